What follows belongs to an exercise in optimizing a design on an open flow for small area; a production flow would make more cautious choices.
At most, simulation tests tie the RTL to the original design; equivalence was not proved.
Order is by start time. A run may have started before the one above it ended, and the first run may already hold edits.
Not every run is shown, and edits may drop behaviour that the tests do not exercise.
For runs 2 to 4, only the layout was checked, not whether the RTL still works. The flow treats the clock pin as an ideal source, which a real chip does not have.

[design.v]
`default_nettype none
package stpm_pkg;
    localparam int Capacity = 64;
    localparam int IdxW     = $clog2(Capacity);
    localparam int CntW     = 7;
    typedef enum logic [2:0] {
        OP_INSERT     = 3'd0,
        OP_REMOVE     = 3'd1,
        OP_READ_ASC   = 3'd2,
        OP_READ_SIDE  = 3'd3,
        OP_READ_PRIME = 3'd4
    } op_t;
    typedef enum logic [1:0] {
        ST_OK        = 2'd0,
        ST_NOT_FOUND = 2'd1,
        ST_FULL      = 2'd2,
        ST_RANGE     = 2'd3
    } status_t;
    typedef enum logic [3:0] {
        S_IDLE,
        S_PRIME,
        S_SHIFT_UP,
        S_SEARCH,
        S_SHIFT_DN,
        S_PSCAN,
        S_READ,
        S_DONE
    } state_t;
    typedef struct packed {
        logic [2:0]  operation;
        logic [31:0] value;
        logic [5:0]  position;
    } in_word_t;
    typedef struct packed {
        logic [31:0] result_value;
        logic [6:0]  entry_count;
        logic [6:0]  prime_count;
        logic        value_is_prime;
        logic [1:0]  status;
    } out_word_t;
endpackage
`default_nettype wire
`default_nettype none
module sorted_table_with_prime_marks_unit (
    input  wire logic        clk,
    input  wire logic        rst_n,
    input  wire logic        in_valid,
    output wire logic        in_ready,
    input  wire logic [2:0]  in_operation,
    input  wire logic [31:0] in_value,
    input  wire logic [5:0]  in_position,
    output wire logic        out_valid,
    input  wire logic        out_ready,
    output wire logic [31:0] out_result_value,
    output wire logic [6:0]  out_entry_count,
    output wire logic [6:0]  out_prime_count,
    output wire logic        out_value_is_prime,
    output wire logic [1:0]  out_status
);
    stpm_pkg::in_word_t in_data;
    assign in_data = {in_operation, in_value, in_position};
    logic [32:0] mem [stpm_pkg::Capacity];
    stpm_pkg::state_t      state_reg, state_next;
    stpm_pkg::in_word_t    req_reg, req_next;
    logic [stpm_pkg::CntW-1:0] fill_reg, fill_next;
    logic [stpm_pkg::CntW-1:0] pcnt_reg, pcnt_next;
    logic [stpm_pkg::CntW-1:0] j_reg, j_next;
    logic [stpm_pkg::CntW-1:0] seen_reg, seen_next;
    logic        mark_reg, mark_next;
    logic [31:0] res_reg, res_next;
    logic        rprime_reg, rprime_next;
    stpm_pkg::status_t     st_reg, st_next;
    logic        ovalid_reg, ovalid_next;
    logic [31:0] d_reg, d_next;
    logic [31:0] q_reg, q_next;
    logic [31:0] rem_reg, rem_next;
    logic [5:0]  bit_reg, bit_next;
    logic        div_busy_reg, div_busy_next;
    logic [stpm_pkg::IdxW-1:0] raddr;
    logic [32:0]     rdata;
    logic            we;
    logic [stpm_pkg::IdxW-1:0] waddr;
    logic [32:0]     wdata;
    logic [32:0] trial;
    logic [63:0] dsq;
    always_ff @(posedge clk)
    begin
        if (we)
        begin
            mem[waddr] <= wdata;
        end
        rdata <= mem[raddr];
    end
    always_ff @(posedge clk or negedge rst_n)
    begin
        if (!rst_n)
        begin
            state_reg    <= stpm_pkg::S_IDLE;
            fill_reg     <= '0;
            pcnt_reg     <= '0;
            ovalid_reg   <= 1'b0;
            div_busy_reg <= 1'b0;
        end
        else
        begin
            state_reg    <= state_next;
            fill_reg     <= fill_next;
            pcnt_reg     <= pcnt_next;
            ovalid_reg   <= ovalid_next;
            div_busy_reg <= div_busy_next;
        end
    end
    always_ff @(posedge clk)
    begin
        req_reg    <= req_next;
        j_reg      <= j_next;
        seen_reg   <= seen_next;
        mark_reg   <= mark_next;
        res_reg    <= res_next;
        rprime_reg <= rprime_next;
        st_reg     <= st_next;
        d_reg      <= d_next;
        q_reg      <= q_next;
        rem_reg    <= rem_next;
        bit_reg    <= bit_next;
    end
    assign trial = {rem_reg, q_reg[31]} - {1'b0, d_reg};
    assign dsq   = 64'(d_reg) * 64'(d_reg);
    assign in_ready = (state_reg == stpm_pkg::S_IDLE);
    assign out_valid = ovalid_reg;
    assign out_result_value = res_reg;
    assign out_entry_count = fill_reg;
    assign out_prime_count = pcnt_reg;
    assign out_value_is_prime = rprime_reg;
    assign out_status = st_reg;
    always_comb
    begin
        state_next    = state_reg;
        req_next      = req_reg;
        fill_next     = fill_reg;
        pcnt_next     = pcnt_reg;
        j_next        = j_reg;
        seen_next     = seen_reg;
        mark_next     = mark_reg;
        res_next      = res_reg;
        rprime_next   = rprime_reg;
        st_next       = st_reg;
        ovalid_next   = ovalid_reg;
        d_next        = d_reg;
        q_next        = q_reg;
        rem_next      = rem_reg;
        bit_next      = bit_reg;
        div_busy_next = div_busy_reg;
        raddr         = j_reg[stpm_pkg::IdxW-1:0];
        we            = 1'b0;
        waddr         = j_reg[stpm_pkg::IdxW-1:0];
        wdata         = rdata;
        case (state_reg)
            stpm_pkg::S_IDLE:
            begin
                if (in_valid)
                begin
                    req_next    = in_data;
                    res_next    = '0;
                    rprime_next = 1'b0;
                    st_next     = stpm_pkg::ST_OK;
                    seen_next   = '0;
                    j_next      = '0;
                    raddr       = '0;
                    case (in_data.operation)
                        stpm_pkg::OP_INSERT:
                        begin
                            if (fill_reg >= stpm_pkg::CntW'(stpm_pkg::Capacity))
                            begin
                                st_next    = stpm_pkg::ST_FULL;
                                state_next = stpm_pkg::S_DONE;
                            end
                            else
                            begin
                                mark_next     = ~in_data.value[31]
                                                && (in_data.value > 32'd1);
                                d_next        = 32'd2;
                                div_busy_next = 1'b0;
                                state_next    = stpm_pkg::S_PRIME;
                            end
                        end
                        stpm_pkg::OP_REMOVE:
                        begin
                            st_next    = stpm_pkg::ST_NOT_FOUND;
                            state_next = stpm_pkg::S_SEARCH;
                        end
                        stpm_pkg::OP_READ_ASC, stpm_pkg::OP_READ_SIDE:
                        begin
                            if (stpm_pkg::CntW'(in_data.position) >= fill_reg)
                            begin
                                st_next    = stpm_pkg::ST_RANGE;
                                state_next = stpm_pkg::S_DONE;
                            end
                            else
                            begin
                                if (in_data.operation == stpm_pkg::OP_READ_SIDE
                                    && in_data.position[0])
                                begin
                                    j_next = fill_reg - 7'd1
                                             - stpm_pkg::CntW'(in_data.position[5:1]);
                                end
                                else if (in_data.operation == stpm_pkg::OP_READ_SIDE)
                                begin
                                    j_next = stpm_pkg::CntW'(in_data.position[5:1]);
                                end
                                else
                                begin
                                    j_next = stpm_pkg::CntW'(in_data.position);
                                end
                                raddr      = j_next[stpm_pkg::IdxW-1:0];
                                state_next = stpm_pkg::S_READ;
                            end
                        end
                        stpm_pkg::OP_READ_PRIME:
                        begin
                            st_next    = stpm_pkg::ST_RANGE;
                            state_next = stpm_pkg::S_PSCAN;
                        end
                        default:
                        begin
                            state_next = stpm_pkg::S_DONE;
                        end
                    endcase
                end
            end
            stpm_pkg::S_PRIME:
            begin
                if (!mark_reg)
                begin
                    j_next     = fill_reg;
                    raddr      = fill_reg[stpm_pkg::IdxW-1:0] - stpm_pkg::IdxW'(1);
                    state_next = stpm_pkg::S_SHIFT_UP;
                end
                else if (!div_busy_reg)
                begin
                    if (dsq > 64'(req_reg.value))
                    begin
                        j_next     = fill_reg;
                        raddr      = fill_reg[stpm_pkg::IdxW-1:0] - stpm_pkg::IdxW'(1);
                        state_next = stpm_pkg::S_SHIFT_UP;
                    end
                    else
                    begin
                        q_next        = req_reg.value;
                        rem_next      = '0;
                        bit_next      = '0;
                        div_busy_next = 1'b1;
                    end
                end
                else
                begin
                    q_next = {q_reg[30:0], 1'b0};
                    if (!trial[32])
                    begin
                        rem_next = trial[31:0];
                    end
                    else
                    begin
                        rem_next = {rem_reg[30:0], q_reg[31]};
                    end
                    bit_next = bit_reg + 6'd1;
                    if (bit_reg == 6'd31)
                    begin
                        div_busy_next = 1'b0;
                        if (rem_next == '0)
                        begin
                            mark_next = 1'b0;
                        end
                        d_next = d_reg + 32'd1;
                    end
                end
            end
            stpm_pkg::S_SHIFT_UP:
            begin
                if (j_reg != '0 && $signed(rdata[31:0]) > $signed(req_reg.value))
                begin
                    we     = 1'b1;
                    waddr  = j_reg[stpm_pkg::IdxW-1:0];
                    wdata  = rdata;
                    j_next = j_reg - 7'd1;
                    raddr  = j_reg[stpm_pkg::IdxW-1:0] - stpm_pkg::IdxW'(2);
                end
                else
                begin
                    we          = 1'b1;
                    waddr       = j_reg[stpm_pkg::IdxW-1:0];
                    wdata       = {mark_reg, req_reg.value};
                    fill_next   = fill_reg + 7'd1;
                    pcnt_next   = pcnt_reg + stpm_pkg::CntW'(mark_reg);
                    rprime_next = mark_reg;
                    state_next  = stpm_pkg::S_DONE;
                end
            end
            stpm_pkg::S_SEARCH:
            begin
                if (j_reg >= fill_reg)
                begin
                    state_next = stpm_pkg::S_DONE;
                end
                else
                begin
                    state_next = stpm_pkg::S_READ;
                end
            end
            stpm_pkg::S_SHIFT_DN:
            begin
                if (j_reg + 7'd1 < fill_reg)
                begin
                    we     = 1'b1;
                    waddr  = j_reg[stpm_pkg::IdxW-1:0];
                    wdata  = rdata;
                    j_next = j_reg + 7'd1;
                    raddr  = j_reg[stpm_pkg::IdxW-1:0] + stpm_pkg::IdxW'(2);
                end
                else
                begin
                    fill_next  = fill_reg - 7'd1;
                    state_next = stpm_pkg::S_DONE;
                end
            end
            stpm_pkg::S_PSCAN:
            begin
                if (j_reg >= fill_reg)
                begin
                    state_next = stpm_pkg::S_DONE;
                end
                else
                begin
                    state_next = stpm_pkg::S_READ;
                end
            end
            stpm_pkg::S_READ:
            begin
                case (req_reg.operation)
                    stpm_pkg::OP_REMOVE:
                    begin
                        if (rdata[31:0] == req_reg.value)
                        begin
                            st_next    = stpm_pkg::ST_OK;
                            pcnt_next  = pcnt_reg - stpm_pkg::CntW'(rdata[32]);
                            raddr      = j_reg[stpm_pkg::IdxW-1:0] + stpm_pkg::IdxW'(1);
                            state_next = stpm_pkg::S_SHIFT_DN;
                        end
                        else
                        begin
                            j_next     = j_reg + 7'd1;
                            raddr      = j_reg[stpm_pkg::IdxW-1:0] + stpm_pkg::IdxW'(1);
                            state_next = stpm_pkg::S_SEARCH;
                        end
                    end
                    stpm_pkg::OP_READ_PRIME:
                    begin
                        if (rdata[32] && seen_reg == stpm_pkg::CntW'(req_reg.position))
                        begin
                            res_next    = rdata[31:0];
                            rprime_next = 1'b1;
                            st_next     = stpm_pkg::ST_OK;
                            state_next  = stpm_pkg::S_DONE;
                        end
                        else
                        begin
                            seen_next  = seen_reg + stpm_pkg::CntW'(rdata[32]);
                            j_next     = j_reg + 7'd1;
                            raddr      = j_reg[stpm_pkg::IdxW-1:0] + stpm_pkg::IdxW'(1);
                            state_next = stpm_pkg::S_PSCAN;
                        end
                    end
                    default:
                    begin
                        res_next    = rdata[31:0];
                        rprime_next = rdata[32];
                        state_next  = stpm_pkg::S_DONE;
                    end
                endcase
            end
            stpm_pkg::S_DONE:
            begin
                if (!ovalid_reg)
                begin
                    ovalid_next = 1'b1;
                end
                else if (out_ready)
                begin
                    ovalid_next = 1'b0;
                    state_next  = stpm_pkg::S_IDLE;
                end
            end
            default:
            begin
                state_next = stpm_pkg::S_IDLE;
            end
        endcase
    end
endmodule
`default_nettype wire
[run.sh]
#!/bin/bash
# synth_recipe.tcl (not shown) runs the flow's synth.tcl, then flattens the netlist and writes it again
# the make line also repeats each setting of config.mk as NAME=value (left out here)
make -C /OpenROAD-flow-scripts/flow DESIGN_CONFIG=/design/flow/config.mk WORK_HOME=/design/flow/orfs CLKGATE_MAP_FILE= SYNTH_SCRIPT=/design/flow/synth_recipe.tcl finish
[config.mk]
export PLATFORM = sky130hd
export DESIGN_NAME = sorted_table_with_prime_marks_unit
export DESIGN_NICKNAME = sorted_table_with_prime_marks_unit
export VERILOG_FILES = /design/flow/design.v
export SDC_FILE = /design/flow/constraint.sdc
export NUM_CORES = 4
export LEC_CHECK = 0
export CAP_MARGIN = 20
export CORE_MARGIN = 2
export CORE_UTILIZATION = 40
export SLEW_MARGIN = 20
[constraint.sdc]
create_clock -name core_clock -period 14.0 [get_ports {clk}]
set_input_delay 2.8000 -clock core_clock [delete_from_list [all_inputs] [get_ports {clk}]]
set_output_delay 2.8000 -clock core_clock [all_outputs]
set_load 0.01 [all_outputs]
==> results of run 1 <==
==> cell families (layout without fill, tap and decap cells) <==
family | after synthesis | in the layout | synth area share
flops | 2357 | 2357 | 0.563
compound gates | 979 | 979 | 0.0494
other cells | 0 | 4 | 0
buf+inv | 1505 | 2018 | 0.0488
simple gates | 1497 | 1497 | 0.0518
fa+ha+maj | 1223 | 1223 | 0.171
xor+xnor | 162 | 162 | 0.0113
mux | 645 | 645 | 0.105
==> timing repair <==
action                     CTS  global route
setup endpoints to repair   26            33
resized for setup            0            46
setup buffers                2            22
cloned                       0             4
pin swaps                    1             3
==> per-stage QoR <==
stage,worst slack [ns],cell area [µm²],TNS (ns)
floorplan,0.595,125000,0
global placement,-0.106,133000,-0.243
detailed placement,-0.193,133000,-0.867
CTS,0.0339,141000,0
global route,-0.0952,142000,-0.403
finish,0.426,142000,0
==> cell usage after synthesis, types with 111 or more instances <==
master,n
edfxtp_1,2305
o21ai_0,205
mux4_2,525
nor2_1,576
clkbuf_1,207
o211ai_1,113
a21oi_1,287
xnor2_1,111
inv_1,1103
nand2_1,567
ha_1,412
fa_1,811
==> layer usage <==
metal	vias up	track usage	wire (µm)
li1	30841	-	-
met1	38383	0.299	142000
met2	2882	0.387	178000
met3	651	0.0342	25400
met4	4	0.0837	15100
met5	-	0	24
==> cell type report <==
cell class / instances / area [µm²] / share of cell area
Timing Repair Buffer: 476 / 4490 / 0.0317
Multi-Input combinational cell: 4506 / 49700 / 0.351
Sequential cell: 2357 / 70400 / 0.497
Clock inverter: 152 / 1590 / 0.0112
Inverter: 1110 / 4180 / 0.0295
Clock buffer: 280 / 6150 / 0.0434
Antenna cell: 4 / 10.0 / 0.0000707
Tap cell: 4140 / 5180 / 0.0366
==> worst register-to-register path: cells and delay by family, from the launching register on <==
kind / cells / cell delay, ns
buffers and inverters: 10 / 1.62
muxes: 2 / 0.92
AOI/OAI and AO/OA: 11 / 2.53
DFF: 1 / 0.42
xor gates and xnor gates: 1 / 0.19
adders and majority gates: 10 / 4.76
and+or+nand+nor: 11 / 2.99
==> worst min path at each step <==
stage               slack, ns           to  depth (start not counted)
finish                   0.48  pcnt_reg[6]                          1
global route             0.50  pcnt_reg[6]                          1
CTS                      0.49  pcnt_reg[6]                          1
detailed placement       0.47  pcnt_reg[6]                          1
global placement         0.48  pcnt_reg[6]                          1
floorplan                0.50     q_reg[1]                          2
==> run_results.csv, run 1 <==
group,metric,value,unit
status,status,"timing/DRC/antenna clean",
sta,setup_viol,0,
clocking,htreeDepth,4,
detailed_routing,via_count,72761,
floorplan,core,311000,µm²
placement,dp_cells,12560,
logic_synthesis,post_synth_instance_area,125000,µm²
logic_synthesis,synth_top_area_cell,"edfxtp_1",
setup_path,worst_ep_required_time,14.72,ns
setup_path,worstSetupEndpointType,"register",
setup_path,crit_family,"adder cells",
grt,grt_max_degree,73,
placement,hpwl,245000,µm
logic_synthesis,synth_area_leaders,"edfxtp_1 (55%), fa_1 (13%), mux4_2 (9.5%), ha_1 (4.1%), inv_1 (3.3%)",
grt,grt_pass1_wl,531000,µm
setup_path,crit_end,"rdata[10]",
grt,antenna_found_initial,10,
sta,relSlewSlack,0.254,
sta,rsz0062_at_grt,"yes",
logic_synthesis,postSynthNetCount,9636,
setup_path,slowest_delay,0.56,ns
setup_path,crit_arrival,14.29,ns
clocking,clk_root_buffer_cell,"clkbuf_16",
setup_path,worst-path-stages,45,
setup_path,regToRegStartpoint,"d_reg[3]",
setup_path,start_kind,"register",
clocking,cts_inserted_buffers,236,
clocking,clk_path_buf_depth,4,
grt,grt_pass1_vias,76968,
setup_path,ff2ff_path_depth,45,
sta,hold_ws,0.483,ns
layout,fillers,27230,
sta,max_freq,0.0737,GHz
grt,grt.total_usage,0.229,
setup_path,cp.buffers_inverters,10,
clocking,postCtsHoldBufs,0,
layout,largest_register_ffs,2112,
sta,skew,0.0738,ns
logic_synthesis,async_flop_share,0.00806,
worst_hold_path,min_from,"pcnt_reg[6]",
clocking,clkSinkCount,2357,
setup_path,cp_common_cell,"fa_1",
floorplan,die_area,317000,µm²
logic_synthesis,avgSynthCellArea,14.9,µm²
layout,area_delta_synth_final,13.3,%
setup_path,crit_slowest_cell,"fa_1",
logic_synthesis,ys.warnings.count,1,
worst_hold_path,min_path_type,"register to register",
layout,layout-drive-gt1-share,0.167,
setup_path,crit_start,"d_reg[3]",
logic_synthesis,synth_top_area_frac,0.554,
logic_synthesis,synthCells,8368,
placement,portBuffers,95,
detailed_routing,firstDrtPassIters,6,
detailed_routing,route.detailed.drc,0,
detailed_routing,drtIter0Drc,7300,
clocking,tritoncts,"built",
floorplan,die_height,563,µm
sta,fin_crit,13.57,ns
sta,fin_crit_sh,0.970,
clocking,path_clk_slew,0.07,ns
grt,grt.overflow.total,0,
logic_synthesis,ys_ff_latch,2357,
detailed_routing,wl,361000,µm
floorplan,rows,205,
sta,drv_slew,0,
logic_synthesis,synth_seq_area_share,0.563,
floorplan,die_w,563,µm
placement,place.gp.congestion,0.930,
logic_synthesis,synth_edf_count,2305,
logic_synthesis,synth.distinct_cells,93,
clocking,clk-insertion-delay-late,0.90,ns
floorplan,start_util,0.402,
setup_path,path_max_fanout,18,
job,cap_violations,0,
sta,worst_slew_pin_slew,1.12,ns
setup_path,r2r_end,"rdata[10]",
layout,layout_common_cells,"edfxtp_1 (2,305), inv_1 (1,097), fa_1 (811)",
layout,nNetsFinal,9955,
detailed_routing,avgRoutedWirePerCell,27.7,µm
setup_path,critPathKind,"register to register",
floorplan,io_pins,96,
layout,fin_util,0.455,
layout,layout_commonest_cell,"edfxtp_1",
detailed_routing,ant_nets,0,
setup_path,r2r_slack,0.43,ns
sta,hold_viol,0,
logic_synthesis,ys.flop_type,"edfxtp_1",
detailed_routing,viasPerCell,5.59,
layout,stdcell_count,13025,
Power of run 1 is not shown: the default activity estimate is doubtful for this run.
==> run 2: changes to the inputs <==
==> design.v (replaced) <==
`default_nettype none
package stpm_pkg;
    localparam int Capacity = 64;
    localparam int IdxW     = $clog2(Capacity);
    localparam int CntW     = 7;
    typedef enum logic [2:0] {
        OP_INSERT     = 3'd0,
        OP_REMOVE     = 3'd1,
        OP_READ_ASC   = 3'd2,
        OP_READ_SIDE  = 3'd3,
        OP_READ_PRIME = 3'd4
    } op_t;
    typedef enum logic [1:0] {
        ST_OK        = 2'd0,
        ST_NOT_FOUND = 2'd1,
        ST_FULL      = 2'd2,
        ST_RANGE     = 2'd3
    } status_t;
    typedef enum logic [3:0] {
        S_IDLE,
        S_PRIME,
        S_SHIFT_UP,
        S_SEARCH,
        S_SHIFT_DN,
        S_PSCAN,
        S_READ,
        S_DONE
    } state_t;
    typedef struct packed {
        logic [2:0]  operation;
        logic [31:0] value;
        logic [5:0]  position;
    } in_word_t;
    typedef struct packed {
        logic [31:0] result_value;
        logic [6:0]  entry_count;
        logic [6:0]  prime_count;
        logic        value_is_prime;
        logic [1:0]  status;
    } out_word_t;
endpackage
`default_nettype wire
`default_nettype none
module sorted_table_with_prime_marks_unit (
    input  wire logic        clk,
    input  wire logic        rst_n,
    input  wire logic        in_valid,
    output wire logic        in_ready,
    input  wire logic [2:0]  in_operation,
    input  wire logic [31:0] in_value,
    input  wire logic [5:0]  in_position,
    output wire logic        out_valid,
    input  wire logic        out_ready,
    output wire logic [31:0] out_result_value,
    output wire logic [6:0]  out_entry_count,
    output wire logic [6:0]  out_prime_count,
    output wire logic        out_value_is_prime,
    output wire logic [1:0]  out_status
);
    localparam int Ring = 1855;      
    localparam int RecW = 28;
    localparam logic [3:0] S_CLEAR = 4'd0;
    localparam logic [3:0] S_IDLE  = 4'd1;
    localparam logic [3:0] S_PRIME = 4'd2;
    localparam logic [3:0] S_WAIT  = 4'd3;
    localparam logic [3:0] S_PASS1 = 4'd4;
    localparam logic [3:0] S_PASS2 = 4'd5;
    localparam logic [3:0] S_FLUSH = 4'd6;
    localparam logic [3:0] S_DONE  = 4'd7;
    localparam logic [3:0] S_RESP  = 4'd8;
    localparam logic [1:0] C_LT = 2'd0;
    localparam logic [1:0] C_EQ = 2'd1;
    localparam logic [1:0] C_GT = 2'd2;
    localparam logic [1:0] M_NORM  = 2'd0;
    localparam logic [1:0] M_EMIT  = 2'd1;
    localparam logic [1:0] M_DELAY = 2'd2;
    localparam logic [1:0] M_LOOK  = 2'd3;
    logic [Ring-1:0] ring;
    logic            y;
    logic            m;
    logic [RecW-1:0] t;
    logic            t_en;
    logic            t_in;
    logic [3:0]  state_reg, state_next;
    logic [10:0] ph_reg;
    logic [6:0]  fill_reg, fill_next;
    logic [6:0]  pcnt_reg, pcnt_next;
    logic [5:0]  hz_reg, hz_next;
    logic [6:0]  cnt_reg, cnt_next;
    logic        inrec_reg, inrec_next;
    logic [4:0]  bc_reg, bc_next;
    logic [1:0]  cmp_reg, cmp_next;
    logic        found_reg, found_next;
    logic [1:0]  mode_reg, mode_next;
    logic [1:0]  st_reg, st_next;
    logic        ip_reg, ip_next;
    logic [15:0] d_reg, d_next;
    logic [15:0] r_reg, r_next;
    logic [1:0]  qc_reg, qc_next;
    logic        is_ins, is_rem, is_asc, is_side, is_prm;
    logic        ph_last;
    logic        tail;
    logic        vbit;
    logic [6:0]  target;
    logic        hit;
    logic [16:0] r2;
    logic [17:0] sub;
    logic        qb;
    logic        db;
    logic [15:0] rr;
    logic [1:0]  qcn;
    assign is_ins  = (in_operation == 3'd0);
    assign is_rem  = (in_operation == 3'd1);
    assign is_asc  = (in_operation == 3'd2);
    assign is_side = (in_operation == 3'd3);
    assign is_prm  = (in_operation == 3'd4);
    assign m       = ring[Ring-1];
    assign ph_last = (ph_reg == 11'(Ring - 1));
    assign tail    = (ph_reg >= 11'(Ring - RecW));
    assign vbit    = in_value[bc_reg];
    always_comb
    begin
        if (is_prm)
            target = {1'b0, in_position};
        else if (is_side && in_position[0])
            target = fill_reg - 7'd1 - {2'b0, in_position[5:1]};
        else if (is_side)
            target = {2'b0, in_position[5:1]};
        else
            target = {1'b0, in_position};
    end
    assign hit = (cnt_reg == target);
    assign r2  = {r_reg, vbit};
    assign sub = {1'b0, r2} - {2'b0, d_reg};
    assign qb  = ~sub[17];
    assign rr  = qb ? sub[15:0] : r2[15:0];
    assign db  = ~bc_reg[4] & d_reg[bc_reg[3:0]];
    always_comb
    begin
        qcn = qc_reg;
        if (qc_reg == C_EQ && qb != db)
            qcn = qb ? C_GT : C_LT;
    end
    always_ff @(posedge clk)
    begin
        ring <= {ring[Ring-2:0], y};
        if (t_en)
            t <= {t[RecW-2:0], t_in};
    end
    assign t_en = (state_reg != S_DONE) && (state_reg != S_RESP);
    assign t_in = ((state_reg == S_PASS1) || (state_reg == S_PASS2)) && m;
    always_ff @(posedge clk or negedge rst_n)
    begin
        if (!rst_n)
        begin
            state_reg <= S_CLEAR;
            ph_reg    <= '0;
            fill_reg  <= '0;
            pcnt_reg  <= '0;
        end
        else
        begin
            state_reg <= state_next;
            ph_reg    <= ph_last ? 11'd0 : ph_reg + 11'd1;
            fill_reg  <= fill_next;
            pcnt_reg  <= pcnt_next;
        end
    end
    always_ff @(posedge clk)
    begin
        hz_reg    <= hz_next;
        cnt_reg   <= cnt_next;
        inrec_reg <= inrec_next;
        bc_reg    <= bc_next;
        cmp_reg   <= cmp_next;
        found_reg <= found_next;
        mode_reg  <= mode_next;
        st_reg    <= st_next;
        ip_reg    <= ip_next;
        d_reg     <= d_next;
        r_reg     <= r_next;
        qc_reg    <= qc_next;
    end
    assign in_ready           = (state_reg == S_DONE);
    assign out_valid          = (state_reg == S_RESP);
    assign out_result_value   = {hz_reg, t[RecW-2:1]};
    assign out_entry_count    = fill_reg;
    assign out_prime_count    = pcnt_reg;
    assign out_value_is_prime = t[0] | ip_reg;
    assign out_status         = st_reg;
    always_comb
    begin
        state_next = state_reg;
        fill_next  = fill_reg;
        pcnt_next  = pcnt_reg;
        hz_next    = hz_reg;
        cnt_next   = cnt_reg;
        inrec_next = inrec_reg;
        bc_next    = bc_reg - 5'd1;
        cmp_next   = cmp_reg;
        found_next = found_reg;
        mode_next  = mode_reg;
        st_next    = st_reg;
        ip_next    = ip_reg;
        d_next     = d_reg;
        r_next     = r_reg;
        qc_next    = qc_reg;
        y          = m;
        case (state_reg)
            S_CLEAR:
            begin
                y = 1'b0;
                if (ph_last)
                    state_next = S_IDLE;
            end
            S_IDLE:
            begin
                if (in_valid)
                begin
                    st_next    = 2'd0;
                    ip_next    = 1'b0;
                    state_next = S_WAIT;
                    bc_next    = 5'd31;
                    d_next     = 16'd2;
                    r_next     = '0;
                    qc_next    = C_EQ;
                    if (is_ins)
                    begin
                        if (fill_reg[6])
                        begin
                            st_next    = 2'd2;
                            state_next = S_FLUSH;
                        end
                        else if (~in_value[31] && (|in_value[30:1]))
                        begin
                            ip_next    = 1'b1;
                            state_next = S_PRIME;
                        end
                    end
                    else if (is_asc || is_side)
                    begin
                        if ({1'b0, in_position} >= fill_reg)
                        begin
                            st_next    = 2'd3;
                            state_next = S_FLUSH;
                        end
                    end
                    else if (!is_rem && !is_prm)
                    begin
                        state_next = S_FLUSH;
                    end
                end
            end
            S_PRIME:
            begin
                r_next  = rr;
                qc_next = qcn;
                if (bc_reg == 5'd0)
                begin
                    if (qcn == C_LT)
                    begin
                        state_next = S_WAIT;
                    end
                    else if (rr == '0)
                    begin
                        ip_next    = 1'b0;
                        state_next = S_WAIT;
                    end
                    else
                    begin
                        d_next  = {d_reg[15:1] + 15'(d_reg[0]), 1'b1};
                        r_next  = '0;
                        qc_next = C_EQ;
                    end
                end
            end
            S_WAIT:
            begin
                if (ph_last)
                begin
                    state_next = S_PASS1;
                    hz_next    = 6'b100000;
                    inrec_next = 1'b0;
                    cnt_next   = '0;
                    found_next = 1'b0;
                    mode_next  = M_NORM;
                end
            end
            S_PASS1, S_PASS2:
            begin
                if (!inrec_reg)
                begin
                    if (m)
                    begin
                        inrec_next = 1'b1;
                        bc_next    = 5'd25;
                        if ($signed(hz_reg) < $signed(in_value[31:26]))
                            cmp_next = C_LT;
                        else if (hz_reg == in_value[31:26])
                            cmp_next = C_EQ;
                        else
                            cmp_next = C_GT;
                    end
                    else
                    begin
                        hz_next = hz_reg + 6'd1;
                    end
                end
                else if (bc_reg != 5'd31)
                begin
                    if (cmp_reg == C_EQ && m != vbit)
                        cmp_next = m ? C_GT : C_LT;
                end
                else
                begin
                    inrec_next = 1'b0;
                    if (state_reg == S_PASS2)
                    begin
                        cnt_next = cnt_reg - 7'd1;
                    end
                    else if (is_ins)
                    begin
                        if (cmp_reg != C_GT)
                            cnt_next = cnt_reg + 7'd1;
                    end
                    else if (is_rem)
                    begin
                        if (cmp_reg == C_LT)
                            cnt_next = cnt_reg + 7'd1;
                        if (cmp_reg == C_EQ && !found_reg)
                        begin
                            found_next = 1'b1;
                            fill_next  = fill_reg - 7'd1;
                            pcnt_next  = pcnt_reg - 7'(m);
                        end
                    end
                    else if (!is_prm || m)
                    begin
                        if (hit)
                            state_next = S_DONE;
                        else
                            cnt_next = cnt_reg + 7'd1;
                    end
                end
                if (state_reg == S_PASS2)
                begin
                    case (mode_reg)
                        M_NORM:
                        begin
                            if (is_ins && !inrec_reg && cnt_reg == '0
                                && hz_reg == in_value[31:26])
                            begin
                                y          = 1'b1;
                                mode_next  = M_EMIT;
                                inrec_next = 1'b1;
                                bc_next    = 5'd25;
                            end
                            else if (is_rem && !inrec_reg && m && cnt_reg == '0)
                            begin
                                y         = ring[Ring-1-RecW];
                                mode_next = M_LOOK;
                            end
                        end
                        M_EMIT:
                        begin
                            y = (bc_reg == 5'd31) ? ip_reg : vbit;
                            if (bc_reg == 5'd31)
                                mode_next = M_DELAY;
                        end
                        M_DELAY:
                        begin
                            y = t[RecW-1];
                        end
                        default:
                        begin
                            y = ~tail & ring[Ring-1-RecW];
                        end
                    endcase
                end
                if (ph_last && state_next != S_DONE)
                begin
                    hz_next    = 6'b100000;
                    inrec_next = 1'b0;
                    mode_next  = M_NORM;
                    if (state_reg == S_PASS2)
                    begin
                        state_next = S_FLUSH;
                        bc_next    = 5'd31;
                        if (is_ins)
                        begin
                            fill_next = fill_reg + 7'd1;
                            pcnt_next = pcnt_reg + 7'(ip_reg);
                        end
                    end
                    else if (is_ins || (is_rem && found_next))
                    begin
                        state_next = S_PASS2;
                    end
                    else
                    begin
                        state_next = S_FLUSH;
                        bc_next    = 5'd31;
                        st_next    = is_rem ? 2'd1 : 2'd3;
                    end
                end
            end
            S_FLUSH:
            begin
                hz_next = '0;
                if (bc_reg == 5'd0)
                    state_next = S_DONE;
            end
            S_DONE:
            begin
                if (in_valid)
                    state_next = S_RESP;
            end
            S_RESP:
            begin
                if (out_ready)
                    state_next = S_IDLE;
            end
            default:
            begin
                state_next = S_IDLE;
            end
        endcase
    end
endmodule
`default_nettype wire
==> run_results.csv, run 2 <==
group,metric,value,unit
status,status,"timing/DRC/antenna clean",
logic_synthesis,synth_top_area_cell,"dfxtp_1",
sta,setup_viol,0,
worst_hold_path,min_from,"ring[1522]",
sta,drv_slew,0,
layout,fin_area,54600,µm²
layout,fillers,9727,
layout,layout_common_cells,"dfxtp_1 (1,860), clkbuf_16 (184), nor2_1 (97)",
grt,grt.overflow.total,0,
detailed_routing,ant_nets,0,
setup_path,crit_family,"compound AO/OA/AOI/OAI gates",
sta,worst_slew_pin_slew,1.00,ns
detailed_routing,route.detailed.drc,0,
floorplan,start_util,0.403,
setup_path,path_max_fanout,16,
detailed_routing,avgRoutedWirePerCell,13.2,µm
setup_path,cp_cell_sequence,"clkdlybuf4s50_1 -> mux4_2 -> mux4_2 -> mux2i_4 -> ha_1 -> nor2b_1 -> o2111ai_1 -> a21o_1 -> a211oi_1 -> nor2_1 -> nor4_1 -> o211a_1 -> a21oi_1 -> a21o_1",
layout,area_delta_synth_final,18.6,%
sta,max_freq,0.125,GHz
logic_synthesis,synth.most_common_cell,"dfxtp_1",
clocking,path_clk_slew,0.06,ns
layout,fin_util,0.478,
logic_synthesis,synth_edf_count,84,
clocking,postCtsHoldBufs,0,
floorplan,rows,124,
layout,layout_commonest_cell,"dfxtp_1",
setup_path,cp.buffers_inverters,1,
setup_path,crit_arrival,8.37,ns
worst_hold_path,holdPathEnd,"ring[1523]",
logic_synthesis,synth.distinct_cells,76,
setup_path,critPathKind,"primary input to register",
logic_synthesis,post_synth_instance_area,46000,µm²
sta,rsz0062_at_grt,"no",
clocking,clk-insertion-delay-late,0.74,ns
grt,grt.total_usage,0.107,
sta,fin_crit_sh,0.572,
logic_synthesis,synth_top_area_frac,0.809,
clocking,cts_inserted_buffers,175,
logic_synthesis,synth_seq_area_share,0.880,
setup_path,ff2ff_path_depth,14,
logic_synthesis,avgSynthCellArea,16.4,µm²
logic_synthesis,ys.flop_type,"dfxtp_1",
sta,hold_viol,0,
sta,setup_tns,0,ns
setup_path,r2r_end,"d_reg[12]",
detailed_routing,wl,61700,µm
setup_path,start_kind,"primary input",
job,cap_violations,0,
floorplan,die_area,118000,µm²
setup_path,regToRegStartpoint,"bc_reg[0]",
grt,grt_max_degree,35,
clocking,tritoncts,"built",
layout,layout-drive-gt1-share,0.107,
worst_hold_path,min_path_type,"register to register",
setup_path,slowest_delay,0.77,ns
floorplan,io_pins,96,
logic_synthesis,synthTopCellsByCount,"dfxtp_1 (1,860), nor2_1 (98), edfxtp_1 (84)",
logic_synthesis,synthCells,2800,
layout,top_register,"ring",
setup_path,crit_slowest_cell,"mux4_2",
clocking,clk_root_buffer_cell,"clkbuf_16",
logic_synthesis,ys.warnings.count,1,
clocking,post_cts_buffers,0,
logic_synthesis,postSynthNetCount,2900,
setup_path,r2r_slack,8.14,ns
clocking,clk_path_buf_depth,3,
clocking,clkSinkCount,1973,
clocking,ctsResizeCount,0,
logic_synthesis,synth_area_leaders,"dfxtp_1 (81%), edfxtp_1 (5.5%), dfrtp_1 (1.6%), ha_1 (1.4%), nor2_1 (0.80%)",
layout,nNetsFinal,3113,
logic_synthesis,async_flop_share,0.0147,
sta,relSlewSlack,0.330,
grt,antenna_found_initial,2,
layout,largest_register_ffs,1855,
setup_path,worst_ep_required_time,14.37,ns
placement,hpwl,34000,µm
clocking,htreeDepth,4,
floorplan,die_height,343,µm
logic_synthesis,ys_ff_latch,1973,
sta,fin_crit,8.00,ns
grt,grt_pass1_wl,101000,µm
layout,n_antenna_cell,0,
setup_path,crit_start,"in_value[20]",
worst_hold_path,whs_path_depth,0,
sta,skew,0.0381,ns
detailed_routing,firstDrtPassIters,5,
detailed_routing,via_count,19219,
placement,place.gp.congestion,0.845,
placement,portBuffers,95,
grt,grt_pass1_vias,18995,
detailed_routing,viasPerCell,4.12,
setup_path,worstSetupEndpointType,"register",
placement,dpl-instance-area,48600,µm²
floorplan,die_w,343,µm
detailed_routing,drtIter0Drc,1252,
floorplan,core,114000,µm²
-- run 2: worst max path at each step --
stage / to / cells after the start
after floorplan: d_reg[0] / 13
after global placement: r_reg[9] / 14
after detailed placement: r_reg[9] / 14
after CTS: r_reg[9] / 14
after global routing: d_reg[14] / 14
final: d_reg[12] / 14
-- run 2: stage by stage --
stage          hold slack (ns)  cells  setup WS, ns
2_1_floorplan            0.310   2800          7.48
6_report                 0.310   4666          6.00
5_1_grt                  0.315   4666          5.77
4_1_cts                  0.311   4665          6.09
3_3_place_gp             0.310   4347          5.26
3_5_place_dp             0.312   4347          5.30
-- run 2: layout make-up --
class                      instances  area [µm²]  area share
inverter                          60         225     0.00413
sequential                      1973       40500       0.742
multi-input combinational        698        4950      0.0907
clock buffer                     249        5170      0.0947
timing repair buffer             105        1020      0.0187
tap                             1512        1890      0.0347
clock inverter                    69         827      0.0152
-- run 2: logic make-up after synthesis --
kind of cell	share of synthesized area
AOI/OAI and AO/OA	0.0326
xor gates and xnor gates	0.0108
adders and majority gates	0.0154
buffers and inverters	0.0133
DFF	0.880
muxes	0.0106
and+or+nand+nor	0.0375
-- run 2: routing by layer --
| layer | track usage | vias to the layer above | part of all wire |
|---|---|---|---|
| met5 | 0 | - | 0.00039 |
| met4 | 0.0508 | 4 | 0.029 |
| met2 | 0.127 | 469 | 0.35 |
| met3 | 0.0371 | 159 | 0.074 |
| met1 | 0.166 | 8923 | 0.55 |
| li1 | - | 9664 | - |
Power of run 2 is not shown: the default activity estimate is doubtful for this run.
==> run 3: changes to the inputs <==
--- a/config.mk
+++ b/config.mk
@@ -7,5 +7,8 @@
 export LEC_CHECK = 0
 export CAP_MARGIN = 20
 export CORE_MARGIN = 2
-export CORE_UTILIZATION = 40
+export CORE_UTILIZATION = 60
+export CTS_BUF_LIST = sky130_fd_sc_hd__clkbuf_4
+export CTS_CLUSTER_SIZE = 30
+export PLACE_DENSITY = 0.7
 export SLEW_MARGIN = 20
==> run_results.csv, run 3 <==
group,metric,value,unit
layout,stdcell_count,4638,
sta,drv_slew,0,
detailed_routing,avgRoutedWirePerCell,14.4,µm
sta,worst_slew_pin_slew,1.01,ns
grt,antenna_found_initial,2,
setup_path,cp_common_cell,"a21oi_1",
clocking,clk-insertion-delay-late,1.14,ns
placement,portBuffers,95,
sta,hold_viol,0,
job,cap_violations,0,
placement,dp_cells,3863,
grt,grt_pass1_wl,113000,µm
logic_synthesis,synth_top_area_frac,0.809,
worst_hold_path,min_path_type,"register to register",
logic_synthesis,synth.distinct_cells,76,
logic_synthesis,async_flop_share,0.0147,
logic_synthesis,synth_top_area_cell,"dfxtp_1",
detailed_routing,wl,67000,µm
setup_path,worst-path-stages,14,
logic_synthesis,synth_edf_count,84,
floorplan,rows,101,
setup_path,crit_family,"compound AO/OA/AOI/OAI gates",
logic_synthesis,synth.most_common_cell,"dfxtp_1",
sta,rsz0062_at_grt,"no",
floorplan,die_w,281,µm
setup_path,start_kind,"primary input",
clocking,htreeDepth,5,
sta,fin_crit,7.42,ns
detailed_routing,route.detailed.drc,0,
logic_synthesis,synth_area_leaders,"dfxtp_1 (81%), edfxtp_1 (5.5%), dfrtp_1 (1.6%), ha_1 (1.4%), nor2_1 (0.80%)",
floorplan,core,75900,µm²
setup_path,worstSetupEndpointType,"register",
setup_path,cp_cell_sequence,"clkdlybuf4s50_1 -> mux4_1 -> mux4_2 -> mux2i_4 -> ha_1 -> nor2b_1 -> o2111ai_1 -> a21oi_1 -> o21bai_1 -> nand2_1 -> a41oi_1 -> a2111oi_4 -> a21oi_1 -> a21o_1",
placement,hpwl,36200,µm
logic_synthesis,avgSynthCellArea,16.4,µm²
sta,hold_ws,0.209,ns
clocking,ctsResizeCount,0,
grt,grt_max_degree,35,
status,status,"timing/DRC/antenna clean",
layout,layout_common_cells,"dfxtp_1 (1,860), clkbuf_4 (668), nor2_1 (97)",
grt,grt_pass1_vias,22925,
grt,grt.overflow.total,0,
sta,setup_viol,0,
layout,largest_register_ffs,1855,
setup_path,ff2ff_path_depth,13,
clocking,clk_path_buf_depth,4,
setup_path,crit_end,"d_reg[7]",
setup_path,slowest_delay,0.59,ns
clocking,cts_inserted_buffers,446,
setup_path,worst_ep_required_time,14.66,ns
sta,fin_crit_sh,0.530,
setup_path,cp.buffers_inverters,1,
setup_path,critPathKind,"primary input to register",
detailed_routing,firstDrtPassIters,5,
logic_synthesis,synth_seq_area_share,0.880,
setup_path,r2r_end,"d_reg[7]",
setup_path,path_max_fanout,16,
layout,top_register,"ring",
grt,grt.total_usage,0.177,
logic_synthesis,synthCells,2800,
logic_synthesis,ys.flop_type,"dfxtp_1",
layout,area_delta_synth_final,16.3,%
floorplan,io_pins,96,
floorplan,start_util,0.606,
clocking,tritoncts,"built",
clocking,post_cts_buffers,0,
sta,relSlewSlack,0.316,
setup_path,r2r_slack,7.84,ns
setup_path,crit_slowest_cell,"mux4_1",
layout,layout_commonest_cell,"dfxtp_1",
floorplan,die_area,78900,µm²
sta,setup_tns,0,ns
logic_synthesis,postSynthNetCount,2900,
clocking,clk_root_buffer_cell,"clkbuf_4",
sta,max_freq,0.135,GHz
setup_path,crit_start,"in_value[25]",
detailed_routing,drtIter0Drc,843,
detailed_routing,viasPerCell,4.54,
placement,place.gp.congestion,0.838,
sta,skew,0.162,ns
setup_path,crit_arrival,8.07,ns
logic_synthesis,ys.warnings.count,1,
layout,fin_util,0.705,
detailed_routing,ant_nets,0,
logic_synthesis,ys_ff_latch,1973,
setup_path,regToRegStartpoint,"bc_reg[0]",
floorplan,die_height,281,µm
clocking,postCtsHoldBufs,0,
clocking,clkSinkCount,1973,
logic_synthesis,synthTopCellsByCount,"dfxtp_1 (1,860), nor2_1 (98), edfxtp_1 (84)",
detailed_routing,via_count,21046,
layout,nNetsFinal,3381,
clocking,path_clk_slew,0.06,ns
logic_synthesis,post_synth_instance_area,46000,µm²
layout,layout-drive-gt1-share,0.205,
[run 3: through the flow]
stage	area, µm²	worst slack [ns]
after floorplan	46000	7.48
after global placement	47900	5.53
after detailed placement	47900	5.55
after CTS	53500	6.70
after global routing	53500	6.45
final	53500	6.58
[run 3: how the worst min path moves through the flow]
| stage | startpoint | cells after the start | to |
|---|---|---|---|
| 2_1_floorplan | ring[999] | 0 | ring[1000] |
| 3_3_place_gp | ring[663] | 0 | ring[664] |
| 3_5_place_dp | ring[1003] | 0 | ring[1004] |
| 4_1_cts | ring[1359] | 0 | ring[1360] |
| 5_1_grt | ring[1359] | 0 | ring[1360] |
| 6_report | ring[1359] | 0 | ring[1360] |
[run 3: layer usage]
metal,GRT usage,routed length (µm),up-vias
met2,0.253,29000,518
met1,0.242,33000,9911
met3,0.0480,3130,155
li1,-,-,10462
met4,0.104,1800,0
met5,0,0,-
[run 3: layout make-up]
class	count	area, µm²
timing repair buffer	102	1000
clock buffer	668	5010
inverter	60	225
clock inverter	105	554
sequential	1973	40500
antenna	2	5.00
fill	4926	22400
multi-input combinational	698	4940
tap	1030	1290
[run 3: logic make-up (layout without fill, tap and decap cells)]
logic type | Yosys count | count (layout) | share of synthesized area
simple gates | 337 | 337 | 0.0375
fa+ha+maj | 55 | 55 | 0.0154
other cells | 0 | 2 | 0
compound gates | 222 | 222 | 0.0326
buf+inv | 129 | 935 | 0.0133
flops | 1973 | 1973 | 0.880
mux | 27 | 27 | 0.0106
xor+xnor | 57 | 57 | 0.0108
Power of run 3 is not shown: the default activity estimate is doubtful for this run.
==> run 4: changes to the inputs <==
--- a/design.v
+++ b/design.v
@@ -57,7 +57,8 @@
     output wire logic        out_value_is_prime,
     output wire logic [1:0]  out_status
 );
-    localparam int Ring = 1855;      
+    localparam int Data = 1855;      
+    localparam int Ring = Data + 3;  
     localparam int RecW = 28;
     localparam logic [3:0] S_CLEAR = 4'd0;
     localparam logic [3:0] S_IDLE  = 4'd1;
@@ -99,6 +100,9 @@
     logic [1:0]  qc_reg, qc_next;
     logic        is_ins, is_rem, is_asc, is_side, is_prm;
     logic        ph_last;
+    logic        dt_last;
+    logic        beyond;
+    logic        pass_init;
     logic        tail;
     logic        vbit;
     logic [6:0]  target;
@@ -116,7 +120,8 @@
     assign is_prm  = (in_operation == 3'd4);
     assign m       = ring[Ring-1];
     assign ph_last = (ph_reg == 11'(Ring - 1));
-    assign tail    = (ph_reg >= 11'(Ring - RecW));
+    assign dt_last = (ph_reg == 11'(Data - 1));
+    assign tail    = (ph_reg >= 11'(Data - RecW));
     assign vbit    = in_value[bc_reg];
     always_comb
     begin
@@ -148,7 +153,10 @@
             t <= {t[RecW-2:0], t_in};
     end
     assign t_en = (state_reg != S_DONE) && (state_reg != S_RESP);
-    assign t_in = ((state_reg == S_PASS1) || (state_reg == S_PASS2)) && m;
+    assign t_in = m && (((state_reg == S_PASS1) && (is_asc || is_side || is_prm))
+                     || ((state_reg == S_PASS2) && is_ins));
+    assign beyond = (is_prm ? {1'b0, in_position} >= pcnt_reg
+                            : {1'b0, in_position} >= fill_reg);
     always_ff @(posedge clk or negedge rst_n)
     begin
         if (!rst_n)
@@ -206,6 +214,7 @@
         r_next     = r_reg;
         qc_next    = qc_reg;
         y          = m;
+        pass_init  = 1'b0;
         case (state_reg)
             S_CLEAR:
             begin
@@ -219,6 +228,8 @@
                 begin
                     st_next    = 2'd0;
                     ip_next    = 1'b0;
+                    cnt_next   = '0;
+                    found_next = 1'b0;
                     state_next = S_WAIT;
                     bc_next    = 5'd31;
                     d_next     = 16'd2;
@@ -237,18 +248,23 @@
                             state_next = S_PRIME;
                         end
                     end
-                    else if (is_asc || is_side)
+                    else if (is_asc || is_side || is_prm)
                     begin
-                        if ({1'b0, in_position} >= fill_reg)
+                        if (beyond)
                         begin
                             st_next    = 2'd3;
                             state_next = S_FLUSH;
                         end
                     end
-                    else if (!is_rem && !is_prm)
+                    else if (!is_rem)
                     begin
                         state_next = S_FLUSH;
                     end
+                    if (state_next == S_WAIT && ph_last)
+                    begin
+                        state_next = S_PASS1;
+                        pass_init  = 1'b1;
+                    end
                 end
             end
             S_PRIME:
@@ -278,12 +294,8 @@
             begin
                 if (ph_last)
                 begin
-                    state_next = S_PASS1;
-                    hz_next    = 6'b100000;
-                    inrec_next = 1'b0;
-                    cnt_next   = '0;
-                    found_next = 1'b0;
-                    mode_next  = M_NORM;
+                    state_next = found_reg ? S_PASS2 : S_PASS1;
+                    pass_init  = 1'b1;
                 end
             end
             S_PASS1, S_PASS2:
@@ -377,15 +389,14 @@
                         end
                     endcase
                 end
-                if (ph_last && state_next != S_DONE)
+                if (dt_last && state_next != S_DONE)
                 begin
-                    hz_next    = 6'b100000;
+                    hz_next    = '0;
                     inrec_next = 1'b0;
                     mode_next  = M_NORM;
                     if (state_reg == S_PASS2)
                     begin
-                        state_next = S_FLUSH;
-                        bc_next    = 5'd31;
+                        state_next = S_DONE;
                         if (is_ins)
                         begin
                             fill_next = fill_reg + 7'd1;
@@ -394,13 +405,13 @@
                     end
                     else if (is_ins || (is_rem && found_next))
                     begin
-                        state_next = S_PASS2;
+                        state_next = S_WAIT;
+                        found_next = 1'b1;
                     end
                     else
                     begin
-                        state_next = S_FLUSH;
-                        bc_next    = 5'd31;
-                        st_next    = is_rem ? 2'd1 : 2'd3;
+                        state_next = S_DONE;
+                        st_next    = 2'd1;
                     end
                 end
             end
@@ -425,6 +436,12 @@
                 state_next = S_IDLE;
             end
         endcase
+        if (pass_init)
+        begin
+            hz_next    = 6'b100000;
+            inrec_next = 1'b0;
+            mode_next  = M_NORM;
+        end
     end
 endmodule
 `default_nettype wire
--- a/config.mk
+++ b/config.mk
@@ -8,7 +8,8 @@
 export CAP_MARGIN = 20
 export CORE_MARGIN = 2
 export CORE_UTILIZATION = 60
-export CTS_BUF_LIST = sky130_fd_sc_hd__clkbuf_4
-export CTS_CLUSTER_SIZE = 30
+export CTS_BUF_LIST = sky130_fd_sc_hd__clkbuf_16
+export CTS_CLUSTER_DIAMETER = 60
+export CTS_CLUSTER_SIZE = 32
 export PLACE_DENSITY = 0.7
 export SLEW_MARGIN = 20
==> run_results.csv, run 4 <==
group,metric,value,unit
grt,grt.total_usage,0.167,
logic_synthesis,async_flop_share,0.0147,
clocking,clkSinkCount,1976,
floorplan,rows,101,
setup_path,worstSetupEndpointType,"register",
grt,antenna_found_initial,0,
worst_hold_path,min_path_type,"register to register",
setup_path,crit_start,"in_value[9]",
layout,layout-drive-gt1-share,0.0585,
worst_hold_path,min_from,"ring[317]",
grt,grt_pass1_vias,19499,
layout,fillers,5095,
clocking,clk-insertion-delay-late,0.67,ns
sta,max_freq,0.136,GHz
setup_path,crit_arrival,7.75,ns
logic_synthesis,synth_top_area_cell,"dfxtp_1",
logic_synthesis,postSynthNetCount,2975,
job,cap_violations,0,
detailed_routing,firstDrtPassIters,7,
floorplan,io_pins,96,
floorplan,die_height,282,µm
layout,layout_common_cells,"dfxtp_1 (1,872), nor2_1 (108), clkdlybuf4s50_1 (95)",
logic_synthesis,synth_top_area_frac,0.809,
placement,portBuffers,95,
layout,regArea,40500,µm²
sta,fin_crit_sh,0.527,
detailed_routing,drtIter0Drc,1163,
setup_path,start_kind,"primary input",
logic_synthesis,avgSynthCellArea,16.2,µm²
logic_synthesis,ys.warnings.count,1,
floorplan,die_area,79400,µm²
sta,hold_viol,0,
sta,setup_viol,0,
logic_synthesis,synthTopCellsByCount,"dfxtp_1 (1,872), nor2_1 (109), edfxtp_1 (75)",
placement,place.gp.congestion,0.855,
grt,grt.overflow.total,0,
setup_path,path_max_fanout,29,
detailed_routing,via_count,19202,
floorplan,die_w,282,µm
detailed_routing,avgRoutedWirePerCell,16.0,µm
layout,top_register,"ring",
sta,worst_slew_pin_slew,1.16,ns
sta,rsz0062_at_grt,"no",
grt,grt_pass1_wl,106000,µm
floorplan,core,76200,µm²
layout,nNetsFinal,3101,
setup_path,regToRegStartpoint,"bc_reg[1]",
logic_synthesis,synthCells,2868,
clocking,clk_path_buf_depth,3,
setup_path,worst_ep_required_time,14.37,ns
sta,relSlewSlack,0.218,
clocking,cts_inserted_buffers,86,
sta,drv_slew,0,
detailed_routing,ant_nets,0,
logic_synthesis,ys.flop_type,"dfxtp_1",
clocking,post_cts_buffers,0,
logic_synthesis,synth_seq_area_share,0.873,
logic_synthesis,synth.distinct_cells,94,
sta,fin_crit,7.37,ns
clocking,path_clk_slew,0.11,ns
floorplan,start_util,0.608,
sta,skew,0.0603,ns
placement,hpwl,37700,µm
logic_synthesis,post_synth_instance_area,46300,µm²
logic_synthesis,ys_ff_latch,1976,
layout,area_delta_synth_final,10.2,%
layout,layout_commonest_cell,"dfxtp_1",
clocking,htreeDepth,3,
layout,multiInputGateArea,5250,µm²
setup_path,critPathKind,"primary input to register",
grt,grt_max_degree,34,
status,status,"timing/DRC/antenna clean",
detailed_routing,route.detailed.drc,0,
clocking,postCtsHoldBufs,0,
logic_synthesis,synth_edf_count,75,
layout,largest_register_ffs,1858,
sta,setup_tns,0,ns
clocking,tritoncts,"built",
clocking,ctsResizeCount,0,
logic_synthesis,synth_area_leaders,"dfxtp_1 (81%), edfxtp_1 (4.9%), ha_1 (1.6%), dfrtp_1 (1.6%), nor2_1 (0.88%)",
layout,n_antenna_cell,0,
detailed_routing,wl,65200,µm
clocking,clk_root_buffer_cell,"clkbuf_16",
detailed_routing,viasPerCell,4.72,
logic_synthesis,synth.most_common_cell,"dfxtp_1",
sta,hold_ws,0.314,ns
-- run 4: changes by cell type after synthesis, sizes merged, moves of 9 or more --
| cell | change |
|---|---|
| clkbuf | -17 |
| buf | +15 |
| dfxtp | +12 |
| nor2 | +12 |
| xor2 | -11 |
| nand2b | +10 |
| nand3 | +10 |
| nor2b | +10 |
| edfxtp | -9 |
| mux4 | -9 |
| o21ai | -9 |
-- run 4: metrics by stage --
stage          utilization  instances  worst slack [ns]  instance area, µm²
3_3_place_gp         0.633       3935              6.01               48200
2_1_floorplan            -       2868              6.59               46300
5_1_grt              0.670       4071              6.21               51100
3_5_place_dp         0.633       3935              5.95               48200
6_report             0.670       4071              6.63               51100
4_1_cts              0.670       4070              6.69               51100
-- run 4: area by class of cell --
| cell class | instances | area share |
|---|---|---|
| well taps | 1030 | 0.0252 |
| flip-flops and latches | 1976 | 0.792 |
| clock inverters | 48 | 0.0125 |
| inverters | 62 | 0.00456 |
| multi-input cells | 763 | 0.103 |
| repair buffers | 105 | 0.0200 |
| clock buffers | 87 | 0.0426 |
-- run 4: final timing paths --
check                                to  slack (ns)  depth (start not counted)
setup / recovery               r_reg[5]        6.63                         16
hold / removal                ring[318]        0.31                          0
setup reg to reg               r_reg[5]        8.27                         15
hold reg to reg               ring[318]        0.31                          0
max in group asynchronous  state_reg[2]       11.11                          2
min in group asynchronous    ph_reg[10]        2.56                          2
-- run 4: cell families (layout without fill, tap and decap cells) --
family,Yosys count,after routing,synth area share
AO/OA/AOI/OAI,227,227,0.0339
XOR/XNOR,48,48,0.00924
adder cells (fa/ha/maj),62,62,0.0172
buffers and inverters,129,302,0.0137
flip-flops,1976,1976,0.873
multiplexers,27,27,0.00748
AND/OR/NAND/NOR,399,399,0.0451
-- run 4: metal layers --
| layer | share of wire | routed length [µm] | GRT usage |
|---|---|---|---|
| met5 | 0 | 0 | 0 |
| met4 | 0.026 | 1670 | 0.0509 |
| met3 | 0.037 | 2420 | 0.0302 |
| met2 | 0.42 | 27700 | 0.251 |
| met1 | 0.51 | 33400 | 0.248 |
-- run 4: worst max-delay path, stage by stage --
cell and delay, ns:
clkdlybuf4s50_1 0.48, mux4_2 0.50, o21ai_0 0.16, nor4b_1 0.08, a311oi_2 0.63, ha_1 0.33, nor2b_1 0.10, o21ba_2 0.22
o31ai_1 0.43, a211o_1 0.28, and2_1 0.19, buf_4 0.35, nor4b_1 0.11, o2111a_2 0.33, o21ai_2 0.63, nor2_1 0.12
Power of run 4 is not shown: the default activity estimate is doubtful for this run.
==> run 5: changes to the inputs <==
--- a/design.v
+++ b/design.v
@@ -107,6 +107,10 @@
     logic        vbit;
     logic [6:0]  target;
     logic        hit;
+    logic        cnt_dn;
+    logic [6:0]  cnt_stp;
+    logic        cnt_one;
+    logic [5:0]  hz_stp;
     logic [16:0] r2;
     logic [17:0] sub;
     logic        qb;
@@ -123,18 +127,10 @@
     assign dt_last = (ph_reg == 11'(Data - 1));
     assign tail    = (ph_reg >= 11'(Data - RecW));
     assign vbit    = in_value[bc_reg];
-    always_comb
-    begin
-        if (is_prm)
-            target = {1'b0, in_position};
-        else if (is_side && in_position[0])
-            target = fill_reg - 7'd1 - {2'b0, in_position[5:1]};
-        else if (is_side)
-            target = {2'b0, in_position[5:1]};
-        else
-            target = {1'b0, in_position};
-    end
-    assign hit = (cnt_reg == target);
+    assign target  = is_side ? {2'b0, in_position[5:1]} : {1'b0, in_position};
+    assign cnt_dn  = (state_reg == S_PASS2) || (is_side && in_position[0]);
+    assign cnt_stp = cnt_reg + (cnt_dn ? 7'h7f : 7'h01);
+    assign hit     = (cnt_stp == target);
     assign r2  = {r_reg, vbit};
     assign sub = {1'b0, r2} - {2'b0, d_reg};
     assign qb  = ~sub[17];
@@ -155,8 +151,9 @@
     assign t_en = (state_reg != S_DONE) && (state_reg != S_RESP);
     assign t_in = m && (((state_reg == S_PASS1) && (is_asc || is_side || is_prm))
                      || ((state_reg == S_PASS2) && is_ins));
-    assign beyond = (is_prm ? {1'b0, in_position} >= pcnt_reg
-                            : {1'b0, in_position} >= fill_reg);
+    assign beyond = ({1'b0, in_position} >= fill_reg);
+    assign cnt_one = (cnt_reg == 7'h7f);
+    assign hz_stp  = hz_reg + 6'd1;
     always_ff @(posedge clk or negedge rst_n)
     begin
         if (!rst_n)
@@ -211,8 +208,8 @@
         st_next    = st_reg;
         ip_next    = ip_reg;
         d_next     = d_reg;
-        r_next     = r_reg;
-        qc_next    = qc_reg;
+        r_next     = (state_reg == S_PRIME && bc_reg != 5'd0) ? rr : '0;
+        qc_next    = (state_reg == S_PRIME && bc_reg != 5'd0) ? qcn : C_EQ;
         y          = m;
         pass_init  = 1'b0;
         case (state_reg)
@@ -228,13 +225,11 @@
                 begin
                     st_next    = 2'd0;
                     ip_next    = 1'b0;
-                    cnt_next   = '0;
+                    cnt_next   = (is_side && in_position[0]) ? fill_reg : 7'h7f;
                     found_next = 1'b0;
                     state_next = S_WAIT;
                     bc_next    = 5'd31;
                     d_next     = 16'd2;
-                    r_next     = '0;
-                    qc_next    = C_EQ;
                     if (is_ins)
                     begin
                         if (fill_reg[6])
@@ -248,7 +243,7 @@
                             state_next = S_PRIME;
                         end
                     end
-                    else if (is_asc || is_side || is_prm)
+                    else if (is_asc || is_side)
                     begin
                         if (beyond)
                         begin
@@ -256,7 +251,7 @@
                             state_next = S_FLUSH;
                         end
                     end
-                    else if (!is_rem)
+                    else if (!is_rem && !is_prm)
                     begin
                         state_next = S_FLUSH;
                     end
@@ -269,8 +264,6 @@
             end
             S_PRIME:
             begin
-                r_next  = rr;
-                qc_next = qcn;
                 if (bc_reg == 5'd0)
                 begin
                     if (qcn == C_LT)
@@ -285,8 +278,6 @@
                     else
                     begin
                         d_next  = {d_reg[15:1] + 15'(d_reg[0]), 1'b1};
-                        r_next  = '0;
-                        qc_next = C_EQ;
                     end
                 end
             end
@@ -315,7 +306,7 @@
                     end
                     else
                     begin
-                        hz_next = hz_reg + 6'd1;
+                        hz_next = hz_stp;
                     end
                 end
                 else if (bc_reg != 5'd31)
@@ -328,17 +319,17 @@
                     inrec_next = 1'b0;
                     if (state_reg == S_PASS2)
                     begin
-                        cnt_next = cnt_reg - 7'd1;
+                        cnt_next = cnt_stp;
                     end
                     else if (is_ins)
                     begin
                         if (cmp_reg != C_GT)
-                            cnt_next = cnt_reg + 7'd1;
+                            cnt_next = cnt_stp;
                     end
                     else if (is_rem)
                     begin
                         if (cmp_reg == C_LT)
-                            cnt_next = cnt_reg + 7'd1;
+                            cnt_next = cnt_stp;
                         if (cmp_reg == C_EQ && !found_reg)
                         begin
                             found_next = 1'b1;
@@ -348,10 +339,9 @@
                     end
                     else if (!is_prm || m)
                     begin
+                        cnt_next = cnt_stp;
                         if (hit)
                             state_next = S_DONE;
-                        else
-                            cnt_next = cnt_reg + 7'd1;
                     end
                 end
                 if (state_reg == S_PASS2)
@@ -359,7 +349,7 @@
                     case (mode_reg)
                         M_NORM:
                         begin
-                            if (is_ins && !inrec_reg && cnt_reg == '0
+                            if (is_ins && !inrec_reg && cnt_one
                                 && hz_reg == in_value[31:26])
                             begin
                                 y          = 1'b1;
@@ -367,7 +357,7 @@
                                 inrec_next = 1'b1;
                                 bc_next    = 5'd25;
                             end
-                            else if (is_rem && !inrec_reg && m && cnt_reg == '0)
+                            else if (is_rem && !inrec_reg && m && cnt_one)
                             begin
                                 y         = ring[Ring-1-RecW];
                                 mode_next = M_LOOK;
@@ -408,11 +398,17 @@
                         state_next = S_WAIT;
                         found_next = 1'b1;
                     end
-                    else
+                    else if (is_rem)
                     begin
                         state_next = S_DONE;
                         st_next    = 2'd1;
                     end
+                    else
+                    begin
+                        state_next = S_FLUSH;
+                        bc_next    = 5'd31;
+                        st_next    = 2'd3;
+                    end
                 end
             end
             S_FLUSH:
==> run_results.csv, run 5 <==
group,metric,value,unit
logic_synthesis,ys_ff_latch,1976,
logic_synthesis,synth.distinct_cells,77,
clocking,cts_inserted_buffers,86,
setup_path,start_kind,"primary input",
grt,grt.total_usage,0.157,
logic_synthesis,synthTopCellsByCount,"dfxtp_1 (1,890), nor2_1 (94), nand2_1 (78)",
worst_hold_path,min_path_type,"register to register",
clocking,ctsResizeCount,0,
setup_path,crit_slowest_cell,"a41oi_1",
clocking,post_cts_buffers,0,
logic_synthesis,synth_seq_area_share,0.883,
sta,setup_viol,0,
setup_path,slowest_delay,0.79,ns
layout,top_register,"ring",
detailed_routing,via_count,18408,
grt,antenna_found_initial,0,
logic_synthesis,async_flop_share,0.0147,
sta,max_freq,0.141,GHz
grt,grt_pass1_wl,99600,µm
layout,nNetsFinal,3010,
logic_synthesis,synth.most_common_cell,"dfxtp_1",
logic_synthesis,synthCells,2790,
logic_synthesis,synth_edf_count,57,
logic_synthesis,avgSynthCellArea,16.3,µm²
setup_path,worst_ep_required_time,14.31,ns
sta,hold_viol,0,
clocking,postCtsHoldBufs,0,
detailed_routing,firstDrtPassIters,5,
sta,setup_tns,0,ns
clocking,tritoncts,"built",
sta,drv_slew,0,
sta,fin_crit,7.07,ns
detailed_routing,avgRoutedWirePerCell,15.4,µm
sta,skew,0.0283,ns
logic_synthesis,ys.flop_type,"dfxtp_1",
sta,relSlewSlack,0.305,
setup_path,worstSetupEndpointType,"register",
detailed_routing,drtIter0Drc,1040,
layout,layout-drive-gt1-share,0.0574,
layout,largest_register_ffs,1858,
placement,place.gp.congestion,0.847,
floorplan,die_area,78200,µm²
clocking,clkSinkCount,1976,
setup_path,crit_arrival,7.38,ns
logic_synthesis,postSynthNetCount,2887,
setup_path,cp_cell_sequence,"clkdlybuf4s50_1 -> mux4_2 -> o21ai_0 -> o211ai_1 -> nor3_1 -> buf_4 -> ha_1 -> nand2b_1 -> a21oi_1 -> a21oi_1 -> a21oi_1 -> a41oi_1 -> nor4_1 -> a21oi_1 -> o21ba_2",
clocking,htreeDepth,3,
sta,worst_slew_pin_slew,1.04,ns
status,status,"timing/DRC/antenna clean",
floorplan,core,75600,µm²
detailed_routing,ant_nets,0,
layout,layout_commonest_cell,"dfxtp_1",
logic_synthesis,synth_area_leaders,"dfxtp_1 (83%), edfxtp_1 (3.8%), dfrtp_1 (1.6%), ha_1 (1.4%), nor2_1 (0.77%)",
job,cap_violations,0,
logic_synthesis,synth_top_area_frac,0.830,
sta,fin_crit_sh,0.505,
layout,n_antenna_cell,0,
setup_path,path_max_fanout,16,
setup_path,cp_common_cell,"a21oi_1",
detailed_routing,viasPerCell,4.67,
placement,portBuffers,95,
clocking,path_clk_slew,0.10,ns
grt,grt.overflow.total,0,
layout,area_delta_synth_final,10.5,%
clocking,clk-insertion-delay-late,0.65,ns
logic_synthesis,ys.warnings.count,1,
floorplan,die_w,280,µm
grt,grt_max_degree,34,
logic_synthesis,post_synth_instance_area,45600,µm²
floorplan,rows,101,
setup_path,critPathKind,"primary input to register",
detailed_routing,route.detailed.drc,0,
layout,layout_common_cells,"dfxtp_1 (1,890), clkdlybuf4s50_1 (95), nor2_1 (93)",
placement,hpwl,33900,µm
floorplan,die_height,280,µm
floorplan,start_util,0.603,
sta,rsz0062_at_grt,"no",
floorplan,io_pins,96,
detailed_routing,wl,60800,µm
logic_synthesis,synth_top_area_cell,"dfxtp_1",
clocking,clk_root_buffer_cell,"clkbuf_16",
grt,grt_pass1_vias,18619,
clocking,clk_path_buf_depth,3,
-- run 5: cell count changes in the layout (fill, tap and decap cells not counted), moves of 9 or more --
cell | before | now
ha_1 | 59 | 50
mux2i_1 | 20 | 8
nand2_1 | 64 | 78
a21oi_1 | 61 | 70
dfxtp_1 | 1872 | 1890
edfxtp_1 | 75 | 57
nor3_1 | 42 | 25
nor2_1 | 108 | 93
-- run 5: logic make-up (layout without fill, tap and decap cells) --
| group | after synthesis | count (layout) | synth area share |
|---|---|---|---|
| buffers and inverters | 121 | 292 | 0.0127 |
| xor gates and xnor gates | 54 | 54 | 0.0110 |
| and+or+nand+nor | 363 | 363 | 0.0405 |
| muxes | 22 | 22 | 0.00843 |
| adders and majority gates | 52 | 52 | 0.0146 |
| DFF | 1976 | 1976 | 0.883 |
| AOI/OAI and AO/OA | 202 | 202 | 0.0294 |
-- run 5: per-layer routing --
metal	part of all wire	global-route usage	vias up	wire length, µm
met5	0	0	-	0
li1	-	-	9290	-
met1	0.53	0.244	8688	32300
met3	0.039	0.0283	109	2380
met2	0.40	0.224	321	24500
met4	0.026	0.0509	0	1590
-- run 5: worst paths after layout --
kind | start | endpoint | slack, ns | cells past startpoint
setup / recovery | in_value[21] | d_reg[1] | 6.93 | 15
hold / removal | ring[182] | ring[183] | 0.32 | 0
setup reg to reg | bc_reg[0] | d_reg[1] | 8.49 | 14
hold reg to reg | ring[182] | ring[183] | 0.32 | 0
max in group asynchronous | rst_n | ph_reg[3] | 11.13 | 2
min in group asynchronous | rst_n | pcnt_reg[1] | 2.54 | 2
-- run 5: final cells by class --
class                      count  area, µm²
fill                        5095      25200
multi-input combinational    693       4740
inverter                      54        203
clock inverter                49        749
tap                          978       1220
timing repair buffer         102       1000
sequential                  1976      40300
clock buffer                  87       2180
-- run 5: critical path, delay by kind of cell --
family          cells  cell delay (ns)
compound gates      8             2.58
fa+ha+maj           1             0.19
buf+inv             2             0.65
mux                 1             0.47
simple gates        3             0.67
-- run 5: stage by stage --
| step | cells | area (µm²) | worst slack, ns | hold slack [ns] | util |
|---|---|---|---|---|---|
| finish | 3939 | 50400 | 6.93 | 0.315 | 0.667 |
| global route | 3939 | 50400 | 6.66 | 0.306 | 0.667 |
| floorplan | 2790 | 45600 | 7.75 | 0.310 | - |
| global placement | 3803 | 47400 | 6.53 | 0.309 | 0.628 |
| CTS | 3939 | 50400 | 7.05 | 0.309 | 0.667 |
| detailed placement | 3803 | 47400 | 6.36 | 0.312 | 0.628 |
Power of run 5 is not shown: the default activity estimate is doubtful for this run.
==> run 6: changes to the inputs <==
--- a/config.mk
+++ b/config.mk
@@ -5,11 +5,12 @@
 export SDC_FILE = /design/flow/constraint.sdc
 export NUM_CORES = 4
 export LEC_CHECK = 0
+export ABC_AREA = 1
 export CAP_MARGIN = 20
 export CORE_MARGIN = 2
 export CORE_UTILIZATION = 60
 export CTS_BUF_LIST = sky130_fd_sc_hd__clkbuf_16
-export CTS_CLUSTER_DIAMETER = 60
-export CTS_CLUSTER_SIZE = 32
+export CTS_CLUSTER_DIAMETER = 70
+export CTS_CLUSTER_SIZE = 36
 export PLACE_DENSITY = 0.7
 export SLEW_MARGIN = 20
==> run_results.csv, run 6 <==
group,metric,value,unit
clocking,clk_path_buf_depth,3,
sta,setup_tns,0,ns
logic_synthesis,synth_top_area_cell,"dfxtp_1",
grt,grt.total_usage,0.169,
placement,portBuffers,95,
grt,grt_max_degree,38,
sta,drv_slew,0,
detailed_routing,viasPerCell,4.56,
detailed_routing,route.detailed.drc,0,
logic_synthesis,ys.flop_type,"dfxtp_1",
sta,fin_crit,6.33,ns
layout,nNetsFinal,3330,
clocking,clkSinkCount,1976,
logic_synthesis,post_synth_instance_area,46100,µm²
clocking,clk-insertion-delay-late,0.66,ns
logic_synthesis,synth_edf_count,57,
setup_path,crit_slowest_cell,"clkdlybuf4s50_1",
sta,skew,0.0563,ns
detailed_routing,firstDrtPassIters,7,
layout,largest_register_ffs,1858,
logic_synthesis,synth_seq_area_share,0.874,
detailed_routing,via_count,19544,
grt,grt_pass1_vias,20007,
placement,place.gp.congestion,0.872,
sta,rsz0062_at_grt,"no",
worst_hold_path,min_from,"ring[1026]",
setup_path,start_kind,"primary input",
detailed_routing,dr_wl_met2,28000,µm
worst_hold_path,whs_path_depth,0,
logic_synthesis,synth_top_area_frac,0.821,
sta,worst_slew_pin_slew,0.953,ns
detailed_routing,ant_nets,0,
worst_hold_path,min_path_type,"register to register",
logic_synthesis,synth_area_leaders,"dfxtp_1 (82%), edfxtp_1 (3.7%), nand2_1 (2.3%), dfrtp_1 (1.6%), inv_1 (1.5%)",
sta,max_freq,0.158,GHz
floorplan,die_height,281,µm
setup_path,crit_start,"in_value[17]",
detailed_routing,wl_met1,32900,µm
clocking,post_cts_buffers,0,
floorplan,die_w,281,µm
clocking,clk_root_buffer_cell,"clkbuf_16",
logic_synthesis,synth.most_common_cell,"dfxtp_1",
sta,hold_viol,0,
clocking,cts_inserted_buffers,71,
detailed_routing,top_layer,"met4",
logic_synthesis,postSynthNetCount,3203,
setup_path,path_max_fanout,16,
setup_path,crit_arrival,6.58,ns
logic_synthesis,ys.warnings.count,1,
setup_path,cp_common_cell,"nand2_1",
logic_synthesis,synthCells,3106,
grt,antenna_found_initial,0,
logic_synthesis,synth.distinct_cells,58,
setup_path,slowest_delay,0.51,ns
setup_path,regToRegStartpoint,"bc_reg[1]",
setup_path,critPathKind,"primary input to register",
grt,grt_pass1_wl,107000,µm
logic_synthesis,synthTopCellsByCount,"dfxtp_1 (1,890), nand2_1 (282), inv_1 (185)",
layout,fillers,5127,
setup_path,worstSetupEndpointType,"register",
layout,fin_util,0.661,
setup_path,crit_family,"simple AND/OR/NAND/NOR gates",
clocking,htreeDepth,3,
job,cap_violations,0,
grt,grt.overflow.total,0,
clocking,ctsResizeCount,0,
sta,relSlewSlack,0.362,
sta,setup_viol,0,
setup_path,ff2ff_path_depth,25,
layout,n_antenna_cell,0,
clocking,tritoncts,"built",
layout,layout_commonest_cell,"dfxtp_1",
logic_synthesis,async_flop_share,0.0147,
layout,top_register,"ring",
floorplan,core,75900,µm²
layout,area_delta_synth_final,8.91,%
setup_path,cp.buffers_inverters,4,
setup_path,worst_ep_required_time,14.25,ns
floorplan,die_area,79000,µm²
setup_path,worst-path-stages,26,
status,status,"timing/DRC/antenna clean",
logic_synthesis,ys_ff_latch,1976,
detailed_routing,wl_met3,2450,µm
detailed_routing,avgRoutedWirePerCell,15.2,µm
layout,layout_common_cells,"dfxtp_1 (1,890), nand2_1 (282), inv_1 (187)",
layout,layout-drive-gt1-share,0.0424,
placement,hpwl,37600,µm
detailed_routing,wl,65300,µm
sta,fin_crit_sh,0.452,
clocking,path_clk_slew,0.12,ns
clocking,postCtsHoldBufs,0,
detailed_routing,drtIter0Drc,1147,
floorplan,io_pins,96,
logic_synthesis,avgSynthCellArea,14.8,µm²
floorplan,rows,101,
floorplan,start_util,0.607,
==> run 6: cell count changes after synthesis, sizes merged, moves of 13 or more <==
cell / before / now
nor2: 95 / 136
mux4: 13 / 0
o21ai: 37 / 94
nand2: 78 / 293
nand3: 37 / 88
clkbuf: 28 / 10
nor2b: 14 / 1
xnor2: 35 / 7
inv: 54 / 189
and3: 14 / 1
==> run 6: kinds of logic after synthesis <==
kind of cell,after synthesis,synth area share
adders and majority gates,52,0.0144
AOI/OAI and AO/OA,208,0.0251
xor gates and xnor gates,34,0.00646
buffers and inverters,237,0.0221
DFF,1976,0.874
and+or+nand+nor,599,0.0580
==> run 6: per-layer routing <==
layer  track usage  vias up
li1              -     9982
met1         0.249     9105
met2         0.256      344
met3        0.0278      113
met4        0.0543        0
met5             0        -
==> run 6: stage by stage <==
stage | instance area, µm² | hold slack, ns | std cells | setup slack (ns)
floorplan | 46100 | 0.310 | 3106 | 8.35
detailed placement | 48100 | 0.312 | 4190 | 7.04
global placement | 48100 | 0.310 | 4189 | 7.12
global route | 50200 | 0.316 | 4282 | 7.26
CTS | 50200 | 0.316 | 4282 | 7.70
finish | 50200 | 0.299 | 4282 | 7.67
==> run 6: final cells by class <==
| cell class | instances | area, µm² | area share |
|---|---|---|---|
| clock buffers | 72 | 1800 | 0.0359 |
| clock inverters | 20 | 327 | 0.00651 |
| inverters | 189 | 709 | 0.0141 |
| multi-input cells | 893 | 4800 | 0.0955 |
| flip-flops and latches | 1976 | 40300 | 0.802 |
| well taps | 1030 | 1290 | 0.0257 |
| repair buffers | 102 | 998 | 0.0199 |
==> run 6: path summary, 6_finish.rpt <==
path	endpoint	slack, ns
max	d_reg[14]	7.67
min	ring[1027]	0.30
min in group asynchronous	fill_reg[5]	2.21
max in group asynchronous	ph_reg[6]	11.23
min reg2reg	ring[1027]	0.30
max reg2reg	d_reg[14]	9.10
==> run 6: worst reg2reg max path, cell delays in order (launching register included) <==
cell      delay [ns]
dfxtp_1         0.75
inv_1           0.46
a21oi_1         0.23
o21ai_0         0.10
nand2_1         0.11
nand2_1         0.06
nand2_1         0.06
nor2_1          0.04
nand2_1         0.07
nand2_1         0.12
ha_1            0.23
fa_1            0.46
inv_1           0.11
nand3_1         0.07
nand2_1         0.16
nand4_1         0.15
nand3_1         0.12
nand2_1         0.05
nand3_1         0.07
nor2b_1         0.20
nor2_1          0.06
nand2_1         0.07
nor2_1          0.06
nand2_1         0.17
o21bai_1        0.10
inv_1           0.47
Power of run 6 is not shown: the default activity estimate is doubtful for this run.
==> run 7: changes to the inputs <==
==> design.v (replaced) <==
`default_nettype none
package stpm_pkg;
    localparam int Capacity = 64;
    localparam int IdxW     = $clog2(Capacity);
    localparam int CntW     = 7;
    typedef enum logic [2:0] {
        OP_INSERT     = 3'd0,
        OP_REMOVE     = 3'd1,
        OP_READ_ASC   = 3'd2,
        OP_READ_SIDE  = 3'd3,
        OP_READ_PRIME = 3'd4
    } op_t;
    typedef enum logic [1:0] {
        ST_OK        = 2'd0,
        ST_NOT_FOUND = 2'd1,
        ST_FULL      = 2'd2,
        ST_RANGE     = 2'd3
    } status_t;
    typedef enum logic [3:0] {
        S_IDLE,
        S_PRIME,
        S_SHIFT_UP,
        S_SEARCH,
        S_SHIFT_DN,
        S_PSCAN,
        S_READ,
        S_DONE
    } state_t;
    typedef struct packed {
        logic [2:0]  operation;
        logic [31:0] value;
        logic [5:0]  position;
    } in_word_t;
    typedef struct packed {
        logic [31:0] result_value;
        logic [6:0]  entry_count;
        logic [6:0]  prime_count;
        logic        value_is_prime;
        logic [1:0]  status;
    } out_word_t;
endpackage
`default_nettype wire
`default_nettype none
module sorted_table_with_prime_marks_unit (
    input  wire logic        clk,
    input  wire logic        rst_n,
    input  wire logic        in_valid,
    output wire logic        in_ready,
    input  wire logic [2:0]  in_operation,
    input  wire logic [31:0] in_value,
    input  wire logic [5:0]  in_position,
    output wire logic        out_valid,
    input  wire logic        out_ready,
    output wire logic [31:0] out_result_value,
    output wire logic [6:0]  out_entry_count,
    output wire logic [6:0]  out_prime_count,
    output wire logic        out_value_is_prime,
    output wire logic [1:0]  out_status
);
    localparam int Data = 1855;      
    localparam int Ring = Data + 3;  
    localparam int RecW = 28;
    localparam logic [10:0] PhLast     = 11'd1826;
    localparam logic [10:0] PhDataLast = 11'd1508;
    localparam logic [10:0] PhMainEnd  = 11'd68;
    localparam logic [10:0] PhArm      = 11'd545;
    localparam logic [3:0] S_CLEAR = 4'd0;
    localparam logic [3:0] S_IDLE  = 4'd1;
    localparam logic [3:0] S_PRIME = 4'd2;
    localparam logic [3:0] S_WAIT  = 4'd3;
    localparam logic [3:0] S_PASS  = 4'd4;
    localparam logic [3:0] S_FIN   = 4'd5;
    localparam logic [3:0] S_CAPT  = 4'd6;
    localparam logic [3:0] S_DONE  = 4'd7;
    localparam logic [3:0] S_RESP  = 4'd8;
    localparam logic [1:0] C_LT = 2'd0;
    localparam logic [1:0] C_EQ = 2'd1;
    localparam logic [1:0] C_GT = 2'd2;
    localparam logic [1:0] M_NORM  = 2'd0;
    localparam logic [1:0] M_EMIT  = 2'd1;
    localparam logic [1:0] M_DELAY = 2'd2;
    localparam logic [1:0] M_LOOK  = 2'd3;
    logic [Ring-1:0] ring;
    logic            y;
    logic            m;      
    logic            a;      
    logic [RecW-1:0] t;
    logic            t_en;
    logic            t_in;
    logic [3:0]  state_reg, state_next;
    logic [10:0] ph_reg;
    logic [6:0]  fill_reg, fill_next;
    logic [6:0]  pcnt_reg, pcnt_next;
    logic [5:0]  hz_reg, hz_next;
    logic [6:0]  cnt_reg, cnt_next;
    logic        inrec_reg, inrec_next;
    logic [4:0]  bc_reg, bc_next;
    logic [1:0]  cmp_reg, cmp_next;
    logic        rdok_reg, rdok_next;
    logic [1:0]  mode_reg, mode_next;
    logic [1:0]  st_reg, st_next;
    logic        ip_reg, ip_next;
    logic        tz_reg;
    logic        arm_reg;
    logic [1:0]  ym;
    logic [15:0] d_reg, d_next;
    logic        is_ins, is_rem, is_asc, is_side, is_prm;
    logic [10:0] ph_step;
    logic        ph_last;
    logic        dt_last;
    logic        mn_end;
    logic        vbit;
    logic        veq;
    logic [6:0]  target;
    logic        hit;
    logic        cnt_dn;
    logic [6:0]  cnt_stp;
    logic        beyond;
    logic        pass_init;
    logic        token;
    logic        ins_now;
    logic        r_load;
    logic [15:0] r_reg;
    logic [15:0] r_next;
    logic [16:0] r2;
    logic [17:0] sub;
    logic        qb;
    logic        db;
    logic [15:0] rr;
    logic [1:0]  cmp_stp;
    logic        cmp_a, cmp_b;
    assign is_ins  = (in_operation == 3'd0);
    assign is_rem  = (in_operation == 3'd1);
    assign is_asc  = (in_operation == 3'd2);
    assign is_side = (in_operation == 3'd3);
    assign is_prm  = (in_operation == 3'd4);
    assign m       = ring[Ring-1];
    assign a       = ring[Ring-1-RecW];
    assign ph_step = {ph_reg[9:0], ph_reg[10] ^ ph_reg[8]};
    assign ph_last = (ph_reg == PhLast);
    assign dt_last = (ph_reg == PhDataLast);
    assign mn_end  = (ph_reg == PhMainEnd);
    assign vbit    = in_value[bc_reg];
    assign veq     = (hz_reg == in_value[31:26]);
    assign target  = is_side ? {2'b0, in_position[5:1]} : {1'b0, in_position};
    assign cnt_dn  = is_side && in_position[0];
    assign cnt_stp = cnt_reg + (cnt_dn ? 7'h7f : 7'h01);
    assign hit     = (cnt_stp == target);
    assign beyond  = ({1'b0, in_position} >= fill_reg);
    assign r_reg = t[15:0];
    assign r2    = {r_reg, vbit};
    assign sub   = {1'b0, r2} - {2'b0, d_reg};
    assign qb    = ~sub[17];
    assign rr    = qb ? sub[15:0] : r2[15:0];
    assign db    = ~bc_reg[4] & d_reg[bc_reg[3:0]];
    assign r_next = (state_reg == S_PRIME && bc_reg != 5'd0) ? rr : '0;
    assign cmp_a = (state_reg == S_PRIME) ? qb : a;
    assign cmp_b = (state_reg == S_PRIME) ? db : vbit;
    always_comb
    begin
        cmp_stp = cmp_reg;
        if (cmp_reg == C_EQ && cmp_a != cmp_b)
            cmp_stp = cmp_a ? C_GT : C_LT;
    end
    assign token   = (state_reg == S_PASS) && is_ins && !inrec_reg && veq;
    assign ins_now = (state_reg == S_PASS || state_reg == S_FIN) && is_ins
                     && arm_reg && (mode_reg == M_NORM) && t[RecW-1]
                     && (!m || cmp_reg == C_GT);
    always_comb
    begin
        case (mode_reg)
            M_EMIT:  y = (bc_reg == 5'd31) ? ip_reg : vbit;
            M_DELAY: y = t[RecW-1];
            M_LOOK:  y = a & ~tz_reg;
            default: y = ins_now | m;
        endcase
        y = y & (state_reg != S_CLEAR);
    end
    assign t_in   = (mode_reg == M_NORM && state_reg == S_PASS && is_ins) ? token : m;
    assign t_en   = !rdok_reg || (state_reg != S_DONE && state_reg != S_RESP);
    assign r_load = (state_reg == S_PRIME)
                    || (state_reg == S_IDLE && state_next == S_PRIME);
    always_ff @(posedge clk)
    begin
        ring <= {ring[Ring-2:0], y};
        if (t_en)
        begin
            if (r_load)
                t <= {t[RecW-2:RecW-13], r_next};
            else
                t <= {t[RecW-2:0], t_in};
        end
    end
    always_ff @(posedge clk or negedge rst_n)
    begin
        if (!rst_n)
        begin
            state_reg <= S_CLEAR;
            ph_reg    <= 11'd1;
            fill_reg  <= '0;
            pcnt_reg  <= '0;
        end
        else
        begin
            state_reg <= state_next;
            ph_reg    <= ph_last ? 11'd1 : ph_step;
            fill_reg  <= fill_next;
            pcnt_reg  <= pcnt_next;
        end
    end
    always_ff @(posedge clk)
    begin
        hz_reg    <= hz_next;
        cnt_reg   <= cnt_next;
        inrec_reg <= inrec_next;
        bc_reg    <= bc_next;
        cmp_reg   <= cmp_next;
        rdok_reg  <= rdok_next;
        mode_reg  <= mode_next;
        st_reg    <= st_next;
        ip_reg    <= ip_next;
        d_reg     <= d_next;
        tz_reg    <= dt_last | (tz_reg & ~mn_end);
        arm_reg   <= (ph_reg == PhArm) | (arm_reg & ~pass_init);
    end
    assign in_ready           = (state_reg == S_DONE);
    assign out_valid          = (state_reg == S_RESP);
    assign out_result_value   = {hz_reg, t[RecW-2:1] & {26{rdok_reg}}};
    assign out_entry_count    = fill_reg;
    assign out_prime_count    = pcnt_reg;
    assign out_value_is_prime = (t[0] & rdok_reg) | ip_reg;
    assign out_status         = st_reg;
    always_comb
    begin
        state_next = state_reg;
        fill_next  = fill_reg;
        pcnt_next  = pcnt_reg;
        hz_next    = hz_reg;
        cnt_next   = cnt_reg;
        inrec_next = inrec_reg;
        bc_next    = bc_reg - 5'd1;
        cmp_next   = cmp_reg;
        rdok_next  = rdok_reg;
        mode_next  = mode_reg;
        st_next    = st_reg;
        ip_next    = ip_reg;
        d_next     = d_reg;
        pass_init  = 1'b0;
        case (mode_reg)
            M_EMIT:
            begin
                if (bc_reg == 5'd31)
                    mode_next = M_DELAY;
            end
            default: ;
        endcase
        if (ins_now)
        begin
            mode_next = M_EMIT;
            bc_next   = 5'd25;
        end
        if (mn_end)
            mode_next = M_NORM;
        case (state_reg)
            S_CLEAR:
            begin
                mode_next = M_NORM;
                if (ph_last)
                    state_next = S_IDLE;
            end
            S_IDLE:
            begin
                if (in_valid)
                begin
                    st_next    = 2'd0;
                    ip_next    = 1'b0;
                    rdok_next  = 1'b0;
                    hz_next    = '0;
                    cnt_next   = cnt_dn ? fill_reg : 7'h7f;
                    state_next = S_WAIT;
                    bc_next    = 5'd31;
                    d_next     = 16'd2;
                    cmp_next   = C_EQ;
                    if (is_ins)
                    begin
                        if (fill_reg[6])
                        begin
                            st_next    = 2'd2;
                            state_next = S_DONE;
                        end
                        else if (mode_reg != M_NORM)
                        begin
                            state_next = S_IDLE;
                        end
                        else if (~in_value[31] && (|in_value[30:1]))
                        begin
                            ip_next    = 1'b1;
                            state_next = S_PRIME;
                        end
                    end
                    else if (is_asc || is_side)
                    begin
                        if (beyond)
                        begin
                            st_next    = 2'd3;
                            state_next = S_DONE;
                        end
                    end
                    else if (!is_rem && !is_prm)
                    begin
                        state_next = S_DONE;
                    end
                    if (state_next == S_WAIT && ph_last)
                    begin
                        state_next = S_PASS;
                        pass_init  = 1'b1;
                    end
                end
            end
            S_PRIME:
            begin
                cmp_next = (bc_reg != 5'd0) ? cmp_stp : C_EQ;
                if (bc_reg == 5'd0)
                begin
                    if (cmp_stp == C_LT)
                    begin
                        state_next = S_WAIT;
                    end
                    else if (rr == '0)
                    begin
                        ip_next    = 1'b0;
                        state_next = S_WAIT;
                    end
                    else
                    begin
                        d_next = {d_reg[15:1] + 15'(d_reg[0]), 1'b1};
                    end
                end
            end
            S_WAIT:
            begin
                if (ph_last)
                begin
                    state_next = S_PASS;
                    pass_init  = 1'b1;
                end
            end
            S_PASS:
            begin
                if (is_ins && mode_reg != M_NORM)
                begin
                end
                else if (!inrec_reg)
                begin
                    if (a)
                    begin
                        inrec_next = 1'b1;
                        bc_next    = 5'd25;
                        if ($signed(hz_reg) < $signed(in_value[31:26]))
                            cmp_next = C_LT;
                        else if (veq)
                            cmp_next = C_EQ;
                        else
                            cmp_next = C_GT;
                    end
                    else
                    begin
                        hz_next = hz_reg + 6'd1;
                    end
                end
                else if (bc_reg != 5'd31)
                begin
                    cmp_next = cmp_stp;
                end
                else
                begin
                    inrec_next = 1'b0;
                    if (is_rem)
                    begin
                        if (cmp_reg == C_EQ && mode_reg == M_NORM)
                        begin
                            mode_next = M_LOOK;
                            fill_next = fill_reg - 7'd1;
                            pcnt_next = pcnt_reg - 7'(a);
                        end
                    end
                    else if (!is_ins && (!is_prm || a))
                    begin
                        cnt_next = cnt_stp;
                        if (hit)
                        begin
                            state_next = S_CAPT;
                            rdok_next  = 1'b1;
                            bc_next    = 5'd27;
                        end
                    end
                end
                if (ins_now)
                    bc_next = 5'd25;
                if (dt_last && state_next == S_PASS)
                begin
                    if (is_ins)
                    begin
                        state_next = S_FIN;
                    end
                    else
                    begin
                        state_next = S_DONE;
                        if (is_rem)
                            st_next = (mode_next == M_LOOK) ? 2'd0 : 2'd1;
                        else
                            st_next = 2'd3;
                    end
                end
            end
            S_FIN:
            begin
                if (mode_reg == M_DELAY || mn_end)
                begin
                    state_next = S_DONE;
                    fill_next  = fill_reg + 7'd1;
                    pcnt_next  = pcnt_reg + 7'(ip_reg);
                end
            end
            S_CAPT:
            begin
                if (bc_reg == 5'd0)
                    state_next = S_DONE;
            end
            S_DONE:
            begin
                if (!rdok_reg)
                    hz_next = '0;
                if (in_valid)
                    state_next = S_RESP;
            end
            S_RESP:
            begin
                if (out_ready)
                    state_next = S_IDLE;
            end
            default:
            begin
                state_next = S_IDLE;
            end
        endcase
        if (pass_init)
        begin
            hz_next    = 6'b100000;
            inrec_next = 1'b0;
        end
    end
endmodule
`default_nettype wire
==> run_results.csv, run 7 <==
group,metric,value,unit
detailed_routing,viasPerCell,4.59,
setup_path,start_kind,"primary input",
detailed_routing,firstDrtPassIters,8,
placement,hpwl,39700,µm
clocking,clk-insertion-delay-late,0.65,ns
clocking,postCtsHoldBufs,0,
logic_synthesis,synth_edf_count,57,
floorplan,io_pins,96,
floorplan,rows,100,
floorplan,start_util,0.609,
status,status,"timing/DRC/antenna clean",
detailed_routing,wl,64000,µm
logic_synthesis,post_synth_instance_area,45500,µm²
clocking,path_clk_slew,0.12,ns
clocking,tritoncts,"built",
floorplan,die_w,279,µm
grt,grt.total_usage,0.168,
logic_synthesis,synth.distinct_cells,52,
sta,fin_crit,6.20,ns
sta,setup_tns,0,ns
setup_path,regToRegStartpoint,"bc_reg[0]",
floorplan,core,74700,µm²
clocking,post_cts_buffers,0,
logic_synthesis,async_flop_share,0.0148,
setup_path,worst_ep_required_time,14.51,ns
setup_path,path_max_fanout,18,
sta,worst_slew_pin_slew,0.901,ns
worst_hold_path,min_path_type,"register to register",
setup_path,r2r_slack,9.10,ns
sta,fin_crit_sh,0.443,
clocking,clk_root_buffer_cell,"clkbuf_16",
setup_path,crit_end,"t[1]",
grt,antenna_found_initial,0,
setup_path,worstSetupEndpointType,"register",
sta,hold_ws,0.314,ns
grt,grt_pass1_wl,105000,µm
placement,portBuffers,95,
layout,n_antenna_cell,0,
logic_synthesis,avgSynthCellArea,14.8,µm²
detailed_routing,ant_nets,0,
detailed_routing,route.detailed.drc,0,
placement,place.gp.congestion,0.812,
setup_path,crit_start,"in_value[8]",
sta,relSlewSlack,0.394,
logic_synthesis,synth_top_area_cell,"dfxtp_1",
clocking,clk_path_buf_depth,3,
layout,nNetsFinal,3298,
logic_synthesis,synthCells,3064,
setup_path,critPathKind,"primary input to register",
logic_synthesis,synth_area_leaders,"dfxtp_1 (83%), edfxtp_1 (3.8%), nand2_1 (2.9%), inv_1 (1.6%), dfrtp_1 (1.5%)",
detailed_routing,drtIter0Drc,1275,
clocking,cts_inserted_buffers,66,
logic_synthesis,ys_ff_latch,1960,
clocking,htreeDepth,3,
setup_path,r2r_end,"t[1]",
layout,largest_register_ffs,1858,
logic_synthesis,synth_seq_area_share,0.879,
setup_path,ff2ff_path_depth,27,
setup_path,crit_arrival,6.71,ns
clocking,clkSinkCount,1960,
sta,hold_viol,0,
job,cap_violations,0,
sta,rsz0062_at_grt,"no",
floorplan,die_area,78000,µm²
detailed_routing,avgRoutedWirePerCell,15.2,µm
floorplan,die_height,279,µm
logic_synthesis,ys.flop_type,"dfxtp_1",
grt,grt_max_degree,38,
grt,grt.overflow.total,0,
grt,grt_pass1_vias,19455,
clocking,ctsResizeCount,0,
layout,area_delta_synth_final,8.83,%
layout,layout_common_cells,"dfxtp_1 (1,873), nand2_1 (347), inv_1 (207)",
sta,drv_slew,0,
logic_synthesis,ys.warnings.count,1,
sta,setup_viol,0,
sta,max_freq,0.161,GHz
detailed_routing,via_count,19271,
logic_synthesis,synthTopCellsByCount,"dfxtp_1 (1,874), nand2_1 (347), inv_1 (197)",
logic_synthesis,synth_top_area_frac,0.825,
layout,layout_commonest_cell,"dfxtp_1",
sta,skew,0.0315,ns
logic_synthesis,synth.most_common_cell,"dfxtp_1",
layout,layout-drive-gt1-share,0.0427,
logic_synthesis,postSynthNetCount,3157,
==> run 7: cell types whose count changed in the layout (fill, tap and decap cells not counted), sizes merged, moves of 21 or more <==
| cell | delta |
|---|---|
| nand2 | +71 |
| o21ai | -37 |
| nor2 | -33 |
| nand3 | +25 |
| a21oi | -21 |
==> run 7: worst min path at each step <==
| stage | from | end | slack, ns | cells past startpoint |
|---|---|---|---|---|
| 3_5_place_dp | ring[1291] | ring[1292] | 0.31 | 0 |
| 4_1_cts | ring[1411] | ring[1412] | 0.32 | 0 |
| 2_1_floorplan | ring[999] | ring[1000] | 0.31 | 0 |
| 3_3_place_gp | ring[1470] | ring[1471] | 0.31 | 0 |
| 5_1_grt | ring[1856] | ring[1857] | 0.32 | 0 |
| 6_report | ring[1856] | ring[1857] | 0.31 | 0 |
==> run 7: layout make-up <==
class	instances	area, µm²
flip-flops and latches	1960	40000
fillers	5179	25200
multi-input cells	875	4620
clock buffers	68	1700
well taps	969	1210
repair buffers	103	1020
inverters	199	747
clock inverters	24	215
==> run 7: per-layer routing <==
layer  vias to the layer above  GRT usage  wire length, µm
met5                         -          0                0
met4                         0     0.0477             1320
met3                        81     0.0304             2870
met2                       357      0.236            25200
met1                      8990      0.267            34500
li1                       9843          -                -
==> run 7: cells by family (layout without fill, tap and decap cells) <==
kind of cell / Yosys count / count (layout) / share of synthesized area
buffers and inverters: 229 / 394 / 0.0195
and+or+nand+nor: 646 / 646 / 0.0632
adders and majority gates: 48 / 48 / 0.0137
AOI/OAI and AO/OA: 157 / 157 / 0.0201
xor gates and xnor gates: 24 / 24 / 0.00462
DFF: 1960 / 1960 / 0.879
==> run 7: critical path, stage by stage <==
cell and delay [ns]:
clkdlybuf4s50_1 0.51, nor2_1 0.06, nor2_1 0.10, o21ai_0 0.10, nand2_1 0.11, a21oi_1 0.06, nand2_1 0.11, nand2_1 0.21
ha_1 0.26, inv_1 0.13, nand3_1 0.12, nand3_1 0.12, nand2_1 0.33, nand2_4 0.32, inv_1 0.15, nand2_1 0.08
nand2_1 0.07, nor2_1 0.09, nand2_1 0.06, nor2_1 0.19, nand2_1 0.11, nand3_1 0.09, nand2_1 0.10, nand3_4 0.23
nand3_1 0.11, nand2_1 0.08
==> run 7: through the flow <==
stage	cell area (µm²)	setup WS, ns	util	std cells
after floorplan	45500	8.05	-	3064
after global placement	47500	7.12	0.636	4105
after detailed placement	47500	7.13	0.636	4105
after CTS	49500	7.78	0.662	4197
after global routing	49500	7.39	0.662	4198
final	49500	7.80	0.662	4198
Power of run 7 is not shown: the default activity estimate is doubtful for this run.
==> run 8: changes to the inputs <==
==> flow/run.sh (new file) <==
#!/bin/bash
# The standard layout (standard.sh, unchanged synthesis), with two changes:
# - each port gets a buf_1, the smallest buffer, instead of the cell that
#   buffer_ports picks by itself;
# - clock tree synthesis uses only clkbuf_16 and inserts no dummy loads.
# The output of the whole run goes to flow_standard.log in this folder (ORFS
# also keeps each step's own log under orfs/logs/).
set -euo pipefail
export BUFFER_PORTS_ARGS="-buffer_cell sky130_fd_sc_hd__buf_1"
export CTS_ARGS="-sink_clustering_enable -repair_clock_nets -dont_use_dummy_load -buf_list sky130_fd_sc_hd__clkbuf_16 -sink_clustering_size 36 -sink_clustering_max_diameter 70"
bash standard.sh > flow_standard.log 2>&1
==> standard.sh (new file) <==
#!/bin/bash
# synth_recipe.tcl (not shown) runs the flow's synth.tcl, then flattens the netlist and writes it again
# the make line also repeats each setting of config.mk as NAME=value (left out here)
make -C /OpenROAD-flow-scripts/flow DESIGN_CONFIG=/design/flow/config.mk WORK_HOME=/design/flow/orfs CLKGATE_MAP_FILE= SYNTH_SCRIPT=/design/flow/synth_recipe.tcl "${@:-finish}"
--- a/config.mk
+++ b/config.mk
@@ -9,8 +9,5 @@
 export CAP_MARGIN = 20
 export CORE_MARGIN = 2
 export CORE_UTILIZATION = 60
-export CTS_BUF_LIST = sky130_fd_sc_hd__clkbuf_16
-export CTS_CLUSTER_DIAMETER = 70
-export CTS_CLUSTER_SIZE = 36
 export PLACE_DENSITY = 0.7
 export SLEW_MARGIN = 20
removed: run.sh
==> run_results.csv, run 8 <==
group,metric,value,unit
sta,rsz0062_at_grt,"no",
logic_synthesis,synth_seq_area_share,0.879,
job,cap_violations,0,
sta,setup_tns,0,ns
setup_path,crit_end,"t[3]",
logic_synthesis,synth.most_common_cell,"dfxtp_1",
floorplan,io_pins,96,
grt,antenna_found_initial,0,
setup_path,r2r_end,"t[15]",
setup_path,path_max_fanout,18,
logic_synthesis,synthCells,3064,
setup_path,crit_slowest_cell,"nand2_1",
sta,hold_viol,0,
grt,grt_max_degree,37,
grt,grt_pass1_vias,19253,
logic_synthesis,synthTopCellsByCount,"dfxtp_1 (1,874), nand2_1 (347), inv_1 (197)",
detailed_routing,via_count,19221,
sta,setup_viol,0,
setup_path,worstSetupEndpointType,"register",
logic_synthesis,async_flop_share,0.0148,
layout,regArea,40000,µm²
detailed_routing,avgRoutedWirePerCell,15.0,µm
clocking,clk_root_buffer_cell,"clkbuf_16",
layout,largest_register_ffs,1858,
setup_path,r2r_slack,9.18,ns
clocking,tritoncts,"built",
floorplan,die_height,279,µm
floorplan,rows,100,
floorplan,die_w,279,µm
logic_synthesis,synth_top_area_frac,0.825,
clocking,cts_inserted_buffers,67,
sta,skew,0.0663,ns
detailed_routing,wl,62700,µm
grt,grt.total_usage,0.164,
floorplan,die_area,78000,µm²
floorplan,core,74700,µm²
logic_synthesis,synth_area_leaders,"dfxtp_1 (83%), edfxtp_1 (3.8%), nand2_1 (2.9%), inv_1 (1.6%), dfrtp_1 (1.5%)",
clocking,clk_path_buf_depth,3,
floorplan,start_util,0.609,
clocking,path_clk_slew,0.12,ns
setup_path,crit_arrival,6.16,ns
logic_synthesis,ys.warnings.count,1,
sta,max_freq,0.172,GHz
layout,multiInputGateArea,4620,µm²
clocking,htreeDepth,3,
detailed_routing,drtIter0Drc,943,
worst_hold_path,min_path_type,"register to register",
sta,relSlewSlack,0.467,
layout,fillers,5269,
layout,layout-drive-gt1-share,0.0387,
sta,fin_crit,5.80,ns
setup_path,critPathKind,"primary input to register",
setup_path,regToRegStartpoint,"bc_reg[1]",
placement,hpwl,38200,µm
sta,drv_slew,0,
setup_path,start_kind,"primary input",
clocking,clk-insertion-delay-late,0.65,ns
logic_synthesis,synth.distinct_cells,52,
logic_synthesis,post_synth_instance_area,45500,µm²
placement,place.gp.congestion,0.855,
layout,area_delta_synth_final,6.97,%
logic_synthesis,ys.flop_type,"dfxtp_1",
detailed_routing,viasPerCell,4.61,
placement,portBuffers,95,
setup_path,ff2ff_path_depth,25,
logic_synthesis,synth_top_area_cell,"dfxtp_1",
detailed_routing,route.detailed.drc,0,
layout,nNetsFinal,3298,
logic_synthesis,postSynthNetCount,3157,
setup_path,crit_start,"in_value[31]",
logic_synthesis,avgSynthCellArea,14.8,µm²
setup_path,cp_common_cell,"nand2_1",
clocking,post_cts_buffers,0,
logic_synthesis,ys_ff_latch,1960,
setup_path,worst_ep_required_time,14.36,ns
layout,layout_commonest_cell,"dfxtp_1",
layout,layout_common_cells,"dfxtp_1 (1,873), nand2_1 (347), inv_1 (197)",
grt,grt_pass1_wl,103000,µm
detailed_routing,firstDrtPassIters,5,
clocking,ctsResizeCount,0,
detailed_routing,ant_nets,0,
clocking,postCtsHoldBufs,0,
setup_path,slowest_delay,0.37,ns
clocking,clkSinkCount,1960,
logic_synthesis,synth_edf_count,57,
sta,worst_slew_pin_slew,0.793,ns
status,status,"timing/DRC/antenna clean",
sta,fin_crit_sh,0.414,
grt,grt.overflow.total,0,
run 8: cell count changes in the layout (fill, tap and decap cells not counted), moves of 2 or more:
cell / change
inv_6: -2
clkinv_2: -2
clkinv_8: -3
inv_8: -2
inv_1: -10
clkdlybuf4s50_1: -95
buf_1: +94
run 8: cell families (layout without fill, tap and decap cells):
family,after synthesis,after routing,share of synthesized area
buffers and inverters,229,368,0.0195
adder cells (fa/ha/maj),48,48,0.0137
AND/OR/NAND/NOR,646,646,0.0632
XOR/XNOR,24,24,0.00462
flip-flops,1960,1960,0.879
AO/OA/AOI/OAI,157,157,0.0201
other,0,1,0
run 8: how the worst min path moves through the flow:
stage | startpoint | end | slack (ns) | cells after the start
floorplan | ring[999] | ring[1000] | 0.31 | 0
global placement | ring[104] | ring[105] | 0.31 | 0
detailed placement | ring[1126] | ring[1127] | 0.31 | 0
CTS | ring[805] | ring[806] | 0.26 | 0
global route | ring[105] | ring[106] | 0.26 | 0
finish | ring[805] | ring[806] | 0.26 | 0
run 8: metrics by stage:
stage | cell area, µm² | util | hold slack, ns | instances | setup WS, ns
5_1_grt | 48600 | 0.651 | 0.262 | 4172 | 7.79
2_1_floorplan | 45500 | - | 0.310 | 3064 | 8.05
3_5_place_dp | 46900 | 0.629 | 0.312 | 4105 | 7.54
4_1_cts | 48600 | 0.651 | 0.262 | 4172 | 8.21
6_report | 48600 | 0.651 | 0.264 | 4173 | 8.20
3_3_place_gp | 46900 | 0.629 | 0.310 | 4105 | 7.64
run 8: layout make-up:
class	instances	share of cell area
clock buffers	67	0.0345
well taps	969	0.0249
diodes	1	0.0000515
flip-flops and latches	1960	0.822
multi-input cells	875	0.0951
inverters	199	0.0154
repair buffers	102	0.00844
run 8: critical path, delay by kind of cell:
kind / cells / cell delay [ns]
AOI/OAI and AO/OA: 1 / 0.08
buffers and inverters: 4 / 0.56
adders and majority gates: 1 / 0.20
and+or+nand+nor: 20 / 2.49
run 8: routing by layer:
| layer | GRT usage | wire [µm] | vias to the layer above | share of wire |
|---|---|---|---|---|
| met1 | 0.263 | 34400 | 8976 | 0.55 |
| met3 | 0.0289 | 2780 | 101 | 0.044 |
| met2 | 0.228 | 24300 | 339 | 0.39 |
| met4 | 0.0487 | 1240 | 0 | 0.020 |
| li1 | - | - | 9805 | - |
| met5 | 0 | 0 | - | 0 |
Power of run 8 is not shown: the default activity estimate is doubtful for this run.
==> run 9: changes to the inputs <==
--- a/design.v
+++ b/design.v
@@ -129,6 +129,67 @@
     logic [15:0] rr;
     logic [1:0]  cmp_stp;
     logic        cmp_a, cmp_b;
+    function automatic logic [6:0] step7(input logic [6:0] x, input logic dn,
+                                         input logic en);
+        logic c;
+        c = en;
+        for (int i = 0; i < 7; i++)
+        begin
+            step7[i] = x[i] ^ c;
+            c = c & (x[i] ^ dn);
+        end
+    endfunction
+    function automatic logic [5:0] inc6(input logic [5:0] x);
+        logic c;
+        c = 1'b1;
+        for (int i = 0; i < 6; i++)
+        begin
+            inc6[i] = x[i] ^ c;
+            c = c & x[i];
+        end
+    endfunction
+    function automatic logic [4:0] dec5(input logic [4:0] x);
+        logic c;
+        c = 1'b1;
+        for (int i = 0; i < 5; i++)
+        begin
+            dec5[i] = x[i] ^ c;
+            c = c & ~x[i];
+        end
+    endfunction
+    function automatic logic [14:0] inc15(input logic [14:0] x, input logic en);
+        logic c;
+        c = en;
+        for (int i = 0; i < 15; i++)
+        begin
+            inc15[i] = x[i] ^ c;
+            c = c & x[i];
+        end
+    endfunction
+    function automatic logic [17:0] sub17(input logic [16:0] x, input logic [16:0] y);
+        logic b;
+        b = 1'b0;
+        for (int i = 0; i < 17; i++)
+        begin
+            sub17[i] = x[i] ^ y[i] ^ b;
+            b = (~x[i] & y[i]) | (~(x[i] ^ y[i]) & b);
+        end
+        sub17[17] = b;
+    endfunction
+    function automatic logic lt7(input logic [6:0] x, input logic [6:0] y);
+        logic b;
+        b = 1'b0;
+        for (int i = 0; i < 7; i++)
+            b = (~x[i] & y[i]) | (~(x[i] ^ y[i]) & b);
+        lt7 = b;
+    endfunction
+    function automatic logic lt6(input logic [5:0] x, input logic [5:0] y);
+        logic b;
+        b = 1'b0;
+        for (int i = 0; i < 6; i++)
+            b = (~x[i] & y[i]) | (~(x[i] ^ y[i]) & b);
+        lt6 = b;
+    endfunction
     assign is_ins  = (in_operation == 3'd0);
     assign is_rem  = (in_operation == 3'd1);
     assign is_asc  = (in_operation == 3'd2);
@@ -144,12 +205,12 @@
     assign veq     = (hz_reg == in_value[31:26]);
     assign target  = is_side ? {2'b0, in_position[5:1]} : {1'b0, in_position};
     assign cnt_dn  = is_side && in_position[0];
-    assign cnt_stp = cnt_reg + (cnt_dn ? 7'h7f : 7'h01);
+    assign cnt_stp = step7(cnt_reg, cnt_dn, 1'b1);
     assign hit     = (cnt_stp == target);
-    assign beyond  = ({1'b0, in_position} >= fill_reg);
+    assign beyond  = ~lt7({1'b0, in_position}, fill_reg);
     assign r_reg = t[15:0];
     assign r2    = {r_reg, vbit};
-    assign sub   = {1'b0, r2} - {2'b0, d_reg};
+    assign sub   = sub17(r2, {1'b0, d_reg});
     assign qb    = ~sub[17];
     assign rr    = qb ? sub[15:0] : r2[15:0];
     assign db    = ~bc_reg[4] & d_reg[bc_reg[3:0]];
@@ -238,7 +299,7 @@
         hz_next    = hz_reg;
         cnt_next   = cnt_reg;
         inrec_next = inrec_reg;
-        bc_next    = bc_reg - 5'd1;
+        bc_next    = dec5(bc_reg);
         cmp_next   = cmp_reg;
         rdok_next  = rdok_reg;
         mode_next  = mode_reg;
@@ -333,7 +394,7 @@
                     end
                     else
                     begin
-                        d_next = {d_reg[15:1] + 15'(d_reg[0]), 1'b1};
+                        d_next = {inc15(d_reg[15:1], d_reg[0]), 1'b1};
                     end
                 end
             end
@@ -356,7 +417,7 @@
                     begin
                         inrec_next = 1'b1;
                         bc_next    = 5'd25;
-                        if ($signed(hz_reg) < $signed(in_value[31:26]))
+                        if (lt6({~hz_reg[5], hz_reg[4:0]}, {~in_value[31], in_value[30:26]}))
                             cmp_next = C_LT;
                         else if (veq)
                             cmp_next = C_EQ;
@@ -365,7 +426,7 @@
                     end
                     else
                     begin
-                        hz_next = hz_reg + 6'd1;
+                        hz_next = inc6(hz_reg);
                     end
                 end
                 else if (bc_reg != 5'd31)
@@ -380,8 +441,8 @@
                         if (cmp_reg == C_EQ && mode_reg == M_NORM)
                         begin
                             mode_next = M_LOOK;
-                            fill_next = fill_reg - 7'd1;
-                            pcnt_next = pcnt_reg - 7'(a);
+                            fill_next = step7(fill_reg, 1'b1, 1'b1);
+                            pcnt_next = step7(pcnt_reg, 1'b1, a);
                         end
                     end
                     else if (!is_ins && (!is_prm || a))
@@ -418,8 +479,8 @@
                 if (mode_reg == M_DELAY || mn_end)
                 begin
                     state_next = S_DONE;
-                    fill_next  = fill_reg + 7'd1;
-                    pcnt_next  = pcnt_reg + 7'(ip_reg);
+                    fill_next  = step7(fill_reg, 1'b0, 1'b1);
+                    pcnt_next  = step7(pcnt_reg, 1'b0, ip_reg);
                 end
             end
             S_CAPT:
--- a/config.mk
+++ b/config.mk
@@ -5,7 +5,6 @@
 export SDC_FILE = /design/flow/constraint.sdc
 export NUM_CORES = 4
 export LEC_CHECK = 0
-export ABC_AREA = 1
 export CAP_MARGIN = 20
 export CORE_MARGIN = 2
 export CORE_UTILIZATION = 60
==> run_results.csv, run 9 <==
group,metric,value,unit
layout,layout_commonest_cell,"dfxtp_1",
detailed_routing,ant_nets,0,
setup_path,slowest_delay,0.68,ns
logic_synthesis,async_flop_share,0.0148,
floorplan,io_pins,96,
grt,grt_pass1_vias,16942,
detailed_routing,wl,56500,µm
logic_synthesis,synth_seq_area_share,0.905,
sta,setup_tns,0,ns
clocking,htreeDepth,3,
logic_synthesis,post_synth_instance_area,44100,µm²
clocking,postCtsHoldBufs,0,
logic_synthesis,synth_area_leaders,"dfxtp_1 (85%), edfxtp_1 (3.9%), dfrtp_1 (1.6%), ha_1 (0.96%), fa_1 (0.68%)",
layout,area_delta_synth_final,7.12,%
layout,largest_register_ffs,1858,
logic_synthesis,ys_ff_latch,1960,
grt,grt_max_degree,37,
clocking,tritoncts,"built",
layout,layout-drive-gt1-share,0.0361,
logic_synthesis,ys.flop_type,"dfxtp_1",
setup_path,worstSetupEndpointType,"register",
clocking,ctsResizeCount,0,
setup_path,r2r_slack,3.64,ns
setup_path,ff2ff_path_depth,29,
setup_path,worst_ep_required_time,14.25,ns
logic_synthesis,synth_edf_count,57,
placement,hpwl,33200,µm
sta,skew,0.0975,ns
detailed_routing,route.detailed.drc,0,
logic_synthesis,ys.warnings.count,1,
sta,fin_crit,11.65,ns
job,cap_violations,0,
floorplan,start_util,0.606,
layout,layout_common_cells,"dfxtp_1 (1,874), buf_1 (95), clkbuf_16 (68)",
setup_path,path_max_fanout,16,
placement,place_ws,1.81,ns
logic_synthesis,synthTopCellsByCount,"dfxtp_1 (1,874), nand2_1 (66), edfxtp_1 (57)",
sta,hold_ws,0.223,ns
floorplan,rows,99,
grt,grt.overflow.total,0,
setup_path,regToRegStartpoint,"bc_reg[1]",
floorplan,die_w,275,µm
detailed_routing,viasPerCell,4.55,
floorplan,die_area,75700,µm²
setup_path,cp_common_cell,"fa_1",
logic_synthesis,avgSynthCellArea,17.1,µm²
worst_hold_path,whs_path_depth,0,
clocking,path_clk_slew,0.12,ns
grt,grt_pass1_wl,91300,µm
sta,relSlewSlack,0.369,
placement,portBuffers,95,
clocking,post_cts_buffers,0,
logic_synthesis,synth.most_common_cell,"dfxtp_1",
setup_path,start_kind,"primary input",
sta,max_freq,0.0858,GHz
clocking,cts_inserted_buffers,68,
placement,place.gp.congestion,0.829,
worst_hold_path,min_from,"ring[95]",
detailed_routing,firstDrtPassIters,5,
sta,setup_viol,0,
sta,drv_slew,0,
status,status,"timing/DRC/antenna clean",
setup_path,critPathKind,"primary input to register",
sta,worst_slack,2.35,ns
sta,fin_crit_sh,0.832,
logic_synthesis,postSynthNetCount,2678,
detailed_routing,avgRoutedWirePerCell,15.4,µm
logic_synthesis,synth.distinct_cells,71,
clocking,clkSinkCount,1960,
clocking,clk_path_buf_depth,3,
logic_synthesis,synth_top_area_frac,0.850,
floorplan,die_height,275,µm
floorplan,core,72800,µm²
layout,nNetsFinal,2810,
setup_path,crit_arrival,11.90,ns
grt,antenna_found_initial,2,
sta,rsz0062_at_grt,"no",
clocking,clk_root_buffer_cell,"clkbuf_16",
sta,hold_viol,0,
logic_synthesis,synth_top_area_cell,"dfxtp_1",
setup_path,r2r_end,"d_reg[4]",
worst_hold_path,holdPathEnd,"ring[96]",
worst_hold_path,min_path_type,"register to register",
detailed_routing,drtIter0Drc,845,
clocking,clk-insertion-delay-late,0.63,ns
detailed_routing,via_count,16725,
grt,grt.total_usage,0.151,
setup_path,crit_slowest_cell,"nor3_1",
logic_synthesis,synthCells,2584,
sta,worst_slew_pin_slew,0.945,ns
[run 9: cell families after synthesis]
group / Yosys count / synth area share
buffers and inverters: 83 / 0.00740
muxes: 22 / 0.00737
xor gates and xnor gates: 28 / 0.00587
DFF: 1960 / 0.905
AOI/OAI and AO/OA: 146 / 0.0211
and+or+nand+nor: 296 / 0.0365
adders and majority gates: 49 / 0.0164
[run 9: per-stage QoR]
step                 util  instance area, µm²  cells
global placement    0.626               45600   3605
detailed placement  0.626               45600   3605
global route        0.649               47300   3673
finish              0.649               47300   3674
floorplan               -               44100   2584
CTS                 0.649               47300   3673
[run 9: worst max path at each step]
stage | from | to | slack, ns | cells past startpoint
5_1_grt | in_value[6] | d_reg[15] | 1.96 | 30
3_3_place_gp | in_value[6] | d_reg[11] | 1.84 | 30
2_1_floorplan | in_value[6] | d_reg[0] | 2.10 | 29
6_report | in_value[12] | d_reg[4] | 2.35 | 30
4_1_cts | in_value[12] | d_reg[4] | 2.40 | 30
3_5_place_dp | in_value[12] | d_reg[8] | 1.81 | 30
[run 9: metal layers]
layer,GRT usage,wire length [µm],share of wire
met1,0.239,30900,0.55
met2,0.214,22300,0.39
met5,0,0,0
met4,0.0447,1220,0.022
met3,0.0262,2100,0.037
[run 9: layout make-up]
type	instances	area [µm²]
diodes	1	2.50
clock buffers	68	1700
fillers	5021	25600
inverters	46	173
multi-input cells	541	3850
flip-flops and latches	1960	40000
well taps	959	1200
repair buffers	99	387
[run 9: worst max-delay path: cells and delay by family]
kind | cells | cell delay, ns
compound gates | 3 | 0.38
fa+ha+maj | 16 | 6.09
buf+inv | 3 | 0.48
mux | 1 | 0.25
simple gates | 7 | 1.87
Power of run 9 is not shown: the default activity estimate is doubtful for this run.
==> run 10: changes to the inputs <==
--- a/design.v
+++ b/design.v
@@ -237,7 +237,8 @@
         endcase
         y = y & (state_reg != S_CLEAR);
     end
-    assign t_in   = (mode_reg == M_NORM && state_reg == S_PASS && is_ins) ? token : m;
+    assign t_in   = (mode_reg != M_EMIT && mode_reg != M_DELAY
+                     && state_reg == S_PASS && is_ins) ? token : m;
     assign t_en   = !rdok_reg || (state_reg != S_DONE && state_reg != S_RESP);
     assign r_load = (state_reg == S_PRIME)
                     || (state_reg == S_IDLE && state_next == S_PRIME);
@@ -349,7 +350,7 @@
                             st_next    = 2'd2;
                             state_next = S_DONE;
                         end
-                        else if (mode_reg != M_NORM)
+                        else if (mode_reg == M_EMIT || mode_reg == M_DELAY)
                         begin
                             state_next = S_IDLE;
                         end
@@ -408,7 +409,7 @@
             end
             S_PASS:
             begin
-                if (is_ins && mode_reg != M_NORM)
+                if (is_ins && (mode_reg == M_EMIT || mode_reg == M_DELAY))
                 begin
                 end
                 else if (!inrec_reg)
@@ -438,11 +439,17 @@
                     inrec_next = 1'b0;
                     if (is_rem)
                     begin
-                        if (cmp_reg == C_EQ && mode_reg == M_NORM)
+                        if (cmp_reg == C_EQ)
                         begin
-                            mode_next = M_LOOK;
-                            fill_next = step7(fill_reg, 1'b1, 1'b1);
-                            pcnt_next = step7(pcnt_reg, 1'b1, a);
+                            mode_next  = M_LOOK;
+                            fill_next  = step7(fill_reg, 1'b1, 1'b1);
+                            pcnt_next  = step7(pcnt_reg, 1'b1, a);
+                            state_next = S_DONE;
+                        end
+                        else if (cmp_reg == C_GT)
+                        begin
+                            state_next = S_DONE;
+                            st_next    = 2'd1;
                         end
                     end
                     else if (!is_ins && (!is_prm || a))
@@ -458,6 +465,12 @@
                 end
                 if (ins_now)
                     bc_next = 5'd25;
+                if (is_ins && mode_reg == M_DELAY)
+                begin
+                    state_next = S_DONE;
+                    fill_next  = step7(fill_reg, 1'b0, 1'b1);
+                    pcnt_next  = step7(pcnt_reg, 1'b0, ip_reg);
+                end
                 if (dt_last && state_next == S_PASS)
                 begin
                     if (is_ins)
@@ -467,10 +480,7 @@
                     else
                     begin
                         state_next = S_DONE;
-                        if (is_rem)
-                            st_next = (mode_next == M_LOOK) ? 2'd0 : 2'd1;
-                        else
-                            st_next = 2'd3;
+                        st_next    = is_rem ? 2'd1 : 2'd3;
                     end
                 end
             end
==> run_results.csv, run 10 <==
group,metric,value,unit
sta,setup_tns,0,ns
placement,dp_cells,3652,
detailed_routing,avgRoutedWirePerCell,14.8,µm
setup_path,worst_ep_required_time,14.19,ns
detailed_routing,wl,54900,µm
layout,fin_area,47800,µm²
logic_synthesis,ys.warnings.count,1,
status,status,"timing/DRC/antenna clean",
clocking,tritoncts,"built",
clocking,postCtsHoldBufs,0,
setup_path,start_kind,"primary input",
detailed_routing,route.detailed.drc,0,
logic_synthesis,synthCells,2636,
logic_synthesis,synth_top_area_cell,"dfxtp_1",
job,cap_violations,0,
grt,grt.overflow.total,0,
logic_synthesis,synth.distinct_cells,72,
sta,drv_slew,0,
layout,layout_commonest_cell,"dfxtp_1",
worst_hold_path,min_path_type,"register to register",
clocking,cts_inserted_buffers,69,
clocking,clk_root_buffer_cell,"clkbuf_16",
setup_path,crit_arrival,11.27,ns
logic_synthesis,synth_area_leaders,"dfxtp_1 (84%), edfxtp_1 (3.8%), ha_1 (1.7%), dfrtp_1 (1.6%), mux4_2 (0.76%)",
logic_synthesis,ys_ff_latch,1960,
layout,n_antenna_cell,0,
floorplan,core,73300,µm²
floorplan,die_height,277,µm
setup_path,cp_common_cell,"fa_1",
layout,area_delta_synth_final,7.11,%
layout,fillers,5088,
clocking,ctsResizeCount,0,
detailed_routing,firstDrtPassIters,5,
layout,nNetsFinal,2885,
grt,grt_max_degree,37,
setup_path,path_max_fanout,16,
sta,hold_viol,0,
logic_synthesis,synthTopCellsByCount,"dfxtp_1 (1,874), ha_1 (61), nand2_1 (60), nor2_1 (60), edfxtp_1 (57)",
logic_synthesis,post_synth_instance_area,44600,µm²
clocking,clk-insertion-delay-late,0.64,ns
grt,grt_pass1_wl,91600,µm
logic_synthesis,synth.most_common_cell,"dfxtp_1",
logic_synthesis,synth_top_area_frac,0.841,
logic_synthesis,synth_seq_area_share,0.896,
clocking,path_clk_slew,0.12,ns
placement,place.gp.congestion,0.831,
grt,antenna_found_initial,0,
floorplan,rows,99,
sta,skew,0.0889,ns
layout,largest_register_ffs,1858,
sta,relSlewSlack,0.283,
logic_synthesis,postSynthNetCount,2757,
floorplan,die_w,277,µm
logic_synthesis,ys.flop_type,"dfxtp_1",
clocking,clk_path_buf_depth,3,
sta,setup_viol,0,
detailed_routing,ant_nets,0,
floorplan,start_util,0.608,
logic_synthesis,synth_edf_count,57,
logic_synthesis,async_flop_share,0.0148,
floorplan,die_area,76500,µm²
detailed_routing,drtIter0Drc,918,
logic_synthesis,avgSynthCellArea,16.9,µm²
grt,grt.total_usage,0.145,
detailed_routing,via_count,17221,
grt,grt_pass1_vias,17508,
sta,fin_crit_sh,0.791,
sta,worst_slew_pin_slew,1.05,ns
setup_path,worstSetupEndpointType,"register",
sta,fin_crit,11.08,ns
placement,hpwl,31200,µm
setup_path,critPathKind,"primary input to register",
detailed_routing,viasPerCell,4.63,
setup_path,crit_slowest_cell,"a211oi_4",
clocking,clkSinkCount,1960,
setup_path,slowest_delay,0.75,ns
layout,layout-drive-gt1-share,0.0384,
floorplan,io_pins,96,
clocking,htreeDepth,3,
layout,layout_common_cells,"dfxtp_1 (1,874), buf_1 (95), clkbuf_16 (69)",
sta,rsz0062_at_grt,"no",
placement,dpl-instance-area,46000,µm²
layout,stdcell_count,3721,
sta,max_freq,0.0903,GHz
clocking,post_cts_buffers,0,
sta,hold_ws,0.253,ns
placement,portBuffers,95,
[run 10: cell types whose count changed in the layout (fill, tap and decap cells not counted), sizes merged, moves of 10 or more]
cell / previous run / this run
nor3: 21 / 11
inv: 43 / 55
nor2: 50 / 60
xnor2: 23 / 8
ha: 34 / 61
a21oi: 37 / 56
[run 10: area by class of cell]
type / instances / area [µm²] / share of cell area
Tap cell: 959 / 1200 / 0.0251
Multi-Input combinational cell: 576 / 4280 / 0.0896
Timing Repair Buffer: 101 / 402 / 0.00841
Clock buffer: 69 / 1730 / 0.0361
Sequential cell: 1960 / 40000 / 0.836
Inverter: 56 / 210 / 0.00440
[run 10: critical path: cells and delay by family]
kind | cells | cell delay (ns)
buf+inv | 1 | 0.16
simple gates | 3 | 0.59
compound gates | 3 | 0.99
mux | 3 | 0.63
fa+ha+maj | 16 | 6.09
[run 10: logic make-up (layout without fill, tap and decap cells)]
logic type,after synthesis,after routing,synth area share
compound gates,172,172,0.0240
xor+xnor,15,15,0.00325
fa+ha+maj,76,76,0.0238
buf+inv,100,226,0.00870
flops,1960,1960,0.896
mux,24,24,0.00987
simple gates,289,289,0.0346
[run 10: final timing paths]
kind | from | endpoint | slack [ns] | depth (start not counted)
max | in_value[30] | d_reg[9] | 2.92 | 26
min reg2reg | ring[1331] | ring[1332] | 0.25 | 0
min | ring[1331] | ring[1332] | 0.25 | 0
min in group asynchronous | rst_n | pcnt_reg[2] | 2.20 | 2
max in group asynchronous | rst_n | ph_reg[0] | 11.48 | 2
max reg2reg | bc_reg[0] | d_reg[9] | 4.26 | 25
[run 10: through the flow]
stage           util  setup slack, ns
2_1_floorplan      -             2.46
3_3_place_gp   0.628             2.22
3_5_place_dp   0.628             2.03
4_1_cts        0.651             2.63
5_1_grt        0.651             2.52
6_report       0.651             2.92
[run 10: layer usage]
metal	share of wire	wire [µm]	GRT usage	vias to the layer above
met5	0	0	0	-
met4	0.030	1630	0.0525	0
met3	0.037	2010	0.0251	107
met2	0.41	22500	0.209	290
met1	0.52	28800	0.222	8141
li1	-	-	-	8683
Power of run 10 is not shown: the default activity estimate is doubtful for this run.
==> run 11: changes to the inputs <==
--- a/design.v
+++ b/design.v
@@ -117,6 +117,13 @@
     logic [6:0]  cnt_stp;
     logic        beyond;
     logic        pass_init;
+    logic        cnt_upd;
+    logic        hz_inc;
+    logic        cnt_inc;
+    logic        d_adv;
+    logic        hz_clr;
+    logic        cnt_load;
+    logic        d_load;
     logic        token;
     logic        ins_now;
     logic        r_load;
@@ -139,9 +146,9 @@
             c = c & (x[i] ^ dn);
         end
     endfunction
-    function automatic logic [5:0] inc6(input logic [5:0] x);
+    function automatic logic [5:0] inc6(input logic [5:0] x, input logic en);
         logic c;
-        c = 1'b1;
+        c = en;
         for (int i = 0; i < 6; i++)
         begin
             inc6[i] = x[i] ^ c;
@@ -297,8 +304,12 @@
         state_next = state_reg;
         fill_next  = fill_reg;
         pcnt_next  = pcnt_reg;
-        hz_next    = hz_reg;
-        cnt_next   = cnt_reg;
+        hz_inc     = 1'b0;
+        hz_clr     = 1'b0;
+        cnt_inc    = 1'b0;
+        cnt_load   = 1'b0;
+        d_adv      = 1'b0;
+        d_load     = 1'b0;
         inrec_next = inrec_reg;
         bc_next    = dec5(bc_reg);
         cmp_next   = cmp_reg;
@@ -306,8 +317,8 @@
         mode_next  = mode_reg;
         st_next    = st_reg;
         ip_next    = ip_reg;
-        d_next     = d_reg;
         pass_init  = 1'b0;
+        cnt_upd    = 1'b0;
         case (mode_reg)
             M_EMIT:
             begin
@@ -337,11 +348,11 @@
                     st_next    = 2'd0;
                     ip_next    = 1'b0;
                     rdok_next  = 1'b0;
-                    hz_next    = '0;
-                    cnt_next   = cnt_dn ? fill_reg : 7'h7f;
+                    hz_clr     = 1'b1;
+                    cnt_load   = 1'b1;
                     state_next = S_WAIT;
                     bc_next    = 5'd31;
-                    d_next     = 16'd2;
+                    d_load     = 1'b1;
                     cmp_next   = C_EQ;
                     if (is_ins)
                     begin
@@ -395,7 +406,7 @@
                     end
                     else
                     begin
-                        d_next = {inc15(d_reg[15:1], d_reg[0]), 1'b1};
+                        d_adv = 1'b1;
                     end
                 end
             end
@@ -427,7 +438,7 @@
                     end
                     else
                     begin
-                        hz_next = inc6(hz_reg);
+                        hz_inc = 1'b1;
                     end
                 end
                 else if (bc_reg != 5'd31)
@@ -442,8 +453,7 @@
                         if (cmp_reg == C_EQ)
                         begin
                             mode_next  = M_LOOK;
-                            fill_next  = step7(fill_reg, 1'b1, 1'b1);
-                            pcnt_next  = step7(pcnt_reg, 1'b1, a);
+                            cnt_upd    = 1'b1;
                             state_next = S_DONE;
                         end
                         else if (cmp_reg == C_GT)
@@ -454,7 +464,7 @@
                     end
                     else if (!is_ins && (!is_prm || a))
                     begin
-                        cnt_next = cnt_stp;
+                        cnt_inc = 1'b1;
                         if (hit)
                         begin
                             state_next = S_CAPT;
@@ -468,8 +478,7 @@
                 if (is_ins && mode_reg == M_DELAY)
                 begin
                     state_next = S_DONE;
-                    fill_next  = step7(fill_reg, 1'b0, 1'b1);
-                    pcnt_next  = step7(pcnt_reg, 1'b0, ip_reg);
+                    cnt_upd    = 1'b1;
                 end
                 if (dt_last && state_next == S_PASS)
                 begin
@@ -489,8 +498,7 @@
                 if (mode_reg == M_DELAY || mn_end)
                 begin
                     state_next = S_DONE;
-                    fill_next  = step7(fill_reg, 1'b0, 1'b1);
-                    pcnt_next  = step7(pcnt_reg, 1'b0, ip_reg);
+                    cnt_upd    = 1'b1;
                 end
             end
             S_CAPT:
@@ -501,7 +509,7 @@
             S_DONE:
             begin
                 if (!rdok_reg)
-                    hz_next = '0;
+                    hz_clr = 1'b1;
                 if (in_valid)
                     state_next = S_RESP;
             end
@@ -515,11 +523,20 @@
                 state_next = S_IDLE;
             end
         endcase
+        fill_next = step7(fill_reg, is_rem, cnt_upd);
+        pcnt_next = step7(pcnt_reg, is_rem, cnt_upd & (is_rem ? a : ip_reg));
+        if (pass_init)
+            hz_next = 6'b100000;
+        else if (hz_clr)
+            hz_next = '0;
+        else
+            hz_next = inc6(hz_reg, hz_inc);
+        cnt_next = cnt_load ? (cnt_dn ? fill_reg : 7'h7f)
+                            : (cnt_inc ? cnt_stp : cnt_reg);
+        d_next   = d_load ? 16'd2
+                          : {inc15(d_reg[15:1], d_reg[0] & d_adv), d_reg[0] | d_adv};
         if (pass_init)
-        begin
-            hz_next    = 6'b100000;
             inrec_next = 1'b0;
-        end
     end
 endmodule
 `default_nettype wire
==> run_results.csv, run 11 <==
group,metric,value,unit
worst_hold_path,min_path_type,"register to register",
sta,rsz0062_at_grt,"no",
placement,portBuffers,95,
setup_path,critPathKind,"primary input to register",
grt,grt_pass1_wl,90000,µm
logic_synthesis,synth.distinct_cells,75,
layout,nNetsFinal,2811,
layout,layout_common_cells,"dfxtp_1 (1,890), buf_1 (95), nand2_1 (75)",
setup_path,worstSetupEndpointType,"register",
logic_synthesis,synth_area_leaders,"dfxtp_1 (86%), edfxtp_1 (2.8%), dfrtp_1 (1.6%), ha_1 (1.1%), mux4_2 (0.77%)",
logic_synthesis,ys_ff_latch,1960,
layout,n_antenna_cell,0,
setup_path,crit_start,"in_value[30]",
sta,skew,0.0839,ns
logic_synthesis,ys.warnings.count,1,
sta,max_freq,0.0763,GHz
layout,layout_commonest_cell,"dfxtp_1",
worst_hold_path,min_from,"ring[1752]",
grt,grt.overflow.total,0,
job,cap_violations,0,
placement,place.gp.congestion,0.852,
setup_path,crit_slowest_cell,"fa_1",
clocking,path_clk_slew,0.12,ns
grt,grt_pass1_vias,16991,
layout,largest_register_ffs,1858,
floorplan,core,72800,µm²
detailed_routing,viasPerCell,4.55,
logic_synthesis,ys.flop_type,"dfxtp_1",
setup_path,start_kind,"primary input",
floorplan,die_area,75700,µm²
layout,fillers,5015,
clocking,tritoncts,"built",
setup_path,slowest_delay,0.51,ns
setup_path,path_max_fanout,3,
detailed_routing,wl,54800,µm
sta,hold_viol,0,
logic_synthesis,synth_top_area_cell,"dfxtp_1",
detailed_routing,via_count,16679,
status,status,"timing/DRC/antenna clean",
clocking,htreeDepth,3,
sta,setup_tns,0,ns
clocking,clk-insertion-delay-late,0.62,ns
detailed_routing,avgRoutedWirePerCell,14.9,µm
floorplan,die_w,275,µm
detailed_routing,ant_nets,0,
setup_path,worst_ep_required_time,14.43,ns
setup_path,crit_arrival,13.53,ns
logic_synthesis,avgSynthCellArea,17.1,µm²
detailed_routing,firstDrtPassIters,5,
clocking,ctsResizeCount,0,
sta,worst_slew_pin_slew,0.929,ns
clocking,cts_inserted_buffers,67,
detailed_routing,drtIter0Drc,718,
floorplan,io_pins,96,
clocking,clkSinkCount,1960,
logic_synthesis,synthTopCellsByCount,"dfxtp_1 (1,890), nand2_1 (75), and2_1 (48)",
grt,antenna_found_initial,2,
logic_synthesis,synth_top_area_frac,0.858,
floorplan,start_util,0.606,
logic_synthesis,postSynthNetCount,2678,
sta,fin_crit_sh,0.936,
logic_synthesis,synth_seq_area_share,0.902,
logic_synthesis,async_flop_share,0.0148,
clocking,postCtsHoldBufs,0,
sta,drv_slew,0,
logic_synthesis,synth.most_common_cell,"dfxtp_1",
detailed_routing,route.detailed.drc,0,
floorplan,die_height,275,µm
grt,grt.total_usage,0.148,
clocking,post_cts_buffers,0,
clocking,clk_path_buf_depth,3,
sta,fin_crit,13.10,ns
layout,area_delta_synth_final,7.14,%
placement,hpwl,32000,µm
logic_synthesis,post_synth_instance_area,44100,µm²
sta,relSlewSlack,0.376,
logic_synthesis,synth_edf_count,41,
clocking,clk_root_buffer_cell,"clkbuf_16",
grt,grt_max_degree,37,
layout,layout-drive-gt1-share,0.0406,
sta,setup_viol,0,
floorplan,rows,99,
logic_synthesis,synthCells,2578,
setup_path,regToRegStartpoint,"bc_reg[0]",
run 11: changes by cell type after synthesis, sizes merged, moves of 12 or more:
| cell | delta |
|---|---|
| dfxtp | +16 |
| ha | -21 |
| nand2 | +15 |
| a21oi | -31 |
| edfxtp | -16 |
| nor3 | +12 |
| nor2 | -29 |
run 11: cell families after synthesis:
family	Yosys count	share of synthesized area
mux	26	0.0106
xor+xnor	34	0.00706
compound gates	132	0.0190
buf+inv	87	0.00780
simple gates	284	0.0352
flops	1960	0.902
fa+ha+maj	55	0.0182
run 11: metal layers:
layer,share of wire,global-route usage
met1,0.53,0.226
met2,0.40,0.209
met3,0.039,0.0328
met4,0.027,0.0475
met5,0,0
run 11: final cells by class:
cell class | instances | area [µm²] | share of cell area
Tap cell | 959 | 1200 | 0.0254
Sequential cell | 1960 | 39800 | 0.842
Clock buffer | 67 | 1680 | 0.0355
Multi-Input combinational cell | 531 | 3990 | 0.0844
Inverter | 48 | 180 | 0.00381
Timing Repair Buffer | 103 | 417 | 0.00882
run 11: metrics by stage:
stage	hold WS, ns	instances	cell area (µm²)	util	worst slack [ns]
2_1_floorplan	0.310	2578	44100	-	1.06
3_3_place_gp	0.312	3601	45600	0.626	0.330
3_5_place_dp	0.312	3601	45600	0.626	0.277
4_1_cts	0.243	3668	47200	0.649	0.908
5_1_grt	0.239	3668	47300	0.649	0.452
6_report	0.238	3668	47300	0.649	0.898
run 11: final timing paths:
check	endpoint	slack, ns	cells after the start
min in group asynchronous	pcnt_reg[6]	2.18	2
max in group asynchronous	state_reg[0]	11.42	2
worst max-delay path	d_reg[15]	0.90	41
worst min register to register	ring[1753]	0.24	0
worst max register to register	d_reg[15]	2.23	40
worst min-delay path	ring[1753]	0.24	0
run 11: critical path, delay by kind of cell:
family,cells,cell delay (ns)
adder cells (fa/ha/maj),30,8.71
AND/OR/NAND/NOR,5,0.88
multiplexers,3,0.61
AO/OA/AOI/OAI,1,0.21
buffers and inverters,1,0.17
XOR/XNOR,1,0.13
Power of run 11 is not shown: the default activity estimate is doubtful for this run.
==> run 12: changes to the inputs <==
--- a/design.v
+++ b/design.v
@@ -393,6 +393,7 @@
             S_PRIME:
             begin
                 cmp_next = (bc_reg != 5'd0) ? cmp_stp : C_EQ;
+                d_adv    = (bc_reg == 5'd0);
                 if (bc_reg == 5'd0)
                 begin
                     if (cmp_stp == C_LT)
@@ -404,10 +405,6 @@
                         ip_next    = 1'b0;
                         state_next = S_WAIT;
                     end
-                    else
-                    begin
-                        d_adv = 1'b1;
-                    end
                 end
             end
             S_WAIT:
--- a/flow/run.sh
+++ b/flow/run.sh
@@ -7,5 +7,5 @@
 # also keeps each step's own log under orfs/logs/).
 set -euo pipefail
 export BUFFER_PORTS_ARGS="-buffer_cell sky130_fd_sc_hd__buf_1"
-export CTS_ARGS="-sink_clustering_enable -repair_clock_nets -dont_use_dummy_load -buf_list sky130_fd_sc_hd__clkbuf_16 -sink_clustering_size 36 -sink_clustering_max_diameter 70"
+export CTS_ARGS="-sink_clustering_enable -repair_clock_nets -dont_use_dummy_load -buf_list sky130_fd_sc_hd__clkbuf_16 -sink_clustering_size 38 -sink_clustering_max_diameter 74"
 bash standard.sh > flow_standard.log 2>&1
==> run_results.csv, run 12 <==
group,metric,value,unit
status,status,"timing/DRC/antenna clean",
setup_path,worstSetupEndpointType,"register",
worst_hold_path,min_from,"ring[1791]",
placement,portBuffers,95,
sta,hold_viol,0,
setup_path,regToRegStartpoint,"bc_reg[0]",
logic_synthesis,ys_ff_latch,1960,
layout,layout-drive-gt1-share,0.0391,
detailed_routing,ant_nets,0,
grt,use_met2,0.225,
logic_synthesis,synth_area_leaders,"dfxtp_1 (86%), edfxtp_1 (2.8%), dfrtp_1 (1.6%), ha_1 (1.1%), and2_1 (0.71%)",
floorplan,core,72800,µm²
grt,grt.total_usage,0.157,
sta,rsz0062_at_grt,"no",
detailed_routing,drtIter0Drc,1125,
logic_synthesis,synth_top_area_frac,0.857,
clocking,cts_inserted_buffers,67,
grt,use_met3,0.0352,
grt,grt_pass1_wl,94000,µm
sta,fin_crit_sh,0.795,
placement,place.gp.congestion,0.842,
sta,setup_viol,0,
detailed_routing,route.detailed.drc,0,
clocking,clk_path_buf_depth,3,
clocking,clk_root_buffer_cell,"clkbuf_16",
grt,use_met1,0.243,
logic_synthesis,avgSynthCellArea,17.0,µm²
sta,drv_slew,0,
logic_synthesis,synthTopCellsByCount,"dfxtp_1 (1,890), nand2_1 (62), and2_1 (50)",
placement,hpwl,34600,µm
logic_synthesis,ys.flop_type,"dfxtp_1",
logic_synthesis,synth_top_area_cell,"dfxtp_1",
sta,relSlewSlack,0.298,
clocking,clkSinkCount,1960,
layout,fin_area,47200,µm²
setup_path,critPathKind,"primary input to register",
sta,setup_tns,0,ns
layout,nNetsFinal,2812,
job,cap_violations,0,
layout,fillers,5076,
setup_path,worst_ep_required_time,14.29,ns
logic_synthesis,synth.distinct_cells,78,
logic_synthesis,ys.warnings.count,1,
floorplan,die_area,75700,µm²
logic_synthesis,synth.most_common_cell,"dfxtp_1",
worst_hold_path,min_path_type,"register to register",
floorplan,die_w,275,µm
setup_path,start_kind,"primary input",
clocking,post_cts_buffers,0,
grt,grt_pass1_vias,17167,
setup_path,crit_arrival,11.43,ns
grt,grt.overflow.total,0,
grt,grt_max_degree,39,
clocking,tritoncts,"built",
clocking,path_clk_slew,0.12,ns
sta,max_freq,0.0898,GHz
layout,largest_register_ffs,1858,
layout,layout_commonest_cell,"dfxtp_1",
floorplan,io_pins,96,
setup_path,crit_start,"in_value[19]",
sta,skew,0.0921,ns
sta,worst_slew_pin_slew,1.05,ns
logic_synthesis,synth_seq_area_share,0.902,
layout,layout_common_cells,"dfxtp_1 (1,890), buf_1 (95), clkbuf_16 (67)",
clocking,clk-insertion-delay-late,0.63,ns
detailed_routing,wl,58600,µm
sta,fin_crit,11.13,ns
floorplan,start_util,0.606,
logic_synthesis,synth_edf_count,41,
logic_synthesis,synthCells,2591,
clocking,htreeDepth,3,
grt,top_usage_layer,"met1",
setup_path,path_max_fanout,3,
floorplan,rows,99,
clocking,ctsResizeCount,0,
detailed_routing,avgRoutedWirePerCell,16.0,µm
layout,n_antenna_cell,0,
detailed_routing,firstDrtPassIters,7,
logic_synthesis,postSynthNetCount,2691,
placement,dpl-instance-area,45500,µm²
logic_synthesis,post_synth_instance_area,44100,µm²
layout,area_delta_synth_final,6.95,%
logic_synthesis,async_flop_share,0.0148,
grt,antenna_found_initial,2,
floorplan,die_height,275,µm
clocking,postCtsHoldBufs,0,
detailed_routing,via_count,16772,
detailed_routing,viasPerCell,4.57,
[run 12: cell types whose count changed in the layout (fill, tap and decap cells not counted), moves of 4 or more]
cell      previous run  this run
nand2_1             75        62
a21oi_1             23        33
nand3_1             14        24
o21ai_1              8         0
mux2i_1              8        15
mux4_2              15         9
o21ai_0             41        47
inv_1               46        41
xnor2_1             18        23
nand2b_1            10         6
nand3b_1             6         2
nand4_1             11        15
xor2_1              15        19
[run 12: critical path, stage by stage]
cell	delay, ns
buf_1	0.11
mux4_2	0.24
mux2i_1	0.08
o2111ai_1	0.44
o21a_1	0.27
inv_1	0.09
ha_1	0.20
fa_1	0.38
fa_1	0.39
fa_1	0.39
fa_1	0.40
fa_1	0.39
fa_1	0.40
fa_1	0.41
fa_1	0.42
fa_1	0.41
fa_1	0.40
fa_1	0.39
fa_1	0.41
fa_1	0.43
fa_1	0.40
fa_1	0.50
nand4_1	0.09
or3_1	0.32
o32ai_1	0.40
nand2_1	0.09
o21ai_0	0.18
[run 12: path summary, 6_finish.rpt]
path                         endpoint  slack [ns]  cells past startpoint
max                            ip_reg        2.87                     27
min                        ring[1792]        0.25                      0
max reg2reg                    ip_reg        4.04                     26
min reg2reg                ring[1792]        0.25                      0
max in group asynchronous   ph_reg[0]       11.41                      2
min in group asynchronous   ph_reg[6]        2.23                      2
[run 12: through the flow]
| step | instances | worst slack (ns) | utilization | hold slack [ns] |
|---|---|---|---|---|
| 6_report | 3669 | 2.87 | 0.648 | 0.250 |
| 3_3_place_gp | 3602 | 2.51 | 0.625 | 0.310 |
| 4_1_cts | 3669 | 2.95 | 0.648 | 0.246 |
| 3_5_place_dp | 3602 | 2.35 | 0.625 | 0.312 |
| 5_1_grt | 3669 | 2.42 | 0.648 | 0.251 |
| 2_1_floorplan | 2591 | 3.36 | - | 0.310 |
[run 12: kinds of logic after synthesis]
logic type / synth area share
DFF: 0.902
and+or+nand+nor: 0.0343
xor gates and xnor gates: 0.00834
buffers and inverters: 0.00859
adders and majority gates: 0.0181
muxes: 0.00825
AOI/OAI and AO/OA: 0.0205
[run 12: routing by layer]
metal	wire length (µm)	share of wire	up-vias
met5	13	0.00022	-
met4	1000	0.017	2
met3	3150	0.054	89
met2	24000	0.41	318
met1	30500	0.52	7901
li1	-	-	8462
[run 12: final cells by class]
class	count	area, µm²	area share
multi-input combinational	540	3960	0.0840
clock buffer	67	1680	0.0355
timing repair buffer	100	394	0.00835
inverter	43	166	0.00353
tap	959	1200	0.0254
sequential	1960	39800	0.843
Power of run 12 is not shown: the default activity estimate is doubtful for this run.
==> run 13: changes to the inputs <==
--- a/flow/run.sh
+++ b/flow/run.sh
@@ -7,5 +7,5 @@
 # also keeps each step's own log under orfs/logs/).
 set -euo pipefail
 export BUFFER_PORTS_ARGS="-buffer_cell sky130_fd_sc_hd__buf_1"
-export CTS_ARGS="-sink_clustering_enable -repair_clock_nets -dont_use_dummy_load -buf_list sky130_fd_sc_hd__clkbuf_16 -sink_clustering_size 38 -sink_clustering_max_diameter 74"
+export CTS_ARGS="-sink_clustering_enable -repair_clock_nets -dont_use_dummy_load -buf_list sky130_fd_sc_hd__clkbuf_16 -sink_clustering_size 36 -sink_clustering_max_diameter 70"
 bash standard.sh > flow_standard.log 2>&1
==> run_results.csv, run 13 <==
group,metric,value,unit
logic_synthesis,synth_seq_area_share,0.902,
logic_synthesis,postSynthNetCount,2691,
grt,grt_max_degree,37,
detailed_routing,firstDrtPassIters,7,
detailed_routing,avgRoutedWirePerCell,16.0,µm
logic_synthesis,avgSynthCellArea,17.0,µm²
clocking,tritoncts,"built",
logic_synthesis,ys_ff_latch,1960,
grt,grt_pass1_vias,17098,
logic_synthesis,synth_comb_area_leader,"simple AND/OR/NAND/NOR gates",
setup_path,worstSetupEndpointType,"register",
logic_synthesis,synth.area.mux_share,0.00825,
placement,place.gp.congestion,0.842,
floorplan,core,72800,µm²
clocking,clk-insertion-delay-late,0.65,ns
logic_synthesis,post_synth_instance_area,44100,µm²
layout,area_delta_synth_final,7.12,%
logic_synthesis,synth.distinct_cells,78,
sta,drv_slew,0,
status,status,"timing/DRC/antenna clean",
logic_synthesis,synth.most_common_cell,"dfxtp_1",
clocking,path_clk_slew,0.12,ns
sta,relSlewSlack,0.292,
logic_synthesis,async_flop_share,0.0148,
sta,setup_tns,0,ns
layout,multiInputGateArea,3960,µm²
logic_synthesis,synthXorXnorAreaFrac,0.00834,
floorplan,die_w,275,µm
logic_synthesis,ys.warnings.count,1,
sta,worst_slack,2.85,ns
setup_path,path_max_fanout,3,
floorplan,rows,99,
worst_hold_path,min_path_type,"register to register",
placement,hpwl,34600,µm
sta,setup_viol,0,
sta,max_freq,0.0897,GHz
clocking,clkSinkCount,1960,
logic_synthesis,synthCells,2591,
detailed_routing,wl,58600,µm
layout,fillers,5064,
layout,layout_common_cells,"dfxtp_1 (1,890), buf_1 (95), clkbuf_16 (70)",
logic_synthesis,ys.flop_type,"dfxtp_1",
layout,largest_register_ffs,1858,
logic_synthesis,synth_compound_area_frac,0.0205,
floorplan,die_area,75700,µm²
logic_synthesis,synthAdderAreaFrac,0.0181,
placement,portBuffers,95,
clocking,ctsResizeCount,0,
floorplan,io_pins,96,
floorplan,die_height,275,µm
job,cap_violations,0,
sta,skew,0.112,ns
sta,worst_slew_pin_slew,1.06,ns
setup_path,crit_arrival,11.42,ns
detailed_routing,ant_nets,0,
setup_path,worst_ep_required_time,14.27,ns
sta,rsz0062_at_grt,"no",
logic_synthesis,synth_edf_count,41,
placement,place_ws,2.35,ns
clocking,cts_inserted_buffers,70,
logic_synthesis,synth_top_area_cell,"dfxtp_1",
setup_path,critPathKind,"primary input to register",
detailed_routing,route.detailed.drc,0,
setup_path,start_kind,"primary input",
clocking,post_cts_buffers,0,
detailed_routing,viasPerCell,4.59,
layout,layout-drive-gt1-share,0.0402,
layout,n_antenna_cell,0,
clocking,postCtsHoldBufs,0,
clocking,clk_root_buffer_cell,"clkbuf_16",
clocking,clk_path_buf_depth,3,
sta,hold_ws,0.251,ns
sta,fin_crit_sh,0.796,
sta,hold_viol,0,
grt,grt.total_usage,0.157,
layout,layout_commonest_cell,"dfxtp_1",
layout,nNetsFinal,2815,
grt,grt.overflow.total,0,
layout,regArea,39800,µm²
placement,dp_cells,3602,
floorplan,start_util,0.606,
logic_synthesis,synth_top_area_frac,0.857,
logic_synthesis,synth-simple-area-share,0.0343,
layout,stdcell_count,3672,
detailed_routing,drtIter0Drc,1087,
sta,fin_crit,11.15,ns
logic_synthesis,synthTopCellsByCount,"dfxtp_1 (1,890), nand2_1 (62), and2_1 (50)",
grt,grt_pass1_wl,94100,µm
logic_synthesis,synth_area_leaders,"dfxtp_1 (86%), edfxtp_1 (2.8%), dfrtp_1 (1.6%), ha_1 (1.1%), and2_1 (0.71%)",
clocking,htreeDepth,3,
detailed_routing,via_count,16871,
grt,antenna_found_initial,2,
-- run 13: cell counts after synthesis --
No cell type changed its count.
-- run 13: path summary, 6_finish.rpt --
kind / from / to / slack, ns / cells past startpoint
min: ring[78] / ring[79] / 0.25 / 0
min in group asynchronous: rst_n / ph_reg[6] / 2.23 / 2
max: in_value[19] / ip_reg / 2.85 / 27
max in group asynchronous: rst_n / ph_reg[0] / 11.42 / 2
max reg2reg: bc_reg[0] / ip_reg / 3.99 / 26
min reg2reg: ring[78] / ring[79] / 0.25 / 0
-- run 13: final cells by class --
class | count | area share
Sequential cell | 1960 | 0.842
Clock buffer | 70 | 0.0371
Timing Repair Buffer | 100 | 0.00834
Inverter | 43 | 0.00352
Tap cell | 959 | 0.0254
Multi-Input combinational cell | 540 | 0.0838
-- run 13: metrics by stage --
step                utilization  cell area (µm²)
finish                    0.649            47300
CTS                       0.649            47300
detailed placement        0.625            45500
floorplan                     -            44100
global placement          0.625            45500
global route              0.649            47300
-- run 13: cell families (layout without fill, tap and decap cells) --
| group | Yosys count | count (layout) |
|---|---|---|
| AOI/OAI and AO/OA | 142 | 142 |
| xor gates and xnor gates | 42 | 42 |
| adders and majority gates | 55 | 55 |
| buffers and inverters | 91 | 213 |
| DFF | 1960 | 1960 |
| muxes | 25 | 25 |
| and+or+nand+nor | 276 | 276 |
-- run 13: worst max-delay path, cell delays in order --
cell and delay (ns):
buf_1 0.11, mux4_2 0.24, mux2i_1 0.08, o2111ai_1 0.45, o21a_1 0.26, inv_1 0.09, ha_1 0.20, fa_1 0.38
fa_1 0.39, fa_1 0.39, fa_1 0.40, fa_1 0.39, fa_1 0.39, fa_1 0.41, fa_1 0.42, fa_1 0.41
fa_1 0.40, fa_1 0.39, fa_1 0.41, fa_1 0.43, fa_1 0.39, fa_1 0.50, nand4_1 0.09, or3_1 0.32
o32ai_1 0.38, nand2_1 0.09, o21ai_0 0.18
-- run 13: per-layer routing --
| layer | wire, µm | vias to the layer above | part of all wire | track usage |
|---|---|---|---|---|
| li1 | - | 8474 | - | - |
| met1 | 31000 | 7987 | 0.53 | 0.245 |
| met2 | 23700 | 315 | 0.40 | 0.223 |
| met3 | 2780 | 93 | 0.047 | 0.0299 |
| met4 | 1130 | 2 | 0.019 | 0.0481 |
| met5 | 13 | - | 0.00022 | 0 |
Power of run 13 is not shown: the default activity estimate is doubtful for this run.
==> run 14: changes to the inputs <==
--- a/design.v
+++ b/design.v
@@ -58,12 +58,10 @@
     output wire logic [1:0]  out_status
 );
     localparam int Data = 1855;      
-    localparam int Ring = Data + 3;  
+    localparam int Ring = Data;
     localparam int RecW = 28;
-    localparam logic [10:0] PhLast     = 11'd1826;
-    localparam logic [10:0] PhDataLast = 11'd1508;
-    localparam logic [10:0] PhMainEnd  = 11'd68;
-    localparam logic [10:0] PhArm      = 11'd545;
+    localparam logic [10:0] PhLast    = 11'd1508;
+    localparam logic [10:0] PhMainEnd = 11'd545;
     localparam logic [3:0] S_CLEAR = 4'd0;
     localparam logic [3:0] S_IDLE  = 4'd1;
     localparam logic [3:0] S_PRIME = 4'd2;
@@ -206,7 +204,7 @@
     assign a       = ring[Ring-1-RecW];
     assign ph_step = {ph_reg[9:0], ph_reg[10] ^ ph_reg[8]};
     assign ph_last = (ph_reg == PhLast);
-    assign dt_last = (ph_reg == PhDataLast);
+    assign dt_last = ph_last;
     assign mn_end  = (ph_reg == PhMainEnd);
     assign vbit    = in_value[bc_reg];
     assign veq     = (hz_reg == in_value[31:26]);
@@ -252,12 +250,13 @@
     always_ff @(posedge clk)
     begin
         ring <= {ring[Ring-2:0], y};
+        t[RecW-1] <= t[RecW-2];
         if (t_en)
         begin
             if (r_load)
-                t <= {t[RecW-2:RecW-13], r_next};
+                t[RecW-2:0] <= {t[RecW-3:RecW-13], r_next};
             else
-                t <= {t[RecW-2:0], t_in};
+                t[RecW-2:0] <= {t[RecW-3:0], t_in};
         end
     end
     always_ff @(posedge clk or negedge rst_n)
@@ -290,7 +289,7 @@
         ip_reg    <= ip_next;
         d_reg     <= d_next;
         tz_reg    <= dt_last | (tz_reg & ~mn_end);
-        arm_reg   <= (ph_reg == PhArm) | (arm_reg & ~pass_init);
+        arm_reg   <= mn_end | (arm_reg & ~pass_init);
     end
     assign in_ready           = (state_reg == S_DONE);
     assign out_valid          = (state_reg == S_RESP);
--- a/flow/run.sh
+++ b/flow/run.sh
@@ -7,5 +7,5 @@
 # also keeps each step's own log under orfs/logs/).
 set -euo pipefail
 export BUFFER_PORTS_ARGS="-buffer_cell sky130_fd_sc_hd__buf_1"
-export CTS_ARGS="-sink_clustering_enable -repair_clock_nets -dont_use_dummy_load -buf_list sky130_fd_sc_hd__clkbuf_16 -sink_clustering_size 36 -sink_clustering_max_diameter 70"
+export CTS_ARGS="-sink_clustering_enable -repair_clock_nets -dont_use_dummy_load -buf_list sky130_fd_sc_hd__clkbuf_16 -sink_clustering_size 38 -sink_clustering_max_diameter 74"
 bash standard.sh > flow_standard.log 2>&1
==> run_results.csv, run 14 <==
group,metric,value,unit
status,status,"timing/DRC/antenna clean",
detailed_routing,firstDrtPassIters,5,
setup_path,ff2ff_path_depth,27,
setup_path,worst_ep_required_time,14.23,ns
clocking,htreeDepth,3,
grt,antenna_found_initial,0,
sta,rsz0062_at_grt,"no",
sta,worst_slew_pin_slew,0.987,ns
logic_synthesis,synth-simple-area-share,0.0335,
setup_path,critPathKind,"primary input to register",
grt,grt_max_degree,39,
logic_synthesis,ys.flop_type,"dfxtp_1",
detailed_routing,wl,55900,µm
clocking,clkSinkCount,1957,
placement,portBuffers,95,
logic_synthesis,avgSynthCellArea,17.2,µm²
logic_synthesis,synthTopCellsByCount,"dfxtp_1 (1,888), and2_1 (52), nand2_1 (51)",
grt,grt_pass1_vias,17236,
setup_path,cp.buffers_inverters,2,
sta,hold_viol,0,
grt,grt_pass1_wl,92100,µm
detailed_routing,avgRoutedWirePerCell,15.4,µm
logic_synthesis,synth_comb_area_leader,"simple AND/OR/NAND/NOR gates",
worst_hold_path,min_path_type,"register to register",
setup_path,crit_slowest_cell,"fa_1",
clocking,path_clk_slew,0.12,ns
detailed_routing,ant_nets,0,
clocking,postCtsHoldBufs,0,
setup_path,slowest_delay,0.52,ns
clocking,cts_inserted_buffers,66,
floorplan,core,72600,µm²
layout,area_delta_synth_final,7.11,%
grt,grt.total_usage,0.153,
logic_synthesis,synth.most_common_cell,"dfxtp_1",
logic_synthesis,synth_edf_count,40,
floorplan,die_height,274,µm
sta,setup_tns,0,ns
logic_synthesis,post_synth_instance_area,43800,µm²
setup_path,start_kind,"primary input",
sta,relSlewSlack,0.337,
sta,setup_viol,0,
layout,layout-drive-gt1-share,0.0379,
setup_path,worst-path-stages,28,
layout,layout_commonest_cell,"dfxtp_1",
layout,nNetsFinal,2770,
logic_synthesis,synth.distinct_cells,67,
clocking,clk_root_buffer_cell,"clkbuf_16",
clocking,clk_path_buf_depth,3,
layout,layout_common_cells,"dfxtp_1 (1,888), buf_1 (94), clkbuf_16 (66)",
sta,max_freq,0.0947,GHz
setup_path,path_max_fanout,3,
setup_path,r2r_slack,4.76,ns
placement,hpwl,31700,µm
sta,fin_crit_sh,0.754,
logic_synthesis,synth_top_area_cell,"dfxtp_1",
detailed_routing,drtIter0Drc,864,
logic_synthesis,synth_seq_area_share,0.907,
grt,grt.overflow.total,0,
placement,place.gp.congestion,0.863,
logic_synthesis,synth_top_area_frac,0.863,
setup_path,regToRegStartpoint,"bc_reg[1]",
logic_synthesis,synthXorXnorAreaFrac,0.00831,
setup_path,worstSetupEndpointType,"register",
logic_synthesis,synth_compound_area_frac,0.0177,
logic_synthesis,ys_ff_latch,1957,
worst_hold_path,holdPathEnd,"ring[1821]",
logic_synthesis,postSynthNetCount,2644,
setup_path,r2r_end,"ip_reg",
logic_synthesis,ys.warnings.count,1,
detailed_routing,route.detailed.drc,0,
sta,fin_crit,10.56,ns
floorplan,start_util,0.603,
worst_hold_path,min_from,"ring[1820]",
clocking,tritoncts,"built",
floorplan,die_area,75200,µm²
floorplan,io_pins,96,
logic_synthesis,synth_area_leaders,"dfxtp_1 (86%), edfxtp_1 (2.7%), dfrtp_1 (1.6%), ha_1 (1.1%), and2_1 (0.74%)",
sta,skew,0.0853,ns
setup_path,cp_common_cell,"fa_1",
logic_synthesis,synthAdderAreaFrac,0.0183,
logic_synthesis,synthCells,2544,
setup_path,crit_arrival,10.79,ns
detailed_routing,via_count,16600,
floorplan,rows,99,
logic_synthesis,synth.area.mux_share,0.00811,
sta,drv_slew,0,
clocking,clk-insertion-delay-late,0.62,ns
job,cap_violations,0,
floorplan,die_w,274,µm
detailed_routing,viasPerCell,4.58,
clocking,post_cts_buffers,0,
worst_hold_path,whs_path_depth,0,
layout,largest_register_ffs,1855,
setup_path,crit_family,"adder cells",
logic_synthesis,async_flop_share,0.0148,
clocking,ctsResizeCount,0,
==> run 14: worst max-delay path by stage <==
stage | from | end | slack [ns]
2_1_floorplan | in_value[3] | t[10] | 3.60
4_1_cts | in_value[1] | ip_reg | 3.47
3_5_place_dp | in_value[1] | ip_reg | 2.90
5_1_grt | in_value[1] | ip_reg | 3.13
6_report | in_value[1] | ip_reg | 3.44
3_3_place_gp | in_value[1] | t[13] | 2.55
==> run 14: kinds of logic after synthesis <==
logic type / Yosys count
AOI/OAI and AO/OA: 120
xor gates and xnor gates: 40
adders and majority gates: 55
buffers and inverters: 83
DFF: 1957
muxes: 23
and+or+nand+nor: 266
==> run 14: routing by layer <==
metal	vias up	wire length [µm]	part of all wire	track usage
met5	-	0	0	0
met4	0	1260	0.023	0.0481
met3	96	2230	0.040	0.0285
met2	293	23200	0.41	0.225
met1	7891	29300	0.52	0.231
li1	8320	-	-	-
==> run 14: layout make-up <==
cell class              instances  area, µm²
repair buffers                101        400
inverters                      40        150
diodes                          1       2.50
flip-flops and latches       1957      39700
clock buffers                  66       1650
multi-input cells             504       3780
fillers                      5026      25700
well taps                     959       1200
==> run 14: stage by stage <==
stage / util / hold WS, ns / area [µm²] / setup slack (ns) / instances
after CTS: 0.646 / 0.256 / 46900 / 3.47 / 3627
after global routing: 0.646 / 0.244 / 46900 / 3.13 / 3627
after global placement: 0.623 / 0.311 / 45200 / 2.55 / 3560
final: 0.646 / 0.249 / 46900 / 3.44 / 3628
after floorplan: - / 0.310 / 43800 / 3.60 / 2544
after detailed placement: 0.624 / 0.312 / 45300 / 2.90 / 3561
Power of run 14 is not shown: the default activity estimate is doubtful for this run.
==> run 15: changes to the inputs <==
--- a/flow/run.sh
+++ b/flow/run.sh
@@ -7,5 +7,5 @@
 # also keeps each step's own log under orfs/logs/).
 set -euo pipefail
 export BUFFER_PORTS_ARGS="-buffer_cell sky130_fd_sc_hd__buf_1"
-export CTS_ARGS="-sink_clustering_enable -repair_clock_nets -dont_use_dummy_load -buf_list sky130_fd_sc_hd__clkbuf_16 -sink_clustering_size 38 -sink_clustering_max_diameter 74"
+export CTS_ARGS="-sink_clustering_enable -repair_clock_nets -dont_use_dummy_load -buf_list sky130_fd_sc_hd__clkbuf_16 -sink_clustering_size 38 -sink_clustering_max_diameter 80"
 bash standard.sh > flow_standard.log 2>&1
==> run_results.csv, run 15 <==
group,metric,value,unit
status,status,"timing/DRC/antenna clean",
clocking,clk_path_buf_depth,3,
logic_synthesis,async_flop_share,0.0148,
setup_path,worstSetupEndpointType,"register",
setup_path,path_max_fanout,3,
grt,grt.total_usage,0.151,
detailed_routing,avgRoutedWirePerCell,15.4,µm
floorplan,io_pins,96,
logic_synthesis,synth-simple-area-share,0.0335,
layout,layout_commonest_cell,"dfxtp_1",
logic_synthesis,synthXorXnorAreaFrac,0.00831,
logic_synthesis,synth_top_area_cell,"dfxtp_1",
logic_synthesis,synthTopCellsByCount,"dfxtp_1 (1,888), and2_1 (52), nand2_1 (51)",
clocking,tritoncts,"built",
sta,max_freq,0.0951,GHz
logic_synthesis,synth_comb_area_leader,"simple AND/OR/NAND/NOR gates",
clocking,post_cts_buffers,0,
layout,largest_register_ffs,1855,
floorplan,die_height,274,µm
logic_synthesis,synth_top_area_frac,0.863,
sta,rsz0062_at_grt,"no",
sta,relSlewSlack,0.357,
floorplan,start_util,0.603,
worst_hold_path,whs_path_depth,0,
job,cap_violations,0,
worst_hold_path,holdPathEnd,"ring[111]",
clocking,clkSinkCount,1957,
sta,setup_viol,0,
logic_synthesis,avgSynthCellArea,17.2,µm²
floorplan,rows,99,
clocking,postCtsHoldBufs,0,
logic_synthesis,ys_ff_latch,1957,
sta,skew,0.115,ns
clocking,ctsResizeCount,0,
layout,layout_common_cells,"dfxtp_1 (1,888), buf_1 (94), clkbuf_16 (61)",
detailed_routing,firstDrtPassIters,5,
detailed_routing,via_count,16539,
setup_path,ff2ff_path_depth,27,
clocking,path_clk_slew,0.12,ns
logic_synthesis,postSynthNetCount,2644,
layout,area_delta_synth_final,6.82,%
floorplan,die_w,274,µm
logic_synthesis,synthAdderAreaFrac,0.0183,
detailed_routing,wl,55700,µm
setup_path,crit_arrival,10.81,ns
layout,layout-drive-gt1-share,0.0360,
grt,grt_pass1_wl,91500,µm
sta,fin_crit,10.51,ns
setup_path,r2r_end,"ip_reg",
clocking,clk_root_buffer_cell,"clkbuf_16",
setup_path,r2r_slack,4.75,ns
logic_synthesis,ys.flop_type,"dfxtp_1",
setup_path,start_kind,"primary input",
logic_synthesis,synth_edf_count,40,
layout,nNetsFinal,2765,
logic_synthesis,synth.most_common_cell,"dfxtp_1",
clocking,htreeDepth,2,
setup_path,regToRegStartpoint,"bc_reg[1]",
grt,grt_max_degree,39,
clocking,clk-insertion-delay-late,0.68,ns
logic_synthesis,synth.distinct_cells,67,
floorplan,core,72600,µm²
layout,fillers,5048,
logic_synthesis,ys.warnings.count,1,
floorplan,die_area,75200,µm²
detailed_routing,route.detailed.drc,0,
detailed_routing,viasPerCell,4.57,
logic_synthesis,synth.area.mux_share,0.00811,
sta,fin_crit_sh,0.751,
grt,grt_pass1_vias,17106,
placement,hpwl,31700,µm
placement,place.gp.congestion,0.863,
setup_path,critPathKind,"primary input to register",
grt,grt.overflow.total,0,
logic_synthesis,synth_compound_area_frac,0.0177,
sta,hold_viol,0,
detailed_routing,drtIter0Drc,891,
sta,setup_tns,0,ns
sta,drv_slew,0,
logic_synthesis,synthCells,2544,
worst_hold_path,min_path_type,"register to register",
logic_synthesis,post_synth_instance_area,43800,µm²
logic_synthesis,synth_area_leaders,"dfxtp_1 (86%), edfxtp_1 (2.7%), dfrtp_1 (1.6%), ha_1 (1.1%), and2_1 (0.74%)",
placement,portBuffers,95,
setup_path,worst_ep_required_time,14.29,ns
sta,worst_slew_pin_slew,0.957,ns
detailed_routing,ant_nets,0,
clocking,cts_inserted_buffers,61,
grt,antenna_found_initial,0,
worst_hold_path,min_from,"ring[110]",
logic_synthesis,synth_seq_area_share,0.907,
-- run 15: cell count changes in the layout (fill, tap and decap cells not counted), sizes merged --
cell and delta:
clkbuf -5
-- run 15: worst max-delay path: stages --
cell     delay, ns
buf_1         0.14
mux4_2        0.26
o21a_1        0.10
o21ai_0       0.07
nand4_1       0.18
inv_1         0.10
ha_1          0.20
fa_1          0.39
fa_1          0.40
fa_1          0.42
fa_1          0.41
fa_1          0.40
fa_1          0.39
fa_1          0.39
fa_1          0.38
fa_1          0.38
fa_1          0.39
fa_1          0.39
fa_1          0.38
fa_1          0.39
fa_1          0.40
fa_1          0.53
nand4_1       0.12
nor3_1        0.20
nand2_1       0.09
o31ai_1       0.11
nand2_1       0.13
o21ai_0       0.24
-- run 15: per-stage QoR --
stage | hold WS [ns] | cells | area [µm²] | setup WS (ns) | utilization
final | 0.252 | 3623 | 46800 | 3.49 | 0.645
after global routing | 0.236 | 3622 | 46800 | 3.20 | 0.645
after CTS | 0.243 | 3622 | 46800 | 3.54 | 0.645
after detailed placement | 0.312 | 3561 | 45300 | 2.90 | 0.624
after global placement | 0.311 | 3560 | 45200 | 2.55 | 0.623
after floorplan | 0.310 | 2544 | 43800 | 3.60 | -
-- run 15: cells by family (layout without fill, tap and decap cells) --
| family | Yosys count | after routing |
|---|---|---|
| flip-flops | 1957 | 1957 |
| other | 0 | 1 |
| multiplexers | 23 | 23 |
| adder cells (fa/ha/maj) | 55 | 55 |
| AO/OA/AOI/OAI | 120 | 120 |
| XOR/XNOR | 40 | 40 |
| AND/OR/NAND/NOR | 266 | 266 |
| buffers and inverters | 83 | 202 |
-- run 15: routing by layer --
layer  GRT usage  part of all wire  vias to the layer above
met2       0.223              0.42                      263
met3      0.0256             0.038                       83
met4      0.0428             0.021                        0
met1       0.231              0.52                     7882
li1            -                 -                     8311
met5           0                 0                        -
-- run 15: how the worst max path moves through the flow --
stage	startpoint	endpoint	slack (ns)	depth (start not counted)
floorplan	in_value[3]	t[10]	3.60	25
global placement	in_value[1]	t[13]	2.55	25
detailed placement	in_value[1]	ip_reg	2.90	28
CTS	in_value[1]	ip_reg	3.54	28
global route	in_value[1]	ip_reg	3.20	28
finish	in_value[1]	ip_reg	3.49	28
-- run 15: layout make-up --
class | count | area [µm²] | area share
inverters | 40 | 150 | 0.00321
diodes | 1 | 2.50 | 0.0000535
flip-flops and latches | 1957 | 39700 | 0.849
well taps | 959 | 1200 | 0.0256
multi-input cells | 504 | 3780 | 0.0809
repair buffers | 101 | 400 | 0.00856
clock buffers | 61 | 1530 | 0.0326
Power of run 15 is not shown: the default activity estimate is doubtful for this run.
==> run 16: changes to the inputs <==
--- a/design.v
+++ b/design.v
@@ -100,7 +100,6 @@
     logic        ip_reg, ip_next;
     logic        tz_reg;
     logic        arm_reg;
-    logic [1:0]  ym;
     logic [15:0] d_reg, d_next;
     logic        is_ins, is_rem, is_asc, is_side, is_prm;
     logic [10:0] ph_step;
@@ -171,28 +170,28 @@
             c = c & x[i];
         end
     endfunction
-    function automatic logic [17:0] sub17(input logic [16:0] x, input logic [16:0] y);
+    function automatic logic [17:0] sub17(input logic [16:0] x, input logic [16:0] z);
         logic b;
         b = 1'b0;
         for (int i = 0; i < 17; i++)
         begin
-            sub17[i] = x[i] ^ y[i] ^ b;
-            b = (~x[i] & y[i]) | (~(x[i] ^ y[i]) & b);
+            sub17[i] = x[i] ^ z[i] ^ b;
+            b = (~x[i] & z[i]) | (~(x[i] ^ z[i]) & b);
         end
         sub17[17] = b;
     endfunction
-    function automatic logic lt7(input logic [6:0] x, input logic [6:0] y);
+    function automatic logic lt7(input logic [6:0] x, input logic [6:0] z);
         logic b;
         b = 1'b0;
         for (int i = 0; i < 7; i++)
-            b = (~x[i] & y[i]) | (~(x[i] ^ y[i]) & b);
+            b = (~x[i] & z[i]) | (~(x[i] ^ z[i]) & b);
         lt7 = b;
     endfunction
-    function automatic logic lt6(input logic [5:0] x, input logic [5:0] y);
+    function automatic logic lt6(input logic [5:0] x, input logic [5:0] z);
         logic b;
         b = 1'b0;
         for (int i = 0; i < 6; i++)
-            b = (~x[i] & y[i]) | (~(x[i] ^ y[i]) & b);
+            b = (~x[i] & z[i]) | (~(x[i] ^ z[i]) & b);
         lt6 = b;
     endfunction
     assign is_ins  = (in_operation == 3'd0);
==> run_results.csv, run 16 <==
group,metric,value,unit
clocking,post_cts_buffers,0,
sta,fin_crit,10.51,ns
clocking,tritoncts,"built",
logic_synthesis,synthCells,2544,
logic_synthesis,post_synth_instance_area,43800,µm²
sta,hold_viol,0,
sta,worst_slew_pin_slew,0.957,ns
setup_path,path_max_fanout,3,
clocking,cts_inserted_buffers,61,
logic_synthesis,synth_top_area_cell,"dfxtp_1",
sta,setup_tns,0,ns
worst_hold_path,min_path_type,"register to register",
floorplan,io_pins,96,
logic_synthesis,synth_edf_count,40,
sta,skew,0.115,ns
setup_path,crit_start,"in_value[1]",
clocking,ctsResizeCount,0,
placement,hpwl,31700,µm
layout,regArea,39700,µm²
detailed_routing,wl,55700,µm
logic_synthesis,async_flop_share,0.0148,
floorplan,die_height,274,µm
sta,drv_slew,0,
placement,place.gp.congestion,0.863,
detailed_routing,avgRoutedWirePerCell,15.4,µm
sta,fin_crit_sh,0.751,
grt,grt.overflow.total,0,
detailed_routing,drtIter0Drc,891,
clocking,postCtsHoldBufs,0,
logic_synthesis,synth.most_common_cell,"dfxtp_1",
logic_synthesis,postSynthNetCount,2644,
logic_synthesis,ys.warnings.count,1,
logic_synthesis,synthTopCellsByCount,"dfxtp_1 (1,888), and2_1 (52), nand2_1 (51)",
detailed_routing,firstDrtPassIters,5,
logic_synthesis,synth_seq_area_share,0.907,
floorplan,rows,99,
worst_hold_path,min_from,"ring[110]",
status,status,"timing/DRC/antenna clean",
layout,fillers,5048,
clocking,clkSinkCount,1957,
logic_synthesis,ys.flop_type,"dfxtp_1",
sta,max_freq,0.0951,GHz
layout,layout_commonest_cell,"dfxtp_1",
setup_path,cp_common_cell,"fa_1",
setup_path,crit_slowest_cell,"fa_1",
setup_path,crit_family,"adder cells",
setup_path,worstSetupEndpointType,"register",
layout,layout_common_cells,"dfxtp_1 (1,888), buf_1 (94), clkbuf_16 (61)",
layout,multiInputGateArea,3780,µm²
floorplan,core,72600,µm²
setup_path,cp.buffers_inverters,2,
layout,layout-drive-gt1-share,0.0360,
layout,largest_register_ffs,1855,
clocking,clk_root_buffer_cell,"clkbuf_16",
setup_path,regToRegStartpoint,"bc_reg[1]",
logic_synthesis,synth.distinct_cells,67,
floorplan,die_area,75200,µm²
detailed_routing,viasPerCell,4.57,
logic_synthesis,synth_area_leaders,"dfxtp_1 (86%), edfxtp_1 (2.7%), dfrtp_1 (1.6%), ha_1 (1.1%), and2_1 (0.74%)",
grt,grt_pass1_wl,91500,µm
setup_path,worst_ep_required_time,14.29,ns
logic_synthesis,avgSynthCellArea,17.2,µm²
placement,portBuffers,95,
floorplan,start_util,0.603,
setup_path,slowest_delay,0.53,ns
detailed_routing,route.detailed.drc,0,
setup_path,critPathKind,"primary input to register",
grt,antenna_found_initial,0,
grt,grt_max_degree,39,
floorplan,die_w,274,µm
sta,relSlewSlack,0.357,
grt,grt_pass1_vias,17106,
setup_path,crit_arrival,10.81,ns
detailed_routing,ant_nets,0,
grt,grt.total_usage,0.151,
layout,area_delta_synth_final,6.82,%
setup_path,start_kind,"primary input",
clocking,clk_path_buf_depth,3,
layout,nNetsFinal,2765,
clocking,clk-insertion-delay-late,0.68,ns
sta,rsz0062_at_grt,"no",
logic_synthesis,synth_top_area_frac,0.863,
clocking,path_clk_slew,0.12,ns
clocking,htreeDepth,2,
job,cap_violations,0,
logic_synthesis,ys_ff_latch,1957,
detailed_routing,via_count,16539,
sta,setup_viol,0,
run 16: kinds of logic after synthesis:
logic type               count (synthesis)  synth area share
flip-flops                            1957             0.907
XOR/XNOR                                40           0.00831
adder cells (fa/ha/maj)                 55            0.0183
AO/OA/AOI/OAI                          120            0.0177
buffers and inverters                   83           0.00714
AND/OR/NAND/NOR                        266            0.0335
multiplexers                            23           0.00811
run 16: worst reg2reg max path: cells and delay by family (launching register included):
kind	cells	cell delay, ns
AOI/OAI and AO/OA	4	0.52
adders and majority gates	16	6.24
buffers and inverters	1	0.10
DFF	1	0.95
muxes	1	0.39
and+or+nand+nor	5	0.72
run 16: worst paths after layout:
path / endpoint / slack, ns / depth (start not counted)
worst min register to register: ring[111] / 0.25 / 0
worst min-delay path: ring[111] / 0.25 / 0
worst max-delay path: ip_reg / 3.49 / 28
max in group asynchronous: fill_reg[5] / 11.18 / 1
min in group asynchronous: pcnt_reg[6] / 2.20 / 1
worst max register to register: ip_reg / 4.75 / 27
run 16: per-layer routing:
layer | part of all wire | vias up | track usage
li1 | - | 8311 | -
met4 | 0.021 | 0 | 0.0428
met1 | 0.52 | 7882 | 0.231
met3 | 0.038 | 83 | 0.0256
met2 | 0.42 | 263 | 0.223
met5 | 0 | - | 0
run 16: stage by stage:
stage          worst slack (ns)  std cells   util  hold slack [ns]  instance area (µm²)
6_report                   3.49       3623  0.645            0.252                46800
5_1_grt                    3.20       3622  0.645            0.236                46800
4_1_cts                    3.54       3622  0.645            0.243                46800
3_5_place_dp               2.90       3561  0.624            0.312                45300
3_3_place_gp               2.55       3560  0.623            0.311                45200
2_1_floorplan              3.60       2544      -            0.310                43800
run 16: cell type report:
| class | instances | share of cell area |
|---|---|---|
| well taps | 959 | 0.0256 |
| repair buffers | 101 | 0.00856 |
| diodes | 1 | 0.0000535 |
| inverters | 40 | 0.00321 |
| clock buffers | 61 | 0.0326 |
| multi-input cells | 504 | 0.0809 |
| flip-flops and latches | 1957 | 0.849 |
Power of run 16 is not shown: the default activity estimate is doubtful for this run.
==> run 17: changes to the inputs <==
--- a/flow/run.sh
+++ b/flow/run.sh
@@ -7,5 +7,5 @@
 # also keeps each step's own log under orfs/logs/).
 set -euo pipefail
 export BUFFER_PORTS_ARGS="-buffer_cell sky130_fd_sc_hd__buf_1"
-export CTS_ARGS="-sink_clustering_enable -repair_clock_nets -dont_use_dummy_load -buf_list sky130_fd_sc_hd__clkbuf_16 -sink_clustering_size 38 -sink_clustering_max_diameter 80"
+export CTS_ARGS="-sink_clustering_enable -repair_clock_nets -dont_use_dummy_load -buf_list sky130_fd_sc_hd__clkbuf_16 -sink_clustering_size 38 -sink_clustering_max_diameter 84"
 bash standard.sh > flow_standard.log 2>&1
==> run_results.csv, run 17 <==
group,metric,value,unit
status,status,"timing/DRC/antenna clean",
floorplan,io_pins,96,
setup_path,path_max_fanout,3,
layout,largest_register_ffs,1855,
detailed_routing,avgRoutedWirePerCell,15.4,µm
setup_path,start_kind,"primary input",
sta,rsz0062_at_grt,"no",
floorplan,core,72600,µm²
detailed_routing,wl,55800,µm
sta,setup_tns,0,ns
clocking,tritoncts,"built",
grt,antenna_found_initial,0,
layout,nNetsFinal,2765,
setup_path,crit_start,"in_value[1]",
logic_synthesis,synthXorXnorAreaFrac,0.00831,
logic_synthesis,synth_comb_area_leader,"simple AND/OR/NAND/NOR gates",
logic_synthesis,synthAdderAreaFrac,0.0183,
clocking,postCtsHoldBufs,0,
setup_path,worst_ep_required_time,14.29,ns
placement,portBuffers,95,
sta,hold_viol,0,
logic_synthesis,synth-simple-area-share,0.0335,
job,cap_violations,0,
grt,grt_pass1_wl,91600,µm
placement,place.gp.congestion,0.863,
logic_synthesis,async_flop_share,0.0148,
detailed_routing,route.detailed.drc,0,
grt,grt_max_degree,39,
logic_synthesis,synth_top_area_frac,0.863,
setup_path,worstSetupEndpointType,"register",
floorplan,start_util,0.603,
setup_path,r2r_slack,4.79,ns
sta,fin_crit_sh,0.750,
floorplan,die_area,75200,µm²
sta,skew,0.120,ns
sta,max_freq,0.0953,GHz
layout,layout-drive-gt1-share,0.0360,
logic_synthesis,synth_area_leaders,"dfxtp_1 (86%), edfxtp_1 (2.7%), dfrtp_1 (1.6%), ha_1 (1.1%), and2_1 (0.74%)",
layout,area_delta_synth_final,6.82,%
detailed_routing,firstDrtPassIters,4,
logic_synthesis,synth_seq_area_share,0.907,
clocking,clkSinkCount,1957,
setup_path,critPathKind,"primary input to register",
logic_synthesis,synth.distinct_cells,67,
sta,fin_crit,10.49,ns
sta,worst_slew_pin_slew,0.950,ns
logic_synthesis,postSynthNetCount,2644,
sta,drv_slew,0,
grt,grt.overflow.total,0,
clocking,clk_root_buffer_cell,"clkbuf_16",
clocking,htreeDepth,2,
setup_path,crit_end,"ip_reg",
clocking,post_cts_buffers,0,
layout,layout_common_cells,"dfxtp_1 (1,888), buf_1 (94), clkbuf_16 (61)",
sta,setup_viol,0,
clocking,path_clk_slew,0.12,ns
worst_hold_path,min_path_type,"register to register",
detailed_routing,ant_nets,0,
floorplan,die_w,274,µm
setup_path,regToRegStartpoint,"bc_reg[1]",
detailed_routing,drtIter0Drc,855,
logic_synthesis,synth_edf_count,40,
setup_path,ff2ff_path_depth,27,
logic_synthesis,ys.warnings.count,1,
logic_synthesis,post_synth_instance_area,43800,µm²
logic_synthesis,synth.most_common_cell,"dfxtp_1",
logic_synthesis,ys.flop_type,"dfxtp_1",
logic_synthesis,synthCells,2544,
clocking,cts_inserted_buffers,61,
setup_path,crit_arrival,10.79,ns
logic_synthesis,synth_top_area_cell,"dfxtp_1",
grt,grt_pass1_vias,17122,
logic_synthesis,ys_ff_latch,1957,
clocking,ctsResizeCount,0,
grt,grt.total_usage,0.151,
sta,relSlewSlack,0.362,
detailed_routing,viasPerCell,4.57,
floorplan,die_height,274,µm
layout,layout_commonest_cell,"dfxtp_1",
clocking,clk_path_buf_depth,3,
detailed_routing,via_count,16561,
logic_synthesis,synth_compound_area_frac,0.0177,
floorplan,rows,99,
logic_synthesis,avgSynthCellArea,17.2,µm²
logic_synthesis,synth.area.mux_share,0.00811,
placement,hpwl,31700,µm
logic_synthesis,synthTopCellsByCount,"dfxtp_1 (1,888), and2_1 (52), nand2_1 (51)",
setup_path,r2r_end,"ip_reg",
clocking,clk-insertion-delay-late,0.68,ns
run 17: cell type report:
type                            instances  area, µm²
Tap cell                              959       1200
Inverter                               40        150
Antenna cell                            1       2.50
Fill cell                            5050      25800
Clock buffer                           61       1530
Sequential cell                      1957      39700
Timing Repair Buffer                  101        400
Multi-Input combinational cell        504       3780
run 17: cell families (layout without fill, tap and decap cells):
logic type                 after synthesis  count (layout)
xor gates and xnor gates                40              40
adders and majority gates               55              55
other                                    0               1
and+or+nand+nor                        266             266
buffers and inverters                   83             202
DFF                                   1957            1957
muxes                                   23              23
AOI/OAI and AO/OA                      120             120
run 17: worst min-delay path by stage:
stage                           from    endpoint  cells past startpoint
final                      ring[110]   ring[111]                      0
after global routing       ring[110]   ring[111]                      0
after CTS                  ring[110]   ring[111]                      0
after detailed placement  ring[1249]  ring[1250]                      0
after global placement    ring[1845]  ring[1846]                      0
after floorplan            ring[999]  ring[1000]                      0
run 17: worst max-delay path, stage by stage:
cell,delay [ns]
buf_1,0.15
mux4_2,0.26
o21a_1,0.10
o21ai_0,0.07
nand4_1,0.18
inv_1,0.10
ha_1,0.20
fa_1,0.39
fa_1,0.40
fa_1,0.41
fa_1,0.41
fa_1,0.40
fa_1,0.39
fa_1,0.39
fa_1,0.38
fa_1,0.39
fa_1,0.39
fa_1,0.39
fa_1,0.38
fa_1,0.39
fa_1,0.40
fa_1,0.52
nand4_1,0.11
nor3_1,0.20
nand2_1,0.09
o31ai_1,0.11
nand2_1,0.12
o21ai_0,0.24
run 17: through the flow:
step	setup slack (ns)	utilization	cells	hold slack (ns)	area, µm²
CTS	3.54	0.645	3622	0.243	46800
detailed placement	2.90	0.624	3561	0.312	45300
floorplan	3.60	-	2544	0.310	43800
finish	3.51	0.645	3623	0.247	46800
global route	3.20	0.645	3622	0.234	46800
global placement	2.55	0.623	3560	0.311	45200
run 17: layer usage:
layer,vias up,GRT usage,part of all wire
met3,87,0.0254,0.038
met2,277,0.223,0.42
met5,-,0,0
met4,0,0.0432,0.022
li1,8305,-,-
met1,7892,0.231,0.52
Power of run 17 is not shown: the default activity estimate is doubtful for this run.

-- static timing again, ports no longer ideal --
How much do the figures lean on ideal ports? The routed layouts below were timed once more, with nothing changed but the port constraints. Step 1, drivers: a clkbuf_16 drives clk and a buf_2 each remaining input, both assumed. Step 2, shift: input delay + t, output delay - t, t = (earliest + latest rising clock arrival at the registers) / 2. This alone moves slack from input paths to output paths. Three values: no drivers, after step 1, after step 2; two values: the first two.
| run | shift t [ns] | setup slack, ns | worst setup path after step 2 | latest minus earliest clock arrival (ns) |
|---|---|---|---|---|
| run 1 | 0.956 | 0.426 / 0.426 / 0.426 | register to register | 0.083 / 0.082 |
| run 2 | 0.793 | 5.997 / 6.044 / 5.251 | input to register | 0.038 / 0.038 |
| run 3 | 1.140 | 6.583 / 6.619 / 5.478 | input to register | 0.235 / 0.235 |
| run 4 | 0.707 | 6.627 / 6.663 / 5.956 | input to register | 0.082 / 0.082 |
| run 5 | 0.710 | 6.931 / 6.966 / 6.256 | input to register | 0.042 / 0.041 |
| run 6 | 0.700 | 7.666 / 7.706 / 7.006 | input to register | 0.073 / 0.072 |
| run 7 | 0.708 | 7.795 / 7.826 / 7.119 | input to register | 0.035 / 0.035 |
| run 8 | 0.680 | 8.199 / 8.242 / 7.561 | input to register | 0.077 / 0.077 |
| run 9 | 0.655 | 2.350 / 2.390 / 1.735 | input to register | 0.122 / 0.122 |
| run 10 | 0.661 | 2.920 / 2.963 / 2.302 | input to register | 0.100 / 0.100 |
| run 11 | 0.652 | 0.898 / 0.933 / 0.281 | input to register | 0.107 / 0.108 |
| run 12 | 0.651 | 2.867 / 2.900 / 2.249 | input to register | 0.110 / 0.110 |
| run 13 | 0.654 | 2.851 / 2.888 / 2.234 | input to register | 0.117 / 0.116 |
| run 14 | 0.654 | 3.440 / 3.479 / 2.825 | input to register | 0.111 / 0.111 |
| run 15 | 0.681 | 3.487 / 3.525 / 2.844 | input to register | 0.120 / 0.120 |
| run 16 | 0.681 | 3.487 / 3.525 / 2.844 | input to register | 0.120 / 0.120 |
| run 17 | 0.681 | 3.506 / 3.545 / 2.863 | input to register | 0.121 / 0.121 |
After both steps setup and hold are still met in every run listed. The setup slack of run 3, which loses most, moves by +0.036 ns with the drivers and by -1.105 ns with both steps.
